This is an optimization exercise on Yosys and OpenROAD, whose aim is small area and a short achievable clock period, not a production implementation.
At most, simulation tests tie the RTL to the original design; equivalence was not proved.
The runs stand in the order in which they began. Some may have run side by side, so a run need not build on the results above it, and the first need not be the original design.
Not every run is shown, and edits may drop behaviour that the tests do not exercise.
Only the layout flow was run in runs 4 to 7, 9 to 11, 17, 18, 22 and 23; the RTL was not checked for function there.
No activity file was given, so power comes from the tool's default toggle rates.

$ cat flow/constraint.sdc
create_clock -name core_clock -period 7.5 [get_ports {clk}]
set_input_delay 1.5000 -clock core_clock [delete_from_list [all_inputs] [get_ports {clk}]]
set_output_delay 1.5000 -clock core_clock [all_outputs]
set_load 0.01 [all_outputs]
$ cat flow/config.mk
export PLATFORM = sky130hd
export DESIGN_NAME = raw_to_rgb_top
export DESIGN_NICKNAME = raw_to_rgb_top
export VERILOG_FILES = /design/flow/design.v
export SDC_FILE = /design/flow/constraint.sdc
export NUM_CORES = 4
export LEC_CHECK = 0
export CAP_MARGIN = 20
export CORE_MARGIN = 2
export CORE_UTILIZATION = 40
export SLEW_MARGIN = 20
$ cat flow/design.v
package demosaic_pkg;
    localparam int IMG_HDISP    = 32;                   
    localparam int IMG_VDISP    = 16;                   
    localparam int COL_W        = $clog2(IMG_HDISP);    
    localparam int ROW_W        = $clog2(IMG_VDISP);    
    localparam int PIPE_LATENCY = 3;
    typedef logic [7:0]       pixel_t;                  
    typedef logic [COL_W-1:0] col_t;                    
    typedef logic [ROW_W-1:0] row_t;                    
    typedef logic [199:0] window_t;                    
    typedef enum logic [1:0] {
        FRAME_IDLE,                                     
        LINE_ACTIVE,                                    
        LINE_GAP                                        
    } frame_state_t;
endpackage
`timescale 1ns/1ps
module line_buffer
(
    input  logic   clk,
    input  logic   wr_en,
    input  demosaic_pkg::col_t   col,
    input  demosaic_pkg::pixel_t din,
    output demosaic_pkg::pixel_t dout
);
    demosaic_pkg::pixel_t mem [0:demosaic_pkg::IMG_HDISP-1];                       
    assign dout = mem[col];
    always_ff @(posedge clk)
    begin
        if (wr_en)
            mem[col] <= din;
    end
endmodule
`timescale 1ns/1ps
module window_5x5
(
    input  logic    clk,
    input  logic    rst_n,
    input  logic    href,
    input  demosaic_pkg::pixel_t  raw,
    input  demosaic_pkg::row_t    row,
    input  demosaic_pkg::col_t    col,
    output demosaic_pkg::window_t win,
    output logic    win_valid
);
    demosaic_pkg::pixel_t [4:0] tap;                   
    assign tap[0] = raw;                               
    for (genvar k = 0; k < 4; k++)
    begin : g_lb
        line_buffer line_buffer_i (
            .clk   (clk),
            .wr_en (href),
            .col   (col),
            .din   (tap[k]),                           
            .dout  (tap[k+1])
        );
    end
    always_ff @(posedge clk)
    begin
        if (href)
        begin
            for (int i = 0; i < 5; i++)
            begin
                win[8*(5*i+0) +: 8] <= (row < i) ? '0 : tap[i];
                for (int j = 1; j < 5; j++)
                begin
                    win[8*(5*i+j) +: 8] <= (col < j) ? '0 : win[8*(5*i+(j-1)) +: 8];
                end
            end
        end
    end
    always_ff @(posedge clk or negedge rst_n)
    begin
        if (!rst_n)
            win_valid <= 1'b0;
        else
            win_valid <= href;                         
    end
endmodule
`timescale 1ns/1ps
module bayer_kernel
(
    input  logic       clk,
    input  logic       rst_n,
    input  demosaic_pkg::window_t    win,
    input  logic       win_valid,
    input  demosaic_pkg::row_t       row,
    input  demosaic_pkg::col_t       col,
    input  logic [1:0] mirror,
    output demosaic_pkg::pixel_t     red,
    output demosaic_pkg::pixel_t     green,
    output demosaic_pkg::pixel_t     blue
);
    typedef logic signed [13:0] acc_t;                 
    function automatic acc_t ext(input demosaic_pkg::pixel_t p);
        ext = {6'b0, p};
    endfunction
    function automatic demosaic_pkg::pixel_t clamp8(input acc_t v);
        if (v < 0)
            clamp8 = 8'h00;
        else if (v > 255)
            clamp8 = 8'hff;
        else
            clamp8 = v[7:0];
    endfunction
    logic [1:0] par_q;                                 
    logic [1:0] r_par;                                 
    acc_t       c, up1, dn1, lf1, rt1, up2, dn2, lf2, rt2;
    acc_t       diag, n1, n2, h2, v2;
    acc_t       g_raw, h_raw, v_raw, x_raw;
    demosaic_pkg::pixel_t     c_q, g_q, h_q, v_q, x_q;
    logic [1:0] site_q;                                
    logic       valid_q;
    assign c    = ext(win[8*(5*2+2) +: 8]);
    assign up1  = ext(win[8*(5*3+2) +: 8]);
    assign dn1  = ext(win[8*(5*1+2) +: 8]);
    assign lf1  = ext(win[8*(5*2+3) +: 8]);
    assign rt1  = ext(win[8*(5*2+1) +: 8]);
    assign up2  = ext(win[8*(5*4+2) +: 8]);
    assign dn2  = ext(win[8*(5*0+2) +: 8]);
    assign lf2  = ext(win[8*(5*2+4) +: 8]);
    assign rt2  = ext(win[8*(5*2+0) +: 8]);
    assign diag = ext(win[8*(5*1+1) +: 8]) + ext(win[8*(5*1+3) +: 8]) + ext(win[8*(5*3+1) +: 8]) + ext(win[8*(5*3+3) +: 8]);
    assign n1   = up1 + dn1 + lf1 + rt1;
    assign h2   = lf2 + rt2;
    assign v2   = up2 + dn2;
    assign n2   = h2 + v2;
    assign g_raw = ((c <<< 2) + (n1 <<< 1) - n2) >>> 3;                    
    assign h_raw = ((c <<< 2) + c + ((lf1 + rt1) <<< 2) - diag - h2
                   + (v2 >>> 1)) >>> 3;                                     
    assign v_raw = ((c <<< 2) + c + ((up1 + dn1) <<< 2) - diag - v2
                   + (h2 >>> 1)) >>> 3;                                     
    assign x_raw = ((c <<< 2) + (c <<< 1) + (diag <<< 1) - n2
                   - (n2 >>> 1)) >>> 3;                                     
    always_comb
    begin
        case (mirror)
            2'd3:    r_par = 2'b11;
            2'd2:    r_par = 2'b10;
            2'd0:    r_par = 2'b01;
            default: r_par = 2'b00;
        endcase
    end
    always_ff @(posedge clk or negedge rst_n)
    begin
        if (!rst_n)
        begin
            par_q   <= 2'b00;
            valid_q <= 1'b0;
        end
        else
        begin
            par_q   <= {row[0], col[0]};               
            valid_q <= win_valid;
        end
    end
    always_ff @(posedge clk)
    begin
        if (win_valid)
        begin
            c_q    <= win[8*(5*2+2) +: 8];
            g_q    <= clamp8(g_raw);
            h_q    <= clamp8(h_raw);
            v_q    <= clamp8(v_raw);
            x_q    <= clamp8(x_raw);
            site_q <= par_q ^ r_par;                   
        end
    end
    always_ff @(posedge clk or negedge rst_n)
    begin
        if (!rst_n)
        begin
            red   <= '0;
            green <= '0;
            blue  <= '0;
        end
        else if (valid_q)
        begin
            case (site_q)
                2'b00:                                 
                begin
                    red   <= c_q;
                    green <= g_q;
                    blue  <= x_q;
                end
                2'b11:                                 
                begin
                    red   <= x_q;
                    green <= g_q;
                    blue  <= c_q;
                end
                2'b01:                                 
                begin
                    red   <= h_q;
                    green <= c_q;
                    blue  <= v_q;
                end
                default:                               
                begin
                    red   <= v_q;
                    green <= c_q;
                    blue  <= h_q;
                end
            endcase
        end
    end
endmodule
`timescale 1ns/1ps
module frame_ctrl
(
    input  logic clk,
    input  logic rst_n,
    input  logic vsync,
    input  logic href,
    input  logic hsync,
    output logic line_end,
    output logic frame_start,
    output logic post_vsync,
    output logic post_href,
    output logic post_hsync
);
    demosaic_pkg::frame_state_t                 state;
    demosaic_pkg::frame_state_t                 state_nxt;
    logic                         vsync_q;             
    logic [$clog2(demosaic_pkg::IMG_HDISP):0]   run_len;             
    logic [demosaic_pkg::PIPE_LATENCY-1:0]      vsync_dly;
    logic [demosaic_pkg::PIPE_LATENCY-1:0]      href_dly;
    logic [demosaic_pkg::PIPE_LATENCY-1:0]      hsync_dly;
    always_comb
    begin
        state_nxt = state;
        case (state)
            demosaic_pkg::FRAME_IDLE:
                if (vsync && href)
                    state_nxt = demosaic_pkg::LINE_ACTIVE;           
            demosaic_pkg::LINE_ACTIVE:
                if (!href)
                    state_nxt = vsync ? demosaic_pkg::LINE_GAP : demosaic_pkg::FRAME_IDLE;
            demosaic_pkg::LINE_GAP:
                if (!vsync)
                    state_nxt = demosaic_pkg::FRAME_IDLE;            
                else if (href)
                    state_nxt = demosaic_pkg::LINE_ACTIVE;
            default:
                state_nxt = demosaic_pkg::FRAME_IDLE;
        endcase
    end
    always_ff @(posedge clk or negedge rst_n)
    begin
        if (!rst_n)
        begin
            state   <= demosaic_pkg::FRAME_IDLE;
            vsync_q <= 1'b0;
            run_len <= '0;
        end
        else
        begin
            state   <= state_nxt;
            vsync_q <= vsync;
            run_len <= href ? run_len + 1'b1 : '0;     
        end
    end
    assign line_end    = (state == demosaic_pkg::LINE_ACTIVE) && !href;    
    assign frame_start = vsync && !vsync_q;                  
    always_ff @(posedge clk or negedge rst_n)
    begin
        if (!rst_n)
        begin
            vsync_dly <= '0;
            href_dly  <= '0;
            hsync_dly <= '0;
        end
        else
        begin
            vsync_dly <= {vsync_dly[demosaic_pkg::PIPE_LATENCY-2:0], vsync};
            href_dly  <= {href_dly[demosaic_pkg::PIPE_LATENCY-2:0], href};
            hsync_dly <= {hsync_dly[demosaic_pkg::PIPE_LATENCY-2:0], hsync};
        end
    end
    assign post_vsync = vsync_dly[demosaic_pkg::PIPE_LATENCY-1];
    assign post_href  = href_dly[demosaic_pkg::PIPE_LATENCY-1];
    assign post_hsync = hsync_dly[demosaic_pkg::PIPE_LATENCY-1];
endmodule
`timescale 1ns/1ps
module position_counter
(
    input  logic clk,
    input  logic rst_n,
    input  logic href,
    input  logic line_end,
    input  logic frame_start,
    output demosaic_pkg::row_t row,
    output demosaic_pkg::col_t col
);
    always_ff @(posedge clk or negedge rst_n)
    begin
        if (!rst_n)
            col <= '0;
        else if (href)
        begin
            if (col == demosaic_pkg::col_t'(demosaic_pkg::IMG_HDISP - 1))
                col <= '0;                             
            else
                col <= col + 1'b1;
        end
        else if (line_end)
            col <= '0;
    end
    always_ff @(posedge clk or negedge rst_n)
    begin
        if (!rst_n)
            row <= '0;
        else if (frame_start)
            row <= '0;                                 
        else if (line_end)
        begin
            if (row == demosaic_pkg::row_t'(demosaic_pkg::IMG_VDISP - 1))
                row <= '0;
            else
                row <= row + 1'b1;
        end
    end
endmodule
`timescale 1ns/1ps
module raw_to_rgb_top
(
    input  logic       clk,
    input  logic       rst_n,
    input  logic       vsync,
    input  logic       href,
    input  logic       hsync,
    input  logic [1:0] mirror,
    input  demosaic_pkg::pixel_t     raw,
    output logic       post_vsync,
    output logic       post_href,
    output logic       post_hsync,
    output demosaic_pkg::pixel_t     red,
    output demosaic_pkg::pixel_t     green,
    output demosaic_pkg::pixel_t     blue
);
    logic    line_end;
    logic    frame_start;
    demosaic_pkg::row_t    row;                                      
    demosaic_pkg::col_t    col;
    demosaic_pkg::window_t win;
    logic    win_valid;
    frame_ctrl frame_ctrl_i (
        .clk         (clk),
        .rst_n       (rst_n),
        .vsync       (vsync),
        .href        (href),
        .hsync       (hsync),
        .line_end    (line_end),
        .frame_start (frame_start),
        .post_vsync  (post_vsync),
        .post_href   (post_href),
        .post_hsync  (post_hsync)
    );
    position_counter position_counter_i (
        .clk         (clk),
        .rst_n       (rst_n),
        .href        (href),
        .line_end    (line_end),
        .frame_start (frame_start),
        .row         (row),
        .col         (col)
    );
    window_5x5 window_5x5_i (
        .clk       (clk),
        .rst_n     (rst_n),
        .href      (href),
        .raw       (raw),
        .row       (row),
        .col       (col),
        .win       (win),
        .win_valid (win_valid)
    );
    bayer_kernel bayer_kernel_i (
        .clk       (clk),
        .rst_n     (rst_n),
        .win       (win),
        .win_valid (win_valid),
        .row       (row),
        .col       (col),
        .mirror    (mirror),
        .red       (red),
        .green     (green),
        .blue      (blue)
    );
endmodule
$ cat flow/run.sh
#!/bin/bash
# synth_recipe.tcl (not shown) runs the flow's synth.tcl, then flattens the netlist and writes it again
# the make line also repeats each setting of config.mk as NAME=value (left out here)
make -C /OpenROAD-flow-scripts/flow DESIGN_CONFIG=/design/flow/config.mk WORK_HOME=/design/flow/orfs CLKGATE_MAP_FILE= SYNTH_SCRIPT=/design/flow/synth_recipe.tcl finish
==> results.json, run 1 <==
{
  "cap_violations": 0,
  "post-cts-setup-buffer-count": 0,
  "crit_path_max_incr_delay_ns": 0.49,
  "synth_ff_type": "edfxtp_1",
  "worst_path_max_delay_cell": "fa_1",
  "clkSlewWorstSetupHoldPaths_ns": 0.06,
  "cp-start-kind": "register",
  "die_w_um": 377,
  "yosys_warnings": 5,
  "rrSetupSlack_ns": 0.59,
  "ys_ff_latch": 1264,
  "whs_endpoint": "frame_ctrl_i.hsync_dly[2]$_DFF_PN0_",
  "clockBufferDepth": 3,
  "grt_pass1_wl_um": 194000,
  "crit_type": "register to register",
  "final_common_cell": "edfxtp_1",
  "cpMostUsedCell": "fa_1",
  "via_per_inst": 5.53,
  "synth_top_cell_area_share": 0.658,
  "rsz0062_at_grt": "false",
  "synthCells": 3013,
  "min_period_over_period": 0.922,
  "finalSetupTns_ns": 0,
  "cts_tree": "done",
  "syn_to_final_growth_pct": 13.0,
  "drive_gt1_frac": 0.204,
  "cts.sinks": 1264,
  "report.final.hold_viol_count": 0,
  "setup_viol": 0,
  "port_buffers": 41,
  "synth_edf_count": 1218,
  "wl_per_cell_um": 26.2,
  "cts_made_buffers": 135,
  "status": "complete, no violations",
  "timing.final.crit_period_ns": 6.91,
  "fillCellCount": 11600,
  "grt_max_degree": 143,
  "die_y_um": 377,
  "synthArstFlopShare": 0.0364,
  "grt_usage": 0.189,
  "crit_required_ns": 8.01,
  "reg2regPathDepth": 26,
  "vias": 27900,
  "dieArea_mm2": 0.142,
  "cts_max_level": 4,
  "final_cell_mix": "edfxtp_1 (1218), mux4_2 (320), inv_1 (211)",
  "r2r_start": "window_5x5_i.win[48]$_SDFFCE_PN0P_",
  "drtAntennaViolNets": 0,
  "postCtsHoldBufs": 0,
  "netlist.top_cell.by_area": "edfxtp_1",
  "end_kind": "register",
  "fmax_mhz": 145,
  "firstDrtPassIters": 9,
  "slew_headroom": 0.267,
  "core_mm2": 0.138,
  "worstPathMaxFanout": 8,
  "synth_cell_types": 73,
  "finClkSkew_ns": 0.0358,
  "finish.net_count": 3411,
  "min_from": "frame_ctrl_i.hsync_dly[1]$_DFF_PN0_",
  "rows": 136,
  "yosysSeqAreaShare": 0.679,
  "tightest_slew_ns": 1.10,
  "wirelength_um": 132000,
  "min_path_cells": 0,
  "antenna_found_initial": 9,
  "crit_arrival_ns": 7.42,
  "synthesis.area_mm2": 0.0556,
  "r2r_end": "bayer_kernel_i.v_q[2]$_SDFFCE_PN0P_",
  "grt_pass1_vias": 28400,
  "clk_latency_ns": 0.77,
  "cts_resized": 0,
  "root_buffer": "clkbuf_16",
  "synth_area_per_cell_um2": 18.4,
  "dp_hpwl_um": 78600,
  "start_util": 0.404,
  "hp-class": "register to register",
  "synthTopCellsByArea": "edfxtp_1 (66%), mux4_2 (13%), ha_1 (3.7%), fa_1 (3.2%), dfrtp_1 (2.1%)",
  "ios": 42,
  "drc": 0,
  "place_congestion": 0.851,
  "drtIter0Drc": 2944,
  "maxSlewViolCount": 0,
  "grt_overflow": 0
}
==> metal layers <==
layer,GRT usage,part of all wire,up-vias,wire length (um)
li1,-,-,12100,-
met1,0.269,0.44,14600,57900
met5,0,0.000083,-,11
met2,0.297,0.47,924,62500
met4,0.0574,0.026,2,3420
met3,0.0334,0.063,212,8270
==> area by class of cell <==
type / count / area [um2] / share of cell area
Tap cell: 1794 / 2240 / 0.0358
Antenna cell: 2 / 5.00 / 0.0000797
Multi-Input combinational cell: 1430 / 16900 / 0.269
Clock inverter: 60 / 582 / 0.00927
Timing Repair Buffer: 99 / 880 / 0.0140
Sequential cell: 1264 / 37700 / 0.601
Inverter: 212 / 796 / 0.0127
Clock buffer: 181 / 3640 / 0.0581
==> worst max-delay path: cells and delay by family (launching register included) <==
kind | cells | cell delay [ns]
AOI/OAI and AO/OA | 8 | 1.95
xor gates and xnor gates | 2 | 0.36
adders and majority gates | 9 | 3.36
buffers and inverters | 5 | 0.42
DFF | 1 | 0.38
and+or+nand+nor | 2 | 0.20
==> cells in the mapped netlist (5+ instances only) <==
cell      number
a211oi_1       7
a21boi_0      13
a21boi_1      10
a21o_1        38
a21oi_1       94
a222oi_1      16
a31oi_1        5
and2_1         9
and3_1         6
buf_1          9
buf_2         33
clkbuf_1      65
dfrtp_1       46
edfxtp_1    1218
fa_1          90
ha_1         164
inv_1        211
mux2_2        42
mux2i_1       19
mux4_2       320
nand2_1       63
nand2b_1      16
nand3_1       10
nor2_1       122
nor2b_1      109
nor3_1        10
o21a_1        16
o21ai_0       78
o21bai_1      12
o31a_1        10
xnor2_1       63
xor2_1        34
==> flip-flops by register name (all words and copies together) (netlist names), 3 cells and up <==
signal,flops
window_5x5_i.g_lb.line_buffer_i.mem,1024
bayer_kernel_i.c_q,8
bayer_kernel_i.h_q,8
frame_ctrl_i.href_dly,3
bayer_kernel_i.red,8
window_5x5_i.win,152
frame_ctrl_i.hsync_dly,3
bayer_kernel_i.green,8
frame_ctrl_i.vsync_dly,3
bayer_kernel_i.g_q,8
position_counter_i.col,5
bayer_kernel_i.v_q,8
bayer_kernel_i.blue,8
position_counter_i.row,4
bayer_kernel_i.x_q,8
==> cell families (layout without fill, tap and decap cells) <==
group,after synthesis,in the layout,synth area share
and+or+nand+nor,371,371,0.0341
muxes,381,381,0.142
xor gates and xnor gates,98,98,0.0156
AOI/OAI and AO/OA,326,326,0.0382
other,0,2,0
DFF,1264,1264,0.679
buffers and inverters,319,552,0.0223
adders and majority gates,254,254,0.0693
==> per-stage QoR <==
step                       util  cell area [um2]  setup slack, ns  hold WS (ns)  instances
after floorplan               -            55600            0.900         0.331       3013
after global placement    0.425            58500            0.606         0.333       4797
after detailed placement  0.425            58600            0.585         0.339       4798
after CTS                 0.456            62800            0.559         0.330       5039
after global routing      0.456            62800           0.0528         0.350       5040
final                     0.456            62800            0.588         0.312       5042
==> how the worst max path moves through the flow <==
stage	from	to	slack, ns	cells after the start
after floorplan	window_5x5_i.win[48]$_SDFFCE_PN0P_	bayer_kernel_i.h_q[0]$_SDFFCE_PN0P_	0.90	26
after CTS	window_5x5_i.win[48]$_SDFFCE_PN0P_	bayer_kernel_i.v_q[2]$_SDFFCE_PN0P_	0.56	26
after global placement	window_5x5_i.win[48]$_SDFFCE_PN0P_	bayer_kernel_i.h_q[5]$_SDFFCE_PN0P_	0.61	26
after global routing	window_5x5_i.win[48]$_SDFFCE_PN0P_	bayer_kernel_i.h_q[4]$_SDFFCE_PN0P_	0.05	26
after detailed placement	window_5x5_i.win[48]$_SDFFCE_PN0P_	bayer_kernel_i.v_q[2]$_SDFFCE_PN0P_	0.58	26
final	window_5x5_i.win[48]$_SDFFCE_PN0P_	bayer_kernel_i.v_q[2]$_SDFFCE_PN0P_	0.59	26
Power of run 1 is left out: the tool's default activity adds up to more than one toggle a clock period on the data nets, which glitch-free logic cannot reach.
==> inputs of run 2 (changes only) <==
==> flow/design.v (replaced) <==
package demosaic_pkg;
    localparam int IMG_HDISP    = 32;                   
    localparam int IMG_VDISP    = 16;                   
    localparam int COL_W        = $clog2(IMG_HDISP);    
    localparam int ROW_W        = $clog2(IMG_VDISP);    
    localparam int PIPE_LATENCY = 3;
    localparam int CHAIN_LEN    = 4*IMG_HDISP + 1;
    typedef logic [7:0]       pixel_t;                  
    typedef logic [COL_W-1:0] col_t;                    
    typedef logic [ROW_W-1:0] row_t;                    
    typedef logic [199:0] window_t;                    
endpackage
`timescale 1ns/1ps
module line_buffer
#(
    parameter int LEN = demosaic_pkg::CHAIN_LEN
)
(
    input  logic           clk,
    input  logic           shift,
    input  demosaic_pkg::pixel_t din,
    output logic [8*LEN-1:0] taps                      
);
    always_ff @(posedge clk)
    begin
        if (shift)
            taps <= {taps[8*(LEN-1)-1:0], din};
    end
endmodule
`timescale 1ns/1ps
module window_5x5
(
    input  logic    clk,
    input  logic    shift,                             
    input  demosaic_pkg::pixel_t  din,                 
    input  demosaic_pkg::row_t    row,                 
    input  demosaic_pkg::col_t    col,
    output demosaic_pkg::window_t win                  
);
    localparam int LEN = demosaic_pkg::CHAIN_LEN;
    logic [8*LEN-1:0] taps;
    line_buffer #(.LEN(LEN)) line_buffer_i (
        .clk   (clk),
        .shift (shift),
        .din   (din),
        .taps  (taps)
    );
    always_comb
    begin
        win = '0;
        for (int i = 0; i < 5; i++)
            for (int j = 0; j < 5; j++)
                if (32*i + j - 2 >= 0 && 32*i + j - 2 < LEN)
                    win[8*(5*i+j) +: 8] = (row < i || col < j) ? 8'h00 : taps[8*(32*i+j-2) +: 8];
        win[8*(5*2+0) +: 8] = (row < 2) ? 8'h00 : (col == 0) ? taps[8*63 +: 8] : taps[8*62 +: 8];
    end
endmodule
`timescale 1ns/1ps
module bayer_kernel
(
    input  logic       clk,
    input  demosaic_pkg::window_t    win,              
    input  demosaic_pkg::row_t       row,              
    input  demosaic_pkg::col_t       col,
    input  logic [1:0] mirror,
    output demosaic_pkg::pixel_t     red,
    output demosaic_pkg::pixel_t     green,
    output demosaic_pkg::pixel_t     blue
);
    typedef logic signed [12:0] acc_t;                 
    function automatic demosaic_pkg::pixel_t clamp8(input acc_t v);    
        if (v[12])
            clamp8 = 8'h00;
        else if (v[11])
            clamp8 = 8'hff;
        else
            clamp8 = v[10:3];
    endfunction
    function automatic logic [7:0] tap(input demosaic_pkg::window_t w, input int i, input int j);
        tap = w[8*(5*i+j) +: 8];
    endfunction
    logic [1:0] r_par;                                 
    always_comb
    begin
        case (mirror)
            2'd3:    r_par = 2'b11;
            2'd2:    r_par = 2'b10;
            2'd0:    r_par = 2'b01;
            default: r_par = 2'b00;
        endcase
    end
    logic [7:0] c1;
    logic [8:0] h1, v1, h2, v2;
    logic [9:0] d1;
    logic [1:0] site1;                                 
    always_ff @(posedge clk)
    begin
        c1    <= tap(win, 2, 2);
        h1    <= tap(win, 2, 1) + tap(win, 2, 3);
        v1    <= tap(win, 1, 2) + tap(win, 3, 2);
        h2    <= tap(win, 2, 0) + tap(win, 2, 4);
        v2    <= tap(win, 0, 2) + tap(win, 4, 2);
        d1    <= (tap(win, 1, 1) + tap(win, 1, 3)) + (tap(win, 3, 1) + tap(win, 3, 3));
        site1 <= {row[0], col[0]} ^ r_par;             
    end
    acc_t c, sh1, sv1, sh2, sv2, sd, n2;
    acc_t g_raw, h_raw, v_raw, x_raw;
    assign c   = {5'b0, c1};
    assign sh1 = {4'b0, h1};
    assign sv1 = {4'b0, v1};
    assign sh2 = {4'b0, h2};
    assign sv2 = {4'b0, v2};
    assign sd  = {3'b0, d1};
    assign n2  = sh2 + sv2;
    assign g_raw = (c <<< 2) + ((sh1 + sv1) <<< 1) - n2;                           
    assign h_raw = (c <<< 2) + c + (sh1 <<< 2) - sd - sh2 + (sv2 >>> 1);           
    assign v_raw = (c <<< 2) + c + (sv1 <<< 2) - sd - sv2 + (sh2 >>> 1);           
    assign x_raw = (c <<< 2) + (c <<< 1) + (sd <<< 1) - n2 - (n2 >>> 1);           
    demosaic_pkg::pixel_t c2, g2, h2q, v2q, x2;
    logic [1:0] site2;
    always_ff @(posedge clk)
    begin
        c2    <= c1;
        g2    <= clamp8(g_raw);
        h2q   <= clamp8(h_raw);
        v2q   <= clamp8(v_raw);
        x2    <= clamp8(x_raw);
        site2 <= site1;
    end
    always_ff @(posedge clk)
    begin
        case (site2)
            2'b00:                                     
            begin
                red   <= c2;
                green <= g2;
                blue  <= x2;
            end
            2'b11:                                     
            begin
                red   <= x2;
                green <= g2;
                blue  <= c2;
            end
            2'b01:                                     
            begin
                red   <= h2q;
                green <= c2;
                blue  <= v2q;
            end
            default:                                   
            begin
                red   <= v2q;
                green <= c2;
                blue  <= h2q;
            end
        endcase
    end
endmodule
`timescale 1ns/1ps
module frame_ctrl
(
    input  logic clk,
    input  logic rst_n,
    input  logic vsync,
    input  logic href,
    input  logic hsync,
    output logic href_q,                               
    output logic line_end,
    output logic frame_start,
    output logic post_vsync,
    output logic post_href,
    output logic post_hsync
);
    logic                                   vsync_q;   
    logic [demosaic_pkg::PIPE_LATENCY-1:0]  vsync_dly;
    logic [demosaic_pkg::PIPE_LATENCY-1:0]  href_dly;
    logic [demosaic_pkg::PIPE_LATENCY-1:0]  hsync_dly;
    always_ff @(posedge clk)
    begin
        vsync_q <= vsync;
        href_q  <= href;
    end
    assign line_end    = href_q && !href;              
    assign frame_start = vsync && !vsync_q;            
    always_ff @(posedge clk or negedge rst_n)
    begin
        if (!rst_n)
        begin
            vsync_dly <= '0;
            href_dly  <= '0;
            hsync_dly <= '0;
        end
        else
        begin
            vsync_dly <= {vsync_dly[demosaic_pkg::PIPE_LATENCY-2:0], vsync};
            href_dly  <= {href_dly[demosaic_pkg::PIPE_LATENCY-2:0], href};
            hsync_dly <= {hsync_dly[demosaic_pkg::PIPE_LATENCY-2:0], hsync};
        end
    end
    assign post_vsync = vsync_dly[demosaic_pkg::PIPE_LATENCY-1];
    assign post_href  = href_dly[demosaic_pkg::PIPE_LATENCY-1];
    assign post_hsync = hsync_dly[demosaic_pkg::PIPE_LATENCY-1];
endmodule
`timescale 1ns/1ps
module position_counter
(
    input  logic clk,
    input  logic href,
    input  logic line_end,
    input  logic frame_start,
    output demosaic_pkg::row_t row,
    output demosaic_pkg::col_t col
);
    always_ff @(posedge clk)
    begin
        if (href)
            col <= col + 1'b1;
        else
            col <= '0;
    end
    always_ff @(posedge clk)
    begin
        if (frame_start)
            row <= '0;                                 
        else if (line_end)
            row <= row + 1'b1;                         
    end
endmodule
`timescale 1ns/1ps
module raw_to_rgb_top
(
    input  logic       clk,
    input  logic       rst_n,
    input  logic       vsync,
    input  logic       href,
    input  logic       hsync,
    input  logic [1:0] mirror,
    input  demosaic_pkg::pixel_t     raw,
    output logic       post_vsync,
    output logic       post_href,
    output logic       post_hsync,
    output demosaic_pkg::pixel_t     red,
    output demosaic_pkg::pixel_t     green,
    output demosaic_pkg::pixel_t     blue
);
    logic    href_q;
    logic    line_end;
    logic    frame_start;
    demosaic_pkg::row_t    row;                        
    demosaic_pkg::col_t    col;
    demosaic_pkg::pixel_t  raw_q;                      
    logic [1:0]            mirror_q;
    demosaic_pkg::window_t win;
    frame_ctrl frame_ctrl_i (
        .clk         (clk),
        .rst_n       (rst_n),
        .vsync       (vsync),
        .href        (href),
        .hsync       (hsync),
        .href_q      (href_q),
        .line_end    (line_end),
        .frame_start (frame_start),
        .post_vsync  (post_vsync),
        .post_href   (post_href),
        .post_hsync  (post_hsync)
    );
    position_counter position_counter_i (
        .clk         (clk),
        .href        (href),
        .line_end    (line_end),
        .frame_start (frame_start),
        .row         (row),
        .col         (col)
    );
    always_ff @(posedge clk)
    begin
        raw_q    <= raw;
        mirror_q <= mirror;                            
    end
    window_5x5 window_5x5_i (
        .clk   (clk),
        .shift (href_q),
        .din   (raw_q),
        .row   (row),
        .col   (col),
        .win   (win)
    );
    bayer_kernel bayer_kernel_i (
        .clk    (clk),
        .win    (win),
        .row    (row),
        .col    (col),
        .mirror (mirror_q),
        .red    (red),
        .green  (green),
        .blue   (blue)
    );
endmodule
==> run 2 against run 1 <==
Highest routed layer unchanged. Routed wire length is 45% lower. Final cell count is 21% lower. Via count is 32% lower. Sequential share of layout area is 9.3 points higher. Register-to-register slack better by 1.5 ns. Maximum frequency is 27% higher. Global-route usage is 5.9 points lower. Flip-flop and latch count is 80 lower. Die area is 22% lower. Synthesized cell count is 23% lower.
==> results.json, run 2 <==
{
  "finClkSkew_ns": 0.0581,
  "die_w_um": 332,
  "wl_per_cell_um": 18.1,
  "largest_register": "window_5x5_i.line_buffer_i.taps",
  "slew_headroom": 0.321,
  "grt_usage": 0.130,
  "stdcell_count": 3984,
  "wirelength_um": 72100,
  "dp_cells": 3773,
  "dieArea_mm2": 0.111,
  "post-cts-setup-buffer-count": 0,
  "crit_arrival_ns": 6.02,
  "rrSetupSlack_ns": 2.05,
  "rows": 120,
  "grt_pass1_vias": 19200,
  "min_period_over_period": 0.727,
  "drtIter0Drc": 1544,
  "path_cells": "ha_1 -> a21o_1 -> a21oi_1 -> o21bai_1 -> a21oi_1 -> xnor2_1 -> ha_1 -> a21oi_1 -> o21ai_0 -> xnor2_1 -> fa_1 -> inv_1 -> ha_1 -> ha_1 -> o21a_1 -> o21a_1 -> o21ai_1 -> a31oi_1 -> or3_1 -> a22oi_1",
  "hp-class": "register to register",
  "yosysSeqAreaShare": 0.790,
  "vias": 18900,
  "final_cell_mix": "edfxtp_1 (1032), inv_1 (182), ha_1 (166)",
  "cts_max_level": 3,
  "cap_violations": 0,
  "dp_slack_ns": 2.10,
  "top_regs": "window_5x5_i.line_buffer_i.taps: 1032 flops, bayer_kernel_i.d1: 10 flops",
  "firstDrtPassIters": 8,
  "drc": 0,
  "cts_made_buffers": 112,
  "maxSlewViolCount": 0,
  "reg2regPathDepth": 20,
  "synthCells": 2334,
  "crit_required_ns": 8.07,
  "r2r_end": "bayer_kernel_i.h2q[2]$_SDFF_PP0_",
  "yosysMostFrequentCell": "edfxtp_1",
  "crit_type": "register to register",
  "synthArstFlopShare": 0.00760,
  "synth_common_cells": "edfxtp_1 (1032), inv_1 (182), ha_1 (166)",
  "tightest_slew_ns": 1.02,
  "syn_to_final_growth_pct": 13.8,
  "largest_register_ffs": 1032,
  "port_buffers": 41,
  "timing.final.crit_period_ns": 5.45,
  "worst_path_max_delay_cell": "dfxtp_1",
  "end_kind": "register",
  "root_buffer": "clkbuf_16",
  "whs_ns": 0.330,
  "dp_hpwl_um": 46700,
  "critPathLaunch": "bayer_kernel_i.c1[1]$_SDFF_PP0_",
  "report.final.hold_viol_count": 0,
  "cts_tree": "done",
  "power_mw": 17.1,
  "antenna_found_initial": 9,
  "rsz0062_at_grt": "false",
  "cts.sinks": 1184,
  "p_leak_nw": 18.2,
  "synthesis.area_mm2": 0.0432,
  "via_per_inst": 4.74,
  "final_common_cell": "edfxtp_1",
  "cts_resized": 0,
  "synth_area_per_cell_um2": 18.5,
  "clockBufferDepth": 3,
  "synth_ff_type": "edfxtp_1",
  "drive_gt1_frac": 0.0756,
  "cpMostUsedCell": "ha_1",
  "drtAntennaViolNets": 0,
  "synthTopCellsByArea": "edfxtp_1 (72%), dfxtp_1 (6.6%), ha_1 (4.8%), fa_1 (3.6%), inv_1 (1.6%)",
  "worstPathMaxFanout": 9,
  "setup_viol": 0,
  "synth_top_cell_area_share": 0.718,
  "status": "complete, no violations",
  "postLayoutSetupSlackWorst_ns": 2.05,
  "yosys_warnings": 6,
  "ys_ff_latch": 1184,
  "clkSlewWorstSetupHoldPaths_ns": 0.07,
  "clk_latency_ns": 0.71,
  "grt_overflow": 0,
  "netlist.top_cell.by_area": "edfxtp_1",
  "grt_pass1_wl_um": 111000,
  "cp-start-kind": "register",
  "postCtsHoldBufs": 0,
  "synth_edf_count": 1032,
  "worst_ir_drop_vdd_v": 0.000212,
  "r2r_start": "bayer_kernel_i.c1[1]$_SDFF_PP0_",
  "core_mm2": 0.107,
  "fmax_mhz": 183,
  "grt_max_degree": 199,
  "finish.net_count": 2743,
  "start_util": 0.403,
  "crit_path_max_incr_delay_ns": 0.69,
  "die_y_um": 332,
  "p_per_area_mw_per_mm2": 349,
  "ios": 42,
  "place_congestion": 0.869,
  "crit_end": "bayer_kernel_i.h2q[2]$_SDFF_PP0_",
  "fin_util": 0.459,
  "synth_cell_types": 60
}
-- run 2: cell count changes after synthesis, moves of 33 or more --
cell,previous run,this run
dfrtp_1,46,9
mux2_2,42,9
edfxtp_1,1218,1032
dfxtp_1,0,143
o21ai_0,78,28
nor2_1,122,62
buf_2,33,0
and2_1,9,93
mux4_2,320,0
nor2b_1,109,27
clkbuf_1,65,12
-- run 2: area by class of cell --
class	count	area, um2
diodes	1	2.50
clock buffers	144	3020
clock inverters	66	681
fillers	8959	57900
inverters	182	683
multi-input cells	955	8360
flip-flops and latches	1184	34100
well taps	1403	1760
repair buffers	49	533
-- run 2: through the flow --
| stage | setup TNS [ns] | instance area (um2) |
|---|---|---|
| global placement | 0 | 45400 |
| finish | 0 | 49100 |
| CTS | 0 | 49100 |
| floorplan | -305.26 | 43200 |
| global route | 0 | 49100 |
| detailed placement | 0 | 45400 |
-- run 2: how the worst min path moves through the flow --
| stage | start | to | slack [ns] | depth (start not counted) |
|---|---|---|---|---|
| 2_1_floorplan | bayer_kernel_i.site1[0]$_DFF_P_ | bayer_kernel_i.site2[0]$_DFF_P_ | 0.31 | 0 |
| 3_3_place_gp | bayer_kernel_i.site1[0]$_DFF_P_ | bayer_kernel_i.site2[0]$_DFF_P_ | 0.32 | 0 |
| 3_5_place_dp | bayer_kernel_i.site1[1]$_DFF_P_ | bayer_kernel_i.site2[1]$_DFF_P_ | 0.32 | 0 |
| 4_1_cts | bayer_kernel_i.site1[1]$_DFF_P_ | bayer_kernel_i.site2[1]$_DFF_P_ | 0.34 | 0 |
| 5_1_grt | bayer_kernel_i.site1[1]$_DFF_P_ | bayer_kernel_i.site2[1]$_DFF_P_ | 0.34 | 0 |
| 6_report | bayer_kernel_i.site1[1]$_DFF_P_ | bayer_kernel_i.site2[1]$_DFF_P_ | 0.33 | 0 |
-- run 2: power breakdown --
part | internal, mW | switching (mW)
combinational | 1.49 | 2.05
clock | 3.18 | 2.39
sequential | 7.74 | 0.273
-- run 2: per-layer routing --
metal / routed length, um / GRT usage
met5: 13 / 0
met4: 2880 / 0.0580
met3: 3630 / 0.0268
met2: 31300 / 0.192
met1: 34300 / 0.187
-- run 2: logic make-up after synthesis --
group                    Yosys count  synth area share
multiplexers                      25           0.00606
AO/OA/AOI/OAI                    272            0.0434
adder cells (fa/ha/maj)          244            0.0843
AND/OR/NAND/NOR                  301            0.0364
flip-flops                      1184             0.790
buffers and inverters            195            0.0170
XOR/XNOR                         113            0.0231
-- run 2: critical path, delay by kind of cell, from the launching register on --
kind	cells	cell delay (ns)
compound gates	11	1.88
fa+ha+maj	5	1.79
flops	1	0.69
simple gates	1	0.46
xor+xnor	2	0.41
buf+inv	1	0.04
==> inputs of run 3 (changes only) <==
--- a/flow/config.mk
+++ b/flow/config.mk
@@ -8,4 +8,7 @@
 export CAP_MARGIN = 20
 export CORE_MARGIN = 2
-export CORE_UTILIZATION = 40
+export CORE_UTILIZATION = 65
+export CTS_CLUSTER_DIAMETER = 60
+export CTS_CLUSTER_SIZE = 30
+export PLACE_DENSITY = 0.75
 export SLEW_MARGIN = 20
==> run 3 against run 2 <==
Critical path depth unchanged. Sequential power about the same. Flip-flop and latch count unchanged. Largest power group unchanged. Worst setup slack got worse by 0.083 ns. Final cell count decreased by 16%. Die area decreased by 38%.
==> results.json, run 3 <==
{
  "finClkSkew_ns": 0.0367,
  "synth_edf_count": 1032,
  "whs_ns": 0.333,
  "crit_type": "register to register",
  "power_mw": 15.1,
  "synth_cell_types": 60,
  "slew_headroom": 0.321,
  "worst_ir_drop_vdd_v": 0.000257,
  "synthAdderAreaFrac": 0.0843,
  "drtIter0Drc": 1662,
  "rsz0062_at_grt": "false",
  "finish.net_count": 2692,
  "via_per_inst": 5.57,
  "port_buffers": 41,
  "r2r_end": "bayer_kernel_i.h2q[3]$_SDFF_PP0_",
  "grt_usage": 0.207,
  "final_common_cell": "edfxtp_1",
  "crit_required_ns": 8.04,
  "cts_resized": 0,
  "largest_register": "window_5x5_i.line_buffer_i.taps",
  "synthesis.area_mm2": 0.0432,
  "power.switching_mw": 4.30,
  "maxSlewViolCount": 0,
  "cts_max_level": 2,
  "wirelength_um": 70400,
  "status": "complete, no violations",
  "dp_cells": 3238,
  "p_int_mw": 10.8,
  "syn_to_final_growth_pct": 8.28,
  "muxShareOfSynthArea": 0.00606,
  "min_from": "bayer_kernel_i.site1[1]$_DFF_P_",
  "drtAntennaViolNets": 0,
  "final_cell_mix": "edfxtp_1 (1032), inv_1 (182), ha_1 (166)",
  "tightest_slew_ns": 1.02,
  "yosys_warnings": 6,
  "wl_per_cell_um": 21.0,
  "vias": 18600,
  "synthCells": 2334,
  "report.final.hold_viol_count": 0,
  "firstDrtPassIters": 7,
  "post-cts-setup-buffer-count": 0,
  "synth_xor_area_frac": 0.0231,
  "clkSlewWorstSetupHoldPaths_ns": 0.09,
  "end_kind": "register",
  "cts.sinks": 1184,
  "stdcell_count": 3346,
  "synth_top_cell_area_share": 0.718,
  "synthArstFlopShare": 0.00760,
  "clkPwrFrac": 0.243,
  "place_congestion": 0.884,
  "crit_arrival_ns": 6.08,
  "die_y_um": 262,
  "dp_hpwl_um": 46400,
  "netlist.top_cell.by_area": "edfxtp_1",
  "grt_overflow": 0,
  "min_period_over_period": 0.738,
  "drc": 0,
  "postLayoutSetupSlackWorst_ns": 1.96,
  "fmax_mhz": 181,
  "synth_ff_type": "edfxtp_1",
  "ys_ff_latch": 1184,
  "reg2regPathDepth": 20,
  "p_per_area_mw_per_mm2": 324,
  "rrSetupSlack_ns": 1.96,
  "ios": 42,
  "synthTopCellsByArea": "edfxtp_1 (72%), dfxtp_1 (6.6%), ha_1 (4.8%), fa_1 (3.6%), inv_1 (1.6%)",
  "synth_compound_area_frac": 0.0434,
  "antenna_found_initial": 4,
  "min_path_cells": 0,
  "grt_pass1_vias": 18400,
  "dieArea_mm2": 0.0685,
  "p_comb_frac": 0.228,
  "rows": 94,
  "grt_max_degree": 187,
  "clockBufferDepth": 3,
  "multi_input_area_mm2": 0.00835,
  "switching_share": 0.284,
  "cts_made_buffers": 57,
  "whs_endpoint": "bayer_kernel_i.site2[1]$_DFF_P_",
  "worstPathMaxFanout": 9,
  "seq_power_share": 0.529,
  "hp-class": "register to register",
  "synth_common_cells": "edfxtp_1 (1032), inv_1 (182), ha_1 (166)",
  "die_w_um": 262,
  "drive_gt1_frac": 0.0488,
  "regArea_mm2": 0.0341,
  "yosysSeqAreaShare": 0.790,
  "grt_pass1_wl_um": 106000,
  "p_leak_nw": 17.4,
  "core_mm2": 0.0657,
  "timing.final.crit_period_ns": 5.54,
  "cp-start-kind": "register",
  "r2r_start": "bayer_kernel_i.c1[1]$_SDFF_PP0_",
  "fin_area_mm2": 0.0467,
  "largest_register_ffs": 1032,
  "clk_latency_ns": 0.65,
  "synth-simple-area-share": 0.0364,
  "fillCellCount": 3973,
  "top_regs": "window_5x5_i.line_buffer_i.taps: 1032 flops, bayer_kernel_i.d1: 10 flops",
  "start_util": 0.656,
  "placed_cell_area_mm2": 0.0447,
  "dp_slack_ns": 1.97,
  "setup_viol": 0,
  "cap_violations": 0,
  "synth_comb_area_leader": "adder cells",
  "postCtsHoldBufs": 0,
  "root_buffer": "clkbuf_16",
  "yosysMostFrequentCell": "edfxtp_1",
  "synth_area_per_cell_um2": 18.5,
  "cts_tree": "done"
}
## run 3: power by group through the flow
stage | Sequential [mW] | Clock [mW] | Combinational (mW)
global placement | 8.13 | 0 | 3.35
floorplan | 8.17 | 0 | 2.46
finish | 8.00 | 3.67 | 3.46
global route | 8.05 | 3.98 | 3.87
CTS | 8.01 | 3.78 | 3.47
detailed placement | 8.15 | 0 | 3.44
## run 3: critical path, cell delays in order, from the launching register on
cell,delay (ns)
dfxtp_1,0.68
ha_1,0.33
a21o_1,0.18
a21oi_1,0.22
o21bai_1,0.10
a21oi_1,0.24
xnor2_1,0.27
ha_1,0.33
a21oi_1,0.13
o21ai_0,0.14
xnor2_1,0.37
fa_1,0.48
inv_1,0.07
ha_1,0.23
ha_1,0.39
o21a_1,0.22
o21a_1,0.17
o21ai_1,0.12
a31oi_1,0.07
or3_1,0.45
a22oi_1,0.27
## run 3: per-layer routing
layer	global-route usage	routed length, um	vias up
met1	0.299	31900	9423
met3	0.0250	2460	90
li1	-	-	8789
met5	0	0	-
met4	0.0606	1800	0
met2	0.340	34200	334
## run 3: area by class of cell
type | instances | area share
well taps | 864 | 0.0231
flip-flops and latches | 1184 | 0.729
clock buffers | 82 | 0.0348
clock inverters | 25 | 0.00779
repair buffers | 53 | 0.0116
diodes | 1 | 0.0000536
inverters | 182 | 0.0146
multi-input cells | 955 | 0.179
## run 3: cells by family (layout without fill, tap and decap cells)
kind of cell	count (synthesis)	count (layout)
flip-flops	1184	1184
AND/OR/NAND/NOR	301	301
XOR/XNOR	113	113
adder cells (fa/ha/maj)	244	244
buffers and inverters	195	342
AO/OA/AOI/OAI	272	272
multiplexers	25	25
other	0	1
## run 3: how the worst max path moves through the flow
stage	startpoint	endpoint	slack, ns	depth (start not counted)
2_1_floorplan	frame_ctrl_i.href_q$_DFF_P_	position_counter_i.row[3]$_SDFFE_PP0P_	-0.69	4
3_3_place_gp	bayer_kernel_i.c1[1]$_SDFF_PP0_	bayer_kernel_i.h2q[2]$_SDFF_PP0_	2.16	20
3_5_place_dp	bayer_kernel_i.c1[1]$_SDFF_PP0_	bayer_kernel_i.h2q[3]$_SDFF_PP0_	1.97	20
4_1_cts	bayer_kernel_i.c1[1]$_SDFF_PP0_	bayer_kernel_i.h2q[3]$_SDFF_PP0_	1.97	20
5_1_grt	bayer_kernel_i.c1[1]$_SDFF_PP0_	bayer_kernel_i.h2q[3]$_SDFF_PP0_	1.56	20
6_report	bayer_kernel_i.c1[1]$_SDFF_PP0_	bayer_kernel_i.h2q[3]$_SDFF_PP0_	1.96	20
## run 3: per-stage QoR
stage,setup TNS (ns),util
final,0,0.711
after global routing,0,0.711
after CTS,0,0.711
after detailed placement,0,0.680
after global placement,0,0.680
after floorplan,-305.26,-
==> inputs of run 4 (changes only) <==
--- a/flow/design.v
+++ b/flow/design.v
@@ -34,10 +34,12 @@
     input  logic    shift,                             
     input  demosaic_pkg::pixel_t  din,                 
-    input  demosaic_pkg::row_t    row,                 
-    input  demosaic_pkg::col_t    col,
+    input  demosaic_pkg::row_t    row_nxt,             
+    input  demosaic_pkg::col_t    col_nxt,             
     output demosaic_pkg::window_t win                  
 );
     localparam int LEN = demosaic_pkg::CHAIN_LEN;
     logic [8*LEN-1:0] taps;
+    logic [24:0]      pad;                             
+    logic             col0;                            
     line_buffer #(.LEN(LEN)) line_buffer_i (
         .clk   (clk),
@@ -46,4 +48,11 @@
         .taps  (taps)
     );
+    always_ff @(posedge clk)
+    begin
+        for (int i = 0; i < 5; i++)
+            for (int j = 0; j < 5; j++)
+                pad[5*i+j] <= (row_nxt < i) || (col_nxt < j);
+        col0 <= (col_nxt == 0);
+    end
     always_comb
     begin
@@ -52,6 +61,6 @@
             for (int j = 0; j < 5; j++)
                 if (32*i + j - 2 >= 0 && 32*i + j - 2 < LEN)
-                    win[8*(5*i+j) +: 8] = (row < i || col < j) ? 8'h00 : taps[8*(32*i+j-2) +: 8];
-        win[8*(5*2+0) +: 8] = (row < 2) ? 8'h00 : (col == 0) ? taps[8*63 +: 8] : taps[8*62 +: 8];
+                    win[8*(5*i+j) +: 8] = pad[5*i+j] ? 8'h00 : taps[8*(32*i+j-2) +: 8];
+        win[8*(5*2+0) +: 8] = pad[5*2+0] ? 8'h00 : col0 ? taps[8*63 +: 8] : taps[8*62 +: 8];
     end
 endmodule
@@ -68,15 +77,21 @@
     output demosaic_pkg::pixel_t     blue
 );
-    typedef logic signed [12:0] acc_t;                 
-    function automatic demosaic_pkg::pixel_t clamp8(input acc_t v);    
-        if (v[12])
+    typedef logic [13:0] acc_t;                        
+    function automatic logic [7:0] tap(input demosaic_pkg::window_t w, input int i, input int j);
+        tap = w[8*(5*i+j) +: 8];
+    endfunction
+    function automatic logic [27:0] csa(input acc_t a, input acc_t b, input acc_t c);
+        acc_t s, k;
+        s   = a ^ b ^ c;
+        k   = (a & b) | (a & c) | (b & c);
+        csa = {k[12:0], 1'b0, s};
+    endfunction
+    function automatic demosaic_pkg::pixel_t clamp8(input logic [9:0] v);
+        if (v[9])
             clamp8 = 8'h00;
-        else if (v[11])
+        else if (v[8])
             clamp8 = 8'hff;
         else
-            clamp8 = v[10:3];
-    endfunction
-    function automatic logic [7:0] tap(input demosaic_pkg::window_t w, input int i, input int j);
-        tap = w[8*(5*i+j) +: 8];
+            clamp8 = v[7:0];
     endfunction
     logic [1:0] r_par;                                 
@@ -92,6 +107,7 @@
     logic [7:0] c1;
     logic [8:0] h1, v1, h2, v2;
-    logic [9:0] d1;
+    logic [9:0] n2, d1;
     logic [1:0] site1;                                 
+    logic       rb;                                    
     always_ff @(posedge clk)
     begin
@@ -101,31 +117,56 @@
         h2    <= tap(win, 2, 0) + tap(win, 2, 4);
         v2    <= tap(win, 0, 2) + tap(win, 4, 2);
-        d1    <= (tap(win, 1, 1) + tap(win, 1, 3)) + (tap(win, 3, 1) + tap(win, 3, 3));
+        n2    <= 10'(tap(win, 2, 0)) + 10'(tap(win, 2, 4)) + 10'(tap(win, 0, 2)) + 10'(tap(win, 4, 2));
+        d1    <= 10'(tap(win, 1, 1)) + 10'(tap(win, 1, 3)) + 10'(tap(win, 3, 1)) + 10'(tap(win, 3, 3));
         site1 <= {row[0], col[0]} ^ r_par;             
+        rb    <= (row[0] ^ col[0]) == (r_par[1] ^ r_par[0]);
+    end
+    acc_t a1, a2, a3, a4, a5, a6;
+    acc_t b1, b2, b3, b4, b5, b6;
+    acc_t ac, as, bc, bs;
+    always_comb
+    begin
+        a1 = {3'b0, c1, 3'b000} | (rb ? 14'd1 : 14'd2);
+        a2 = rb ? acc_t'({h1, 2'b00})  : acc_t'({h1, 3'b000});
+        a3 = rb ? acc_t'({v1, 2'b00})  : acc_t'({c1, 1'b0});
+        a4 = rb ? ~acc_t'({n2, 1'b0})  : ~acc_t'({h2, 1'b0});
+        a5 = rb ? '0                   : acc_t'(v2);
+        a6 = rb ? '0                   : ~acc_t'({d1, 1'b0});
+        b1 = {3'b0, c1, 3'b000} | (rb ? 14'd3 : 14'd2);
+        b2 = rb ? acc_t'({c1, 2'b00})  : acc_t'({c1, 1'b0});
+        b3 = rb ? acc_t'({d1, 2'b00})  : ~acc_t'({d1, 1'b0});
+        b4 = rb ? ~acc_t'({n2, 1'b0})  : ~acc_t'({v2, 1'b0});
+        b5 = rb ? ~acc_t'(n2)          : acc_t'({v1, 3'b000});
+        b6 = rb ? '0                   : acc_t'(h2);
+        {ac, as} = reduce6(a1, a2, a3, a4, a5, a6);
+        {bc, bs} = reduce6(b1, b2, b3, b4, b5, b6);
     end
-    acc_t c, sh1, sv1, sh2, sv2, sd, n2;
-    acc_t g_raw, h_raw, v_raw, x_raw;
-    assign c   = {5'b0, c1};
-    assign sh1 = {4'b0, h1};
-    assign sv1 = {4'b0, v1};
-    assign sh2 = {4'b0, h2};
-    assign sv2 = {4'b0, v2};
-    assign sd  = {3'b0, d1};
-    assign n2  = sh2 + sv2;
-    assign g_raw = (c <<< 2) + ((sh1 + sv1) <<< 1) - n2;                           
-    assign h_raw = (c <<< 2) + c + (sh1 <<< 2) - sd - sh2 + (sv2 >>> 1);           
-    assign v_raw = (c <<< 2) + c + (sv1 <<< 2) - sd - sv2 + (sh2 >>> 1);           
-    assign x_raw = (c <<< 2) + (c <<< 1) + (sd <<< 1) - n2 - (n2 >>> 1);           
-    demosaic_pkg::pixel_t c2, g2, h2q, v2q, x2;
+    function automatic logic [27:0] reduce6(input acc_t x1, input acc_t x2, input acc_t x3,
+                                            input acc_t x4, input acc_t x5, input acc_t x6);
+        acc_t p1, p2, q1, q2, r1, r2, t1, t2;
+        {p1, p2} = csa(x1, x2, x3);
+        {q1, q2} = csa(x4, x5, x6);
+        {r1, r2} = csa(p1, p2, q1);
+        {t1, t2} = csa(r1, r2, q2);
+        reduce6  = {t1, t2};
+    endfunction
+    acc_t as2, ac2, bs2, bc2;
+    demosaic_pkg::pixel_t c2;
     logic [1:0] site2;
     always_ff @(posedge clk)
     begin
+        as2   <= as;
+        ac2   <= ac;
+        bs2   <= bs;
+        bc2   <= bc;
         c2    <= c1;
-        g2    <= clamp8(g_raw);
-        h2q   <= clamp8(h_raw);
-        v2q   <= clamp8(v_raw);
-        x2    <= clamp8(x_raw);
         site2 <= site1;
     end
+    demosaic_pkg::pixel_t ea, eb;
+    acc_t ra, rb2;
+    assign ra  = as2 + ac2;
+    assign rb2 = bs2 + bc2;
+    assign ea  = clamp8(ra[13:4]);
+    assign eb  = clamp8(rb2[13:4]);
     always_ff @(posedge clk)
     begin
@@ -134,24 +175,24 @@
             begin
                 red   <= c2;
-                green <= g2;
-                blue  <= x2;
+                green <= ea;
+                blue  <= eb;
             end
             2'b11:                                     
             begin
-                red   <= x2;
-                green <= g2;
+                red   <= eb;
+                green <= ea;
                 blue  <= c2;
             end
             2'b01:                                     
             begin
-                red   <= h2q;
+                red   <= ea;
                 green <= c2;
-                blue  <= v2q;
+                blue  <= eb;
             end
             default:                                   
             begin
-                red   <= v2q;
+                red   <= eb;
                 green <= c2;
-                blue  <= h2q;
+                blue  <= ea;
             end
         endcase
@@ -211,19 +252,16 @@
     input  logic frame_start,
     output demosaic_pkg::row_t row,
-    output demosaic_pkg::col_t col
+    output demosaic_pkg::col_t col,
+    output demosaic_pkg::row_t row_nxt,                
+    output demosaic_pkg::col_t col_nxt
 );
+    assign col_nxt = href ? col + 1'b1 : '0;
+    assign row_nxt = frame_start ? '0 :                
+                     line_end    ? row + 1'b1 :        
+                                   row;
     always_ff @(posedge clk)
     begin
-        if (href)
-            col <= col + 1'b1;
-        else
-            col <= '0;
-    end
-    always_ff @(posedge clk)
-    begin
-        if (frame_start)
-            row <= '0;                                 
-        else if (line_end)
-            row <= row + 1'b1;                         
+        col <= col_nxt;
+        row <= row_nxt;
     end
 endmodule
@@ -250,4 +288,6 @@
     demosaic_pkg::row_t    row;                        
     demosaic_pkg::col_t    col;
+    demosaic_pkg::row_t    row_nxt;
+    demosaic_pkg::col_t    col_nxt;
     demosaic_pkg::pixel_t  raw_q;                      
     logic [1:0]            mirror_q;
@@ -272,5 +312,7 @@
         .frame_start (frame_start),
         .row         (row),
-        .col         (col)
+        .col         (col),
+        .row_nxt     (row_nxt),
+        .col_nxt     (col_nxt)
     );
     always_ff @(posedge clk)
@@ -282,7 +324,7 @@
         .clk   (clk),
         .shift (href_q),
-        .din   (raw_q),
-        .row   (row),
-        .col   (col),
+        .din     (raw_q),
+        .row_nxt (row_nxt),
+        .col_nxt (col_nxt),
         .win   (win)
     );
--- a/flow/config.mk
+++ b/flow/config.mk
@@ -10,5 +10,5 @@
 export CORE_UTILIZATION = 65
 export CTS_CLUSTER_DIAMETER = 60
-export CTS_CLUSTER_SIZE = 30
+export CTS_CLUSTER_SIZE = 24
 export PLACE_DENSITY = 0.75
 export SLEW_MARGIN = 20
==> run 4 against run 3 <==
Still clean. Worst hold slack better by 0.021 ns. Die area shrank 0.92%. Global-route usage shrank 1.6 points. Synthesized cell count fell by 3.9%. Count of clock-buffer cells in the layout grew 4. Non-clock buffer count unchanged. Core utilization grew 0.16 points. Routed wire length decreased by 8.9%. Maximum frequency rose by 34%. Flip-flop and latch count grew 44. Area after synthesis shrank 0.93%. Clock power rose by 11%.
==> results.json, run 4 <==
{
  "finish.net_count": 2551,
  "switching_share": 0.270,
  "grt_max_degree": 193,
  "dp_slack_ns": 3.37,
  "vias": 17600,
  "cap_violations": 0,
  "grt_pass1_wl_um": 97600,
  "clkPwrFrac": 0.268,
  "final_common_cell": "edfxtp_1",
  "synthesis.area_mm2": 0.0428,
  "setup_viol": 0,
  "dieArea_mm2": 0.0678,
  "end_kind": "register",
  "cts_resized": 0,
  "antenna_found_initial": 3,
  "firstDrtPassIters": 5,
  "die_y_um": 260,
  "cts_tree": "done",
  "report.final.hold_viol_count": 0,
  "place_congestion": 0.816,
  "synth_top_cell_area_share": 0.725,
  "crit_path_max_incr_delay_ns": 0.60,
  "crit_arrival_ns": 4.66,
  "min_period_over_period": 0.551,
  "dp_hpwl_um": 39200,
  "p_per_area_mw_per_mm2": 328,
  "p_int_mw": 11.2,
  "hp-class": "register to register",
  "synth_edf_count": 1032,
  "synth_area_per_cell_um2": 19.1,
  "crit_required_ns": 8.03,
  "p_comb_frac": 0.186,
  "final_cell_mix": "edfxtp_1 (1032), inv_1 (194), dfxtp_1 (185)",
  "worst_ir_drop_vdd_v": 0.000235,
  "drtAntennaViolNets": 0,
  "post-cts-setup-buffer-count": 0,
  "postCtsHoldBufs": 0,
  "root_buffer": "clkbuf_16",
  "die_w_um": 260,
  "netlist.top_cell.by_area": "edfxtp_1",
  "cts_made_buffers": 69,
  "drc": 0,
  "cts.sinks": 1228,
  "timing.final.crit_period_ns": 4.13,
  "rows": 94,
  "maxSlewViolCount": 0,
  "synth_common_cells": "edfxtp_1 (1032), inv_1 (194), dfxtp_1 (187)",
  "rsz0062_at_grt": "false",
  "wl_per_cell_um": 19.7,
  "synthCells": 2243,
  "yosysMostFrequentCell": "edfxtp_1",
  "syn_to_final_growth_pct": 8.95,
  "drive_gt1_frac": 0.0682,
  "synthTopCellsByArea": "edfxtp_1 (72%), dfxtp_1 (8.8%), fa_1 (4.4%), ha_1 (2.9%), inv_1 (1.7%)",
  "start_util": 0.654,
  "whs_ns": 0.353,
  "synth_ff_type": "edfxtp_1",
  "drtIter0Drc": 1634,
  "synth_cell_types": 59,
  "cts_max_level": 3,
  "postLayoutSetupSlackWorst_ns": 3.37,
  "slew_headroom": 0.275,
  "worstPathMaxFanout": 8,
  "crit_type": "register to register",
  "core_mm2": 0.0654,
  "tightest_slew_ns": 1.09,
  "path_cells": "mux2i_1 -> nor2_1 -> ha_1 -> inv_1 -> fa_1 -> xnor2_1 -> inv_1 -> fa_1 -> inv_1 -> fa_1 -> a21o_1 -> a21oi_1 -> o21bai_1 -> a21oi_1 -> nor2b_1 -> o21ai_0 -> nand2b_1",
  "p_leak_nw": 17.3,
  "grt_usage": 0.191,
  "critPathTopFamily": "adder cells",
  "seq_power_share": 0.546,
  "port_buffers": 41,
  "ys_ff_latch": 1228,
  "fin_area_mm2": 0.0466,
  "cp-start-kind": "register",
  "grt_overflow": 0,
  "diodes": 0,
  "synthArstFlopShare": 0.00733,
  "yosys_warnings": 6,
  "ios": 42,
  "power.switching_mw": 4.12,
  "largest_register_ffs": 1032,
  "via_per_inst": 5.41,
  "clockBufferDepth": 3,
  "crit_buf_inv": 3,
  "yosysSeqAreaShare": 0.818,
  "worst_path_max_delay_cell": "dfxtp_1",
  "clk_latency_ns": 0.64,
  "grt_pass1_vias": 17600,
  "placed_cell_area_mm2": 0.0443,
  "fin_util": 0.712,
  "fmax_mhz": 242,
  "clkSlewWorstSetupHoldPaths_ns": 0.09,
  "wirelength_um": 64100,
  "largest_register": "window_5x5_i.line_buffer_i.taps",
  "status": "complete, no violations",
  "finClkSkew_ns": 0.0293
}
-- run 4: cell count changes after synthesis, sizes merged, moves of 20 or more --
| cell | previous run | this run |
|---|---|---|
| xnor2 | 69 | 47 |
| nand2 | 59 | 96 |
| nor2 | 62 | 42 |
| ha | 166 | 98 |
| xor2 | 44 | 17 |
| a21oi | 80 | 52 |
| nor2b | 27 | 84 |
| dfxtp | 143 | 187 |
| and2 | 93 | 9 |
| o21a | 42 | 7 |
| nand2b | 14 | 37 |
-- run 4: power groups by stage --
stage                     combinational [mW]  clock, mW  sequential (mW)
final                                   2.85       4.09             8.34
after global routing                    3.24       4.43             8.39
after CTS                               2.88       4.23             8.35
after detailed placement                2.86          0             8.49
after global placement                  2.74          0             8.47
after floorplan                         2.02          0             8.51
-- run 4: layout make-up --
cell class / instances / area (um2)
Tap cell: 864 / 1080
Inverter: 195 / 732
Multi-Input combinational cell: 797 / 6970
Sequential cell: 1228 / 35000
Fill cell: 4034 / 18800
Timing Repair Buffer: 53 / 577
Clock inverter: 32 / 399
Clock buffer: 86 / 1850
-- run 4: final timing paths --
| kind | from | to | slack (ns) | depth (start not counted) |
|---|---|---|---|---|
| setup / recovery | window_5x5_i.col0$_DFF_P_ | bayer_kernel_i.n2[9]$_DFF_P_ | 3.37 | 17 |
| hold / removal | frame_ctrl_i.href_dly[0]$_DFF_PN0_ | frame_ctrl_i.href_dly[1]$_DFF_PN0_ | 0.35 | 0 |
| setup reg to reg | window_5x5_i.col0$_DFF_P_ | bayer_kernel_i.n2[9]$_DFF_P_ | 3.37 | 17 |
| hold reg to reg | frame_ctrl_i.href_dly[0]$_DFF_PN0_ | frame_ctrl_i.href_dly[1]$_DFF_PN0_ | 0.35 | 0 |
| max in group asynchronous | rst_n | frame_ctrl_i.href_dly[2]$_DFF_PN0_ | 5.77 | 1 |
| min in group asynchronous | rst_n | frame_ctrl_i.href_dly[0]$_DFF_PN0_ | 1.29 | 1 |
-- run 4: cells by family (layout without fill, tap and decap cells) --
logic type | count (synthesis) | in the layout | share of synthesized area
AOI/OAI and AO/OA | 208 | 208 | 0.0341
xor gates and xnor gates | 64 | 64 | 0.0136
adders and majority gates | 192 | 192 | 0.0727
buffers and inverters | 218 | 366 | 0.0192
DFF | 1228 | 1228 | 0.818
muxes | 22 | 22 | 0.00538
and+or+nand+nor | 311 | 311 | 0.0373
-- run 4: per-layer routing --
metal / GRT usage / vias to the layer above / part of all wire
met3: 0.0296 / 99 / 0.039
met1: 0.271 / 8899 / 0.46
li1: - / 8277 / -
met2: 0.311 / 323 / 0.48
met5: 0 / - / 0
met4: 0.0643 / 0 / 0.026
-- run 4: stage by stage --
step / std cells / TNS, ns / total power, mW
final: 3255 / 0 / 15.3
after global routing: 3255 / 0 / 16.1
after CTS: 3253 / 0 / 15.5
after detailed placement: 3135 / 0 / 11.3
after global placement: 3135 / 0 / 11.2
after floorplan: 2243 / -318.74 / 10.5
==> inputs of run 5 (changes only) <==
--- a/flow/config.mk
+++ b/flow/config.mk
@@ -12,3 +12,4 @@
 export CTS_CLUSTER_SIZE = 24
 export PLACE_DENSITY = 0.75
+export SETUP_SLACK_MARGIN = 4.6
 export SLEW_MARGIN = 20
==> run 5 against run 4 <==
Via count up 2.0%. Register-to-register slack improved by 0.68 ns. Final cell count increased by 1.5%. Synthesized cell count did not move. Sequential power about the same. Core utilization is 1.2 points higher. Highest routed layer unchanged.
==> results.json, run 5 <==
{
  "status": "complete, no violations",
  "clockBufferDepth": 3,
  "start_util": 0.654,
  "finClkSkew_ns": 0.0308,
  "final_common_cell": "edfxtp_1",
  "synth_edf_count": 1032,
  "tightest_slew_ns": 1.07,
  "min_path_cells": 0,
  "synthTopCellsByArea": "edfxtp_1 (72%), dfxtp_1 (8.8%), fa_1 (4.4%), ha_1 (2.9%), inv_1 (1.7%)",
  "largest_register_ffs": 1032,
  "clkSlewWorstSetupHoldPaths_ns": 0.08,
  "cts_max_level": 3,
  "yosys_warnings": 6,
  "antenna_found_initial": 1,
  "power_mw": 15.5,
  "vias": 18000,
  "yosysSeqAreaShare": 0.818,
  "rows": 94,
  "port_buffers": 41,
  "cts.sinks": 1228,
  "dp_slack_ns": 3.72,
  "grt_pass1_vias": 18000,
  "rrSetupSlack_ns": 4.05,
  "synthesis.area_mm2": 0.0428,
  "reg2regPathDepth": 16,
  "finish.net_count": 2591,
  "crit_arrival_ns": 3.96,
  "final_cell_mix": "edfxtp_1 (1032), inv_1 (182), dfxtp_1 (180)",
  "critPathLaunch": "window_5x5_i.line_buffer_i.taps[504]$_DFFE_PP_",
  "die_y_um": 260,
  "grt_pass1_wl_um": 100000,
  "root_buffer": "clkbuf_16",
  "grt_overflow": 0,
  "ys_ff_latch": 1228,
  "min_period_over_period": 0.460,
  "dieArea_mm2": 0.0678,
  "postLayoutSetupSlackWorst_ns": 4.05,
  "wl_per_cell_um": 20.1,
  "cts_made_buffers": 73,
  "via_per_inst": 5.43,
  "die_w_um": 260,
  "synth_ff_type": "edfxtp_1",
  "netlist.top_cell.by_area": "edfxtp_1",
  "min_from": "bayer_kernel_i.site1[0]$_DFF_P_",
  "dp_hpwl_um": 39800,
  "setup_viol": 0,
  "p_leak_nw": 17.8,
  "crit_required_ns": 8.01,
  "end_kind": "register",
  "drtIter0Drc": 1474,
  "syn_to_final_growth_pct": 10.8,
  "cap_violations": 0,
  "synth_top_cell_area_share": 0.725,
  "crit_type": "register to register",
  "hp-class": "register to register",
  "fmax_mhz": 290,
  "drive_gt1_frac": 0.114,
  "cts_tree": "done",
  "synthCells": 2243,
  "ios": 42,
  "place_congestion": 0.803,
  "synth_area_per_cell_um2": 19.1,
  "slew_headroom": 0.287,
  "fillCellCount": 3881,
  "p_per_area_mw_per_mm2": 328,
  "synth_cell_types": 59,
  "core_mm2": 0.0654,
  "cp-start-kind": "register",
  "grt_max_degree": 199,
  "wirelength_um": 66500,
  "largest_register": "window_5x5_i.line_buffer_i.taps",
  "firstDrtPassIters": 5,
  "r2r_end": "bayer_kernel_i.n2[9]$_DFF_P_",
  "rsz0062_at_grt": "true",
  "yosysMostFrequentCell": "edfxtp_1",
  "r2r_start": "window_5x5_i.line_buffer_i.taps[504]$_DFFE_PP_",
  "grt_usage": 0.197,
  "worst_ir_drop_vdd_v": 0.000258,
  "worstPathMaxFanout": 2,
  "drtAntennaViolNets": 0,
  "whs_endpoint": "bayer_kernel_i.site2[0]$_DFF_P_",
  "whs_ns": 0.325,
  "synthArstFlopShare": 0.00733,
  "maxSlewViolCount": 0,
  "synth_common_cells": "edfxtp_1 (1032), inv_1 (194), dfxtp_1 (187)",
  "report.final.hold_viol_count": 0,
  "fin_util": 0.725,
  "timing.final.crit_period_ns": 3.45,
  "clk_latency_ns": 0.63,
  "drc": 0
}
==> run 5: cell counts after synthesis <==
No cell type changed its count.
==> run 5: layout make-up <==
class | count | area (um2) | area share
timing repair buffer | 89 | 875 | 0.0185
antenna | 1 | 2.50 | 0.0000528
clock inverter | 32 | 384 | 0.00811
inverter | 195 | 739 | 0.0156
sequential | 1228 | 35000 | 0.738
multi-input combinational | 797 | 7350 | 0.155
tap | 864 | 1080 | 0.0228
clock buffer | 98 | 1980 | 0.0417
==> run 5: worst max path at each step <==
stage / to / slack [ns] / cells past startpoint
3_3_place_gp: bayer_kernel_i.n2[9]$_DFF_P_ / 3.89 / 18
3_5_place_dp: window_5x5_i.pad[8]$_DFF_P_ / 3.72 / 8
2_1_floorplan: window_5x5_i.pad[7]$_DFF_P_ / -1.26 / 7
4_1_cts: bayer_kernel_i.n2[9]$_DFF_P_ / 4.09 / 16
6_report: bayer_kernel_i.n2[9]$_DFF_P_ / 4.05 / 16
5_1_grt: bayer_kernel_i.n2[9]$_DFF_P_ / 3.90 / 19
==> run 5: through the flow <==
| stage | cell area, um2 | instances | setup TNS, ns |
|---|---|---|---|
| 2_1_floorplan | 42900 | 2243 | -318.74 |
| 3_3_place_gp | 44400 | 3134 | 0 |
| 3_5_place_dp | 44400 | 3134 | 0 |
| 4_1_cts | 47200 | 3291 | 0 |
| 5_1_grt | 47400 | 3303 | 0 |
| 6_report | 47400 | 3304 | 0 |
==> run 5: repair_timing <==
action                                  CTS  global route
setup buffers                            26            11
gates resized for setup                  76            27
hold buffers                              0             0
endpoints found under the setup margin  426           116
pin swaps                                39            43
cloned                                    1             1
==> run 5: report_power, final <==
part / total (mW) / internal (mW) / leakage [nW] / switching, mW
Clock: 4.19 / 1.99 / 1.15 / 2.20
Combinational: 3.01 / 1.21 / 4.86 / 1.80
Sequential: 8.35 / 8.07 / 11.8 / 0.282
==> run 5: logic make-up after synthesis <==
group | share of synthesized area
adders and majority gates | 0.0727
buffers and inverters | 0.0192
xor gates and xnor gates | 0.0136
DFF | 0.818
AOI/OAI and AO/OA | 0.0341
and+or+nand+nor | 0.0373
muxes | 0.00538
==> run 5: critical path: stages (launching register included) <==
cell,delay [ns]
edfxtp_1,0.42
mux2i_1,0.18
nor2_1,0.06
ha_2,0.20
inv_2,0.06
fa_2,0.45
fa_1,0.50
inv_1,0.04
ha_2,0.18
fa_2,0.35
a21o_1,0.22
a21oi_4,0.13
o21bai_1,0.11
a21oi_2,0.16
nor2b_1,0.07
o21ai_1,0.14
nand2b_1,0.06
==> run 5: per-layer routing <==
metal | vias to the layer above | GRT usage | share of wire
met4 | 0 | 0.0629 | 0.026
li1 | 8351 | - | -
met1 | 9146 | 0.279 | 0.45
met2 | 340 | 0.324 | 0.49
met3 | 117 | 0.0266 | 0.037
met5 | - | 0 | 0
==> inputs of run 6 (changes only) <==
--- a/flow/design.v
+++ b/flow/design.v
@@ -107,5 +107,5 @@
     logic [7:0] c1;
     logic [8:0] h1, v1, h2, v2;
-    logic [9:0] n2, d1;
+    logic [8:0] da, db;                                
     logic [1:0] site1;                                 
     logic       rb;                                    
@@ -117,37 +117,52 @@
         h2    <= tap(win, 2, 0) + tap(win, 2, 4);
         v2    <= tap(win, 0, 2) + tap(win, 4, 2);
-        n2    <= 10'(tap(win, 2, 0)) + 10'(tap(win, 2, 4)) + 10'(tap(win, 0, 2)) + 10'(tap(win, 4, 2));
-        d1    <= 10'(tap(win, 1, 1)) + 10'(tap(win, 1, 3)) + 10'(tap(win, 3, 1)) + 10'(tap(win, 3, 3));
+        da    <= tap(win, 1, 1) + tap(win, 1, 3);
+        db    <= tap(win, 3, 1) + tap(win, 3, 3);
         site1 <= {row[0], col[0]} ^ r_par;             
         rb    <= (row[0] ^ col[0]) == (r_par[1] ^ r_par[0]);
     end
-    acc_t a1, a2, a3, a4, a5, a6;
-    acc_t b1, b2, b3, b4, b5, b6;
+    acc_t a1, a2, a3, a4, a5, a6, a7;
+    acc_t b1, b2, b3, b4, b5, b6, b7, b8;
     acc_t ac, as, bc, bs;
     always_comb
     begin
-        a1 = {3'b0, c1, 3'b000} | (rb ? 14'd1 : 14'd2);
+        a1 = {3'b0, c1, 3'b000} | (rb ? 14'd2 : 14'd3);
         a2 = rb ? acc_t'({h1, 2'b00})  : acc_t'({h1, 3'b000});
         a3 = rb ? acc_t'({v1, 2'b00})  : acc_t'({c1, 1'b0});
-        a4 = rb ? ~acc_t'({n2, 1'b0})  : ~acc_t'({h2, 1'b0});
-        a5 = rb ? '0                   : acc_t'(v2);
-        a6 = rb ? '0                   : ~acc_t'({d1, 1'b0});
-        b1 = {3'b0, c1, 3'b000} | (rb ? 14'd3 : 14'd2);
+        a4 = ~acc_t'({h2, 1'b0});
+        a5 = rb ? ~acc_t'({v2, 1'b0})  : acc_t'(v2);
+        a6 = rb ? '0                   : ~acc_t'({da, 1'b0});
+        a7 = rb ? '0                   : ~acc_t'({db, 1'b0});
+        b1 = {3'b0, c1, 3'b000} | (rb ? 14'd5 : 14'd3);
         b2 = rb ? acc_t'({c1, 2'b00})  : acc_t'({c1, 1'b0});
-        b3 = rb ? acc_t'({d1, 2'b00})  : ~acc_t'({d1, 1'b0});
-        b4 = rb ? ~acc_t'({n2, 1'b0})  : ~acc_t'({v2, 1'b0});
-        b5 = rb ? ~acc_t'(n2)          : acc_t'({v1, 3'b000});
-        b6 = rb ? '0                   : acc_t'(h2);
-        {ac, as} = reduce6(a1, a2, a3, a4, a5, a6);
-        {bc, bs} = reduce6(b1, b2, b3, b4, b5, b6);
+        b3 = rb ? acc_t'({da, 2'b00})  : ~acc_t'({da, 1'b0});
+        b4 = rb ? acc_t'({db, 2'b00})  : ~acc_t'({db, 1'b0});
+        b5 = ~acc_t'({v2, 1'b0});
+        b6 = rb ? ~acc_t'({h2, 1'b0})  : acc_t'({v1, 3'b000});
+        b7 = rb ? ~acc_t'(h2)          : acc_t'(h2);
+        b8 = rb ? ~acc_t'(v2)          : '0;
+        {ac, as} = reduce7(a1, a2, a3, a4, a5, a6, a7);
+        {bc, bs} = reduce8(b1, b2, b3, b4, b5, b6, b7, b8);
     end
-    function automatic logic [27:0] reduce6(input acc_t x1, input acc_t x2, input acc_t x3,
-                                            input acc_t x4, input acc_t x5, input acc_t x6);
+    function automatic logic [27:0] reduce7(input acc_t x1, input acc_t x2, input acc_t x3,
+                                            input acc_t x4, input acc_t x5, input acc_t x6,
+                                            input acc_t x7);
         acc_t p1, p2, q1, q2, r1, r2, t1, t2;
         {p1, p2} = csa(x1, x2, x3);
         {q1, q2} = csa(x4, x5, x6);
         {r1, r2} = csa(p1, p2, q1);
-        {t1, t2} = csa(r1, r2, q2);
-        reduce6  = {t1, t2};
+        {t1, t2} = csa(q2, x7, r1);
+        reduce7  = csa(t1, t2, r2);
+    endfunction
+    function automatic logic [27:0] reduce8(input acc_t x1, input acc_t x2, input acc_t x3,
+                                            input acc_t x4, input acc_t x5, input acc_t x6,
+                                            input acc_t x7, input acc_t x8);
+        acc_t p1, p2, q1, q2, r1, r2, t1, t2;
+        {p1, p2} = csa(x1, x2, x3);
+        {q1, q2} = csa(x4, x5, x6);
+        {r1, r2} = csa(p1, p2, q1);
+        {t1, t2} = csa(q2, x7, x8);
+        {p1, p2} = csa(r1, r2, t1);
+        reduce8  = csa(p1, p2, t2);
     endfunction
     acc_t as2, ac2, bs2, bc2;
--- a/flow/config.mk
+++ b/flow/config.mk
@@ -12,4 +12,4 @@
 export CTS_CLUSTER_SIZE = 24
 export PLACE_DENSITY = 0.75
-export SETUP_SLACK_MARGIN = 4.6
+export SETUP_SLACK_MARGIN = 4.7
 export SLEW_MARGIN = 20
==> run 6 against run 5 <==
Highest routed layer unchanged. Worst setup slack improved by 0.33 ns. Combinational power is 44% higher. Register-to-register slack better by 0.33 ns. Critical path depth fell by 5. Largest cell class unchanged. Maximum frequency up 11%. Power increased by 7.3%. Core utilization grew 0.60 points.
==> results.json, run 6 <==
{
  "cts_max_level": 3,
  "synthCells": 2185,
  "grt.met3_usage": 0.0379,
  "yosysMostFrequentCell": "edfxtp_1",
  "synth_area_per_cell_um2": 19.4,
  "syn_to_final_growth_pct": 10.9,
  "synth_cell_types": 48,
  "vias": 17500,
  "cts_tree": "done",
  "r2r_end": "bayer_kernel_i.bs2[6]$_DFF_P_",
  "clkSlewWorstSetupHoldPaths_ns": 0.08,
  "grtUsageMet1": 0.278,
  "rrSetupSlack_ns": 4.38,
  "port_buffers": 41,
  "wl_per_cell_um": 20.1,
  "critPathLaunch": "bayer_kernel_i.rb$_DFF_P_",
  "cts.sinks": 1227,
  "crit_required_ns": 8.00,
  "setup_viol": 0,
  "fillCellCount": 3749,
  "worst_path_max_delay_cell": "fa_2",
  "r2r_start": "bayer_kernel_i.rb$_DFF_P_",
  "synthTopCellsByArea": "edfxtp_1 (73%), dfxtp_1 (8.8%), fa_1 (4.9%), ha_1 (2.9%), inv_1 (1.4%)",
  "antenna_found_initial": 3,
  "rsz0062_at_grt": "true",
  "grt_max_degree": 210,
  "status": "complete, no violations",
  "drc": 0,
  "firstDrtPassIters": 8,
  "synthArstFlopShare": 0.00733,
  "finish.net_count": 2535,
  "synthAdderAreaFrac": 0.0772,
  "cts_made_buffers": 66,
  "synth_top_cell_area_share": 0.730,
  "p_per_area_mw_per_mm2": 354,
  "synth_edf_count": 1032,
  "timing.final.crit_period_ns": 3.12,
  "multi_input_area_mm2": 0.00721,
  "p_leak_nw": 17.3,
  "root_buffer": "clkbuf_16",
  "slew_headroom": 0.296,
  "finalSetupTns_ns": 0,
  "netlist.top_cell.by_area": "edfxtp_1",
  "synth-simple-area-share": 0.0346,
  "path_cells": "buf_16 -> buf_12 -> buf_12 -> nor2_4 -> a21o_1 -> fa_1 -> inv_2 -> fa_2 -> fa_1 -> inv_1 -> fa_2",
  "place_congestion": 0.809,
  "core_mm2": 0.0645,
  "largest_register": "window_5x5_i.line_buffer_i.taps",
  "drive_gt1_frac": 0.114,
  "cp-start-kind": "register",
  "cap_violations": 0,
  "dp_hpwl_um": 37900,
  "crit_path_max_incr_delay_ns": 0.54,
  "yosys_warnings": 6,
  "met2_usage": 0.314,
  "clockBufferDepth": 3,
  "ios": 42,
  "synth_comb_area_leader": "adder cells",
  "tightest_slew_ns": 1.06,
  "critPathTopFamily": "adder cells",
  "maxSlewViolCount": 0,
  "die_y_um": 260,
  "report.final.hold_viol_count": 0,
  "die_w_um": 260,
  "synthesis.area_mm2": 0.0425,
  "synth_ff_type": "edfxtp_1",
  "synth_common_cells": "edfxtp_1 (1032), dfxtp_1 (186), inv_1 (163)",
  "grt_overflow": 0,
  "finClkSkew_ns": 0.0254,
  "ys_ff_latch": 1227,
  "worstPathMaxFanout": 8,
  "power_mw": 16.7,
  "grt_pass1_vias": 17900,
  "min_period_over_period": 0.416,
  "path_depth": 11,
  "grt.busiest_layer": "met2",
  "wirelength_um": 65000,
  "start_util": 0.659,
  "worst_ir_drop_vdd_v": 0.000238,
  "dieArea_mm2": 0.0674,
  "muxShareOfSynthArea": 0.00631,
  "yosysSeqAreaShare": 0.823,
  "final_common_cell": "edfxtp_1",
  "synth_compound_area_frac": 0.0274,
  "regArea_mm2": 0.0350,
  "grt_usage": 0.196,
  "via_per_inst": 5.42,
  "hp-class": "register to register",
  "clk_latency_ns": 0.63,
  "drtAntennaViolNets": 0,
  "drtIter0Drc": 1479,
  "grt_pass1_wl_um": 99000,
  "synth_xor_area_frac": 0.0150,
  "crit_buf_inv": 5,
  "final_cell_mix": "edfxtp_1 (1032), dfxtp_1 (177), inv_1 (142)",
  "largest_register_ffs": 1032,
  "fmax_mhz": 321,
  "end_kind": "register",
  "crit_type": "register to register",
  "crit_arrival_ns": 3.62,
  "reg2regPathDepth": 11,
  "rows": 93,
  "crit_end": "bayer_kernel_i.bs2[6]$_DFF_P_"
}
## run 6: changes by cell type in the layout (fill, tap and decap cells not counted), sizes merged, moves of 9 or more
cell    delta
nand2     -34
o21bai    -13
fa         +9
or2        -9
nor2b     +12
inv       -39
o21ai     +12
nor2      +33
nand2b    -16
xor2      +16
## run 6: layout make-up
cell class	instances	area share
Timing Repair Buffer	87	0.0226
Clock inverter	23	0.00595
Sequential cell	1227	0.742
Inverter	164	0.0136
Timing Repair inverter	1	0.000345
Multi-Input combinational cell	773	0.153
Tap cell	855	0.0227
Antenna cell	3	0.000159
Clock buffer	99	0.0393
## run 6: per-layer routing
layer  share of wire  vias up
li1                -     8174
met1            0.45     8859
met2            0.47      352
met3           0.045      118
met4           0.030        0
met5               0        -
## run 6: worst min path at each step
stage | from | end | slack [ns] | cells past startpoint
3_3_place_gp | bayer_kernel_i.site1[1]$_DFF_P_ | bayer_kernel_i.site2[1]$_DFF_P_ | 0.32 | 0
2_1_floorplan | bayer_kernel_i.site1[0]$_DFF_P_ | bayer_kernel_i.site2[0]$_DFF_P_ | 0.31 | 0
4_1_cts | bayer_kernel_i.site1[1]$_DFF_P_ | bayer_kernel_i.site2[1]$_DFF_P_ | 0.33 | 0
3_5_place_dp | bayer_kernel_i.site1[1]$_DFF_P_ | bayer_kernel_i.site2[1]$_DFF_P_ | 0.31 | 0
6_report | bayer_kernel_i.site1[1]$_DFF_P_ | bayer_kernel_i.site2[1]$_DFF_P_ | 0.33 | 0
5_1_grt | bayer_kernel_i.site1[0]$_DFF_P_ | bayer_kernel_i.site2[0]$_DFF_P_ | 0.35 | 0
## run 6: metrics by stage
stage | instance area, um2 | utilization | hold slack [ns] | setup WS [ns] | std cells
after detailed placement | 44000 | 0.683 | 0.313 | 3.56 | 3070
after global placement | 44000 | 0.683 | 0.319 | 3.62 | 3070
after CTS | 46900 | 0.727 | 0.333 | 4.40 | 3222
after global routing | 47100 | 0.730 | 0.348 | 4.29 | 3229
final | 47100 | 0.731 | 0.332 | 4.38 | 3232
after floorplan | 42600 | - | 0.310 | -1.27 | 2185
## run 6: logic make-up after synthesis
kind of cell / after synthesis
XOR/XNOR: 72
adder cells (fa/ha/maj): 200
flip-flops: 1227
AND/OR/NAND/NOR: 291
AO/OA/AOI/OAI: 184
buffers and inverters: 185
multiplexers: 26
## run 6: what timing repair did
action	CTS	global route
setup buffers	23	7
endpoints found under the setup margin	508	486
cloned	7	0
resized for setup	139	59
pin swaps	38	19
hold buffers	0	0
## run 6: power by group
part | internal [mW] | leakage (nW) | total [mW] | switching [mW]
Sequential | 8.11 | 11.7 | 8.40 | 0.293
Combinational | 1.92 | 4.55 | 4.34 | 2.42
Clock | 1.85 | 1.02 | 3.94 | 2.09
Total | 11.9 | 17.3 | 16.7 | 4.80
==> inputs of run 7 (changes only) <==
--- a/flow/config.mk
+++ b/flow/config.mk
@@ -6,4 +6,5 @@
 export NUM_CORES = 4
 export LEC_CHECK = 0
+export ABC_AREA = 1
 export CAP_MARGIN = 20
 export CORE_MARGIN = 2
==> run 7 against run 6 <==
Still clean on timing, DRC and antenna. Worst hold slack gained 0.0041 ns. Routed wire length rose by 7.1%. Sequential share of layout area is 1.0 points lower. Clock power is essentially flat. Synthesized cell count rose by 20%.
==> results.json, run 7 <==
{
  "status": "complete, no violations",
  "clkSlewWorstSetupHoldPaths_ns": 0.08,
  "cp-start-kind": "register",
  "grt_pass1_wl_um": 106000,
  "vias": 19500,
  "synthesis.area_mm2": 0.0435,
  "synth_top_cell_area_share": 0.713,
  "crit_type": "register to register",
  "cts_tree": "done",
  "ys_ff_latch": 1227,
  "grt_max_degree": 186,
  "hp-class": "register to register",
  "root_buffer": "clkbuf_16",
  "synth_area_per_cell_um2": 16.6,
  "grt_pass1_vias": 19300,
  "yosys_warnings": 6,
  "die_y_um": 263,
  "drtAntennaViolNets": 0,
  "r2r_end": "bayer_kernel_i.bs2[6]$_DFF_P_",
  "dp_hpwl_um": 41000,
  "p_per_area_mw_per_mm2": 345,
  "rows": 94,
  "synthTopCellsByArea": "edfxtp_1 (71%), dfxtp_1 (8.6%), fa_1 (4.7%), inv_1 (3.2%), ha_1 (2.8%)",
  "slew_headroom": 0.325,
  "fillCellCount": 4044,
  "cts_made_buffers": 67,
  "min_period_over_period": 0.420,
  "timing.final.crit_period_ns": 3.15,
  "setup_viol": 0,
  "drive_gt1_frac": 0.0825,
  "cts.sinks": 1227,
  "min_from": "bayer_kernel_i.site1[0]$_DFF_P_",
  "maxSlewViolCount": 0,
  "rrSetupSlack_ns": 4.35,
  "dp_slack_ns": 3.62,
  "power_mw": 16.5,
  "synth_ff_type": "edfxtp_1",
  "die_w_um": 263,
  "synth_cell_types": 36,
  "crit_arrival_ns": 3.65,
  "grt_usage": 0.202,
  "yosysSeqAreaShare": 0.804,
  "postCtsHoldBufs": 0,
  "fmax_mhz": 318,
  "synthCells": 2619,
  "r2r_start": "bayer_kernel_i.rb$_DFF_P_",
  "grt_overflow": 0,
  "p_leak_nw": 18.4,
  "diodes": 0,
  "multi_input_area_mm2": 0.00719,
  "tightest_slew_ns": 1.01,
  "finClkSkew_ns": 0.0311,
  "postLayoutSetupSlackWorst_ns": 4.35,
  "ios": 42,
  "rsz0062_at_grt": "true",
  "netlist.top_cell.by_area": "edfxtp_1",
  "reg2regPathDepth": 11,
  "place_congestion": 0.861,
  "cts_max_level": 3,
  "drc": 0,
  "yosysMostFrequentCell": "edfxtp_1",
  "min_path_cells": 0,
  "port_buffers": 41,
  "final_common_cell": "edfxtp_1",
  "crit_required_ns": 8.00,
  "synthArstFlopShare": 0.00733,
  "syn_to_final_growth_pct": 9.79,
  "via_per_inst": 5.35,
  "report.final.hold_viol_count": 0,
  "regArea_mm2": 0.0350,
  "clockBufferDepth": 3,
  "worst_ir_drop_vdd_v": 0.000261,
  "end_kind": "register",
  "wl_per_cell_um": 19.1,
  "dieArea_mm2": 0.0690,
  "largest_register_ffs": 1032,
  "clk_latency_ns": 0.64,
  "cap_violations": 0,
  "worstPathMaxFanout": 6,
  "synth_common_cells": "edfxtp_1 (1032), inv_1 (368), nand2_1 (293)",
  "synth_edf_count": 1032,
  "wirelength_um": 69600,
  "largest_register": "window_5x5_i.line_buffer_i.taps",
  "finish.net_count": 2946,
  "final_cell_mix": "edfxtp_1 (1032), inv_1 (350), nand2_1 (288)",
  "drtIter0Drc": 1797,
  "start_util": 0.659,
  "whs_endpoint": "bayer_kernel_i.site2[0]$_DFF_P_",
  "core_mm2": 0.0660,
  "antenna_found_initial": 3,
  "firstDrtPassIters": 6
}
## run 7: power by group
part	internal (mW)	switching [mW]
Combinational	1.65	2.52
Sequential	8.09	0.287
Clock	1.79	2.12
Total	11.5	4.93
## run 7: cell families (layout without fill, tap and decap cells)
family	after synthesis	count (layout)	synth area share
AOI/OAI and AO/OA	165	165	0.0209
xor gates and xnor gates	57	57	0.0115
adders and majority gates	200	200	0.0753
buffers and inverters	406	563	0.0356
DFF	1227	1227	0.804
and+or+nand+nor	564	564	0.0531
## run 7: how the worst max path moves through the flow
stage,startpoint,end,depth (start not counted)
finish,bayer_kernel_i.rb$_DFF_P_,bayer_kernel_i.bs2[6]$_DFF_P_,11
global route,bayer_kernel_i.rb$_DFF_P_,bayer_kernel_i.bs2[6]$_DFF_P_,11
CTS,bayer_kernel_i.c1[2]$_SDFF_PP0_,bayer_kernel_i.bs2[4]$_DFF_P_,8
detailed placement,bayer_kernel_i.rb$_DFF_P_,bayer_kernel_i.bs2[4]$_DFF_P_,9
global placement,bayer_kernel_i.rb$_DFF_P_,bayer_kernel_i.bs2[4]$_DFF_P_,9
floorplan,frame_ctrl_i.href_q$_DFF_P_,window_5x5_i.pad[14]$_DFF_P_,10
## run 7: timing repair
item | 4_1_cts | 5_1_grt
resized for setup | 83 | 55
setup buffers | 10 | 10
endpoints found under the setup margin | 614 | 84
pin swaps | 14 | 10
cloned | 6 | 3
## run 7: layout make-up
type | count | share of cell area
Timing Repair Buffer | 78 | 0.0207
Clock inverter | 23 | 0.00529
Multi-Input combinational cell | 986 | 0.151
Sequential cell | 1227 | 0.732
Tap cell | 864 | 0.0226
Inverter | 370 | 0.0297
Clock buffer | 91 | 0.0383
Timing Repair inverter | 1 | 0.000341
## run 7: through the flow
stage / setup TNS [ns] / hold slack (ns) / cells / utilization / cell area (um2)
6_report: 0 / 0.336 / 3640 / 0.723 / 47700
3_3_place_gp: 0 / 0.317 / 3497 / 0.682 / 45000
2_1_floorplan: -317.70 / 0.310 / 2619 / - / 43600
3_5_place_dp: 0 / 0.317 / 3497 / 0.682 / 45000
4_1_cts: 0 / 0.339 / 3627 / 0.719 / 47500
5_1_grt: 0 / 0.358 / 3640 / 0.723 / 47700
## run 7: critical path, cell delays in order, from the launching register on
cell and delay, ns:
dfxtp_4 0.42, buf_6 0.13, buf_16 0.12, buf_12 0.12, nor2_4 0.03, o21bai_4 0.17, fa_1 0.52, inv_2 0.05
fa_2 0.55, fa_1 0.41, inv_1 0.08, fa_2 0.42
## run 7: routing by layer
metal | share of wire | vias to the layer above | track usage
met5 | 0.00019 | - | 0
met4 | 0.026 | 2 | 0.0665
met3 | 0.044 | 107 | 0.0296
met2 | 0.47 | 463 | 0.321
met1 | 0.46 | 9713 | 0.293
li1 | - | 9180 | -
==> inputs of run 8 (changes only) <==
--- a/flow/design.v
+++ b/flow/design.v
@@ -5,9 +5,9 @@
     localparam int ROW_W        = $clog2(IMG_VDISP);    
     localparam int PIPE_LATENCY = 3;
-    localparam int CHAIN_LEN    = 4*IMG_HDISP + 1;
+    localparam int CHAIN_LEN    = 4*IMG_HDISP;
     typedef logic [7:0]       pixel_t;                  
     typedef logic [COL_W-1:0] col_t;                    
     typedef logic [ROW_W-1:0] row_t;                    
-    typedef logic [199:0] window_t;                    
+    typedef logic [8:0]       pair_t;                   
 endpackage
 `timescale 1ns/1ps
@@ -36,10 +36,14 @@
     input  demosaic_pkg::row_t    row_nxt,             
     input  demosaic_pkg::col_t    col_nxt,             
-    output demosaic_pkg::window_t win                  
+    output demosaic_pkg::pixel_t  c,                   
+    output demosaic_pkg::pair_t   h1,                  
+    output demosaic_pkg::pair_t   v1,                  
+    output demosaic_pkg::pair_t   h2,                  
+    output demosaic_pkg::pair_t   v2,                  
+    output demosaic_pkg::pair_t   da,                  
+    output demosaic_pkg::pair_t   db                   
 );
     localparam int LEN = demosaic_pkg::CHAIN_LEN;
     logic [8*LEN-1:0] taps;
-    logic [24:0]      pad;                             
-    logic             col0;                            
     line_buffer #(.LEN(LEN)) line_buffer_i (
         .clk   (clk),
@@ -48,20 +52,50 @@
         .taps  (taps)
     );
+    function automatic demosaic_pkg::pixel_t e(input int p);     
+        e = (p < 0) ? din : taps[8*p +: 8];
+    endfunction
+    demosaic_pkg::pair_t s_h1, s_v1, s_h2, s_v2, s_da, s_db;
     always_ff @(posedge clk)
     begin
-        for (int i = 0; i < 5; i++)
-            for (int j = 0; j < 5; j++)
-                pad[5*i+j] <= (row_nxt < i) || (col_nxt < j);
-        col0 <= (col_nxt == 0);
+        if (shift)
+        begin
+            s_h1 <= e(63-1)  + e(65-1);
+            s_v1 <= e(32-1)  + e(96-1);
+            s_h2 <= e(62-1)  + e(66-1);
+            s_v2 <= e(0-1)   + e(128-1);
+            s_da <= e(31-1)  + e(33-1);
+            s_db <= e(95-1)  + e(97-1);
+        end
     end
-    always_comb
+    logic f_h1, o_h1, f_v1, o_v1, f_h2, o_h2, z_h2, f_v2, o_v2;
+    logic f_da, o_da, f_db, o_db, f_c;
+    always_ff @(posedge clk)
     begin
-        win = '0;
-        for (int i = 0; i < 5; i++)
-            for (int j = 0; j < 5; j++)
-                if (32*i + j - 2 >= 0 && 32*i + j - 2 < LEN)
-                    win[8*(5*i+j) +: 8] = pad[5*i+j] ? 8'h00 : taps[8*(32*i+j-2) +: 8];
-        win[8*(5*2+0) +: 8] = pad[5*2+0] ? 8'h00 : col0 ? taps[8*63 +: 8] : taps[8*62 +: 8];
-    end
+        f_h1 <= row_nxt >= 2 && col_nxt >= 3;          
+        o_h1 <= row_nxt >= 2 && (col_nxt == 1 || col_nxt == 2);
+        f_v1 <= row_nxt >= 3 && col_nxt >= 2;          
+        o_v1 <= row_nxt == 1 || row_nxt == 2 ? col_nxt >= 2 : 1'b0;
+        f_h2 <= row_nxt >= 2 && col_nxt >= 4;          
+        o_h2 <= row_nxt >= 2 && col_nxt >= 1 && col_nxt <= 3;
+        z_h2 <= row_nxt >= 2 && col_nxt == 0;          
+        f_v2 <= row_nxt >= 4 && col_nxt >= 2;          
+        o_v2 <= row_nxt <= 3 && col_nxt >= 2;
+        f_da <= row_nxt >= 1 && col_nxt >= 3;          
+        o_da <= row_nxt >= 1 && (col_nxt == 1 || col_nxt == 2);
+        f_db <= row_nxt >= 3 && col_nxt >= 3;          
+        o_db <= row_nxt >= 3 && (col_nxt == 1 || col_nxt == 2);
+        f_c  <= row_nxt >= 2 && col_nxt >= 2;          
+    end
+    function automatic demosaic_pkg::pair_t pick(input logic f, input demosaic_pkg::pair_t s,
+                                                 input logic o, input demosaic_pkg::pixel_t t);
+        pick = ({9{f}} & s) | ({9{o}} & {1'b0, t});
+    endfunction
+    assign c  = f_c ? e(64) : 8'h00;
+    assign h1 = pick(f_h1, s_h1, o_h1, e(63));
+    assign v1 = pick(f_v1, s_v1, o_v1, e(32));
+    assign h2 = pick(f_h2, s_h2, o_h2, e(62)) | pick(1'b0, '0, z_h2, e(63));
+    assign v2 = pick(f_v2, s_v2, o_v2, e(0));
+    assign da = pick(f_da, s_da, o_da, e(31));
+    assign db = pick(f_db, s_db, o_db, e(95));
 endmodule
 `timescale 1ns/1ps
@@ -69,7 +103,13 @@
 (
     input  logic       clk,
-    input  demosaic_pkg::window_t    win,              
-    input  demosaic_pkg::row_t       row,              
-    input  demosaic_pkg::col_t       col,
+    input  demosaic_pkg::pixel_t     c,                
+    input  demosaic_pkg::pair_t      h1,
+    input  demosaic_pkg::pair_t      v1,
+    input  demosaic_pkg::pair_t      h2,
+    input  demosaic_pkg::pair_t      v2,
+    input  demosaic_pkg::pair_t      da,
+    input  demosaic_pkg::pair_t      db,
+    input  demosaic_pkg::row_t       row_nxt,          
+    input  demosaic_pkg::col_t       col_nxt,
     input  logic [1:0] mirror,
     output demosaic_pkg::pixel_t     red,
@@ -78,7 +118,4 @@
 );
     typedef logic [13:0] acc_t;                        
-    function automatic logic [7:0] tap(input demosaic_pkg::window_t w, input int i, input int j);
-        tap = w[8*(5*i+j) +: 8];
-    endfunction
     function automatic logic [27:0] csa(input acc_t a, input acc_t b, input acc_t c);
         acc_t s, k;
@@ -87,4 +124,15 @@
         csa = {k[12:0], 1'b0, s};
     endfunction
+    function automatic logic [41:0] reduce8(input acc_t x1, input acc_t x2, input acc_t x3,
+                                            input acc_t x4, input acc_t x5, input acc_t x6,
+                                            input acc_t x7, input acc_t x8);
+        acc_t p1, p2, q1, q2, r1, r2, t1, t2, u1, u2;
+        {p1, p2} = csa(x1, x2, x3);
+        {q1, q2} = csa(x4, x5, x6);
+        {r1, r2} = csa(p1, p2, q1);
+        {t1, t2} = csa(q2, x7, x8);
+        {u1, u2} = csa(r1, r2, t1);
+        reduce8  = {u1, u2, t2};
+    endfunction
     function automatic demosaic_pkg::pixel_t clamp8(input logic [9:0] v);
         if (v[9])
@@ -96,4 +144,6 @@
     endfunction
     logic [1:0] r_par;                                 
+    logic [1:0] site;                                  
+    logic       rb;                                    
     always_comb
     begin
@@ -105,35 +155,23 @@
         endcase
     end
-    logic [7:0] c1;
-    logic [8:0] h1, v1, h2, v2;
-    logic [8:0] da, db;                                
-    logic [1:0] site1;                                 
-    logic       rb;                                    
     always_ff @(posedge clk)
     begin
-        c1    <= tap(win, 2, 2);
-        h1    <= tap(win, 2, 1) + tap(win, 2, 3);
-        v1    <= tap(win, 1, 2) + tap(win, 3, 2);
-        h2    <= tap(win, 2, 0) + tap(win, 2, 4);
-        v2    <= tap(win, 0, 2) + tap(win, 4, 2);
-        da    <= tap(win, 1, 1) + tap(win, 1, 3);
-        db    <= tap(win, 3, 1) + tap(win, 3, 3);
-        site1 <= {row[0], col[0]} ^ r_par;             
-        rb    <= (row[0] ^ col[0]) == (r_par[1] ^ r_par[0]);
+        site <= {row_nxt[0], col_nxt[0]} ^ r_par;
+        rb   <= (row_nxt[0] ^ col_nxt[0]) == (r_par[1] ^ r_par[0]);
     end
     acc_t a1, a2, a3, a4, a5, a6, a7;
     acc_t b1, b2, b3, b4, b5, b6, b7, b8;
-    acc_t ac, as, bc, bs;
+    logic [41:0] ar, br;
     always_comb
     begin
-        a1 = {3'b0, c1, 3'b000} | (rb ? 14'd2 : 14'd3);
+        a1 = {3'b0, c, 3'b000} | (rb ? 14'd2 : 14'd3);
         a2 = rb ? acc_t'({h1, 2'b00})  : acc_t'({h1, 3'b000});
-        a3 = rb ? acc_t'({v1, 2'b00})  : acc_t'({c1, 1'b0});
+        a3 = rb ? acc_t'({v1, 2'b00})  : acc_t'({c, 1'b0});
         a4 = ~acc_t'({h2, 1'b0});
         a5 = rb ? ~acc_t'({v2, 1'b0})  : acc_t'(v2);
         a6 = rb ? '0                   : ~acc_t'({da, 1'b0});
         a7 = rb ? '0                   : ~acc_t'({db, 1'b0});
-        b1 = {3'b0, c1, 3'b000} | (rb ? 14'd5 : 14'd3);
-        b2 = rb ? acc_t'({c1, 2'b00})  : acc_t'({c1, 1'b0});
+        b1 = {3'b0, c, 3'b000} | (rb ? 14'd5 : 14'd3);
+        b2 = rb ? acc_t'({c, 2'b00})   : acc_t'({c, 1'b0});
         b3 = rb ? acc_t'({da, 2'b00})  : ~acc_t'({da, 1'b0});
         b4 = rb ? acc_t'({db, 2'b00})  : ~acc_t'({db, 1'b0});
@@ -142,46 +180,38 @@
         b7 = rb ? ~acc_t'(h2)          : acc_t'(h2);
         b8 = rb ? ~acc_t'(v2)          : '0;
-        {ac, as} = reduce7(a1, a2, a3, a4, a5, a6, a7);
-        {bc, bs} = reduce8(b1, b2, b3, b4, b5, b6, b7, b8);
+        ar = reduce8(a1, a4, a2, a3, a5, a6, a7, '0);
+        br = reduce8(b1, b5, b2, b3, b4, b6, b7, b8);
     end
-    function automatic logic [27:0] reduce7(input acc_t x1, input acc_t x2, input acc_t x3,
-                                            input acc_t x4, input acc_t x5, input acc_t x6,
-                                            input acc_t x7);
-        acc_t p1, p2, q1, q2, r1, r2, t1, t2;
-        {p1, p2} = csa(x1, x2, x3);
-        {q1, q2} = csa(x4, x5, x6);
-        {r1, r2} = csa(p1, p2, q1);
-        {t1, t2} = csa(q2, x7, r1);
-        reduce7  = csa(t1, t2, r2);
-    endfunction
-    function automatic logic [27:0] reduce8(input acc_t x1, input acc_t x2, input acc_t x3,
-                                            input acc_t x4, input acc_t x5, input acc_t x6,
-                                            input acc_t x7, input acc_t x8);
-        acc_t p1, p2, q1, q2, r1, r2, t1, t2;
-        {p1, p2} = csa(x1, x2, x3);
-        {q1, q2} = csa(x4, x5, x6);
-        {r1, r2} = csa(p1, p2, q1);
-        {t1, t2} = csa(q2, x7, x8);
-        {p1, p2} = csa(r1, r2, t1);
-        reduce8  = csa(p1, p2, t2);
-    endfunction
-    acc_t as2, ac2, bs2, bc2;
+    logic [41:0] ar1, br1;
+    demosaic_pkg::pixel_t c1;
+    logic [1:0] site1;
+    always_ff @(posedge clk)
+    begin
+        ar1   <= ar;
+        br1   <= br;
+        c1    <= c;
+        site1 <= site;
+    end
+    acc_t as, ac, bs, bc, sa, sb;
+    logic [9:0] ea2, eb2;
     demosaic_pkg::pixel_t c2;
     logic [1:0] site2;
+    always_comb
+    begin
+        {ac, as} = csa(ar1[41:28], ar1[27:14], ar1[13:0]);
+        {bc, bs} = csa(br1[41:28], br1[27:14], br1[13:0]);
+        sa = as + ac;
+        sb = bs + bc;
+    end
     always_ff @(posedge clk)
     begin
-        as2   <= as;
-        ac2   <= ac;
-        bs2   <= bs;
-        bc2   <= bc;
+        ea2   <= sa[13:4];
+        eb2   <= sb[13:4];
         c2    <= c1;
         site2 <= site1;
     end
     demosaic_pkg::pixel_t ea, eb;
-    acc_t ra, rb2;
-    assign ra  = as2 + ac2;
-    assign rb2 = bs2 + bc2;
-    assign ea  = clamp8(ra[13:4]);
-    assign eb  = clamp8(rb2[13:4]);
+    assign ea = clamp8(ea2);
+    assign eb = clamp8(eb2);
     always_ff @(posedge clk)
     begin
@@ -307,5 +337,6 @@
     demosaic_pkg::pixel_t  raw_q;                      
     logic [1:0]            mirror_q;
-    demosaic_pkg::window_t win;
+    demosaic_pkg::pixel_t  c;                          
+    demosaic_pkg::pair_t   h1, v1, h2, v2, da, db;
     frame_ctrl frame_ctrl_i (
         .clk         (clk),
@@ -342,11 +373,23 @@
         .row_nxt (row_nxt),
         .col_nxt (col_nxt),
-        .win   (win)
+        .c       (c),
+        .h1      (h1),
+        .v1      (v1),
+        .h2      (h2),
+        .v2      (v2),
+        .da      (da),
+        .db      (db)
     );
     bayer_kernel bayer_kernel_i (
         .clk    (clk),
-        .win    (win),
-        .row    (row),
-        .col    (col),
+        .c      (c),
+        .h1     (h1),
+        .v1     (v1),
+        .h2     (h2),
+        .v2     (v2),
+        .da     (da),
+        .db     (db),
+        .row_nxt (row_nxt),
+        .col_nxt (col_nxt),
         .mirror (mirror_q),
         .red    (red),
--- a/flow/config.mk
+++ b/flow/config.mk
@@ -6,5 +6,4 @@
 export NUM_CORES = 4
 export LEC_CHECK = 0
-export ABC_AREA = 1
 export CAP_MARGIN = 20
 export CORE_MARGIN = 2
@@ -13,4 +12,4 @@
 export CTS_CLUSTER_SIZE = 24
 export PLACE_DENSITY = 0.75
-export SETUP_SLACK_MARGIN = 4.7
+export SETUP_SLACK_MARGIN = 4.8
 export SLEW_MARGIN = 20
==> run 8 against run 7 <==
Still clean on timing, DRC and antenna. Area after synthesis grew 0.71%. Highest routed layer unchanged. Combinational power grew 4%. Clock skew shrank 0.0027 ns. Flip-flop and latch count grew 35. Non-clock buffer count grew 18. Power grew 5.4%. Routed wire length grew 0.63%. First-iteration DRC count shrank 10%. Worst setup slack gained 0.40 ns.
==> results.json, run 8 <==
{
  "ios": 42,
  "dp_hpwl_um": 41400,
  "crit_required_ns": 7.75,
  "switching_share": 0.288,
  "finish.net_count": 2575,
  "r2r_end": "window_5x5_i.line_buffer_i.taps[995]$_DFFE_PP_",
  "worst_ir_drop_vdd_v": 0.000237,
  "status": "complete, no violations",
  "cp-start-kind": "register",
  "synth_area_per_cell_um2": 19.7,
  "min_period_over_period": 0.367,
  "dp_slack_ns": 4.11,
  "synth_top_cell_area_share": 0.739,
  "cts.sinks": 1262,
  "core_mm2": 0.0669,
  "worstPathMaxFanout": 218,
  "start_util": 0.654,
  "synthTopCellsByArea": "edfxtp_1 (74%), dfxtp_1 (8.0%), fa_1 (4.5%), ha_1 (3.1%), xnor2_1 (1.5%)",
  "placed_cell_area_mm2": 0.0453,
  "via_per_inst": 5.67,
  "vias": 18500,
  "slew_headroom": 0.320,
  "top_regs": "window_5x5_i.line_buffer_i.taps: 1024 flops, bayer_kernel_i.ar1: 37 flops, bayer_kernel_i.br1: 36 flops",
  "p_int_mw": 12.4,
  "netlist.top_cell.by_area": "edfxtp_1",
  "clk_latency_ns": 0.64,
  "rrSetupSlack_ns": 4.75,
  "rsz0062_at_grt": "true",
  "diodes": 0,
  "postCtsHoldBufs": 0,
  "synth_common_cells": "edfxtp_1 (1078), dfxtp_1 (175), inv_1 (143)",
  "yosys_warnings": 6,
  "grt_max_degree": 222,
  "cts_max_level": 3,
  "tightest_slew_ns": 1.02,
  "wirelength_um": 70000,
  "whs_endpoint": "bayer_kernel_i.site1[1]$_DFF_P_",
  "port_buffers": 41,
  "setup_viol": 0,
  "clkPwrFrac": 0.238,
  "whs_ns": 0.332,
  "reg2regPathDepth": 2,
  "postLayoutSetupSlackWorst_ns": 4.75,
  "crit_arrival_ns": 3.00,
  "dieArea_mm2": 0.0695,
  "fin_util": 0.719,
  "ys_ff_latch": 1262,
  "p_leak_nw": 17.4,
  "maxSlewViolCount": 0,
  "finalSetupTns_ns": 0,
  "synthesis.area_mm2": 0.0438,
  "end_kind": "register",
  "report.final.hold_viol_count": 0,
  "antenna_found_initial": 3,
  "crit_type": "register to register",
  "syn_to_final_growth_pct": 9.84,
  "synthArstFlopShare": 0.00713,
  "finClkSkew_ns": 0.0284,
  "yosysSeqAreaShare": 0.825,
  "r2r_start": "frame_ctrl_i.href_q$_DFF_P_",
  "clockBufferDepth": 3,
  "grt_overflow": 0,
  "p_per_area_mw_per_mm2": 361,
  "final_cell_mix": "edfxtp_1 (1078), dfxtp_1 (156), inv_1 (137)",
  "final_common_cell": "edfxtp_1",
  "seq_power_share": 0.512,
  "largest_register": "window_5x5_i.line_buffer_i.taps",
  "grt_pass1_vias": 18400,
  "drtAntennaViolNets": 0,
  "yosysMostFrequentCell": "edfxtp_1",
  "timing.final.crit_period_ns": 2.75,
  "synth_edf_count": 1078,
  "die_w_um": 264,
  "synth_ff_type": "edfxtp_1",
  "largest_register_ffs": 1024,
  "grt_pass1_wl_um": 106000,
  "synthCells": 2223,
  "drive_gt1_frac": 0.112,
  "root_buffer": "clkbuf_16",
  "wl_per_cell_um": 21.4,
  "drtIter0Drc": 1616,
  "power.switching_mw": 5.00,
  "rows": 95,
  "firstDrtPassIters": 12,
  "p_comb_frac": 0.250,
  "clkSlewWorstSetupHoldPaths_ns": 0.09,
  "cts_tree": "done",
  "grt_usage": 0.201,
  "fin_area_mm2": 0.0481,
  "die_y_um": 264,
  "fmax_mhz": 363,
  "place_congestion": 0.918,
  "cap_violations": 0,
  "cts_made_buffers": 70,
  "synth_cell_types": 52,
  "drc": 0,
  "min_from": "bayer_kernel_i.site[1]$_DFF_P_",
  "min_path_cells": 0,
  "hp-class": "register to register"
}
run 8: changes by cell type after synthesis, moves of 14 or more:
cell / previous run / this run
a21o_1: 0 / 14
a22o_1: 0 / 21
a22oi_1: 0 / 18
edfxtp_1: 1032 / 1078
inv_1: 368 / 143
nand2_1: 293 / 59
nand2b_1: 0 / 15
nand3_1: 63 / 8
nor2_1: 171 / 90
o21ai_0: 60 / 33
xnor2_1: 21 / 77
xor2_1: 36 / 21
run 8: cell families (layout without fill, tap and decap cells):
logic type / count (synthesis) / count (layout) / share of synthesized area
adders and majority gates: 211 / 211 / 0.0770
buffers and inverters: 181 / 350 / 0.0156
xor gates and xnor gates: 98 / 98 / 0.0196
muxes: 9 / 9 / 0.00211
DFF: 1262 / 1262 / 0.825
AOI/OAI and AO/OA: 243 / 243 / 0.0380
and+or+nand+nor: 219 / 219 / 0.0231
run 8: worst max-delay path by stage:
stage	startpoint	endpoint	cells after the start
after detailed placement	bayer_kernel_i.rb$_DFF_P_	bayer_kernel_i.ar1[24]$_DFF_P_	7
after global placement	href	bayer_kernel_i.rb$_DFF_P_	4
final	frame_ctrl_i.href_q$_DFF_P_	window_5x5_i.line_buffer_i.taps[995]$_DFFE_PP_	2
after global routing	frame_ctrl_i.href_q$_DFF_P_	window_5x5_i.line_buffer_i.taps[859]$_DFFE_PP_	2
after CTS	frame_ctrl_i.href_q$_DFF_P_	window_5x5_i.line_buffer_i.taps[200]$_DFFE_PP_	2
after floorplan	frame_ctrl_i.href_q$_DFF_P_	window_5x5_i.o_da$_DFF_P_	6
run 8: metal layers:
metal / wire, um / vias to the layer above / track usage
met1: 31200 / 9415 / 0.294
met3: 3470 / 152 / 0.0311
met5: 13 / - / 0
li1: - / 8442 / -
met2: 32800 / 499 / 0.316
met4: 2550 / 2 / 0.0709
run 8: what timing repair did:
action	4_1_cts	5_1_grt
gates resized for setup	134	70
setup buffers	21	23
endpoints found under the setup margin	372	690
hold endpoints to repair	0	0
gates cloned	1	1
pin swaps	11	17
run 8: final cells by class:
| class | instances | area, um2 |
|---|---|---|
| Sequential cell | 1262 | 36100 |
| Fill cell | 3866 | 18800 |
| Multi-Input combinational cell | 780 | 7240 |
| Clock buffer | 80 | 1830 |
| Tap cell | 873 | 1090 |
| Timing Repair Buffer | 96 | 860 |
| Inverter | 143 | 549 |
| Clock inverter | 30 | 369 |
| Timing Repair inverter | 1 | 8.76 |
run 8: through the flow:
stage / power (mW) / instances
2_1_floorplan: 11.9 / 2223
3_3_place_gp: 12.9 / 3108
3_5_place_dp: 13.1 / 3108
4_1_cts: 17.3 / 3240
5_1_grt: 18.3 / 3265
6_report: 17.4 / 3265
run 8: worst max-delay path: stages (launching register included):
cell     delay (ns)
dfxtp_4        0.87
buf_4          0.56
buf_16         0.70
run 8: power by group through the flow:
| stage | combinational (mW) | sequential, mW | clock [mW] |
|---|---|---|---|
| 2_1_floorplan | 2.87 | 9.02 | 0 |
| 3_3_place_gp | 3.86 | 9.03 | 0 |
| 3_5_place_dp | 4.04 | 9.05 | 0 |
| 4_1_cts | 4.18 | 8.89 | 4.25 |
| 5_1_grt | 4.89 | 8.96 | 4.47 |
| 6_report | 4.33 | 8.89 | 4.13 |
==> inputs of run 9 (changes only) <==
--- a/flow/design.v
+++ b/flow/design.v
@@ -37,4 +37,5 @@
     input  demosaic_pkg::col_t    col_nxt,             
     output demosaic_pkg::pixel_t  c,                   
+    output demosaic_pkg::pixel_t  c_out,               
     output demosaic_pkg::pair_t   h1,                  
     output demosaic_pkg::pair_t   v1,                  
@@ -58,16 +59,13 @@
     always_ff @(posedge clk)
     begin
-        if (shift)
-        begin
-            s_h1 <= e(63-1)  + e(65-1);
-            s_v1 <= e(32-1)  + e(96-1);
-            s_h2 <= e(62-1)  + e(66-1);
-            s_v2 <= e(0-1)   + e(128-1);
-            s_da <= e(31-1)  + e(33-1);
-            s_db <= e(95-1)  + e(97-1);
-        end
+        s_h1 <= e(63-1)  + e(65-1);
+        s_v1 <= e(32-1)  + e(96-1);
+        s_h2 <= e(62-1)  + e(66-1);
+        s_v2 <= e(0-1)   + e(128-1);
+        s_da <= e(31-1)  + e(33-1);
+        s_db <= e(95-1)  + e(97-1);
     end
     logic f_h1, o_h1, f_v1, o_v1, f_h2, o_h2, z_h2, f_v2, o_v2;
-    logic f_da, o_da, f_db, o_db, f_c;
+    logic f_da, o_da, f_db, o_db, f_c, f_c1, f_c2;
     always_ff @(posedge clk)
     begin
@@ -86,4 +84,6 @@
         o_db <= row_nxt >= 3 && (col_nxt == 1 || col_nxt == 2);
         f_c  <= row_nxt >= 2 && col_nxt >= 2;          
+        f_c1 <= f_c;
+        f_c2 <= f_c1;
     end
     function automatic demosaic_pkg::pair_t pick(input logic f, input demosaic_pkg::pair_t s,
@@ -92,4 +92,5 @@
     endfunction
     assign c  = f_c ? e(64) : 8'h00;
+    assign c_out = f_c2 ? e(66) : 8'h00;
     assign h1 = pick(f_h1, s_h1, o_h1, e(63));
     assign v1 = pick(f_v1, s_v1, o_v1, e(32));
@@ -104,4 +105,5 @@
     input  logic       clk,
     input  demosaic_pkg::pixel_t     c,                
+    input  demosaic_pkg::pixel_t     c_out,            
     input  demosaic_pkg::pair_t      h1,
     input  demosaic_pkg::pair_t      v1,
@@ -184,5 +186,4 @@
     end
     logic [41:0] ar1, br1;
-    demosaic_pkg::pixel_t c1;
     logic [1:0] site1;
     always_ff @(posedge clk)
@@ -190,10 +191,8 @@
         ar1   <= ar;
         br1   <= br;
-        c1    <= c;
         site1 <= site;
     end
     acc_t as, ac, bs, bc, sa, sb;
-    logic [9:0] ea2, eb2;
-    demosaic_pkg::pixel_t c2;
+    demosaic_pkg::pixel_t ea, eb;
     logic [1:0] site2;
     always_comb
@@ -206,12 +205,8 @@
     always_ff @(posedge clk)
     begin
-        ea2   <= sa[13:4];
-        eb2   <= sb[13:4];
-        c2    <= c1;
+        ea    <= clamp8(sa[13:4]);
+        eb    <= clamp8(sb[13:4]);
         site2 <= site1;
     end
-    demosaic_pkg::pixel_t ea, eb;
-    assign ea = clamp8(ea2);
-    assign eb = clamp8(eb2);
     always_ff @(posedge clk)
     begin
@@ -219,5 +214,5 @@
             2'b00:                                     
             begin
-                red   <= c2;
+                red   <= c_out;
                 green <= ea;
                 blue  <= eb;
@@ -227,10 +222,10 @@
                 red   <= eb;
                 green <= ea;
-                blue  <= c2;
+                blue  <= c_out;
             end
             2'b01:                                     
             begin
                 red   <= ea;
-                green <= c2;
+                green <= c_out;
                 blue  <= eb;
             end
@@ -238,5 +233,5 @@
             begin
                 red   <= eb;
-                green <= c2;
+                green <= c_out;
                 blue  <= ea;
             end
@@ -338,4 +333,5 @@
     logic [1:0]            mirror_q;
     demosaic_pkg::pixel_t  c;                          
+    demosaic_pkg::pixel_t  c_out;                      
     demosaic_pkg::pair_t   h1, v1, h2, v2, da, db;
     frame_ctrl frame_ctrl_i (
@@ -374,4 +370,5 @@
         .col_nxt (col_nxt),
         .c       (c),
+        .c_out   (c_out),
         .h1      (h1),
         .v1      (v1),
@@ -384,4 +381,5 @@
         .clk    (clk),
         .c      (c),
+        .c_out  (c_out),
         .h1     (h1),
         .v1     (v1),
--- a/flow/config.mk
+++ b/flow/config.mk
@@ -12,4 +12,4 @@
 export CTS_CLUSTER_SIZE = 24
 export PLACE_DENSITY = 0.75
-export SETUP_SLACK_MARGIN = 4.8
+export SETUP_SLACK_MARGIN = 5.0
 export SLEW_MARGIN = 20
==> run 9 against run 8 <==
Flip-flop and latch count fell by 18. Register-to-register slack got worse by 0.06 ns. Highest routed layer is now met4. Still clean. Final cell count rose by 3.0%. Critical path depth rose by 9.
==> results.json, run 9 <==
{
  "timing.final.crit_period_ns": 2.81,
  "clockBufferDepth": 3,
  "yosysMostFrequentCell": "edfxtp_1",
  "start_util": 0.655,
  "seq_power_share": 0.436,
  "final_common_cell": "edfxtp_1",
  "drtAntennaViolNets": 0,
  "crit_type": "register to register",
  "p_leak_nw": 18.0,
  "yosysSeqAreaShare": 0.819,
  "critPathTopFamily": "compound AO/OA/AOI/OAI gates",
  "r2r_start": "bayer_kernel_i.ar1[16]$_DFF_P_",
  "cts_max_level": 3,
  "rrSetupSlack_ns": 4.69,
  "status": "complete, no violations",
  "postLayoutSetupSlackWorst_ns": 4.69,
  "maxSlewViolCount": 0,
  "synth_area_per_cell_um2": 19.3,
  "syn_to_final_growth_pct": 14.6,
  "p_int_mw": 13.6,
  "root_buffer": "clkbuf_16",
  "grt_usage": 0.210,
  "dp_slack_ns": 3.78,
  "worst_ir_drop_vdd_v": 0.000454,
  "largest_register": "window_5x5_i.line_buffer_i.taps",
  "top_regs": "window_5x5_i.line_buffer_i.taps: 1024 flops, bayer_kernel_i.ar1: 37 flops, bayer_kernel_i.br1: 36 flops",
  "hp-class": "register to register",
  "finish.net_count": 2665,
  "reg2regPathDepth": 11,
  "largest_register_ffs": 1024,
  "finClkSkew_ns": 0.0259,
  "diodes": 0,
  "cts_made_buffers": 70,
  "drive_gt1_frac": 0.200,
  "synthTopCellsByArea": "edfxtp_1 (72%), dfxtp_1 (9.8%), fa_1 (4.6%), ha_1 (3.1%), inv_1 (1.3%)",
  "crit_path_max_incr_delay_ns": 0.55,
  "p_per_area_mw_per_mm2": 407,
  "crit_required_ns": 8.02,
  "grt_pass1_wl_um": 107000,
  "cpMostUsedCell": "inv_2",
  "clkPwrFrac": 0.213,
  "synth_cell_types": 54,
  "whs_endpoint": "bayer_kernel_i.site1[0]$_DFF_P_",
  "via_per_inst": 5.68,
  "clkSlewWorstSetupHoldPaths_ns": 0.09,
  "cap_violations": 0,
  "cp-start-kind": "register",
  "dp_hpwl_um": 40300,
  "crit_arrival_ns": 3.32,
  "setup_viol": 0,
  "ios": 42,
  "synth_ff_type": "edfxtp_1",
  "worstPathMaxFanout": 4,
  "slew_headroom": 0.295,
  "path_cells": "inv_2 -> fa_1 -> inv_2 -> ha_4 -> a41o_4 -> o221ai_4 -> o211ai_4 -> and2_4 -> or4_4 -> a41oi_4 -> a211oi_4",
  "end_kind": "register",
  "firstDrtPassIters": 7,
  "vias": 19100,
  "place_congestion": 0.847,
  "ys_ff_latch": 1244,
  "die_w_um": 261,
  "synth_common_cells": "edfxtp_1 (1024), dfxtp_1 (211), inv_1 (154)",
  "fmax_mhz": 356,
  "grt_pass1_vias": 18700,
  "synth_edf_count": 1024,
  "power_mw": 20.0,
  "port_buffers": 41,
  "dieArea_mm2": 0.0682,
  "rsz0062_at_grt": "true",
  "cts.sinks": 1244,
  "netlist.top_cell.by_area": "edfxtp_1",
  "min_period_over_period": 0.374,
  "worst_path_max_delay_cell": "fa_1",
  "grt_overflow": 0,
  "synthesis.area_mm2": 0.0430,
  "antenna_found_initial": 2,
  "postCtsHoldBufs": 0,
  "synthCells": 2229,
  "rows": 94,
  "power.switching_mw": 6.39,
  "clk_latency_ns": 0.64,
  "yosys_warnings": 6,
  "tightest_slew_ns": 1.06,
  "report.final.hold_viol_count": 0,
  "drtIter0Drc": 1833,
  "synth_top_cell_area_share": 0.716,
  "grt_max_degree": 191,
  "min_path_cells": 0,
  "drc": 0,
  "switching_share": 0.319,
  "r2r_end": "bayer_kernel_i.ea[6]$_SDFF_PP0_",
  "wirelength_um": 74800,
  "die_y_um": 261,
  "min_from": "bayer_kernel_i.site[0]$_DFF_P_",
  "synthArstFlopShare": 0.00723,
  "cts_tree": "done",
  "crit_buf_inv": 2,
  "final_cell_mix": "edfxtp_1 (1024), dfxtp_1 (180), inv_1 (126)",
  "p_comb_frac": 0.351,
  "wl_per_cell_um": 22.2,
  "whs_ns": 0.346,
  "core_mm2": 0.0656
}
run 9: cell types whose count changed after synthesis, sizes merged, moves of 16 or more:
| cell | previous run | this run |
|---|---|---|
| o21ai | 33 | 49 |
| xor2 | 21 | 37 |
| dfxtp | 175 | 211 |
| xnor2 | 77 | 52 |
| o21bai | 21 | 1 |
| edfxtp | 1078 | 1024 |
run 9: worst max-delay path by stage:
stage | start | to | slack, ns | cells after the start
4_1_cts | bayer_kernel_i.ar1[16]$_DFF_P_ | bayer_kernel_i.ea[6]$_SDFF_PP0_ | 4.63 | 11
6_report | bayer_kernel_i.ar1[16]$_DFF_P_ | bayer_kernel_i.ea[6]$_SDFF_PP0_ | 4.69 | 11
5_1_grt | bayer_kernel_i.ar1[16]$_DFF_P_ | bayer_kernel_i.ea[6]$_SDFF_PP0_ | 4.63 | 11
2_1_floorplan | frame_ctrl_i.href_q$_DFF_P_ | window_5x5_i.z_h2$_DFF_P_ | -1.24 | 6
3_3_place_gp | href | window_5x5_i.z_h2$_DFF_P_ | 3.95 | 7
3_5_place_dp | href | window_5x5_i.z_h2$_DFF_P_ | 3.78 | 7
run 9: per-layer routing:
metal  up-vias  wire length (um)  GRT usage
met5         -                 0          0
met4         0              2350     0.0639
met3       144              4000     0.0343
met2       579             35900      0.330
met1      9761             32500      0.311
li1       8636                 -          -
run 9: worst reg2reg max path, delay by kind of cell, from the launching register on:
family | cells | cell delay (ns)
AOI/OAI and AO/OA | 5 | 0.91
DFF | 1 | 0.33
adders and majority gates | 2 | 0.76
buffers and inverters | 2 | 0.08
and+or+nand+nor | 2 | 0.62
run 9: cell families after synthesis:
family                     share of synthesized area
DFF                                            0.819
AOI/OAI and AO/OA                             0.0420
and+or+nand+nor                               0.0227
adders and majority gates                     0.0787
buffers and inverters                         0.0171
xor gates and xnor gates                      0.0181
muxes                                        0.00189
run 9: what timing repair did:
| item | CTS | global route |
|---|---|---|
| resized for setup | 265 | 171 |
| setup buffers | 76 | 46 |
| gates cloned | 4 | 9 |
| pin swaps | 70 | 72 |
| endpoints found under the setup margin | 826 | 690 |
| endpoints found under the hold margin | 0 | 0 |
run 9: power by group through the flow:
stage | clock network (mW) | registers, mW | logic (mW)
6_report | 4.27 | 8.73 | 7.04
5_1_grt | 4.58 | 8.80 | 7.71
4_1_cts | 4.37 | 8.72 | 5.83
3_5_place_dp | 0 | 8.92 | 4.84
3_3_place_gp | 0 | 8.90 | 4.68
2_1_floorplan | 0 | 8.85 | 3.60
run 9: stage by stage:
stage	std cells	util	setup TNS, ns	area, um2
6_report	3364	0.750	0	49200
5_1_grt	3364	0.750	0	49200
3_5_place_dp	3101	0.677	0	44500
3_3_place_gp	3101	0.677	0	44500
4_1_cts	3309	0.731	0	48000
2_1_floorplan	2229	-	-263.43	43100
run 9: final cells by class:
class                      count  area, um2
inverter                     155        598
fill                        3549      16400
multi-input combinational    791       7940
timing repair buffer         179       1920
clock buffer                 104       2010
clock inverter                24        364
tap                          864       1080
timing repair inverter         3       41.3
sequential                  1244      35300
==> inputs of run 10 (changes only) <==
--- a/flow/config.mk
+++ b/flow/config.mk
@@ -8,8 +8,8 @@
 export CAP_MARGIN = 20
 export CORE_MARGIN = 2
-export CORE_UTILIZATION = 65
-export CTS_CLUSTER_DIAMETER = 60
-export CTS_CLUSTER_SIZE = 24
-export PLACE_DENSITY = 0.75
+export CORE_UTILIZATION = 80
+export CTS_CLUSTER_DIAMETER = 50
+export CTS_CLUSTER_SIZE = 28
+export PLACE_DENSITY = 0.88
 export SETUP_SLACK_MARGIN = 5.0
 export SLEW_MARGIN = 20
==> run 10 against run 9 <==
The flow now stops in clock tree synthesis (4_1_cts). Area after synthesis unchanged. Synthesized cell count unchanged.
==> results.json, run 10 <==
{
  "post-cts-setup-buffer-count": 108,
  "synthTopCellsByArea": "edfxtp_1 (72%), dfxtp_1 (9.8%), fa_1 (4.6%), ha_1 (3.1%), inv_1 (1.3%)",
  "die_y_um": 236,
  "root_buffer": "clkbuf_16",
  "clockBufferDepth": 3,
  "cts_resized": 414,
  "ys_ff_latch": 1244,
  "synth_top_cell_area_share": 0.716,
  "cts_made_buffers": 72,
  "synthArstFlopShare": 0.00723,
  "cts.sinks": 1244,
  "haltStage": "clock tree synthesis (4_1_cts)",
  "status": "did not finish",
  "synth_area_per_cell_um2": 19.3,
  "die_w_um": 236,
  "synth_edf_count": 1024,
  "synthesis.area_mm2": 0.0430,
  "placed_cell_area_mm2": 0.0442,
  "yosysMostFrequentCell": "edfxtp_1",
  "dp_slack_ns": 3.60,
  "synth_cell_types": 54,
  "ios": 42,
  "tool.error": "[ERROR DPL-0033] detailed placement checks failed during check placement.",
  "start_util": 0.813,
  "synth_ff_type": "edfxtp_1",
  "port_buffers": 41,
  "dp_cells": 2929,
  "netlist.top_cell.by_area": "edfxtp_1",
  "place_congestion": 0.867,
  "synth_common_cells": "edfxtp_1 (1024), dfxtp_1 (211), inv_1 (154)",
  "yosys_warnings": 6,
  "cts_max_level": 3,
  "dp_hpwl_um": 51600,
  "synthCells": 2229,
  "postCtsHoldBufs": 0,
  "rows": 84,
  "yosysSeqAreaShare": 0.819
}
[run 10: stage by stage]
stage          hold slack, ns  setup TNS (ns)
3_5_place_dp            0.322               0
3_3_place_gp            0.312               0
2_1_floorplan           0.310         -263.43
[run 10: cell families after synthesis]
logic type,share of synthesized area
xor+xnor,0.0181
flops,0.819
buf+inv,0.0171
fa+ha+maj,0.0787
mux,0.00189
compound gates,0.0420
simple gates,0.0227
[run 10: worst max-delay path by stage]
stage          cells after the start                         to
2_1_floorplan                      6  window_5x5_i.z_h2$_DFF_P_
3_3_place_gp                       7  window_5x5_i.z_h2$_DFF_P_
3_5_place_dp                       7  window_5x5_i.z_h2$_DFF_P_
==> inputs of run 11 (changes only) <==
--- a/flow/design.v
+++ b/flow/design.v
@@ -194,5 +194,5 @@
     end
     acc_t as, ac, bs, bc, sa, sb;
-    demosaic_pkg::pixel_t ea, eb;
+    logic [9:0] ea2, eb2;
     logic [1:0] site2;
     always_comb
@@ -205,8 +205,11 @@
     always_ff @(posedge clk)
     begin
-        ea    <= clamp8(sa[13:4]);
-        eb    <= clamp8(sb[13:4]);
+        ea2   <= sa[13:4];
+        eb2   <= sb[13:4];
         site2 <= site1;
     end
+    demosaic_pkg::pixel_t ea, eb;
+    assign ea = clamp8(ea2);
+    assign eb = clamp8(eb2);
     always_ff @(posedge clk)
     begin
--- a/flow/config.mk
+++ b/flow/config.mk
@@ -8,8 +8,8 @@
 export CAP_MARGIN = 20
 export CORE_MARGIN = 2
-export CORE_UTILIZATION = 80
-export CTS_CLUSTER_DIAMETER = 50
-export CTS_CLUSTER_SIZE = 28
-export PLACE_DENSITY = 0.88
+export CORE_UTILIZATION = 65
+export CTS_CLUSTER_DIAMETER = 60
+export CTS_CLUSTER_SIZE = 24
+export PLACE_DENSITY = 0.75
 export SETUP_SLACK_MARGIN = 5.0
 export SLEW_MARGIN = 20
==> run 11 against run 10 <==
Now clean on timing, DRC and antenna. Synthesized cell count is 1.3% higher. Area after synthesis up 0.38%.
==> results.json, run 11 <==
{
  "r2r_start": "window_5x5_i.line_buffer_i.taps[497]$_DFFE_PP_",
  "firstDrtPassIters": 7,
  "setup_viol": 0,
  "drtAntennaViolNets": 0,
  "largest_register_ffs": 1024,
  "p_leak_nw": 17.6,
  "cts_made_buffers": 67,
  "synth_ff_type": "edfxtp_1",
  "seq_power_share": 0.498,
  "rsz0062_at_grt": "true",
  "crit_arrival_ns": 3.24,
  "fillCellCount": 3748,
  "clkPwrFrac": 0.221,
  "min_period_over_period": 0.355,
  "ys_ff_latch": 1248,
  "worst_path_max_delay_cell": "fa_2",
  "yosysSeqAreaShare": 0.818,
  "worstPathMaxFanout": 2,
  "synthCells": 2257,
  "maxSlewViolCount": 0,
  "p_comb_frac": 0.281,
  "antenna_found_initial": 1,
  "top_regs": "window_5x5_i.line_buffer_i.taps: 1024 flops, bayer_kernel_i.ar1: 37 flops, bayer_kernel_i.br1: 36 flops",
  "die_w_um": 262,
  "slew_headroom": 0.291,
  "postCtsHoldBufs": 0,
  "whs_endpoint": "bayer_kernel_i.site1[1]$_DFF_P_",
  "status": "complete, no violations",
  "drc": 0,
  "clk_latency_ns": 0.63,
  "finClkSkew_ns": 0.0165,
  "power.switching_mw": 5.25,
  "largest_register": "window_5x5_i.line_buffer_i.taps",
  "timing.final.crit_period_ns": 2.67,
  "crit_type": "register to register",
  "p_per_area_mw_per_mm2": 365,
  "worst_ir_drop_vdd_v": 0.000273,
  "whs_ns": 0.334,
  "vias": 19000,
  "drive_gt1_frac": 0.175,
  "wirelength_um": 71300,
  "dp_hpwl_um": 41100,
  "switching_share": 0.298,
  "clockBufferDepth": 3,
  "dp_slack_ns": 3.89,
  "diodes": 0,
  "port_buffers": 41,
  "synthArstFlopShare": 0.00721,
  "wl_per_cell_um": 21.2,
  "cp-start-kind": "register",
  "end_kind": "register",
  "grt_max_degree": 191,
  "report.final.hold_viol_count": 0,
  "crit_path_max_incr_delay_ns": 0.52,
  "p_int_mw": 12.4,
  "via_per_inst": 5.65,
  "synth_common_cells": "edfxtp_1 (1024), dfxtp_1 (215), inv_1 (146)",
  "path_cells": "a222oi_1 -> buf_4 -> ha_1 -> inv_1 -> fa_2 -> inv_1 -> fa_2 -> fa_2",
  "min_path_cells": 0,
  "rows": 94,
  "final_common_cell": "edfxtp_1",
  "clkSlewWorstSetupHoldPaths_ns": 0.09,
  "final_cell_mix": "edfxtp_1 (1024), dfxtp_1 (179), inv_1 (118)",
  "power_mw": 17.6,
  "synthTopCellsByArea": "edfxtp_1 (71%), dfxtp_1 (10%), fa_1 (4.6%), ha_1 (3.1%), xnor2_1 (1.3%)",
  "yosys_warnings": 6,
  "grt_overflow": 0,
  "cts_max_level": 3,
  "synth_top_cell_area_share": 0.713,
  "core_mm2": 0.0657,
  "postLayoutSetupSlackWorst_ns": 4.83,
  "netlist.top_cell.by_area": "edfxtp_1",
  "hp-class": "register to register",
  "multi_input_area_mm2": 0.00768,
  "dieArea_mm2": 0.0684,
  "min_from": "bayer_kernel_i.site[1]$_DFF_P_",
  "cap_violations": 0,
  "ios": 42,
  "reg2regPathDepth": 8,
  "finish.net_count": 2666,
  "r2r_end": "bayer_kernel_i.br1[17]$_DFF_P_",
  "root_buffer": "clkbuf_16",
  "grt_pass1_vias": 18800,
  "synth_edf_count": 1024,
  "die_y_um": 262,
  "regArea_mm2": 0.0354,
  "yosysMostFrequentCell": "edfxtp_1",
  "start_util": 0.656,
  "drtIter0Drc": 1644,
  "rrSetupSlack_ns": 4.83,
  "tightest_slew_ns": 1.06,
  "grt_pass1_wl_um": 106000,
  "synth_cell_types": 54,
  "cts.sinks": 1248,
  "grt_usage": 0.207,
  "synth_area_per_cell_um2": 19.1,
  "synthesis.area_mm2": 0.0431,
  "place_congestion": 0.868,
  "fmax_mhz": 375,
  "cts_tree": "done",
  "syn_to_final_growth_pct": 12.0,
  "cpMostUsedCell": "fa_2",
  "crit_required_ns": 8.08
}
run 11: changes by cell type after synthesis, moves of 7 or more:
| cell | before | now |
|---|---|---|
| xor2_1 | 37 | 23 |
| nand2b_1 | 17 | 9 |
| a21oi_1 | 77 | 68 |
| xnor2_1 | 52 | 66 |
| o21ai_0 | 48 | 34 |
| o31ai_1 | 0 | 13 |
| a21o_1 | 20 | 11 |
| a211oi_1 | 2 | 9 |
| nor2_1 | 84 | 127 |
| inv_1 | 154 | 146 |
| a21boi_0 | 14 | 21 |
run 11: how the worst max path moves through the flow:
stage                                                              start                             end  slack, ns  cells after the start
after floorplan                              frame_ctrl_i.href_q$_DFF_P_       window_5x5_i.z_h2$_DFF_P_      -1.43                      5
after global placement                         bayer_kernel_i.rb$_DFF_P_  bayer_kernel_i.ar1[21]$_DFF_P_       3.94                      8
after detailed placement                       bayer_kernel_i.rb$_DFF_P_  bayer_kernel_i.ar1[19]$_DFF_P_       3.89                      8
after CTS                            frame_ctrl_i.vsync_dly[2]$_DFF_PN0_                      post_vsync       4.84                      1
after global routing      window_5x5_i.line_buffer_i.taps[497]$_DFFE_PP_  bayer_kernel_i.br1[17]$_DFF_P_       4.74                      8
final                     window_5x5_i.line_buffer_i.taps[497]$_DFFE_PP_  bayer_kernel_i.br1[17]$_DFF_P_       4.83                      8
run 11: power by group through the flow:
| stage | Combinational (mW) | Clock (mW) | Sequential [mW] |
|---|---|---|---|
| CTS | 4.46 | 4.02 | 8.77 |
| global placement | 4.00 | 0 | 8.96 |
| global route | 5.53 | 4.24 | 8.85 |
| finish | 4.95 | 3.90 | 8.77 |
| floorplan | 3.03 | 0 | 8.88 |
| detailed placement | 4.13 | 0 | 8.97 |
run 11: cells by family (layout without fill, tap and decap cells):
group | count (synthesis) | in the layout | synth area share
flops | 1248 | 1248 | 0.818
compound gates | 257 | 257 | 0.0410
simple gates | 253 | 253 | 0.0259
fa+ha+maj | 212 | 212 | 0.0784
buf+inv | 190 | 428 | 0.0167
xor+xnor | 89 | 89 | 0.0181
mux | 8 | 8 | 0.00189
run 11: worst max-delay path, delay by kind of cell (launching register included):
kind | cells | cell delay (ns)
buffers and inverters | 3 | 0.29
adder cells (fa/ha/maj) | 4 | 1.52
AO/OA/AOI/OAI | 1 | 0.37
flip-flops | 1 | 0.44
run 11: timing repair:
| action | in CTS | in global routing |
|---|---|---|
| setup endpoints to repair | 364 | 73 |
| gates cloned | 3 | 3 |
| resized for setup | 219 | 128 |
| pin swaps | 25 | 54 |
| setup buffers | 60 | 44 |
run 11: layout make-up:
cell class,count,share of cell area
timing repair buffer,160,0.0315
clock inverter,19,0.00401
inverter,146,0.0119
multi-input combinational,819,0.159
clock buffer,100,0.0386
sequential,1248,0.732
tap,864,0.0224
timing repair inverter,3,0.000751
run 11: through the flow:
stage | utilization | setup TNS [ns] | area, um2 | instances
3_3_place_gp | 0.679 | 0 | 44700 | 3130
5_1_grt | 0.735 | 0 | 48300 | 3359
2_1_floorplan | - | -272.16 | 43300 | 2257
4_1_cts | 0.722 | 0 | 47500 | 3312
3_5_place_dp | 0.679 | 0 | 44700 | 3130
6_report | 0.735 | 0 | 48300 | 3359
run 11: routing by layer:
| metal | GRT usage | up-vias | share of wire |
|---|---|---|---|
| li1 | - | 8664 | - |
| met1 | 0.303 | 9691 | 0.45 |
| met2 | 0.330 | 511 | 0.48 |
| met3 | 0.0322 | 119 | 0.048 |
| met4 | 0.0627 | 2 | 0.026 |
| met5 | 0 | - | 0.00015 |
==> inputs of run 12 (changes only) <==
==> flow/design.v: back to that of run 8 <==
==> run 12 against run 11 <==
Maximum frequency fell by 0.55%. Power is 2.5% higher. Die area rose by 1.5%. Clock power increased by 7.2%. Global-route usage increased by 0.36 points. Final cell count is 1.1% lower. First-iteration DRC count is 4.6% higher. Sequential share of layout area increased by 0.16 points.
==> results.json, run 12 <==
{
  "status": "complete, no violations",
  "synth_ff_type": "edfxtp_1",
  "crit_arrival_ns": 3.28,
  "whs_ns": 0.325,
  "start_util": 0.654,
  "grt_pass1_vias": 19200,
  "drtIter0Drc": 1719,
  "hp-class": "register to register",
  "crit_buf_inv": 4,
  "tightest_slew_ns": 1.06,
  "synth_top_cell_area_share": 0.739,
  "maxSlewViolCount": 0,
  "die_w_um": 264,
  "yosysSeqAreaShare": 0.825,
  "report.final.hold_viol_count": 0,
  "final_common_cell": "edfxtp_1",
  "antenna_found_initial": 3,
  "postCtsHoldBufs": 0,
  "drive_gt1_frac": 0.177,
  "end_kind": "register",
  "cts_made_buffers": 72,
  "power.switching_mw": 5.30,
  "drtAntennaViolNets": 0,
  "largest_register_ffs": 1024,
  "dp_hpwl_um": 41900,
  "top_regs": "window_5x5_i.line_buffer_i.taps: 1024 flops, bayer_kernel_i.ar1: 37 flops, bayer_kernel_i.br1: 36 flops",
  "grt_overflow": 0,
  "die_y_um": 264,
  "dp_slack_ns": 4.14,
  "switching_share": 0.293,
  "fillCellCount": 3704,
  "wl_per_cell_um": 22.0,
  "vias": 18900,
  "multi_input_area_mm2": 0.00765,
  "dieArea_mm2": 0.0695,
  "place_congestion": 0.884,
  "seq_power_share": 0.491,
  "ys_ff_latch": 1262,
  "synth_edf_count": 1078,
  "netlist.top_cell.by_area": "edfxtp_1",
  "synthTopCellsByArea": "edfxtp_1 (74%), dfxtp_1 (8.0%), fa_1 (4.5%), ha_1 (3.1%), xnor2_1 (1.5%)",
  "crit_path_max_incr_delay_ns": 0.55,
  "firstDrtPassIters": 6,
  "clkPwrFrac": 0.232,
  "grt_pass1_wl_um": 110000,
  "slew_headroom": 0.294,
  "core_mm2": 0.0669,
  "ios": 42,
  "path_cells": "buf_6 -> buf_16 -> a221oi_2 -> a21oi_2 -> fa_1 -> inv_2 -> fa_1 -> inv_2 -> fa_2",
  "clk_latency_ns": 0.65,
  "cts_max_level": 3,
  "cts_tree": "done",
  "drc": 0,
  "path_depth": 9,
  "cts.sinks": 1262,
  "dp_cells": 3109,
  "min_path_cells": 0,
  "syn_to_final_growth_pct": 12.6,
  "cp-start-kind": "register",
  "synth_common_cells": "edfxtp_1 (1078), dfxtp_1 (175), inv_1 (143)",
  "rsz0062_at_grt": "true",
  "reg2regPathDepth": 9,
  "p_int_mw": 12.8,
  "crit_type": "register to register",
  "yosysMostFrequentCell": "edfxtp_1",
  "worst_path_max_delay_cell": "fa_1",
  "synth_area_per_cell_um2": 19.7,
  "p_comb_frac": 0.277,
  "placed_cell_area_mm2": 0.0453,
  "synthCells": 2223,
  "largest_register": "window_5x5_i.line_buffer_i.taps",
  "p_per_area_mw_per_mm2": 367,
  "root_buffer": "clkbuf_16",
  "regArea_mm2": 0.0362,
  "fin_area_mm2": 0.0493,
  "critPathTopFamily": "adder cells",
  "p_leak_nw": 17.8,
  "postLayoutSetupSlackWorst_ns": 4.82,
  "crit_required_ns": 8.10,
  "setup_viol": 0,
  "yosys_warnings": 6,
  "grt_max_degree": 196,
  "timing.final.crit_period_ns": 2.68,
  "stdcell_count": 3323,
  "clockBufferDepth": 3,
  "wirelength_um": 73200,
  "synthArstFlopShare": 0.00713,
  "cap_violations": 0,
  "worstPathMaxFanout": 5,
  "fmax_mhz": 373,
  "synth_cell_types": 52,
  "final_cell_mix": "edfxtp_1 (1078), dfxtp_1 (149), inv_1 (119)",
  "clkSlewWorstSetupHoldPaths_ns": 0.09,
  "synthesis.area_mm2": 0.0438,
  "rows": 95,
  "via_per_inst": 5.70,
  "port_buffers": 41,
  "min_period_over_period": 0.357,
  "worst_ir_drop_vdd_v": 0.000218,
  "grt_usage": 0.211,
  "finClkSkew_ns": 0.0265,
  "finish.net_count": 2633
}
## run 12: logic make-up (layout without fill, tap and decap cells)
logic type,after synthesis,after routing,share of synthesized area
and+or+nand+nor,219,219,0.0231
muxes,9,9,0.00211
DFF,1262,1262,0.825
other,0,1,0
AOI/OAI and AO/OA,243,243,0.0380
xor gates and xnor gates,98,98,0.0196
buffers and inverters,181,407,0.0156
adders and majority gates,211,211,0.0770
## run 12: worst paths after layout
path                                                   start                                   to  slack [ns]
worst max-delay path               bayer_kernel_i.rb$_DFF_P_       bayer_kernel_i.ar1[20]$_DFF_P_        4.82
worst min-delay path            bayer_kernel_i.c1[4]$_DFF_P_         bayer_kernel_i.c2[4]$_DFF_P_        0.33
worst max register to register     bayer_kernel_i.rb$_DFF_P_       bayer_kernel_i.ar1[20]$_DFF_P_        4.82
worst min register to register  bayer_kernel_i.c1[4]$_DFF_P_         bayer_kernel_i.c2[4]$_DFF_P_        0.33
max in group asynchronous                              rst_n  frame_ctrl_i.hsync_dly[0]$_DFF_PN0_        6.08
min in group asynchronous                              rst_n   frame_ctrl_i.href_dly[2]$_DFF_PN0_        1.14
## run 12: area by class of cell
| class | count | share of cell area |
|---|---|---|
| Antenna cell | 1 | 0.0000508 |
| Sequential cell | 1262 | 0.733 |
| Timing Repair inverter | 4 | 0.00102 |
| Tap cell | 873 | 0.0222 |
| Clock buffer | 83 | 0.0384 |
| Timing Repair Buffer | 149 | 0.0310 |
| Multi-Input combinational cell | 780 | 0.155 |
| Inverter | 143 | 0.0112 |
| Clock inverter | 28 | 0.00744 |
## run 12: metal layers
layer / track usage / routed length [um]
met5: 0 / 0
met2: 0.347 / 35900
met4: 0.0819 / 2640
met1: 0.293 / 31500
met3: 0.0282 / 3220
## run 12: metrics by stage
stage                     utilization  power, mW  TNS, ns
after floorplan                     -       11.9  -697.13
final                           0.737       18.1        0
after CTS                       0.727       17.8        0
after detailed placement        0.677       13.1        0
after global routing            0.737       19.0        0
after global placement          0.677       12.9        0
## run 12: timing repair
action / CTS / global route
resized for setup: 261 / 98
pin swaps: 34 / 40
gates cloned: 9 / 1
setup buffers: 61 / 31
setup endpoints to repair: 750 / 488
## run 12: power by group through the flow
stage	Clock (mW)	Sequential (mW)	Combinational, mW
final	4.18	8.88	5.01
after floorplan	0	9.02	2.90
after global routing	4.51	8.95	5.58
after CTS	4.29	8.88	4.61
after detailed placement	0	9.04	4.08
after global placement	0	9.02	3.90
==> inputs of run 13 (changes only) <==
--- a/flow/design.v
+++ b/flow/design.v
@@ -37,4 +37,5 @@
     input  demosaic_pkg::col_t    col_nxt,             
     output demosaic_pkg::pixel_t  c,                   
+    output demosaic_pkg::pixel_t  c_out,               
     output demosaic_pkg::pair_t   h1,                  
     output demosaic_pkg::pair_t   v1,                  
@@ -58,16 +59,13 @@
     always_ff @(posedge clk)
     begin
-        if (shift)
-        begin
-            s_h1 <= e(63-1)  + e(65-1);
-            s_v1 <= e(32-1)  + e(96-1);
-            s_h2 <= e(62-1)  + e(66-1);
-            s_v2 <= e(0-1)   + e(128-1);
-            s_da <= e(31-1)  + e(33-1);
-            s_db <= e(95-1)  + e(97-1);
-        end
+        s_h1 <= e(63-1)  + e(65-1);
+        s_v1 <= e(32-1)  + e(96-1);
+        s_h2 <= e(62-1)  + e(66-1);
+        s_v2 <= e(0-1)   + e(128-1);
+        s_da <= e(31-1)  + e(33-1);
+        s_db <= e(95-1)  + e(97-1);
     end
     logic f_h1, o_h1, f_v1, o_v1, f_h2, o_h2, z_h2, f_v2, o_v2;
-    logic f_da, o_da, f_db, o_db, f_c;
+    logic f_da, o_da, f_db, o_db, f_c, f_c1, f_c2;
     always_ff @(posedge clk)
     begin
@@ -86,4 +84,6 @@
         o_db <= row_nxt >= 3 && (col_nxt == 1 || col_nxt == 2);
         f_c  <= row_nxt >= 2 && col_nxt >= 2;          
+        f_c1 <= f_c;
+        f_c2 <= f_c1;
     end
     function automatic demosaic_pkg::pair_t pick(input logic f, input demosaic_pkg::pair_t s,
@@ -92,4 +92,5 @@
     endfunction
     assign c  = f_c ? e(64) : 8'h00;
+    assign c_out = f_c2 ? e(66) : 8'h00;
     assign h1 = pick(f_h1, s_h1, o_h1, e(63));
     assign v1 = pick(f_v1, s_v1, o_v1, e(32));
@@ -104,4 +105,5 @@
     input  logic       clk,
     input  demosaic_pkg::pixel_t     c,                
+    input  demosaic_pkg::pixel_t     c_out,            
     input  demosaic_pkg::pair_t      h1,
     input  demosaic_pkg::pair_t      v1,
@@ -165,24 +167,23 @@
     always_comb
     begin
-        a1 = {3'b0, c, 3'b000} | (rb ? 14'd2 : 14'd3);
+        a1 = {2'b11, rb, c, 1'b1, !rb, 1'b0};
         a2 = rb ? acc_t'({h1, 2'b00})  : acc_t'({h1, 3'b000});
-        a3 = rb ? acc_t'({v1, 2'b00})  : acc_t'({c, 1'b0});
-        a4 = ~acc_t'({h2, 1'b0});
-        a5 = rb ? ~acc_t'({v2, 1'b0})  : acc_t'(v2);
-        a6 = rb ? '0                   : ~acc_t'({da, 1'b0});
-        a7 = rb ? '0                   : ~acc_t'({db, 1'b0});
-        b1 = {3'b0, c, 3'b000} | (rb ? 14'd5 : 14'd3);
-        b2 = rb ? acc_t'({c, 2'b00})   : acc_t'({c, 1'b0});
-        b3 = rb ? acc_t'({da, 2'b00})  : ~acc_t'({da, 1'b0});
-        b4 = rb ? acc_t'({db, 2'b00})  : ~acc_t'({db, 1'b0});
-        b5 = ~acc_t'({v2, 1'b0});
-        b6 = rb ? ~acc_t'({h2, 1'b0})  : acc_t'({v1, 3'b000});
-        b7 = rb ? ~acc_t'(h2)          : acc_t'(h2);
-        b8 = rb ? ~acc_t'(v2)          : '0;
+        a3 = rb ? acc_t'({v1, 2'b00})  : acc_t'({3'b000, 1'b1, 1'b0, c, 1'b0});
+        a4 = acc_t'({~h2, 1'b0});
+        a5 = rb ? acc_t'({~v2, 1'b0})  : acc_t'(v2);
+        a6 = rb ? '0                   : acc_t'({~da, 1'b0});
+        a7 = rb ? '0                   : acc_t'({~db, 1'b0});
+        b1 = {3'b110, c, 2'b11, rb};
+        b2 = rb ? acc_t'({4'b0001, c, 2'b00}) : acc_t'({4'b0001, 1'b0, c, 1'b0});
+        b3 = rb ? acc_t'({da, 2'b00})  : acc_t'({~da, 1'b0});
+        b4 = rb ? acc_t'({db, 2'b00})  : acc_t'({~db, 1'b0});
+        b5 = acc_t'({~v2, 1'b0});
+        b6 = rb ? acc_t'({~h2, 1'b0})  : acc_t'({v1, 3'b000});
+        b7 = rb ? acc_t'({~h2})        : acc_t'(h2);
+        b8 = rb ? acc_t'({~v2})        : '0;
         ar = reduce8(a1, a4, a2, a3, a5, a6, a7, '0);
         br = reduce8(b1, b5, b2, b3, b4, b6, b7, b8);
     end
     logic [41:0] ar1, br1;
-    demosaic_pkg::pixel_t c1;
     logic [1:0] site1;
     always_ff @(posedge clk)
@@ -190,10 +191,8 @@
         ar1   <= ar;
         br1   <= br;
-        c1    <= c;
         site1 <= site;
     end
     acc_t as, ac, bs, bc, sa, sb;
     logic [9:0] ea2, eb2;
-    demosaic_pkg::pixel_t c2;
     logic [1:0] site2;
     always_comb
@@ -208,5 +207,4 @@
         ea2   <= sa[13:4];
         eb2   <= sb[13:4];
-        c2    <= c1;
         site2 <= site1;
     end
@@ -219,5 +217,5 @@
             2'b00:                                     
             begin
-                red   <= c2;
+                red   <= c_out;
                 green <= ea;
                 blue  <= eb;
@@ -227,10 +225,10 @@
                 red   <= eb;
                 green <= ea;
-                blue  <= c2;
+                blue  <= c_out;
             end
             2'b01:                                     
             begin
                 red   <= ea;
-                green <= c2;
+                green <= c_out;
                 blue  <= eb;
             end
@@ -238,5 +236,5 @@
             begin
                 red   <= eb;
-                green <= c2;
+                green <= c_out;
                 blue  <= ea;
             end
@@ -338,4 +336,5 @@
     logic [1:0]            mirror_q;
     demosaic_pkg::pixel_t  c;                          
+    demosaic_pkg::pixel_t  c_out;                      
     demosaic_pkg::pair_t   h1, v1, h2, v2, da, db;
     frame_ctrl frame_ctrl_i (
@@ -374,4 +373,5 @@
         .col_nxt (col_nxt),
         .c       (c),
+        .c_out   (c_out),
         .h1      (h1),
         .v1      (v1),
@@ -384,4 +384,5 @@
         .clk    (clk),
         .c      (c),
+        .c_out  (c_out),
         .h1     (h1),
         .v1     (v1),
==> run 13 against run 12 <==
Still clean on timing, DRC and antenna. Combinational power decreased by 7.2%. Via count decreased by 0.80%. Count of clock-buffer cells in the layout increased by 17. Register-to-register slack improved by 0.07 ns. Flip-flop and latch count decreased by 16. Die area decreased by 2.3%. Power decreased by 3.9%. Non-clock buffer count decreased by 19. Design area decreased by 2.9%. Largest cell class unchanged.
==> results.json, run 13 <==
{
  "drtAntennaViolNets": 0,
  "crit_arrival_ns": 1.13,
  "synth_ff_type": "edfxtp_1",
  "setup_viol": 0,
  "netlist.top_cell.by_area": "edfxtp_1",
  "wirelength_um": 70000,
  "clkSlewWorstSetupHoldPaths_ns": 0.09,
  "rsz0062_at_grt": "true",
  "cts_max_level": 3,
  "finClkSkew_ns": 0.0277,
  "yosysMostFrequentCell": "edfxtp_1",
  "status": "complete, no violations",
  "cts_made_buffers": 68,
  "grt_overflow": 0,
  "p_per_area_mw_per_mm2": 363,
  "grt_pass1_wl_um": 105000,
  "timing.final.crit_period_ns": 2.63,
  "crit_required_ns": 6.00,
  "largest_register_ffs": 1024,
  "final_cell_mix": "edfxtp_1 (1024), dfxtp_1 (180), inv_1 (123)",
  "power_mw": 17.4,
  "tightest_slew_ns": 0.771,
  "cp-start-kind": "register",
  "dp_hpwl_um": 40800,
  "report.final.hold_viol_count": 0,
  "place_congestion": 0.867,
  "die_y_um": 261,
  "min_period_over_period": 0.350,
  "vias": 18800,
  "ys_ff_latch": 1246,
  "largest_register": "window_5x5_i.line_buffer_i.taps",
  "stdcell_count": 3304,
  "synth_common_cells": "edfxtp_1 (1024), dfxtp_1 (213), inv_1 (144)",
  "drive_gt1_frac": 0.155,
  "start_util": 0.653,
  "clockBufferDepth": 3,
  "grt_usage": 0.206,
  "drc": 0,
  "crit_buf_inv": 1,
  "synth_top_cell_area_share": 0.719,
  "placed_cell_area_mm2": 0.0443,
  "critPathTopFamily": "flip-flops",
  "worstPathMaxFanout": 1,
  "syn_to_final_growth_pct": 11.9,
  "die_w_um": 261,
  "drtIter0Drc": 1620,
  "end_kind": "output pin",
  "wl_per_cell_um": 21.2,
  "crit_type": "register to output pin",
  "fin_util": 0.731,
  "path_cells": "buf_2",
  "hp-class": "register to register",
  "dieArea_mm2": 0.0679,
  "via_per_inst": 5.69,
  "top_regs": "window_5x5_i.line_buffer_i.taps: 1024 flops, bayer_kernel_i.br1: 37 flops, bayer_kernel_i.ar1: 34 flops",
  "worst_path_max_delay_cell": "dfrtp_1",
  "fmax_mhz": 381,
  "root_buffer": "clkbuf_16",
  "final_common_cell": "edfxtp_1",
  "diodes": 0,
  "cts.sinks": 1246,
  "synthTopCellsByArea": "edfxtp_1 (72%), dfxtp_1 (10%), fa_1 (4.6%), ha_1 (3.2%), inv_1 (1.3%)",
  "core_mm2": 0.0655,
  "yosysSeqAreaShare": 0.824,
  "synthCells": 2227,
  "fin_area_mm2": 0.0479,
  "firstDrtPassIters": 6,
  "grt_max_degree": 203,
  "yosys_warnings": 6,
  "crit_path_max_incr_delay_ns": 0.37,
  "grt_pass1_vias": 18700,
  "rows": 94,
  "cap_violations": 0,
  "synthArstFlopShare": 0.00722,
  "ios": 42,
  "synth_area_per_cell_um2": 19.2,
  "p_leak_nw": 17.4,
  "synth_edf_count": 1024,
  "antenna_found_initial": 0,
  "slew_headroom": 0.486,
  "maxSlewViolCount": 0,
  "cts_tree": "done",
  "port_buffers": 41,
  "worst_ir_drop_vdd_v": 0.000291,
  "finish.net_count": 2609,
  "clk_latency_ns": 0.64,
  "synth_cell_types": 60,
  "dp_cells": 3099,
  "postCtsHoldBufs": 0,
  "synthesis.area_mm2": 0.0428
}
run 13: changes by cell type in the layout (fill, tap and decap cells not counted), moves of 17 or more:
cell,delta
o21ai_1,+21
dfxtp_1,+31
a21oi_1,-17
nor2_1,+41
xnor2_1,-27
o21bai_1,-20
clkbuf_1,+18
edfxtp_1,-54
run 13: final timing paths:
kind / from / end / slack, ns / cells after the start
max: frame_ctrl_i.hsync_dly[2]$_DFF_PN0_ / post_hsync / 4.87 / 1
min reg2reg: bayer_kernel_i.site[0]$_DFF_P_ / bayer_kernel_i.site1[0]$_DFF_P_ / 0.35 / 0
min: bayer_kernel_i.site[0]$_DFF_P_ / bayer_kernel_i.site1[0]$_DFF_P_ / 0.35 / 0
min in group asynchronous: rst_n / frame_ctrl_i.hsync_dly[1]$_DFF_PN0_ / 1.14 / 1
max reg2reg: bayer_kernel_i.rb$_DFF_P_ / bayer_kernel_i.br1[20]$_DFF_P_ / 4.89 / 8
max in group asynchronous: rst_n / frame_ctrl_i.vsync_dly[0]$_DFF_PN0_ / 6.09 / 1
run 13: per-stage QoR:
stage                     hold WS [ns]  setup slack, ns  setup TNS (ns)
final                            0.346             4.87               0
after global routing             0.352             4.80               0
after CTS                        0.344             4.82               0
after detailed placement         0.324             3.87               0
after global placement           0.317             3.92               0
after floorplan                  0.310            -1.46         -270.91
run 13: what timing repair did:
item	4_1_cts	5_1_grt
pin swaps	45	35
setup buffers	57	19
hold endpoints to repair	0	0
gates resized for setup	244	77
setup endpoints to repair	602	415
gates cloned	4	2
run 13: per-layer routing:
metal | vias up | routed length [um] | track usage
li1 | 8523 | - | -
met1 | 9600 | 31300 | 0.300
met4 | 0 | 2500 | 0.0729
met5 | - | 0 | 0
met2 | 529 | 32900 | 0.325
met3 | 145 | 3310 | 0.0321
run 13: logic make-up (layout without fill, tap and decap cells):
kind of cell / after synthesis / in the layout / share of synthesized area
and+or+nand+nor: 268 / 268 / 0.0274
DFF: 1246 / 1246 / 0.824
muxes: 7 / 7 / 0.00170
buffers and inverters: 187 / 399 / 0.0165
other: 1 / 2 / 0.0000877
xor gates and xnor gates: 62 / 62 / 0.0127
adders and majority gates: 207 / 207 / 0.0777
AOI/OAI and AO/OA: 249 / 249 / 0.0402
run 13: where the power goes:
part	internal, mW	switching, mW
sequential	8.32	0.379
clock	1.90	2.12
combinational	2.05	2.60
run 13: cell type report:
| cell class | instances | area [um2] |
|---|---|---|
| repair inverters | 1 | 8.76 |
| clock buffers | 100 | 1900 |
| clock inverters | 23 | 280 |
| repair buffers | 130 | 1360 |
| flip-flops and latches | 1246 | 35300 |
| inverters | 145 | 561 |
| fillers | 3678 | 17600 |
| multi-input cells | 795 | 7390 |
| well taps | 864 | 1080 |
==> inputs of run 14 (changes only) <==
--- a/flow/config.mk
+++ b/flow/config.mk
@@ -10,5 +10,5 @@
 export CORE_UTILIZATION = 65
 export CTS_CLUSTER_DIAMETER = 60
-export CTS_CLUSTER_SIZE = 24
+export CTS_CLUSTER_SIZE = 30
 export PLACE_DENSITY = 0.75
 export SETUP_SLACK_MARGIN = 5.0
==> run 14 against run 13 <==
Sequential power about the same. Core utilization up 0.49 points. Count of clock-buffer cells in the layout down 26. Design area up 0.67%. Flip-flop and latch count unchanged. Clock power down 4%. Die area unchanged. Critical path depth up 10. Synthesized cell count unchanged. Critical path type is now register to register. Critical endpoint is now bayer_kernel_i.ar1[19]$_DFF_P_. Largest cell class unchanged.
==> results.json, run 14 <==
{
  "cap_violations": 0,
  "synthesis.area_mm2": 0.0428,
  "drive_gt1_frac": 0.176,
  "critPathTopFamily": "adder cells",
  "cp-start-kind": "register",
  "synth_xor_area_frac": 0.0127,
  "end_kind": "register",
  "p_leak_nw": 17.5,
  "top_regs": "window_5x5_i.line_buffer_i.taps: 1024 flops, bayer_kernel_i.br1: 37 flops, bayer_kernel_i.ar1: 34 flops",
  "clockBufferDepth": 3,
  "yosysMostFrequentCell": "edfxtp_1",
  "worst_path_max_delay_cell": "dfxtp_4",
  "multi_input_area_mm2": 0.00751,
  "drtIter0Drc": 1880,
  "grt_pass1_vias": 18700,
  "rrSetupSlack_ns": 4.83,
  "stdcell_count": 3317,
  "cts_tree": "done",
  "cts.sinks": 1246,
  "start_util": 0.653,
  "crit_arrival_ns": 3.23,
  "fin_util": 0.736,
  "synthArstFlopShare": 0.00722,
  "finalSetupTns_ns": 0,
  "die_y_um": 261,
  "p_per_area_mw_per_mm2": 363,
  "grt_overflow": 0,
  "report.final.hold_viol_count": 0,
  "antenna_found_initial": 0,
  "yosysSeqAreaShare": 0.824,
  "crit_path_max_incr_delay_ns": 0.44,
  "die_w_um": 261,
  "postCtsHoldBufs": 0,
  "hp-class": "register to register",
  "via_per_inst": 5.71,
  "setup_viol": 0,
  "grt_usage": 0.206,
  "synth_ff_type": "edfxtp_1",
  "postLayoutSetupSlackWorst_ns": 4.83,
  "crit_required_ns": 8.06,
  "min_period_over_period": 0.356,
  "drtAntennaViolNets": 0,
  "drc": 0,
  "regArea_mm2": 0.0353,
  "yosys_warnings": 6,
  "synth_edf_count": 1024,
  "synth_cell_types": 60,
  "synth-simple-area-share": 0.0274,
  "wirelength_um": 71300,
  "finClkSkew_ns": 0.0315,
  "crit_type": "register to register",
  "rsz0062_at_grt": "true",
  "final_common_cell": "edfxtp_1",
  "grt_max_degree": 185,
  "netlist.top_cell.by_area": "edfxtp_1",
  "dp_slack_ns": 3.87,
  "clkSlewWorstSetupHoldPaths_ns": 0.11,
  "diodes": 0,
  "dieArea_mm2": 0.0679,
  "finish.net_count": 2626,
  "synth_comb_area_leader": "adder cells",
  "synthAdderAreaFrac": 0.0777,
  "worst_ir_drop_vdd_v": 0.000275,
  "tightest_slew_ns": 0.765,
  "ios": 42,
  "dp_cells": 3099,
  "power_mw": 17.5,
  "cts_made_buffers": 59,
  "fin_area_mm2": 0.0482,
  "synth_area_per_cell_um2": 19.2,
  "syn_to_final_growth_pct": 12.7,
  "timing.final.crit_period_ns": 2.67,
  "synthTopCellsByArea": "edfxtp_1 (72%), dfxtp_1 (10%), fa_1 (4.6%), ha_1 (3.2%), inv_1 (1.3%)",
  "rows": 94,
  "placed_cell_area_mm2": 0.0443,
  "worstPathMaxFanout": 11,
  "root_buffer": "clkbuf_16",
  "wl_per_cell_um": 21.5,
  "path_cells": "buf_12 -> clkinv_16 -> clkbuf_16 -> buf_4 -> nor2_1 -> a21oi_1 -> fa_2 -> inv_1 -> fa_1 -> inv_1 -> fa_2",
  "cts_max_level": 2,
  "firstDrtPassIters": 5,
  "grt_pass1_wl_um": 106000,
  "fillCellCount": 3607,
  "core_mm2": 0.0655,
  "largest_register_ffs": 1024,
  "fmax_mhz": 375,
  "dp_hpwl_um": 40800,
  "vias": 18900,
  "port_buffers": 41,
  "ys_ff_latch": 1246,
  "synth_compound_area_frac": 0.0402,
  "muxShareOfSynthArea": 0.00170,
  "slew_headroom": 0.489,
  "clk_latency_ns": 0.66,
  "synth_top_cell_area_share": 0.719,
  "place_congestion": 0.867,
  "largest_register": "window_5x5_i.line_buffer_i.taps",
  "crit_buf_inv": 6,
  "synth_common_cells": "edfxtp_1 (1024), dfxtp_1 (213), inv_1 (144)",
  "final_cell_mix": "edfxtp_1 (1024), dfxtp_1 (179), inv_1 (116)",
  "whs_ns": 0.350,
  "maxSlewViolCount": 0,
  "status": "complete, no violations",
  "synthCells": 2227
}
==> run 14: cell counts after synthesis <==
Identical to the previous run, type by type.
==> run 14: cell type report <==
cell class | instances | area share
flip-flops and latches | 1246 | 0.732
repair buffers | 156 | 0.0344
well taps | 864 | 0.0224
repair inverters | 1 | 0.000337
clock inverters | 36 | 0.0100
inverters | 145 | 0.0118
clock buffers | 74 | 0.0327
multi-input cells | 795 | 0.156
==> run 14: repair_timing <==
item | 4_1_cts | 5_1_grt
pin swaps | 37 | 57
endpoints found under the setup margin | 601 | 348
gates resized for setup | 254 | 116
gates cloned | 6 | 3
setup buffers | 51 | 48
==> run 14: worst register-to-register path, stage by stage, from the launching register on <==
cell       delay (ns)
dfxtp_4          0.44
buf_12           0.15
clkinv_16        0.08
clkbuf_16        0.17
buf_4            0.13
nor2_1           0.15
a21oi_1          0.09
fa_2             0.36
inv_1            0.10
fa_1             0.42
inv_1            0.08
fa_2             0.42
==> run 14: routing by layer <==
| layer | vias to the layer above | part of all wire | GRT usage |
|---|---|---|---|
| li1 | 8555 | - | - |
| met1 | 9717 | 0.44 | 0.305 |
| met2 | 541 | 0.48 | 0.329 |
| met3 | 116 | 0.051 | 0.0265 |
| met4 | 0 | 0.028 | 0.0606 |
| met5 | - | 0 | 0 |
==> run 14: cell families after synthesis <==
| kind of cell | count (synthesis) |
|---|---|
| other | 1 |
| buffers and inverters | 187 |
| multiplexers | 7 |
| AO/OA/AOI/OAI | 249 |
| XOR/XNOR | 62 |
| flip-flops | 1246 |
| AND/OR/NAND/NOR | 268 |
| adder cells (fa/ha/maj) | 207 |
==> run 14: where the power goes <==
group | switching (mW) | internal, mW | total [mW] | leakage, nW
combinational | 2.72 | 2.24 | 4.96 | 4.63
clock | 2.18 | 1.68 | 3.85 | 0.985
sequential | 0.384 | 8.32 | 8.70 | 11.9
total | 5.28 | 12.2 | 17.5 | 17.5
==> run 14: final timing paths <==
path	from	cells past startpoint	end
min in group asynchronous	rst_n	1	frame_ctrl_i.vsync_dly[0]$_DFF_PN0_
setup / recovery	bayer_kernel_i.rb$_DFF_P_	11	bayer_kernel_i.ar1[19]$_DFF_P_
hold / removal	bayer_kernel_i.site[0]$_DFF_P_	0	bayer_kernel_i.site1[0]$_DFF_P_
max in group asynchronous	rst_n	1	frame_ctrl_i.hsync_dly[2]$_DFF_PN0_
hold reg to reg	bayer_kernel_i.site[0]$_DFF_P_	0	bayer_kernel_i.site1[0]$_DFF_P_
setup reg to reg	bayer_kernel_i.rb$_DFF_P_	11	bayer_kernel_i.ar1[19]$_DFF_P_
==> inputs of run 15 (changes only) <==
--- a/flow/config.mk
+++ b/flow/config.mk
@@ -10,6 +10,6 @@
 export CORE_UTILIZATION = 65
 export CTS_CLUSTER_DIAMETER = 60
-export CTS_CLUSTER_SIZE = 30
+export CTS_CLUSTER_SIZE = 24
 export PLACE_DENSITY = 0.75
-export SETUP_SLACK_MARGIN = 5.0
+export SETUP_SLACK_MARGIN = 4.9
 export SLEW_MARGIN = 20
==> run 15 against run 14 <==
Count of clock-buffer cells in the layout up 27. Global-route usage up 0.11 points. Critical path depth down 2. Worst hold slack worse by 0.016 ns. Non-clock buffer count down 47. Routed wire length down 2.1%. Sequential share of layout area up 0.58 points. Register-to-register slack better by 0.02 ns. Final cell count down 0.75%. Critical path type unchanged. Critical endpoint is now bayer_kernel_i.ar1[20]$_DFF_P_. Highest routed layer unchanged.
==> results.json, run 15 <==
{
  "start_util": 0.653,
  "report.final.hold_viol_count": 0,
  "finClkSkew_ns": 0.0256,
  "worst_path_max_delay_cell": "fa_1",
  "synth_area_per_cell_um2": 19.2,
  "tightest_slew_ns": 1.07,
  "fin_area_mm2": 0.0478,
  "grt_max_degree": 216,
  "p_leak_nw": 17.4,
  "drtIter0Drc": 1628,
  "synthesis.area_mm2": 0.0428,
  "dp_hpwl_um": 41000,
  "synth_top_cell_area_share": 0.719,
  "syn_to_final_growth_pct": 11.8,
  "place_congestion": 0.859,
  "timing.final.crit_period_ns": 2.65,
  "cts_tree": "done",
  "cpMostUsedCell": "fa_1",
  "rsz0062_at_grt": "true",
  "synth_common_cells": "edfxtp_1 (1024), dfxtp_1 (213), inv_1 (144)",
  "status": "complete, no violations",
  "ys_ff_latch": 1246,
  "path_cells": "buf_12 -> clkinv_16 -> a221oi_4 -> a21oi_2 -> fa_1 -> inv_2 -> fa_1 -> inv_2 -> fa_1",
  "synth_edf_count": 1024,
  "synth_ff_type": "edfxtp_1",
  "grt_pass1_vias": 18500,
  "yosysMostFrequentCell": "edfxtp_1",
  "firstDrtPassIters": 5,
  "grt_usage": 0.207,
  "postLayoutSetupSlackWorst_ns": 4.85,
  "clk_latency_ns": 0.65,
  "fin_util": 0.730,
  "wirelength_um": 69800,
  "synthTopCellsByArea": "edfxtp_1 (72%), dfxtp_1 (10%), fa_1 (4.6%), ha_1 (3.2%), inv_1 (1.3%)",
  "worst_ir_drop_vdd_v": 0.000239,
  "wl_per_cell_um": 21.2,
  "core_mm2": 0.0655,
  "yosysSeqAreaShare": 0.824,
  "dp_slack_ns": 3.76,
  "crit_required_ns": 8.01,
  "antenna_found_initial": 0,
  "largest_register_ffs": 1024,
  "worstPathMaxFanout": 7,
  "end_kind": "register",
  "crit_type": "register to register",
  "netlist.top_cell.by_area": "edfxtp_1",
  "grt_pass1_wl_um": 105000,
  "hp-class": "register to register",
  "cp-start-kind": "register",
  "clkSlewWorstSetupHoldPaths_ns": 0.09,
  "maxSlewViolCount": 0,
  "rows": 94,
  "cap_violations": 0,
  "finalSetupTns_ns": 0,
  "largest_register": "window_5x5_i.line_buffer_i.taps",
  "clockBufferDepth": 3,
  "synthCells": 2227,
  "fmax_mhz": 377,
  "die_y_um": 261,
  "drive_gt1_frac": 0.145,
  "cts_made_buffers": 71,
  "min_period_over_period": 0.354,
  "finish.net_count": 2592,
  "synth_cell_types": 60,
  "cts.sinks": 1246,
  "vias": 18700,
  "dp_cells": 3103,
  "power_mw": 17.5,
  "cts_max_level": 3,
  "final_cell_mix": "edfxtp_1 (1024), dfxtp_1 (181), inv_1 (122)",
  "synthArstFlopShare": 0.00722,
  "crit_arrival_ns": 3.16,
  "drtAntennaViolNets": 0,
  "yosys_warnings": 6,
  "stdcell_count": 3292,
  "setup_viol": 0,
  "slew_headroom": 0.285,
  "root_buffer": "clkbuf_16",
  "grt_overflow": 0,
  "dieArea_mm2": 0.0679,
  "diodes": 0,
  "placed_cell_area_mm2": 0.0443,
  "p_per_area_mw_per_mm2": 367,
  "die_w_um": 261,
  "via_per_inst": 5.67,
  "drc": 0,
  "crit_path_max_incr_delay_ns": 0.56,
  "final_common_cell": "edfxtp_1",
  "port_buffers": 41,
  "whs_ns": 0.335,
  "top_regs": "window_5x5_i.line_buffer_i.taps: 1024 flops, bayer_kernel_i.br1: 37 flops, bayer_kernel_i.ar1: 34 flops",
  "ios": 42
}
==> run 15: area by class of cell <==
cell class | count | area (um2)
Timing Repair inverter | 2 | 22.5
Tap cell | 864 | 1080
Multi-Input combinational cell | 795 | 7310
Sequential cell | 1246 | 35300
Timing Repair Buffer | 109 | 1120
Clock buffer | 101 | 1970
Clock inverter | 30 | 437
Inverter | 145 | 571
Fill cell | 3700 | 17700
==> run 15: power breakdown <==
group	total [mW]	internal, mW	switching [mW]
Clock	4.30	2.10	2.20
Sequential	8.70	8.32	0.379
Combinational	4.55	1.98	2.56
Total	17.5	12.4	5.14
==> run 15: kinds of logic (layout without fill, tap and decap cells) <==
logic type	after synthesis	count (layout)	synth area share
adder cells (fa/ha/maj)	207	207	0.0777
AND/OR/NAND/NOR	268	268	0.0274
XOR/XNOR	62	62	0.0127
flip-flops	1246	1246	0.824
other	1	2	0.0000877
AO/OA/AOI/OAI	249	249	0.0402
buffers and inverters	187	387	0.0165
multiplexers	7	7	0.00170
==> run 15: layer usage <==
metal | GRT usage | vias up | wire [um]
met5 | 0 | - | 0
met4 | 0.0754 | 0 | 2350
met3 | 0.0341 | 127 | 3150
met2 | 0.317 | 525 | 32500
met1 | 0.307 | 9517 | 31800
li1 | - | 8489 | -
==> run 15: final timing paths <==
kind                                            from                             endpoint  slack, ns  depth (start not counted)
max                        bayer_kernel_i.rb$_DFF_P_       bayer_kernel_i.ar1[20]$_DFF_P_       4.85                          9
min                        window_5x5_i.f_c1$_DFF_P_            window_5x5_i.f_c2$_DFF_P_       0.33                          0
max reg2reg                bayer_kernel_i.rb$_DFF_P_       bayer_kernel_i.ar1[20]$_DFF_P_       4.85                          9
min reg2reg                window_5x5_i.f_c1$_DFF_P_            window_5x5_i.f_c2$_DFF_P_       0.33                          0
max in group asynchronous                      rst_n   frame_ctrl_i.href_dly[1]$_DFF_PN0_       6.07                          1
min in group asynchronous                      rst_n  frame_ctrl_i.hsync_dly[2]$_DFF_PN0_       1.15                          1
==> run 15: critical path, delay by kind of cell, from the launching register on <==
kind | cells | cell delay, ns
compound gates | 2 | 0.25
flops | 1 | 0.41
fa+ha+maj | 3 | 1.51
buf+inv | 4 | 0.33
==> run 15: what timing repair did <==
item / in CTS / in global routing
endpoints found under the hold margin: 0 / 0
pin swaps: 18 / 48
cloned: 5 / 3
setup buffers: 23 / 27
setup endpoints to repair: 249 / 159
resized for setup: 207 / 107
hold buffers: 0 / 0
==> inputs of run 16 (changes only) <==
--- a/flow/config.mk
+++ b/flow/config.mk
@@ -8,8 +8,8 @@
 export CAP_MARGIN = 20
 export CORE_MARGIN = 2
-export CORE_UTILIZATION = 65
+export CORE_UTILIZATION = 70
 export CTS_CLUSTER_DIAMETER = 60
 export CTS_CLUSTER_SIZE = 24
-export PLACE_DENSITY = 0.75
-export SETUP_SLACK_MARGIN = 4.9
+export PLACE_DENSITY = 0.8
+export SETUP_SLACK_MARGIN = 5.0
 export SLEW_MARGIN = 20
==> run 16 against run 15 <==
Still clean on timing, DRC and antenna. Clock skew decreased by 0.0024 ns. Routed wire length is 5.1% higher. Sequential share of layout area increased by 0.44 points. Combinational power up 0.9%. Final cell count decreased by 2.3%. Count of clock-buffer cells in the layout rose by 3. Sequential power barely moved. Flip-flop and latch count is the same. Power down 1.8%. Area after synthesis stayed put. Critical path depth did not move.
==> results.json, run 16 <==
{
  "status": "complete, no violations",
  "crit_path_max_incr_delay_ns": 0.56,
  "final_cell_mix": "edfxtp_1 (1024), dfxtp_1 (180), inv_1 (124)",
  "drtIter0Drc": 1521,
  "worstPathMaxFanout": 6,
  "fmax_mhz": 373,
  "synthCells": 2227,
  "synth_comb_area_leader": "adder cells",
  "muxShareOfSynthArea": 0.00170,
  "min_period_over_period": 0.358,
  "die_y_um": 251,
  "diodes": 0,
  "synth_ff_type": "edfxtp_1",
  "netlist.top_cell.by_area": "edfxtp_1",
  "drive_gt1_frac": 0.150,
  "clockBufferDepth": 3,
  "synthTopCellsByArea": "edfxtp_1 (72%), dfxtp_1 (10%), fa_1 (4.6%), ha_1 (3.2%), inv_1 (1.3%)",
  "place_congestion": 0.882,
  "cts_tree": "done",
  "yosys_warnings": 6,
  "firstDrtPassIters": 6,
  "synth_cell_types": 60,
  "synthAdderAreaFrac": 0.0777,
  "core_mm2": 0.0604,
  "largest_register": "window_5x5_i.line_buffer_i.taps",
  "final_common_cell": "edfxtp_1",
  "drc": 0,
  "slew_headroom": 0.294,
  "grt_max_degree": 219,
  "synth_top_cell_area_share": 0.719,
  "p_leak_nw": 17.3,
  "grt_pass1_vias": 19100,
  "die_w_um": 251,
  "worst_path_max_delay_cell": "fa_2",
  "ys_ff_latch": 1246,
  "via_per_inst": 5.90,
  "wirelength_um": 73400,
  "grt_pass1_wl_um": 110000,
  "report.final.hold_viol_count": 0,
  "cp-start-kind": "register",
  "end_kind": "register",
  "root_buffer": "clkbuf_16",
  "ios": 42,
  "largest_register_ffs": 1024,
  "antenna_found_initial": 2,
  "grt_overflow": 0,
  "maxSlewViolCount": 0,
  "postLayoutSetupSlackWorst_ns": 4.82,
  "syn_to_final_growth_pct": 11.2,
  "yosysSeqAreaShare": 0.824,
  "port_buffers": 41,
  "rsz0062_at_grt": "true",
  "worst_ir_drop_vdd_v": 0.000255,
  "fin_area_mm2": 0.0476,
  "top_regs": "window_5x5_i.line_buffer_i.taps: 1024 flops, bayer_kernel_i.br1: 37 flops, bayer_kernel_i.ar1: 34 flops",
  "start_util": 0.709,
  "drtAntennaViolNets": 0,
  "setup_viol": 0,
  "vias": 19000,
  "clkSlewWorstSetupHoldPaths_ns": 0.09,
  "wl_per_cell_um": 22.8,
  "synth_xor_area_frac": 0.0127,
  "tightest_slew_ns": 1.06,
  "finClkSkew_ns": 0.0232,
  "synth_edf_count": 1024,
  "hp-class": "register to register",
  "dieArea_mm2": 0.0631,
  "rows": 90,
  "cts_made_buffers": 66,
  "cts.sinks": 1246,
  "p_per_area_mw_per_mm2": 362,
  "clk_latency_ns": 0.63,
  "cts_max_level": 3,
  "fin_util": 0.788,
  "crit_arrival_ns": 3.25,
  "synth_common_cells": "edfxtp_1 (1024), dfxtp_1 (213), inv_1 (144)",
  "synth_compound_area_frac": 0.0402,
  "dp_hpwl_um": 41700,
  "dp_cells": 3018,
  "synthesis.area_mm2": 0.0428,
  "timing.final.crit_period_ns": 2.68,
  "dp_slack_ns": 3.84,
  "yosysMostFrequentCell": "edfxtp_1",
  "whs_ns": 0.333,
  "synth_area_per_cell_um2": 19.2,
  "crit_required_ns": 8.07,
  "grt_usage": 0.234,
  "synthArstFlopShare": 0.00722,
  "stdcell_count": 3216,
  "cap_violations": 0,
  "path_cells": "buf_8 -> a22oi_2 -> buf_4 -> a21oi_2 -> fa_1 -> inv_1 -> fa_1 -> inv_2 -> fa_2",
  "crit_type": "register to register",
  "cpMostUsedCell": "fa_1",
  "finish.net_count": 2603,
  "synth-simple-area-share": 0.0274,
  "placed_cell_area_mm2": 0.0442
}
run 16: kinds of logic after synthesis:
kind of cell / after synthesis
flops: 1246
simple gates: 268
mux: 7
xor+xnor: 62
buf+inv: 187
compound gates: 249
fa+ha+maj: 207
other cells: 1
run 16: final cells by class:
type | count | area (um2)
flip-flops and latches | 1246 | 35300
multi-input cells | 795 | 7370
fillers | 3033 | 12800
repair inverters | 1 | 8.76
clock inverters | 17 | 240
repair buffers | 126 | 1220
well taps | 782 | 978
clock buffers | 104 | 1860
inverters | 145 | 561
run 16: timing repair:
item / CTS / global route
hold endpoints to repair: 0 / 0
endpoints found under the setup margin: 272 / 160
gates resized for setup: 228 / 90
hold buffers: 0 / 0
cloned: 2 / 1
pin swaps: 41 / 36
setup buffers: 56 / 17
run 16: power breakdown:
| group | switching [mW] | internal, mW | total, mW | leakage, nW |
|---|---|---|---|---|
| sequential | 0.396 | 8.32 | 8.72 | 11.9 |
| combinational | 2.62 | 1.97 | 4.59 | 4.37 |
| clock | 2.11 | 1.81 | 3.92 | 1.00 |
run 16: path summary, 6_finish.rpt:
path                                           startpoint                                   to  slack (ns)  cells past startpoint
worst max-delay path            window_5x5_i.f_h1$_DFF_P_       bayer_kernel_i.ar1[18]$_DFF_P_        4.82                      9
worst min-delay path            window_5x5_i.f_c1$_DFF_P_            window_5x5_i.f_c2$_DFF_P_        0.33                      0
worst max register to register  window_5x5_i.f_h1$_DFF_P_       bayer_kernel_i.ar1[18]$_DFF_P_        4.82                      9
worst min register to register  window_5x5_i.f_c1$_DFF_P_            window_5x5_i.f_c2$_DFF_P_        0.33                      0
max in group asynchronous                           rst_n  frame_ctrl_i.vsync_dly[2]$_DFF_PN0_        6.02                      1
min in group asynchronous                           rst_n   frame_ctrl_i.href_dly[2]$_DFF_PN0_        1.18                      1
run 16: critical path: cells and delay by family, from the launching register on:
family	cells	cell delay, ns
compound gates	2	0.28
fa+ha+maj	3	1.53
flops	1	0.40
buf+inv	4	0.43
run 16: routing by layer:
layer | track usage | up-vias | share of wire
met2 | 0.383 | 581 | 0.48
li1 | - | 8521 | -
met1 | 0.337 | 9723 | 0.44
met4 | 0.0782 | 0 | 0.031
met5 | 0 | - | 0
met3 | 0.0299 | 152 | 0.045
run 16: through the flow:
stage          power (mW)  setup TNS [ns]
2_1_floorplan        11.5         -270.91
3_3_place_gp         12.5               0
3_5_place_dp         12.6               0
4_1_cts              16.9               0
5_1_grt              18.1               0
6_report             17.2               0
==> inputs of run 17 (changes only) <==
--- a/flow/design.v
+++ b/flow/design.v
@@ -126,4 +126,14 @@
         csa = {k[12:0], 1'b0, s};
     endfunction
+    function automatic logic [41:0] reduce7(input acc_t x1, input acc_t x2, input acc_t x3,
+                                            input acc_t x4, input acc_t x5, input acc_t x6,
+                                            input acc_t x7);
+        acc_t p1, p2, q1, q2, r1, r2, u1, u2;
+        {p1, p2} = csa(x1, x2, x3);
+        {q1, q2} = csa(x4, x5, x6);
+        {r1, r2} = csa(p1, p2, q1);
+        {u1, u2} = csa(r1, r2, q2);
+        reduce7  = {u1, u2, x7};
+    endfunction
     function automatic logic [41:0] reduce8(input acc_t x1, input acc_t x2, input acc_t x3,
                                             input acc_t x4, input acc_t x5, input acc_t x6,
@@ -182,5 +192,5 @@
         b7 = rb ? acc_t'({~h2})        : acc_t'(h2);
         b8 = rb ? acc_t'({~v2})        : '0;
-        ar = reduce8(a1, a4, a2, a3, a5, a6, a7, '0);
+        ar = reduce7(a1, a4, a2, a3, a5, a6, a7);
         br = reduce8(b1, b5, b2, b3, b4, b6, b7, b8);
     end
--- a/flow/config.mk
+++ b/flow/config.mk
@@ -8,8 +8,8 @@
 export CAP_MARGIN = 20
 export CORE_MARGIN = 2
-export CORE_UTILIZATION = 70
+export CORE_UTILIZATION = 65
 export CTS_CLUSTER_DIAMETER = 60
 export CTS_CLUSTER_SIZE = 24
-export PLACE_DENSITY = 0.8
+export PLACE_DENSITY = 0.75
 export SETUP_SLACK_MARGIN = 5.0
 export SLEW_MARGIN = 20
==> run 17 against run 16 <==
Synthesized cell count is 0.22% higher. Routed wire length shrank 1.2%. Flip-flop and latch count stayed put. Core utilization fell by 4.8 points. Still clean. Critical path type unchanged. Design area increased by 0.73%. Worst setup slack lost 0.013 ns.
==> results.json, run 17 <==
{
  "synth-simple-area-share": 0.0285,
  "cts_tree": "done",
  "p_per_area_mw_per_mm2": 364,
  "synth_area_per_cell_um2": 19.1,
  "largest_register": "window_5x5_i.line_buffer_i.taps",
  "end_kind": "register",
  "worstPathMaxFanout": 6,
  "grt_usage": 0.215,
  "synth_edf_count": 1024,
  "power_mw": 17.4,
  "synth_xor_area_frac": 0.0148,
  "postCtsHoldBufs": 0,
  "drive_gt1_frac": 0.158,
  "netlist.top_cell.by_area": "edfxtp_1",
  "largest_register_ffs": 1024,
  "grt_pass1_vias": 18700,
  "cap_violations": 0,
  "synthesis.area_mm2": 0.0427,
  "synthTopCellsByArea": "edfxtp_1 (72%), dfxtp_1 (10%), fa_1 (4.4%), ha_1 (3.0%), xnor2_1 (1.2%)",
  "synthCells": 2232,
  "final_cell_mix": "edfxtp_1 (1024), dfxtp_1 (187), inv_1 (116)",
  "synthArstFlopShare": 0.00722,
  "synth_common_cells": "edfxtp_1 (1024), dfxtp_1 (213), inv_1 (136)",
  "min_from": "window_5x5_i.f_c1$_DFF_P_",
  "place_congestion": 0.854,
  "port_buffers": 41,
  "r2r_end": "bayer_kernel_i.br1[19]$_DFF_P_",
  "hp-class": "register to register",
  "finish.net_count": 2613,
  "cts_max_level": 3,
  "ys_ff_latch": 1246,
  "p_leak_nw": 17.4,
  "yosysSeqAreaShare": 0.825,
  "cts.sinks": 1246,
  "tightest_slew_ns": 1.01,
  "syn_to_final_growth_pct": 12.2,
  "muxShareOfSynthArea": 0.000469,
  "final_common_cell": "edfxtp_1",
  "r2r_start": "bayer_kernel_i.rb$_DFF_P_",
  "whs_endpoint": "window_5x5_i.f_c2$_DFF_P_",
  "synth_compound_area_frac": 0.0411,
  "crit_arrival_ns": 3.21,
  "start_util": 0.660,
  "grt_overflow": 0,
  "firstDrtPassIters": 5,
  "fmax_mhz": 371,
  "wl_per_cell_um": 21.9,
  "grt_max_degree": 191,
  "crit_type": "register to register",
  "drtIter0Drc": 1692,
  "die_y_um": 260,
  "rsz0062_at_grt": "true",
  "yosys_warnings": 6,
  "dieArea_mm2": 0.0678,
  "min_period_over_period": 0.360,
  "cp-start-kind": "register",
  "critPathLaunch": "bayer_kernel_i.rb$_DFF_P_",
  "ios": 42,
  "reg2regPathDepth": 10,
  "stdcell_count": 3305,
  "placed_cell_area_mm2": 0.0442,
  "root_buffer": "clkbuf_16",
  "synthAdderAreaFrac": 0.0741,
  "clkSlewWorstSetupHoldPaths_ns": 0.09,
  "cts_made_buffers": 67,
  "clockBufferDepth": 3,
  "synth_ff_type": "edfxtp_1",
  "synth_comb_area_leader": "adder cells",
  "min_path_cells": 0,
  "die_w_um": 260,
  "grt_pass1_wl_um": 108000,
  "maxSlewViolCount": 0,
  "dp_hpwl_um": 40800,
  "synth_top_cell_area_share": 0.720,
  "setup_viol": 0,
  "drc": 0,
  "synth_cell_types": 60,
  "antenna_found_initial": 1,
  "drtAntennaViolNets": 0,
  "timing.final.crit_period_ns": 2.70,
  "via_per_inst": 5.65,
  "fillCellCount": 3704,
  "dp_cells": 3095,
  "wirelength_um": 72500,
  "vias": 18700,
  "rows": 93,
  "status": "complete, no violations",
  "fin_area_mm2": 0.0479,
  "core_mm2": 0.0647,
  "yosysMostFrequentCell": "edfxtp_1",
  "crit_required_ns": 8.02,
  "slew_headroom": 0.325,
  "rrSetupSlack_ns": 4.80,
  "worst_ir_drop_vdd_v": 0.000269,
  "top_regs": "window_5x5_i.line_buffer_i.taps: 1024 flops, bayer_kernel_i.br1: 37 flops, bayer_kernel_i.ar1: 34 flops",
  "report.final.hold_viol_count": 0,
  "finClkSkew_ns": 0.0378,
  "clk_latency_ns": 0.65
}
==> run 17: changes by cell type after synthesis, moves of 4 or more <==
cell and change:
a21boi_0 +11, a21boi_1 -8, a21oi_1 -10, a221o_1 +5, a221oi_1 -4, a222oi_1 -4, fa_1 -5, ha_1 -8
inv_1 -8, maj3_1 +4, nand2_1 +15, o21ai_0 +32, o21ai_1 -17, xnor2_1 +8
==> run 17: through the flow <==
stage / setup slack [ns] / hold WS, ns / setup TNS [ns] / utilization
floorplan: -1.05 / 0.310 / -281.13 / -
global placement: 3.64 / 0.317 / 0 / 0.683
global route: 4.74 / 0.341 / 0 / 0.740
CTS: 4.83 / 0.335 / 0 / 0.731
finish: 4.80 / 0.333 / 0 / 0.740
detailed placement: 3.58 / 0.313 / 0 / 0.683
==> run 17: timing repair <==
action                     CTS  global route
setup buffers               53            31
setup endpoints to repair  747           512
pin swaps                   45            49
resized for setup          246           112
cloned                      10             1
==> run 17: layout make-up <==
| cell class | count | area (um2) | share of cell area |
|---|---|---|---|
| diodes | 1 | 2.50 | 0.0000522 |
| clock buffers | 92 | 1840 | 0.0385 |
| clock inverters | 22 | 263 | 0.00549 |
| inverters | 137 | 527 | 0.0110 |
| multi-input cells | 809 | 7320 | 0.153 |
| flip-flops and latches | 1246 | 35300 | 0.737 |
| well taps | 855 | 1070 | 0.0223 |
| repair buffers | 142 | 1560 | 0.0327 |
| repair inverters | 1 | 8.76 | 0.000183 |
==> run 17: cells by family (layout without fill, tap and decap cells) <==
| family | count (synthesis) | after routing |
|---|---|---|
| flops | 1246 | 1246 |
| compound gates | 256 | 256 |
| buf+inv | 178 | 394 |
| fa+ha+maj | 198 | 198 |
| other cells | 1 | 3 |
| mux | 2 | 2 |
| simple gates | 279 | 279 |
| xor+xnor | 72 | 72 |
==> run 17: how the worst max path moves through the flow <==
stage	cells past startpoint	to	slack [ns]
global route	10	bayer_kernel_i.br1[19]$_DFF_P_	4.74
detailed placement	8	bayer_kernel_i.ar1[22]$_DFF_P_	3.58
finish	10	bayer_kernel_i.br1[19]$_DFF_P_	4.80
floorplan	5	window_5x5_i.f_h2$_DFF_P_	-1.05
global placement	8	bayer_kernel_i.ar1[22]$_DFF_P_	3.64
CTS	1	post_vsync	4.83
==> run 17: worst max-delay path, cell delays in order, from the launching register on <==
cell,delay [ns]
dfxtp_4,0.40
buf_12,0.15
buf_12,0.12
buf_16,0.14
nand2_1,0.06
o21ai_1,0.07
fa_1,0.51
inv_1,0.07
fa_1,0.52
inv_1,0.07
fa_1,0.45
==> run 17: metal layers <==
metal / wire (um) / global-route usage / up-vias / part of all wire
met1: 32200 / 0.313 / 9533 / 0.44
li1: - / - / 8539 / -
met3: 3650 / 0.0306 / 103 / 0.050
met5: 0 / 0 / - / 0
met2: 35300 / 0.351 / 490 / 0.49
met4: 1370 / 0.0575 / 0 / 0.019
==> run 17: where the power goes <==
part	switching, mW	internal [mW]
Sequential	0.378	8.31
Clock	2.15	1.83
Combinational	2.69	2.07
Total	5.22	12.2
==> inputs of run 18 (changes only) <==
--- a/flow/config.mk
+++ b/flow/config.mk
@@ -8,8 +8,8 @@
 export CAP_MARGIN = 20
 export CORE_MARGIN = 2
-export CORE_UTILIZATION = 65
+export CORE_UTILIZATION = 70
 export CTS_CLUSTER_DIAMETER = 60
 export CTS_CLUSTER_SIZE = 24
-export PLACE_DENSITY = 0.75
+export PLACE_DENSITY = 0.8
 export SETUP_SLACK_MARGIN = 5.0
 export SLEW_MARGIN = 20
==> run 18 against run 17 <==
Area after synthesis unchanged. Clock skew decreased by 0.012 ns. Final cell count decreased by 1.8%. Worst setup slack improved by 0.039 ns. Synthesized cell count unchanged. Core utilization increased by 5.4 points. Global-route usage increased by 3.5 points. Sequential power about the same. Clock power decreased by 2%. Via count increased by 3.3%. First-iteration DRC count increased by 8.9%. Critical path type unchanged.
==> results.json, run 18 <==
{
  "finClkSkew_ns": 0.0260,
  "synth_cell_types": 60,
  "clk_latency_ns": 0.63,
  "clkSlewWorstSetupHoldPaths_ns": 0.09,
  "netlist.top_cell.by_area": "edfxtp_1",
  "largest_register": "window_5x5_i.line_buffer_i.taps",
  "seq_power_share": 0.498,
  "drc": 0,
  "cts_made_buffers": 66,
  "grt_pass1_vias": 19500,
  "grt_max_degree": 99,
  "drtIter0Drc": 1842,
  "clockBufferDepth": 3,
  "synth_common_cells": "edfxtp_1 (1024), dfxtp_1 (213), inv_1 (136)",
  "p_comb_frac": 0.278,
  "antenna_found_initial": 2,
  "drtAntennaViolNets": 0,
  "cts_max_level": 3,
  "core_mm2": 0.0604,
  "regArea_mm2": 0.0353,
  "cp-start-kind": "register",
  "crit_path_max_incr_delay_ns": 0.54,
  "synth_area_per_cell_um2": 19.1,
  "port_buffers": 41,
  "cap_violations": 0,
  "yosys_warnings": 6,
  "yosysSeqAreaShare": 0.825,
  "synthCells": 2232,
  "p_per_area_mw_per_mm2": 365,
  "path_cells": "buf_6 -> buf_6 -> a221oi_2 -> a21o_1 -> fa_2 -> fa_2 -> inv_2 -> fa_2",
  "finish.net_count": 2623,
  "crit_arrival_ns": 3.22,
  "cts.sinks": 1246,
  "ys_ff_latch": 1246,
  "grt_usage": 0.250,
  "end_kind": "register",
  "synthArstFlopShare": 0.00722,
  "diodes": 0,
  "power.switching_mw": 5.27,
  "grt_pass1_wl_um": 116000,
  "setup_viol": 0,
  "fillCellCount": 2912,
  "synthTopCellsByArea": "edfxtp_1 (72%), dfxtp_1 (10%), fa_1 (4.4%), ha_1 (3.0%), xnor2_1 (1.2%)",
  "yosysMostFrequentCell": "edfxtp_1",
  "critPathLaunch": "window_5x5_i.line_buffer_i.taps[510]$_DFFE_PP_",
  "postLayoutSetupSlackWorst_ns": 4.84,
  "cts_tree": "done",
  "synth_edf_count": 1024,
  "start_util": 0.708,
  "timing.final.crit_period_ns": 2.66,
  "synth-simple-area-share": 0.0285,
  "final_common_cell": "edfxtp_1",
  "cpMostUsedCell": "fa_2",
  "ios": 42,
  "drive_gt1_frac": 0.167,
  "crit_type": "register to register",
  "dp_slack_ns": 3.68,
  "tightest_slew_ns": 0.801,
  "switching_share": 0.301,
  "wl_per_cell_um": 24.2,
  "root_buffer": "clkbuf_16",
  "r2r_start": "window_5x5_i.line_buffer_i.taps[510]$_DFFE_PP_",
  "multi_input_area_mm2": 0.00741,
  "dieArea_mm2": 0.0630,
  "vias": 19300,
  "worst_ir_drop_vdd_v": 0.000310,
  "fin_util": 0.795,
  "largest_register_ffs": 1024,
  "final_cell_mix": "edfxtp_1 (1024), dfxtp_1 (176), inv_1 (116)",
  "p_int_mw": 12.2,
  "status": "complete, no violations",
  "rsz0062_at_grt": "true",
  "synthesis.area_mm2": 0.0427,
  "report.final.hold_viol_count": 0,
  "synth_compound_area_frac": 0.0411,
  "min_period_over_period": 0.354,
  "dp_hpwl_um": 42200,
  "synth_ff_type": "edfxtp_1",
  "rows": 90,
  "firstDrtPassIters": 6,
  "grt_overflow": 0,
  "worstPathMaxFanout": 2,
  "fmax_mhz": 376,
  "die_w_um": 251,
  "crit_required_ns": 8.06,
  "maxSlewViolCount": 0,
  "synth_xor_area_frac": 0.0148,
  "clkPwrFrac": 0.224,
  "hp-class": "register to register",
  "slew_headroom": 0.465,
  "place_congestion": 0.896,
  "synth_top_cell_area_share": 0.720,
  "via_per_inst": 5.94,
  "synth_comb_area_leader": "adder cells",
  "p_leak_nw": 17.4,
  "top_regs": "window_5x5_i.line_buffer_i.taps: 1024 flops, bayer_kernel_i.br1: 37 flops, bayer_kernel_i.ar1: 34 flops",
  "die_y_um": 251,
  "muxShareOfSynthArea": 0.000469,
  "min_from": "window_5x5_i.f_c1$_DFF_P_",
  "syn_to_final_growth_pct": 12.3,
  "wirelength_um": 78400,
  "synthAdderAreaFrac": 0.0741,
  "worst_path_max_delay_cell": "fa_2"
}
run 18: cell types whose count changed in the layout (fill, tap and decap cells not counted), sizes merged:
cell,previous run,this run
bufbuf,3,4
diode,1,0
bufinv,1,0
clkbuf,93,105
inv,149,146
clkinvlp,2,3
buf,125,134
clkinv,8,4
run 18: logic make-up (layout without fill, tap and decap cells):
family	Yosys count	count (layout)
compound gates	256	256
xor+xnor	72	72
fa+ha+maj	198	198
buf+inv	178	409
flops	1246	1246
mux	2	2
other cells	1	2
simple gates	279	279
run 18: area by class of cell:
class,instances,area share
timing repair buffer,153,0.0348
clock buffer,103,0.0391
tap,782,0.0204
sequential,1246,0.736
inverter,137,0.0110
multi-input combinational,809,0.155
clock inverter,15,0.00339
timing repair inverter,1,0.000339
run 18: final timing paths:
check,to,slack (ns),cells after the start
min reg2reg,window_5x5_i.f_c2$_DFF_P_,0.32,0
max reg2reg,bayer_kernel_i.ar1[23]$_DFF_P_,4.84,8
min in group asynchronous,frame_ctrl_i.vsync_dly[1]$_DFF_PN0_,1.14,1
min,window_5x5_i.f_c2$_DFF_P_,0.32,0
max in group asynchronous,frame_ctrl_i.href_dly[1]$_DFF_PN0_,6.08,1
max,bayer_kernel_i.ar1[23]$_DFF_P_,4.84,8
run 18: routing by layer:
layer	vias up	GRT usage	wire (um)
met4	2	0.0884	2860
li1	8570	-	-
met5	-	0	14
met2	657	0.412	38700
met3	186	0.0339	4020
met1	9861	0.351	32800
run 18: metrics by stage:
stage	TNS [ns]	hold WS (ns)	cells	area [um2]	power (mW)
after CTS	0	0.324	3210	47200	17.0
final	0	0.324	3246	48000	17.5
after floorplan	-281.13	0.310	2233	42800	11.5
after global routing	0	0.322	3246	48000	18.3
after detailed placement	0	0.319	3024	44100	12.6
after global placement	0	0.313	3024	44100	12.5
run 18: worst max-delay path: cells and delay by family, from the launching register on:
| kind | cells | cell delay, ns |
|---|---|---|
| AO/OA/AOI/OAI | 2 | 0.37 |
| buffers and inverters | 3 | 0.30 |
| adder cells (fa/ha/maj) | 3 | 1.50 |
| flip-flops | 1 | 0.42 |
run 18: power by group through the flow:
stage                     registers, mW  clock network, mW  logic, mW
after CTS                          8.71               4.00       4.32
after global placement             8.86                  0       3.60
final                              8.72               3.92       4.86
after detailed placement           8.89                  0       3.76
after floorplan                    8.81                  0       2.70
after global routing               8.79               4.21       5.35
run 18: timing repair:
item	in CTS	in global routing
gates cloned	8	1
pin swaps	39	44
setup endpoints to repair	781	248
hold buffers	0	0
gates resized for setup	265	137
setup buffers	60	35
==> inputs of run 19 (changes only) <==
--- a/flow/design.v
+++ b/flow/design.v
@@ -126,14 +126,4 @@
         csa = {k[12:0], 1'b0, s};
     endfunction
-    function automatic logic [41:0] reduce7(input acc_t x1, input acc_t x2, input acc_t x3,
-                                            input acc_t x4, input acc_t x5, input acc_t x6,
-                                            input acc_t x7);
-        acc_t p1, p2, q1, q2, r1, r2, u1, u2;
-        {p1, p2} = csa(x1, x2, x3);
-        {q1, q2} = csa(x4, x5, x6);
-        {r1, r2} = csa(p1, p2, q1);
-        {u1, u2} = csa(r1, r2, q2);
-        reduce7  = {u1, u2, x7};
-    endfunction
     function automatic logic [41:0] reduce8(input acc_t x1, input acc_t x2, input acc_t x3,
                                             input acc_t x4, input acc_t x5, input acc_t x6,
@@ -192,5 +182,5 @@
         b7 = rb ? acc_t'({~h2})        : acc_t'(h2);
         b8 = rb ? acc_t'({~v2})        : '0;
-        ar = reduce7(a1, a4, a2, a3, a5, a6, a7);
+        ar = reduce8(a1, a4, a2, a3, a5, a6, a7, '0);
         br = reduce8(b1, b5, b2, b3, b4, b6, b7, b8);
     end
--- a/flow/config.mk
+++ b/flow/config.mk
@@ -8,8 +8,9 @@
 export CAP_MARGIN = 20
 export CORE_MARGIN = 2
-export CORE_UTILIZATION = 70
+export CORE_UTILIZATION = 65
 export CTS_CLUSTER_DIAMETER = 60
 export CTS_CLUSTER_SIZE = 24
-export PLACE_DENSITY = 0.8
+export PLACE_DENSITY = 0.75
 export SETUP_SLACK_MARGIN = 5.0
 export SLEW_MARGIN = 20
+export TNS_END_PERCENT = 5
==> run 19 against run 18 <==
Flip-flop and latch count unchanged. Maximum frequency decreased by 0.21%. Area after synthesis increased by 0.17%. Sequential share of layout area increased by 1.3 points. Largest power group unchanged. Routed wire length decreased by 12%. Via count decreased by 4.4%. Die area increased by 7.7%. Non-clock buffer count decreased by 50. First-iteration DRC count decreased by 7.9%. Register-to-register slack about the same. Global-route usage decreased by 4.6 points. Core utilization decreased by 7.5 points.
==> results.json, run 19 <==
{
  "timing.final.crit_period_ns": 2.66,
  "yosys_warnings": 6,
  "start_util": 0.653,
  "crit_path_max_incr_delay_ns": 0.50,
  "drc": 0,
  "fin_area_mm2": 0.0471,
  "synth_common_cells": "edfxtp_1 (1024), dfxtp_1 (213), inv_1 (144)",
  "drtIter0Drc": 1696,
  "cts.sinks": 1246,
  "rows": 94,
  "cts_made_buffers": 67,
  "rsz0062_at_grt": "true",
  "grt_pass1_vias": 18400,
  "stdcell_count": 3278,
  "synth_area_per_cell_um2": 19.2,
  "worst_path_max_delay_cell": "fa_1",
  "ys_ff_latch": 1246,
  "postLayoutSetupSlackWorst_ns": 4.84,
  "synth_edf_count": 1024,
  "p_per_area_mw_per_mm2": 355,
  "dp_cells": 3102,
  "synthesis.area_mm2": 0.0428,
  "antenna_found_initial": 0,
  "die_y_um": 261,
  "regArea_mm2": 0.0353,
  "synthCells": 2227,
  "tightest_slew_ns": 1.04,
  "synthAdderAreaFrac": 0.0777,
  "power_mw": 16.7,
  "via_per_inst": 5.62,
  "synth_top_cell_area_share": 0.719,
  "core_mm2": 0.0655,
  "synth_ff_type": "edfxtp_1",
  "ios": 42,
  "dieArea_mm2": 0.0679,
  "top_regs": "window_5x5_i.line_buffer_i.taps: 1024 flops, bayer_kernel_i.br1: 37 flops, bayer_kernel_i.ar1: 34 flops",
  "final_common_cell": "edfxtp_1",
  "status": "complete, no violations",
  "r2r_start": "bayer_kernel_i.rb$_DFF_P_",
  "grt_max_degree": 207,
  "worst_ir_drop_vdd_v": 0.000244,
  "cts_tree": "done",
  "cap_violations": 0,
  "path_cells": "buf_6 -> buf_16 -> buf_4 -> nor2_1 -> a21oi_1 -> fa_1 -> fa_1 -> inv_1 -> fa_1",
  "hp-class": "register to register",
  "clockBufferDepth": 3,
  "worstPathMaxFanout": 7,
  "setup_viol": 0,
  "synthTopCellsByArea": "edfxtp_1 (72%), dfxtp_1 (10%), fa_1 (4.6%), ha_1 (3.2%), inv_1 (1.3%)",
  "drive_gt1_frac": 0.110,
  "syn_to_final_growth_pct": 10.1,
  "synth_comb_area_leader": "adder cells",
  "place_congestion": 0.878,
  "grt_usage": 0.204,
  "root_buffer": "clkbuf_16",
  "cpMostUsedCell": "fa_1",
  "yosysSeqAreaShare": 0.824,
  "finish.net_count": 2582,
  "grt_overflow": 0,
  "clkSlewWorstSetupHoldPaths_ns": 0.09,
  "fin_util": 0.719,
  "finClkSkew_ns": 0.0270,
  "synth_xor_area_frac": 0.0127,
  "netlist.top_cell.by_area": "edfxtp_1",
  "report.final.hold_viol_count": 0,
  "crit_arrival_ns": 3.17,
  "maxSlewViolCount": 0,
  "dp_slack_ns": 3.80,
  "end_kind": "register",
  "fmax_mhz": 375,
  "placed_cell_area_mm2": 0.0442,
  "largest_register_ffs": 1024,
  "port_buffers": 41,
  "critPathLaunch": "bayer_kernel_i.rb$_DFF_P_",
  "clk_latency_ns": 0.64,
  "grt_pass1_wl_um": 104000,
  "p_leak_nw": 17.2,
  "min_from": "window_5x5_i.f_c1$_DFF_P_",
  "synth-simple-area-share": 0.0274,
  "firstDrtPassIters": 5,
  "yosysMostFrequentCell": "edfxtp_1",
  "synthArstFlopShare": 0.00722,
  "muxShareOfSynthArea": 0.00170,
  "diodes": 0,
  "multi_input_area_mm2": 0.00708,
  "largest_register": "window_5x5_i.line_buffer_i.taps",
  "die_w_um": 261,
  "synth_compound_area_frac": 0.0402,
  "slew_headroom": 0.309,
  "postCtsHoldBufs": 0,
  "cts_max_level": 3,
  "crit_type": "register to register",
  "finalSetupTns_ns": 0,
  "wirelength_um": 68900,
  "fillCellCount": 3789,
  "cp-start-kind": "register",
  "crit_required_ns": 8.00,
  "drtAntennaViolNets": 0,
  "min_period_over_period": 0.355,
  "final_cell_mix": "edfxtp_1 (1024), dfxtp_1 (194), inv_1 (141)",
  "dp_hpwl_um": 41200,
  "vias": 18400,
  "synth_cell_types": 60,
  "wl_per_cell_um": 21.0,
  "whs_ns": 0.332
}
## run 19: cell types whose count changed after synthesis, sizes merged, moves of 5 or more
cell	change
a221o	-5
ha	+8
nand2	-15
xnor2	-8
o21ai	-15
a221oi	+5
fa	+5
a21oi	+10
inv	+9
## run 19: logic make-up after synthesis
family                   after synthesis
AO/OA/AOI/OAI                        249
flip-flops                          1246
XOR/XNOR                              62
adder cells (fa/ha/maj)              207
AND/OR/NAND/NOR                      268
multiplexers                           7
other                                  1
buffers and inverters                187
## run 19: power by group
group	internal, mW	switching, mW
combinational	1.73	2.32
clock	1.88	2.12
sequential	8.31	0.370
## run 19: cell type report
| type | count | share of cell area |
|---|---|---|
| sequential | 1246 | 0.749 |
| multi-input combinational | 795 | 0.150 |
| clock buffer | 102 | 0.0399 |
| tap | 864 | 0.0229 |
| timing repair buffer | 103 | 0.0198 |
| inverter | 145 | 0.0119 |
| clock inverter | 21 | 0.00590 |
| timing repair inverter | 2 | 0.000372 |
## run 19: what timing repair did
action,in CTS,in global routing
pin swaps,32,5
resized for setup,209,5
setup buffers,45,3
setup endpoints to repair,317,297
cloned,5,0
## run 19: path summary, 6_finish.rpt
kind                                                  endpoint  slack [ns]  cells after the start
min in group asynchronous   frame_ctrl_i.href_dly[1]$_DFF_PN0_        1.16                      1
min                                  window_5x5_i.f_c2$_DFF_P_        0.33                      0
max                             bayer_kernel_i.br1[17]$_DFF_P_        4.84                      9
max in group asynchronous  frame_ctrl_i.hsync_dly[1]$_DFF_PN0_        6.07                      1
max reg2reg                     bayer_kernel_i.br1[17]$_DFF_P_        4.84                      9
min reg2reg                          window_5x5_i.f_c2$_DFF_P_        0.33                      0
## run 19: per-layer routing
metal,track usage,vias up,wire [um]
met1,0.299,9385,31300
li1,-,8467,-
met3,0.0310,107,3240
met2,0.323,478,32400
met5,0,-,0
met4,0.0648,0,1930
## run 19: critical path, delay by kind of cell (launching register included)
kind	cells	cell delay (ns)
fa+ha+maj	3	1.33
simple gates	1	0.25
compound gates	1	0.10
flops	1	0.39
buf+inv	4	0.46
==> inputs of run 20 (changes only) <==
--- a/flow/config.mk
+++ b/flow/config.mk
@@ -14,3 +14,3 @@
 export SETUP_SLACK_MARGIN = 5.0
 export SLEW_MARGIN = 20
-export TNS_END_PERCENT = 5
+export TNS_END_PERCENT = 30
==> run 20 against run 19 <==
Still clean. Maximum frequency about the same. Sequential power about the same. First-iteration DRC count rose by 3.1%. Die area is the same. Non-clock buffer count increased by 15. Combinational power rose by 9.4%. Worst setup slack got worse by 0.0024 ns. Design area grew 0.94%. Via count increased by 0.80%. Clock power barely moved. Critical endpoint is now bayer_kernel_i.ar1[18]$_DFF_P_.
==> results.json, run 20 <==
{
  "rsz0062_at_grt": "true",
  "core_mm2": 0.0655,
  "report.final.hold_viol_count": 0,
  "fmax_mhz": 375,
  "synth_ff_type": "edfxtp_1",
  "place_congestion": 0.878,
  "grt_usage": 0.205,
  "whs_ns": 0.332,
  "clk_latency_ns": 0.63,
  "cts_tree": "done",
  "worstPathMaxFanout": 4,
  "rows": 94,
  "drc": 0,
  "root_buffer": "clkbuf_16",
  "worst_ir_drop_vdd_v": 0.000243,
  "final_cell_mix": "edfxtp_1 (1024), dfxtp_1 (184), inv_1 (122)",
  "cts.sinks": 1246,
  "diodes": 0,
  "finalSetupTns_ns": 0,
  "crit_arrival_ns": 3.17,
  "hp-class": "register to register",
  "dp_cells": 3102,
  "final_common_cell": "edfxtp_1",
  "fillCellCount": 3716,
  "stdcell_count": 3293,
  "port_buffers": 41,
  "placed_cell_area_mm2": 0.0442,
  "cts_max_level": 3,
  "syn_to_final_growth_pct": 11.2,
  "fin_area_mm2": 0.0476,
  "postLayoutSetupSlackWorst_ns": 4.83,
  "start_util": 0.653,
  "synth_cell_types": 60,
  "yosysSeqAreaShare": 0.824,
  "tightest_slew_ns": 1.04,
  "via_per_inst": 5.64,
  "ios": 42,
  "wl_per_cell_um": 21.0,
  "dieArea_mm2": 0.0679,
  "cp-start-kind": "register",
  "ys_ff_latch": 1246,
  "die_w_um": 261,
  "grt_pass1_vias": 18400,
  "crit_required_ns": 8.01,
  "slew_headroom": 0.303,
  "crit_type": "register to register",
  "finish.net_count": 2597,
  "timing.final.crit_period_ns": 2.67,
  "setup_viol": 0,
  "clockBufferDepth": 3,
  "die_y_um": 261,
  "yosys_warnings": 6,
  "yosysMostFrequentCell": "edfxtp_1",
  "synth_edf_count": 1024,
  "firstDrtPassIters": 7,
  "p_leak_nw": 17.3,
  "synthCells": 2227,
  "grt_max_degree": 207,
  "wirelength_um": 69300,
  "antenna_found_initial": 0,
  "synthesis.area_mm2": 0.0428,
  "dp_hpwl_um": 41200,
  "synth_common_cells": "edfxtp_1 (1024), dfxtp_1 (213), inv_1 (144)",
  "fin_util": 0.726,
  "power_mw": 17.1,
  "netlist.top_cell.by_area": "edfxtp_1",
  "synth_area_per_cell_um2": 19.2,
  "cap_violations": 0,
  "cts_made_buffers": 67,
  "largest_register": "window_5x5_i.line_buffer_i.taps",
  "synth_top_cell_area_share": 0.719,
  "regArea_mm2": 0.0353,
  "synthTopCellsByArea": "edfxtp_1 (72%), dfxtp_1 (10%), fa_1 (4.6%), ha_1 (3.2%), inv_1 (1.3%)",
  "finClkSkew_ns": 0.0217,
  "dp_slack_ns": 3.80,
  "drtAntennaViolNets": 0,
  "largest_register_ffs": 1024,
  "min_period_over_period": 0.355,
  "status": "complete, no violations",
  "end_kind": "register",
  "top_regs": "window_5x5_i.line_buffer_i.taps: 1024 flops, bayer_kernel_i.br1: 37 flops, bayer_kernel_i.ar1: 34 flops",
  "drive_gt1_frac": 0.146,
  "drtIter0Drc": 1748,
  "clkSlewWorstSetupHoldPaths_ns": 0.09,
  "synthArstFlopShare": 0.00722,
  "maxSlewViolCount": 0,
  "grt_pass1_wl_um": 104000,
  "multi_input_area_mm2": 0.00730,
  "vias": 18600,
  "grt_overflow": 0,
  "p_per_area_mw_per_mm2": 360
}
==> run 20: cell counts after synthesis <==
No cell type changed its count.
==> run 20: final timing paths <==
kind                                                  endpoint  cells after the start  slack [ns]                 startpoint
setup reg to reg                bayer_kernel_i.ar1[18]$_DFF_P_                      9        4.83  window_5x5_i.f_h2$_DFF_P_
hold / removal                       window_5x5_i.f_c2$_DFF_P_                      0        0.33  window_5x5_i.f_c1$_DFF_P_
max in group asynchronous  frame_ctrl_i.hsync_dly[1]$_DFF_PN0_                      1        6.07                      rst_n
setup / recovery                bayer_kernel_i.ar1[18]$_DFF_P_                      9        4.83  window_5x5_i.f_h2$_DFF_P_
min in group asynchronous   frame_ctrl_i.href_dly[1]$_DFF_PN0_                      1        1.16                      rst_n
hold reg to reg                      window_5x5_i.f_c2$_DFF_P_                      0        0.33  window_5x5_i.f_c1$_DFF_P_
==> run 20: timing repair <==
item                       4_1_cts  5_1_grt
pin swaps                       45       43
cloned                           5        0
hold buffers                     0        0
setup endpoints to repair      317      281
gates resized for setup        247       74
setup buffers                   51       12
==> run 20: layout make-up <==
type,instances,share of cell area
clock inverters,21,0.00584
multi-input cells,795,0.154
flip-flops and latches,1246,0.742
clock buffers,102,0.0395
well taps,864,0.0227
repair buffers,118,0.0237
inverters,145,0.0118
repair inverters,2,0.000526
==> run 20: kinds of logic (layout without fill, tap and decap cells) <==
kind of cell               count (synthesis)  after routing  share of synthesized area
other                                      1              2                  0.0000877
adders and majority gates                207            207                     0.0777
muxes                                      7              7                    0.00170
buffers and inverters                    187            388                     0.0165
xor gates and xnor gates                  62             62                     0.0127
AOI/OAI and AO/OA                        249            249                     0.0402
and+or+nand+nor                          268            268                     0.0274
DFF                                     1246           1246                      0.824
==> run 20: report_power, final <==
group | internal (mW) | total, mW | switching [mW]
combinational | 1.94 | 4.43 | 2.48
clock | 1.88 | 4.00 | 2.12
sequential | 8.32 | 8.69 | 0.378
==> run 20: layer usage <==
metal,global-route usage,vias to the layer above,share of wire
li1,-,8494,-
met1,0.301,9503,0.46
met2,0.325,483,0.48
met3,0.0317,104,0.043
met4,0.0621,0,0.026
met5,0,-,0
==> run 20: worst max-delay path, stage by stage, from the launching register on <==
cell	delay, ns
dfxtp_4	0.37
buf_6	0.12
a222oi_1	0.36
buf_4	0.23
buf_4	0.12
fa_1	0.37
inv_1	0.08
fa_1	0.42
inv_2	0.06
fa_1	0.39
==> inputs of run 21 (changes only) <==
--- a/flow/config.mk
+++ b/flow/config.mk
@@ -14,3 +14,3 @@
 export SETUP_SLACK_MARGIN = 5.0
 export SLEW_MARGIN = 20
-export TNS_END_PERCENT = 30
+export TNS_END_PERCENT = 0
==> run 21 against run 20 <==
Design area decreased by 1.4%. Non-clock buffer count shrank 38. Via count shrank 1.3%. Maximum frequency grew 0.31%. Sequential share of layout area grew 1.0 points. Global-route usage up 0.078 points. Critical path type unchanged. Largest cell class unchanged. Largest power group unchanged. Highest routed layer is now met5.
==> results.json, run 21 <==
{
  "report.final.hold_viol_count": 0,
  "final_common_cell": "edfxtp_1",
  "power.switching_mw": 4.80,
  "finish.net_count": 2558,
  "min_from": "window_5x5_i.f_c1$_DFF_P_",
  "crit_arrival_ns": 3.16,
  "cts_tree": "done",
  "cpMostUsedCell": "fa_1",
  "rsz0062_at_grt": "true",
  "syn_to_final_growth_pct": 9.65,
  "dieArea_mm2": 0.0679,
  "largest_register_ffs": 1024,
  "synth_edf_count": 1024,
  "netlist.top_cell.by_area": "edfxtp_1",
  "worst_path_max_delay_cell": "fa_1",
  "yosysMostFrequentCell": "edfxtp_1",
  "start_util": 0.653,
  "dp_slack_ns": 3.80,
  "crit_required_ns": 8.00,
  "critPathTopFamily": "adder cells",
  "whs_ns": 0.334,
  "place_congestion": 0.889,
  "clockBufferDepth": 3,
  "maxSlewViolCount": 0,
  "fin_area_mm2": 0.0469,
  "tightest_slew_ns": 1.08,
  "switching_share": 0.288,
  "drtAntennaViolNets": 0,
  "cap_violations": 0,
  "cp-start-kind": "register",
  "rows": 94,
  "fillCellCount": 3852,
  "yosys_warnings": 6,
  "crit_path_max_incr_delay_ns": 0.50,
  "synth_top_cell_area_share": 0.719,
  "vias": 18300,
  "p_leak_nw": 17.1,
  "drive_gt1_frac": 0.0972,
  "grt_pass1_vias": 18400,
  "postLayoutSetupSlackWorst_ns": 4.84,
  "synthesis.area_mm2": 0.0428,
  "wirelength_um": 68500,
  "grt_max_degree": 201,
  "min_period_over_period": 0.354,
  "grt_usage": 0.206,
  "setup_viol": 0,
  "cts.sinks": 1246,
  "grt_pass1_wl_um": 105000,
  "antenna_found_initial": 2,
  "timing.final.crit_period_ns": 2.66,
  "cts_made_buffers": 68,
  "ys_ff_latch": 1246,
  "synth_cell_types": 60,
  "power_mw": 16.7,
  "p_int_mw": 11.9,
  "clkPwrFrac": 0.243,
  "ios": 42,
  "grt_overflow": 0,
  "synth_area_per_cell_um2": 19.2,
  "synth_common_cells": "edfxtp_1 (1024), dfxtp_1 (213), inv_1 (144)",
  "synth_ff_type": "edfxtp_1",
  "hp-class": "register to register",
  "finClkSkew_ns": 0.0260,
  "fin_util": 0.716,
  "r2r_start": "window_5x5_i.line_buffer_i.taps[7]$_DFFE_PP_",
  "worstPathMaxFanout": 3,
  "path_cells": "a22oi_2 -> nand2_1 -> o21a_1 -> fa_1 -> fa_1 -> inv_1 -> fa_1",
  "finalSetupTns_ns": 0,
  "synthCells": 2227,
  "worst_ir_drop_vdd_v": 0.000210,
  "p_per_area_mw_per_mm2": 356,
  "cts_max_level": 3,
  "p_comb_frac": 0.236,
  "rrSetupSlack_ns": 4.84,
  "clk_latency_ns": 0.63,
  "core_mm2": 0.0655,
  "synthTopCellsByArea": "edfxtp_1 (72%), dfxtp_1 (10%), fa_1 (4.6%), ha_1 (3.2%), inv_1 (1.3%)",
  "critPathLaunch": "window_5x5_i.line_buffer_i.taps[7]$_DFFE_PP_",
  "synthArstFlopShare": 0.00722,
  "crit_buf_inv": 1,
  "dp_cells": 3102,
  "largest_register": "window_5x5_i.line_buffer_i.taps",
  "seq_power_share": 0.520,
  "drc": 0,
  "crit_type": "register to register",
  "die_y_um": 261,
  "stdcell_count": 3252,
  "port_buffers": 41,
  "via_per_inst": 5.64,
  "root_buffer": "clkbuf_16",
  "diodes": 0,
  "fmax_mhz": 376,
  "top_regs": "window_5x5_i.line_buffer_i.taps: 1024 flops, bayer_kernel_i.br1: 37 flops, bayer_kernel_i.ar1: 34 flops",
  "drtIter0Drc": 1901,
  "clkSlewWorstSetupHoldPaths_ns": 0.09,
  "status": "complete, no violations",
  "slew_headroom": 0.280,
  "postCtsHoldBufs": 0,
  "yosysSeqAreaShare": 0.824,
  "die_w_um": 261,
  "dp_hpwl_um": 41300,
  "wl_per_cell_um": 21.1,
  "end_kind": "register",
  "final_cell_mix": "edfxtp_1 (1024), dfxtp_1 (190), inv_1 (140)",
  "placed_cell_area_mm2": 0.0443,
  "firstDrtPassIters": 5
}
[run 21: logic make-up (layout without fill, tap and decap cells)]
family,count (synthesis),after routing,share of synthesized area
xor gates and xnor gates,62,62,0.0127
other,1,2,0.0000877
adders and majority gates,207,207,0.0777
buffers and inverters,187,347,0.0165
AOI/OAI and AO/OA,249,249,0.0402
muxes,7,7,0.00170
DFF,1246,1246,0.824
and+or+nand+nor,268,268,0.0274
[run 21: path summary, 6_finish.rpt]
| check | endpoint | depth (start not counted) |
|---|---|---|
| setup / recovery | bayer_kernel_i.ar1[23]$_DFF_P_ | 7 |
| hold / removal | window_5x5_i.f_c2$_DFF_P_ | 0 |
| setup reg to reg | bayer_kernel_i.ar1[23]$_DFF_P_ | 7 |
| hold reg to reg | window_5x5_i.f_c2$_DFF_P_ | 0 |
| max in group asynchronous | frame_ctrl_i.hsync_dly[2]$_DFF_PN0_ | 1 |
| min in group asynchronous | frame_ctrl_i.vsync_dly[1]$_DFF_PN0_ | 1 |
[run 21: power groups by stage]
stage	logic (mW)	clock network, mW	registers (mW)
after floorplan	2.64	0	8.81
after CTS	3.93	4.18	8.68
after global routing	4.50	4.38	8.74
after detailed placement	3.78	0	8.81
final	3.94	4.06	8.68
after global placement	3.64	0	8.80
[run 21: timing repair]
action,in CTS,in global routing
setup buffers,16,8
setup endpoints to repair,473,327
resized for setup,151,32
cloned,3,1
pin swaps,9,5
[run 21: per-layer routing]
| layer | GRT usage | vias up | part of all wire |
|---|---|---|---|
| li1 | - | 8423 | - |
| met1 | 0.305 | 9338 | 0.46 |
| met2 | 0.323 | 460 | 0.46 |
| met3 | 0.0317 | 122 | 0.047 |
| met4 | 0.0622 | 4 | 0.028 |
| met5 | 0 | - | 0.00039 |
[run 21: area by class of cell]
type	count	area, um2	share of cell area
flip-flops and latches	1246	35300	0.752
multi-input cells	795	7000	0.149
clock buffers	96	1890	0.0403
well taps	864	1080	0.0230
repair buffers	80	758	0.0162
inverters	145	561	0.0120
clock inverters	26	327	0.00696
[run 21: worst register-to-register path, stage by stage (launching register included)]
cell and delay (ns):
edfxtp_1 0.48, a22oi_2 0.30, nand2_1 0.15, o21a_1 0.15, fa_1 0.44, fa_1 0.50, inv_1 0.05, fa_1 0.45
==> inputs of run 22 (changes only) <==
--- a/flow/design.v
+++ b/flow/design.v
@@ -126,4 +126,14 @@
         csa = {k[12:0], 1'b0, s};
     endfunction
+    function automatic logic [41:0] reduce7(input acc_t x1, input acc_t x2, input acc_t x3,
+                                            input acc_t x4, input acc_t x5, input acc_t x6,
+                                            input acc_t x7);
+        acc_t p1, p2, q1, q2, r1, r2, u1, u2;
+        {p1, p2} = csa(x1, x2, x3);
+        {q1, q2} = csa(x4, x5, x6);
+        {r1, r2} = csa(p1, p2, q1);
+        {u1, u2} = csa(r1, r2, q2);
+        reduce7  = {u1, u2, x7};
+    endfunction
     function automatic logic [41:0] reduce8(input acc_t x1, input acc_t x2, input acc_t x3,
                                             input acc_t x4, input acc_t x5, input acc_t x6,
@@ -182,5 +192,5 @@
         b7 = rb ? acc_t'({~h2})        : acc_t'(h2);
         b8 = rb ? acc_t'({~v2})        : '0;
-        ar = reduce8(a1, a4, a2, a3, a5, a6, a7, '0);
+        ar = reduce7(a1, a4, a2, a3, a5, a6, a7);
         br = reduce8(b1, b5, b2, b3, b4, b6, b7, b8);
     end
--- a/flow/config.mk
+++ b/flow/config.mk
@@ -14,3 +14,3 @@
 export SETUP_SLACK_MARGIN = 5.0
 export SLEW_MARGIN = 20
-export TNS_END_PERCENT = 0
+export TNS_END_PERCENT = 5
==> run 22 against run 21 <==
Die area down 0.16%. Global-route usage up 0.39 points. Still clean on timing, DRC and antenna. Sequential share of layout area down 0.76 points. Critical endpoint is now bayer_kernel_i.eb2[8]$_DFF_P_. Largest power group unchanged.
==> results.json, run 22 <==
{
  "netlist.top_cell.by_area": "edfxtp_1",
  "dieArea_mm2": 0.0678,
  "synth_top_cell_area_share": 0.720,
  "maxSlewViolCount": 0,
  "dp_slack_ns": 4.00,
  "cts_max_level": 3,
  "worstPathMaxFanout": 2,
  "yosys_warnings": 6,
  "p_leak_nw": 17.2,
  "start_util": 0.660,
  "drtAntennaViolNets": 0,
  "dp_hpwl_um": 41900,
  "setup_viol": 0,
  "cap_violations": 0,
  "clockBufferDepth": 3,
  "drtIter0Drc": 1982,
  "rrSetupSlack_ns": 4.80,
  "fin_util": 0.732,
  "yosysMostFrequentCell": "edfxtp_1",
  "wl_per_cell_um": 21.5,
  "synth_common_cells": "edfxtp_1 (1024), dfxtp_1 (213), inv_1 (136)",
  "fin_area_mm2": 0.0474,
  "slew_headroom": 0.391,
  "drive_gt1_frac": 0.124,
  "drc": 0,
  "grt_overflow": 0,
  "synthesis.area_mm2": 0.0427,
  "synth_ff_type": "edfxtp_1",
  "p_per_area_mw_per_mm2": 362,
  "min_period_over_period": 0.360,
  "cp-start-kind": "register",
  "crit_arrival_ns": 3.23,
  "hp-class": "register to register",
  "placed_cell_area_mm2": 0.0442,
  "crit_required_ns": 8.02,
  "cts_made_buffers": 67,
  "status": "complete, no violations",
  "die_y_um": 260,
  "finish.net_count": 2586,
  "final_common_cell": "edfxtp_1",
  "finClkSkew_ns": 0.0260,
  "core_mm2": 0.0647,
  "reg2regPathDepth": 9,
  "fillCellCount": 3759,
  "yosysSeqAreaShare": 0.825,
  "postLayoutSetupSlackWorst_ns": 4.80,
  "report.final.hold_viol_count": 0,
  "whs_ns": 0.335,
  "worst_ir_drop_vdd_v": 0.000263,
  "wirelength_um": 70600,
  "vias": 18700,
  "timing.final.crit_period_ns": 2.70,
  "grt_max_degree": 151,
  "die_w_um": 260,
  "cts.sinks": 1246,
  "stdcell_count": 3278,
  "grt_pass1_wl_um": 106000,
  "cts_tree": "done",
  "postCtsHoldBufs": 0,
  "largest_register": "window_5x5_i.line_buffer_i.taps",
  "synthCells": 2232,
  "synth_area_per_cell_um2": 19.1,
  "r2r_end": "bayer_kernel_i.eb2[8]$_DFF_P_",
  "tightest_slew_ns": 0.914,
  "grt_usage": 0.210,
  "crit_end": "bayer_kernel_i.eb2[8]$_DFF_P_",
  "via_per_inst": 5.72,
  "fmax_mhz": 370,
  "synthArstFlopShare": 0.00722,
  "ys_ff_latch": 1246,
  "synth_cell_types": 60,
  "place_congestion": 0.863,
  "critPathLaunch": "bayer_kernel_i.br1[32]$_DFF_P_",
  "root_buffer": "clkbuf_16",
  "r2r_start": "bayer_kernel_i.br1[32]$_DFF_P_",
  "largest_register_ffs": 1024,
  "rsz0062_at_grt": "true",
  "final_cell_mix": "edfxtp_1 (1024), dfxtp_1 (195), inv_1 (126)",
  "end_kind": "register",
  "dp_cells": 3102,
  "rows": 93,
  "antenna_found_initial": 3,
  "port_buffers": 41,
  "ios": 42,
  "synthTopCellsByArea": "edfxtp_1 (72%), dfxtp_1 (10%), fa_1 (4.4%), ha_1 (3.0%), xnor2_1 (1.2%)",
  "diodes": 0,
  "grt_pass1_vias": 18600,
  "synth_edf_count": 1024,
  "top_regs": "window_5x5_i.line_buffer_i.taps: 1024 flops, bayer_kernel_i.br1: 37 flops, bayer_kernel_i.ar1: 34 flops",
  "clk_latency_ns": 0.63,
  "crit_type": "register to register",
  "syn_to_final_growth_pct": 11.0,
  "firstDrtPassIters": 7,
  "clkSlewWorstSetupHoldPaths_ns": 0.09
}
## run 22: layer usage
metal / global-route usage / share of wire / up-vias
met5: 0 / 0 / -
met4: 0.0681 / 0.031 / 0
met3: 0.0347 / 0.048 / 146
met2: 0.320 / 0.46 / 474
met1: 0.316 / 0.46 / 9626
li1: - / - / 8496
## run 22: final cells by class
class | count | area (um2) | area share
flip-flops and latches | 1246 | 35300 | 0.745
clock inverters | 18 | 216 | 0.00457
multi-input cells | 809 | 7180 | 0.152
clock buffers | 97 | 1870 | 0.0395
repair buffers | 116 | 1230 | 0.0260
inverters | 137 | 527 | 0.0111
well taps | 855 | 1070 | 0.0226
## run 22: cell families (layout without fill, tap and decap cells)
family / after synthesis / count (layout) / synth area share
AO/OA/AOI/OAI: 256 / 256 / 0.0411
XOR/XNOR: 72 / 72 / 0.0148
adder cells (fa/ha/maj): 198 / 198 / 0.0741
buffers and inverters: 178 / 368 / 0.0158
flip-flops: 1246 / 1246 / 0.825
multiplexers: 2 / 2 / 0.000469
other: 1 / 2 / 0.0000878
AND/OR/NAND/NOR: 279 / 279 / 0.0285
## run 22: power by group
group          total (mW)  internal, mW  switching [mW]
Clock                3.92          1.83            2.10
Sequential           8.69          8.31           0.377
Combinational        4.52          1.95            2.58
## run 22: how the worst min path moves through the flow
stage                                               from  depth (start not counted)  slack [ns]                         endpoint
after global placement    bayer_kernel_i.site[0]$_DFF_P_                          0        0.31  bayer_kernel_i.site1[0]$_DFF_P_
after detailed placement  bayer_kernel_i.site[0]$_DFF_P_                          0        0.31  bayer_kernel_i.site1[0]$_DFF_P_
after global routing      bayer_kernel_i.site[1]$_DFF_P_                          0        0.35  bayer_kernel_i.site1[1]$_DFF_P_
final                          window_5x5_i.f_c1$_DFF_P_                          0        0.34        window_5x5_i.f_c2$_DFF_P_
after CTS                      window_5x5_i.f_c1$_DFF_P_                          0        0.34        window_5x5_i.f_c2$_DFF_P_
after floorplan           bayer_kernel_i.site[0]$_DFF_P_                          0        0.31  bayer_kernel_i.site1[0]$_DFF_P_
## run 22: worst max-delay path, cell delays in order (launching register included)
cell,delay [ns]
dfxtp_1,0.37
fa_1,0.44
ha_1,0.34
nor2_1,0.27
a2111oi_4,0.08
buf_4,0.17
buf_6,0.11
or4_1,0.42
a41o_1,0.26
xor2_1,0.14
## run 22: repair_timing
item,CTS,global route
gates resized for setup,183,77
setup buffers,27,26
cloned,7,1
pin swaps,34,20
endpoints found under the setup margin,416,734
## run 22: metrics by stage
step	power, mW	setup TNS (ns)
after global placement	12.5	0
after global routing	18.0	0
final	17.1	0
after floorplan	11.5	-281.03
after detailed placement	12.7	0
after CTS	17.0	0
==> inputs of run 23 (changes only) <==
--- a/flow/design.v
+++ b/flow/design.v
@@ -158,4 +158,5 @@
     logic [1:0] site;                                  
     logic       rb;                                    
+    logic       gs;                                    
     always_comb
     begin
@@ -171,4 +172,5 @@
         site <= {row_nxt[0], col_nxt[0]} ^ r_par;
         rb   <= (row_nxt[0] ^ col_nxt[0]) == (r_par[1] ^ r_par[0]);
+        gs   <= (row_nxt[0] ^ col_nxt[0]) != (r_par[1] ^ r_par[0]);
     end
     acc_t a1, a2, a3, a4, a5, a6, a7;
@@ -184,12 +186,12 @@
         a6 = rb ? '0                   : acc_t'({~da, 1'b0});
         a7 = rb ? '0                   : acc_t'({~db, 1'b0});
-        b1 = {3'b110, c, 2'b11, rb};
-        b2 = rb ? acc_t'({4'b0001, c, 2'b00}) : acc_t'({4'b0001, 1'b0, c, 1'b0});
-        b3 = rb ? acc_t'({da, 2'b00})  : acc_t'({~da, 1'b0});
-        b4 = rb ? acc_t'({db, 2'b00})  : acc_t'({~db, 1'b0});
+        b1 = {3'b110, c, 2'b11, !gs};
+        b2 = gs ? acc_t'({4'b0001, 1'b0, c, 1'b0}) : acc_t'({4'b0001, c, 2'b00});
+        b3 = gs ? acc_t'({~da, 1'b0})  : acc_t'({da, 2'b00});
+        b4 = gs ? acc_t'({~db, 1'b0})  : acc_t'({db, 2'b00});
         b5 = acc_t'({~v2, 1'b0});
-        b6 = rb ? acc_t'({~h2, 1'b0})  : acc_t'({v1, 3'b000});
-        b7 = rb ? acc_t'({~h2})        : acc_t'(h2);
-        b8 = rb ? acc_t'({~v2})        : '0;
+        b6 = gs ? acc_t'({v1, 3'b000}) : acc_t'({~h2, 1'b0});
+        b7 = gs ? acc_t'(h2)           : acc_t'({~h2});
+        b8 = gs ? '0                   : acc_t'({~v2});
         ar = reduce7(a1, a4, a2, a3, a5, a6, a7);
         br = reduce8(b1, b5, b2, b3, b4, b6, b7, b8);
--- a/flow/config.mk
+++ b/flow/config.mk
@@ -14,3 +14,3 @@
 export SETUP_SLACK_MARGIN = 5.0
 export SLEW_MARGIN = 20
-export TNS_END_PERCENT = 5
+export TNS_END_PERCENT = 0
==> run 23 against run 22 <==
Clock power increased by 2%. Core utilization decreased by 1.9 points. Synthesized cell count rose by 1.2%. Design area fell by 1.4%. Critical path type unchanged. Largest power group unchanged. Non-clock buffer count down 46. Sequential share of layout area rose by 1.0 points. Area after synthesis up 0.30%. Clock skew increased by 0.014 ns. Worst setup slack better by 0.018 ns. Flip-flop and latch count is 1 higher. Routed wire length decreased by 3.2%. Combinational power down 16%.
==> results.json, run 23 <==
{
  "end_kind": "register",
  "drtAntennaViolNets": 0,
  "cap_violations": 0,
  "dp_hpwl_um": 41000,
  "tightest_slew_ns": 1.01,
  "report.final.hold_viol_count": 0,
  "port_buffers": 41,
  "yosysSeqAreaShare": 0.823,
  "timing.final.crit_period_ns": 2.69,
  "maxSlewViolCount": 0,
  "p_per_area_mw_per_mm2": 352,
  "synthArstFlopShare": 0.00722,
  "worst_ir_drop_vdd_v": 0.000264,
  "place_congestion": 0.896,
  "ios": 42,
  "final_cell_mix": "edfxtp_1 (1024), dfxtp_1 (196), inv_1 (138)",
  "fin_util": 0.713,
  "syn_to_final_growth_pct": 9.11,
  "whs_ns": 0.329,
  "antenna_found_initial": 0,
  "yosys_warnings": 6,
  "synth_area_per_cell_um2": 19.0,
  "cts_made_buffers": 69,
  "cts.sinks": 1247,
  "crit_type": "register to register",
  "die_w_um": 261,
  "netlist.top_cell.by_area": "edfxtp_1",
  "grt_overflow": 0,
  "worstPathMaxFanout": 6,
  "dp_cells": 3135,
  "root_buffer": "clkbuf_16",
  "synth_ff_type": "edfxtp_1",
  "slew_headroom": 0.325,
  "p_leak_nw": 17.0,
  "core_mm2": 0.0655,
  "rsz0062_at_grt": "true",
  "clockBufferDepth": 3,
  "synth_cell_types": 57,
  "ys_ff_latch": 1247,
  "setup_viol": 0,
  "yosysMostFrequentCell": "edfxtp_1",
  "grt_usage": 0.206,
  "synth_top_cell_area_share": 0.718,
  "synth_edf_count": 1024,
  "top_regs": "window_5x5_i.line_buffer_i.taps: 1024 flops, bayer_kernel_i.br1: 37 flops, bayer_kernel_i.ar1: 34 flops",
  "clkSlewWorstSetupHoldPaths_ns": 0.10,
  "drive_gt1_frac": 0.0849,
  "synth_common_cells": "edfxtp_1 (1024), dfxtp_1 (214), inv_1 (141)",
  "min_from": "window_5x5_i.f_c1$_DFF_P_",
  "final_common_cell": "edfxtp_1",
  "largest_register": "window_5x5_i.line_buffer_i.taps",
  "critPathLaunch": "window_5x5_i.line_buffer_i.taps[515]$_DFFE_PP_",
  "synthesis.area_mm2": 0.0428,
  "wl_per_cell_um": 20.9,
  "drc": 0,
  "cp-start-kind": "register",
  "crit_required_ns": 8.03,
  "dieArea_mm2": 0.0680,
  "fmax_mhz": 372,
  "firstDrtPassIters": 5,
  "finClkSkew_ns": 0.0403,
  "largest_register_ffs": 1024,
  "grt_pass1_vias": 18300,
  "drtIter0Drc": 1809,
  "grt_pass1_wl_um": 105000,
  "grt_max_degree": 181,
  "status": "complete, no violations",
  "via_per_inst": 5.64,
  "cts_max_level": 3,
  "crit_arrival_ns": 3.22,
  "clk_latency_ns": 0.65,
  "hp-class": "register to register",
  "cts_tree": "done",
  "r2r_start": "window_5x5_i.line_buffer_i.taps[515]$_DFFE_PP_",
  "start_util": 0.654,
  "die_y_um": 261,
  "vias": 18400,
  "min_period_over_period": 0.358,
  "rows": 94,
  "diodes": 0,
  "synthCells": 2259,
  "synthTopCellsByArea": "edfxtp_1 (72%), dfxtp_1 (10%), fa_1 (4.3%), ha_1 (3.0%), inv_1 (1.2%)",
  "stdcell_count": 3268,
  "finish.net_count": 2566,
  "wirelength_um": 68300
}
-- run 23: cell count changes after synthesis, moves of 4 or more --
cell / previous run / this run
maj3_1: 4 / 0
nor2_1: 124 / 132
mux2i_1: 2 / 7
nand2b_1: 2 / 6
buf_1: 4 / 8
inv_1: 136 / 141
nor3_1: 12 / 8
a222oi_1: 4 / 8
nand2_1: 81 / 89
-- run 23: report_power, final --
part	switching, mW	internal, mW
combinational	2.22	1.58
sequential	0.358	8.32
clock	2.15	1.84
total	4.73	11.7
-- run 23: metal layers --
metal	part of all wire	track usage
met1	0.46	0.311
met2	0.46	0.316
met3	0.042	0.0308
met4	0.030	0.0689
met5	0	0
-- run 23: worst paths after layout --
check,endpoint,slack [ns],cells after the start
worst max-delay path,bayer_kernel_i.br1[18]$_DFF_P_,4.81,9
worst min-delay path,window_5x5_i.f_c2$_DFF_P_,0.33,0
worst max register to register,bayer_kernel_i.br1[18]$_DFF_P_,4.81,9
worst min register to register,window_5x5_i.f_c2$_DFF_P_,0.33,0
max in group asynchronous,frame_ctrl_i.hsync_dly[0]$_DFF_PN0_,6.07,1
min in group asynchronous,frame_ctrl_i.href_dly[2]$_DFF_PN0_,1.15,1
-- run 23: metrics by stage --
step,power (mW),TNS [ns],instance area (um2),setup WS [ns]
after floorplan,11.4,-269.93,42800,-1.34
after global placement,12.3,0,44300,3.85
after global routing,17.4,0,46700,4.70
final,16.5,0,46700,4.81
after detailed placement,12.5,0,44300,3.78
after CTS,16.6,0,46700,4.82
-- run 23: what timing repair did --
item	in CTS	in global routing
resized for setup	153	16
cloned	4	0
setup buffers	10	1
hold buffers	0	0
setup endpoints to repair	755	602
pin swaps	5	4
-- run 23: layout make-up --
class / instances / area (um2)
repair buffers: 70 / 711
inverters: 142 / 549
multi-input cells: 827 / 6960
flip-flops and latches: 1247 / 35300
clock inverters: 26 / 312
well taps: 864 / 1080
clock buffers: 92 / 1830
fillers: 3842 / 18800
-- run 23: kinds of logic after synthesis --
group / count (synthesis) / share of synthesized area
flops: 1247 / 0.823
simple gates: 295 / 0.0297
compound gates: 255 / 0.0407
fa+ha+maj: 194 / 0.0730
buf+inv: 186 / 0.0165
xor+xnor: 72 / 0.0147
mux: 9 / 0.00216
other cells: 1 / 0.0000875
-- run 23: worst max-delay path, cell delays in order (launching register included) --
cell and delay, ns:
edfxtp_1 0.46, nand2_1 0.24, inv_1 0.12, nand2_1 0.08, o21ai_0 0.10, fa_1 0.51
inv_1 0.07, fa_1 0.50, inv_1 0.06, fa_1 0.46
==> inputs of run 24 (changes only) <==
--- a/flow/design.v
+++ b/flow/design.v
@@ -126,14 +126,4 @@
         csa = {k[12:0], 1'b0, s};
     endfunction
-    function automatic logic [41:0] reduce7(input acc_t x1, input acc_t x2, input acc_t x3,
-                                            input acc_t x4, input acc_t x5, input acc_t x6,
-                                            input acc_t x7);
-        acc_t p1, p2, q1, q2, r1, r2, u1, u2;
-        {p1, p2} = csa(x1, x2, x3);
-        {q1, q2} = csa(x4, x5, x6);
-        {r1, r2} = csa(p1, p2, q1);
-        {u1, u2} = csa(r1, r2, q2);
-        reduce7  = {u1, u2, x7};
-    endfunction
     function automatic logic [41:0] reduce8(input acc_t x1, input acc_t x2, input acc_t x3,
                                             input acc_t x4, input acc_t x5, input acc_t x6,
@@ -158,5 +148,4 @@
     logic [1:0] site;                                  
     logic       rb;                                    
-    logic       gs;                                    
     always_comb
     begin
@@ -172,5 +161,4 @@
         site <= {row_nxt[0], col_nxt[0]} ^ r_par;
         rb   <= (row_nxt[0] ^ col_nxt[0]) == (r_par[1] ^ r_par[0]);
-        gs   <= (row_nxt[0] ^ col_nxt[0]) != (r_par[1] ^ r_par[0]);
     end
     acc_t a1, a2, a3, a4, a5, a6, a7;
@@ -186,13 +174,13 @@
         a6 = rb ? '0                   : acc_t'({~da, 1'b0});
         a7 = rb ? '0                   : acc_t'({~db, 1'b0});
-        b1 = {3'b110, c, 2'b11, !gs};
-        b2 = gs ? acc_t'({4'b0001, 1'b0, c, 1'b0}) : acc_t'({4'b0001, c, 2'b00});
-        b3 = gs ? acc_t'({~da, 1'b0})  : acc_t'({da, 2'b00});
-        b4 = gs ? acc_t'({~db, 1'b0})  : acc_t'({db, 2'b00});
+        b1 = {3'b110, c, 2'b11, rb};
+        b2 = rb ? acc_t'({4'b0001, c, 2'b00}) : acc_t'({4'b0001, 1'b0, c, 1'b0});
+        b3 = rb ? acc_t'({da, 2'b00})  : acc_t'({~da, 1'b0});
+        b4 = rb ? acc_t'({db, 2'b00})  : acc_t'({~db, 1'b0});
         b5 = acc_t'({~v2, 1'b0});
-        b6 = gs ? acc_t'({v1, 3'b000}) : acc_t'({~h2, 1'b0});
-        b7 = gs ? acc_t'(h2)           : acc_t'({~h2});
-        b8 = gs ? '0                   : acc_t'({~v2});
-        ar = reduce7(a1, a4, a2, a3, a5, a6, a7);
+        b6 = rb ? acc_t'({~h2, 1'b0})  : acc_t'({v1, 3'b000});
+        b7 = rb ? acc_t'({~h2})        : acc_t'(h2);
+        b8 = rb ? acc_t'({~v2})        : '0;
+        ar = reduce8(a1, a4, a2, a3, a5, a6, a7, '0);
         br = reduce8(b1, b5, b2, b3, b4, b6, b7, b8);
     end
--- a/flow/config.mk
+++ b/flow/config.mk
@@ -9,4 +9,5 @@
 export CORE_MARGIN = 2
 export CORE_UTILIZATION = 65
+export CTS_BUF_LIST = sky130_fd_sc_hd__clkbuf_8 sky130_fd_sc_hd__clkbuf_16
 export CTS_CLUSTER_DIAMETER = 60
 export CTS_CLUSTER_SIZE = 24
==> run 24 against run 23 <==
Critical path depth is 2 lower. Non-clock buffer count grew 10. Clock power grew 1%. Via count fell by 0.54%. Sequential share of layout area is 0.28 points lower. Maximum frequency rose by 0.68%.
==> results.json, run 24 <==
{
  "status": "complete, no violations",
  "cap_violations": 0,
  "drtAntennaViolNets": 0,
  "ios": 42,
  "cts_max_level": 3,
  "clkSlewWorstSetupHoldPaths_ns": 0.09,
  "synth_cell_types": 60,
  "p_comb_frac": 0.237,
  "clk_latency_ns": 0.63,
  "regArea_mm2": 0.0353,
  "wirelength_um": 68500,
  "core_mm2": 0.0655,
  "start_util": 0.653,
  "clkPwrFrac": 0.242,
  "crit_required_ns": 8.00,
  "r2r_end": "bayer_kernel_i.ar1[23]$_DFF_P_",
  "reg2regPathDepth": 7,
  "r2r_start": "window_5x5_i.line_buffer_i.taps[7]$_DFFE_PP_",
  "p_per_area_mw_per_mm2": 355,
  "final_common_cell": "edfxtp_1",
  "port_buffers": 41,
  "min_period_over_period": 0.356,
  "antenna_found_initial": 2,
  "synth_top_cell_area_share": 0.719,
  "synth_ff_type": "edfxtp_1",
  "synth_edf_count": 1024,
  "synthArstFlopShare": 0.00722,
  "clockBufferDepth": 3,
  "tightest_slew_ns": 1.08,
  "yosys_warnings": 6,
  "dp_cells": 3102,
  "crit_type": "register to register",
  "fillCellCount": 3852,
  "drive_gt1_frac": 0.0972,
  "via_per_inst": 5.63,
  "stdcell_count": 3252,
  "placed_cell_area_mm2": 0.0443,
  "fmax_mhz": 375,
  "yosysSeqAreaShare": 0.824,
  "grt_pass1_wl_um": 105000,
  "cts.sinks": 1246,
  "slew_headroom": 0.281,
  "timing.final.crit_period_ns": 2.67,
  "multi_input_area_mm2": 0.00700,
  "wl_per_cell_um": 21.1,
  "place_congestion": 0.889,
  "whs_endpoint": "bayer_kernel_i.site1[0]$_DFF_P_",
  "crit_path_max_incr_delay_ns": 0.50,
  "min_path_cells": 0,
  "grt_overflow": 0,
  "vias": 18300,
  "worstPathMaxFanout": 3,
  "fin_area_mm2": 0.0469,
  "synthTopCellsByArea": "edfxtp_1 (72%), dfxtp_1 (10%), fa_1 (4.6%), ha_1 (3.2%), inv_1 (1.3%)",
  "rsz0062_at_grt": "true",
  "ys_ff_latch": 1246,
  "postCtsHoldBufs": 0,
  "critPathTopFamily": "adder cells",
  "firstDrtPassIters": 7,
  "maxSlewViolCount": 0,
  "top_regs": "window_5x5_i.line_buffer_i.taps: 1024 flops, bayer_kernel_i.br1: 37 flops, bayer_kernel_i.ar1: 34 flops",
  "switching_share": 0.288,
  "syn_to_final_growth_pct": 9.65,
  "hp-class": "register to register",
  "crit_buf_inv": 1,
  "grt_usage": 0.206,
  "die_y_um": 261,
  "crit_arrival_ns": 3.17,
  "largest_register": "window_5x5_i.line_buffer_i.taps",
  "final_cell_mix": "edfxtp_1 (1024), dfxtp_1 (190), inv_1 (164)",
  "grt_max_degree": 201,
  "yosysMostFrequentCell": "edfxtp_1",
  "cp-start-kind": "register",
  "p_leak_nw": 17.2,
  "finClkSkew_ns": 0.0252,
  "netlist.top_cell.by_area": "edfxtp_1",
  "rrSetupSlack_ns": 4.83,
  "power.switching_mw": 4.80,
  "diodes": 0,
  "worst_path_max_delay_cell": "fa_1",
  "die_w_um": 261,
  "synthCells": 2227,
  "rows": 94,
  "min_from": "bayer_kernel_i.site[0]$_DFF_P_",
  "report.final.hold_viol_count": 0,
  "dieArea_mm2": 0.0679,
  "dp_hpwl_um": 41300,
  "p_int_mw": 11.9,
  "drtIter0Drc": 1909,
  "cts_made_buffers": 68,
  "synth_common_cells": "edfxtp_1 (1024), dfxtp_1 (213), inv_1 (144)",
  "cpMostUsedCell": "fa_1",
  "root_buffer": "clkbuf_16",
  "cts_tree": "done",
  "drc": 0,
  "seq_power_share": 0.521,
  "synthesis.area_mm2": 0.0428,
  "end_kind": "register",
  "setup_viol": 0,
  "finish.net_count": 2558,
  "worst_ir_drop_vdd_v": 0.000210,
  "grt_pass1_vias": 18400,
  "path_cells": "a22oi_2 -> nand2_1 -> o21a_1 -> fa_1 -> fa_1 -> inv_1 -> fa_1",
  "power_mw": 16.7,
  "synth_area_per_cell_um2": 19.2,
  "largest_register_ffs": 1024
}
-- run 24: power by group through the flow --
stage,Sequential (mW),Combinational [mW],Clock [mW]
global placement,8.80,3.64,0
CTS,8.68,3.93,4.15
detailed placement,8.81,3.78,0
global route,8.74,4.50,4.35
finish,8.68,3.95,4.03
floorplan,8.81,2.64,0
-- run 24: worst max-delay path by stage --
stage	from	end	slack, ns	depth (start not counted)
final	window_5x5_i.line_buffer_i.taps[7]$_DFFE_PP_	bayer_kernel_i.ar1[23]$_DFF_P_	4.83	7
after global routing	bayer_kernel_i.rb$_DFF_P_	bayer_kernel_i.ar1[20]$_DFF_P_	4.77	9
after CTS	frame_ctrl_i.hsync_dly[2]$_DFF_PN0_	post_hsync	4.84	1
after detailed placement	bayer_kernel_i.rb$_DFF_P_	bayer_kernel_i.ar1[22]$_DFF_P_	3.80	9
after global placement	bayer_kernel_i.rb$_DFF_P_	bayer_kernel_i.ar1[22]$_DFF_P_	3.86	9
after floorplan	frame_ctrl_i.href_q$_DFF_P_	window_5x5_i.o_da$_DFF_P_	-1.46	5
-- run 24: worst reg2reg max path, stage by stage, from the launching register on --
cell and delay [ns]:
edfxtp_1 0.48, a22oi_2 0.30, nand2_1 0.15, o21a_1 0.15, fa_1 0.45, fa_1 0.50
inv_1 0.05, fa_1 0.45
-- run 24: cell type report --
cell class              instances  area share
inverters                     145      0.0120
repair buffers                 80      0.0162
clock inverters                50     0.00888
flip-flops and latches       1246       0.752
well taps                     864      0.0230
clock buffers                  72      0.0384
multi-input cells             795       0.149
-- run 24: logic make-up after synthesis --
family | count (synthesis) | synth area share
multiplexers | 7 | 0.00170
XOR/XNOR | 62 | 0.0127
AND/OR/NAND/NOR | 268 | 0.0274
flip-flops | 1246 | 0.824
AO/OA/AOI/OAI | 249 | 0.0402
other | 1 | 0.0000877
buffers and inverters | 187 | 0.0165
adder cells (fa/ha/maj) | 207 | 0.0777
-- run 24: what timing repair did --
action	4_1_cts	5_1_grt
setup buffers	16	8
gates resized for setup	151	32
setup endpoints to repair	473	327
pin swaps	9	5
cloned	3	1
-- run 24: per-stage QoR --
| step | hold WS, ns | TNS [ns] | util | worst slack (ns) |
|---|---|---|---|---|
| after global placement | 0.315 | 0 | 0.676 | 3.86 |
| after detailed placement | 0.313 | 0 | 0.676 | 3.80 |
| after global routing | 0.344 | 0 | 0.716 | 4.77 |
| after CTS | 0.334 | 0 | 0.713 | 4.84 |
| after floorplan | 0.310 | -270.78 | - | -1.46 |
| final | 0.335 | 0 | 0.716 | 4.83 |
-- run 24: layer usage --
layer	vias to the layer above	GRT usage	part of all wire
met4	2	0.0622	0.028
met5	-	0	0.00019
li1	8420	-	-
met2	443	0.323	0.47
met3	118	0.0317	0.044
met1	9342	0.305	0.46
==> inputs of run 25 (changes only) <==
--- a/flow/config.mk
+++ b/flow/config.mk
@@ -9,7 +9,7 @@
 export CORE_MARGIN = 2
 export CORE_UTILIZATION = 65
-export CTS_BUF_LIST = sky130_fd_sc_hd__clkbuf_8 sky130_fd_sc_hd__clkbuf_16
-export CTS_CLUSTER_DIAMETER = 60
-export CTS_CLUSTER_SIZE = 24
+export CTS_BUF_LIST = sky130_fd_sc_hd__clkbuf_8
+export CTS_CLUSTER_DIAMETER = 50
+export CTS_CLUSTER_SIZE = 16
 export PLACE_DENSITY = 0.75
 export SETUP_SLACK_MARGIN = 5.0
==> run 25 against run 24 <==
Still clean on timing, DRC and antenna. Register-to-register slack lost 0.07 ns. Core utilization down 0.43 points. Worst setup slack worse by 0.067 ns. Worst hold slack about the same. Sequential power barely moved. Critical path type unchanged. Highest routed layer unchanged.
==> results.json, run 25 <==
{
  "end_kind": "register",
  "tightest_slew_ns": 1.03,
  "rrSetupSlack_ns": 4.77,
  "yosysSeqAreaShare": 0.824,
  "yosysMostFrequentCell": "edfxtp_1",
  "grt_pass1_wl_um": 104000,
  "cap_violations": 0,
  "port_buffers": 41,
  "hp-class": "register to register",
  "firstDrtPassIters": 7,
  "whs_ns": 0.335,
  "synth_top_cell_area_share": 0.719,
  "postCtsHoldBufs": 0,
  "final_common_cell": "edfxtp_1",
  "die_w_um": 261,
  "p_leak_nw": 17.2,
  "wl_per_cell_um": 20.5,
  "clockBufferDepth": 3,
  "report.final.hold_viol_count": 0,
  "p_per_area_mw_per_mm2": 350,
  "rows": 94,
  "synth_edf_count": 1024,
  "top_regs": "window_5x5_i.line_buffer_i.taps: 1024 flops, bayer_kernel_i.br1: 37 flops, bayer_kernel_i.ar1: 34 flops",
  "status": "complete, no violations",
  "core_mm2": 0.0655,
  "cp-start-kind": "register",
  "root_buffer": "clkbuf_8",
  "synthArstFlopShare": 0.00722,
  "synth_cell_types": 60,
  "cts.sinks": 1246,
  "vias": 18500,
  "dieArea_mm2": 0.0679,
  "timing.final.crit_period_ns": 2.73,
  "min_period_over_period": 0.365,
  "final_cell_mix": "edfxtp_1 (1024), dfxtp_1 (190), inv_1 (187)",
  "drc": 0,
  "largest_register": "window_5x5_i.line_buffer_i.taps",
  "postLayoutSetupSlackWorst_ns": 4.77,
  "grt_usage": 0.204,
  "dp_slack_ns": 3.80,
  "finClkSkew_ns": 0.0339,
  "worstPathMaxFanout": 38,
  "fillCellCount": 3805,
  "fmax_mhz": 366,
  "setup_viol": 0,
  "synth_ff_type": "edfxtp_1",
  "clk_latency_ns": 0.74,
  "ys_ff_latch": 1246,
  "rsz0062_at_grt": "true",
  "synth_common_cells": "edfxtp_1 (1024), dfxtp_1 (213), inv_1 (144)",
  "cts_tree": "done",
  "dp_hpwl_um": 41300,
  "start_util": 0.653,
  "drive_gt1_frac": 0.104,
  "syn_to_final_growth_pct": 8.99,
  "wirelength_um": 68000,
  "worst_ir_drop_vdd_v": 0.000222,
  "slew_headroom": 0.310,
  "synthCells": 2227,
  "crit_required_ns": 8.09,
  "grt_pass1_vias": 18500,
  "netlist.top_cell.by_area": "edfxtp_1",
  "die_y_um": 261,
  "crit_arrival_ns": 3.32,
  "via_per_inst": 5.57,
  "grt_max_degree": 201,
  "yosys_warnings": 6,
  "synth_area_per_cell_um2": 19.2,
  "maxSlewViolCount": 0,
  "drtIter0Drc": 1984,
  "cts_max_level": 3,
  "synthesis.area_mm2": 0.0428,
  "fin_util": 0.712,
  "grt_overflow": 0,
  "place_congestion": 0.889,
  "ios": 42,
  "finish.net_count": 2582,
  "synthTopCellsByArea": "edfxtp_1 (72%), dfxtp_1 (10%), fa_1 (4.6%), ha_1 (3.2%), inv_1 (1.3%)",
  "drtAntennaViolNets": 0,
  "crit_type": "register to register",
  "largest_register_ffs": 1024,
  "clkSlewWorstSetupHoldPaths_ns": 0.09,
  "cts_made_buffers": 102,
  "antenna_found_initial": 4
}
==> run 25: cell type report <==
| type | count | area, um2 | share of cell area |
|---|---|---|---|
| clock inverter | 82 | 593 | 0.0127 |
| sequential | 1246 | 35300 | 0.757 |
| antenna | 2 | 5.00 | 0.000107 |
| clock buffer | 111 | 1530 | 0.0328 |
| inverter | 145 | 552 | 0.0118 |
| tap | 864 | 1080 | 0.0232 |
| timing repair buffer | 70 | 656 | 0.0141 |
| multi-input combinational | 795 | 6930 | 0.149 |
==> run 25: critical path, cell delays in order (launching register included) <==
cell and delay [ns]:
dfxtp_4 0.42, buf_12 0.17, inv_8 0.11, a221oi_2 0.23
a21oi_1 0.09, fa_1 0.49, inv_1 0.05, fa_1 0.50
inv_1 0.06, fa_1 0.45
==> run 25: cell families (layout without fill, tap and decap cells) <==
| kind of cell | count (synthesis) | in the layout | synth area share |
|---|---|---|---|
| XOR/XNOR | 62 | 62 | 0.0127 |
| flip-flops | 1246 | 1246 | 0.824 |
| adder cells (fa/ha/maj) | 207 | 207 | 0.0777 |
| AND/OR/NAND/NOR | 268 | 268 | 0.0274 |
| buffers and inverters | 187 | 408 | 0.0165 |
| multiplexers | 7 | 7 | 0.00170 |
| other | 1 | 4 | 0.0000877 |
| AO/OA/AOI/OAI | 249 | 249 | 0.0402 |
==> run 25: worst paths after layout <==
path / start / endpoint / cells past startpoint
min in group asynchronous: rst_n / frame_ctrl_i.vsync_dly[0]$_DFF_PN0_ / 1
max in group asynchronous: rst_n / frame_ctrl_i.vsync_dly[1]$_DFF_PN0_ / 1
hold / removal: bayer_kernel_i.site[0]$_DFF_P_ / bayer_kernel_i.site1[0]$_DFF_P_ / 0
setup reg to reg: bayer_kernel_i.rb$_DFF_P_ / bayer_kernel_i.ar1[20]$_DFF_P_ / 9
hold reg to reg: bayer_kernel_i.site[0]$_DFF_P_ / bayer_kernel_i.site1[0]$_DFF_P_ / 0
setup / recovery: bayer_kernel_i.rb$_DFF_P_ / bayer_kernel_i.ar1[20]$_DFF_P_ / 9
==> run 25: per-stage QoR <==
stage	power [mW]	instance area (um2)	setup TNS [ns]	std cells
floorplan	11.5	42800	-270.78	2228
global placement	12.4	44300	0	3102
detailed placement	12.6	44300	0	3102
CTS	16.4	46500	0	3307
global route	17.3	46600	0	3315
finish	16.3	46600	0	3315
==> run 25: metal layers <==
layer,track usage,part of all wire,vias up
met1,0.306,0.46,9335
met4,0.0649,0.025,2
li1,-,-,8495
met2,0.313,0.46,502
met5,0,0.00019,-
met3,0.0356,0.049,137
==> run 25: power by group <==
part	total (mW)	switching (mW)	internal [mW]	leakage (nW)
registers	8.68	0.362	8.31	11.9
clock network	3.75	2.17	1.57	1.24
logic	3.91	2.28	1.63	4.07
==> run 25: timing repair <==
action | 4_1_cts | 5_1_grt
setup buffers | 10 | 5
pin swaps | 7 | 4
cloned | 2 | 1
resized for setup | 135 | 23
setup endpoints to repair | 473 | 334

-- afterwards: timing with drivers on the ports --
No port has a modelled driver above. Below, the same layouts with a new extraction and two added sets of constraints. Step 1: set_driving_cell puts a clkbuf_16 on clk and a buf_2 on each other input, an assumption about the parent block. Step 2 also shifts input and output timing later by t, the mid clock arrival at the registers, as if the neighbouring blocks saw the same clock. Three values: ideal ports, drivers, drivers and shift; two values: the first two.
| run | t, ns | slack for setup (ns) | hold slack, ns | slew at the worst register clock pin (ns) | cell pins on the clock port's net |
|---|---|---|---|---|---|
| run 1 | 0.827 | 0.588 / 0.588 / 0.588 | 0.312 / 0.312 / 0.312 | 0.06 / 0.06 | 1 |
| run 2 | 0.740 | 2.046 / 2.046 / 2.046 | 0.330 / 0.330 / 0.330 | 0.07 / 0.07 | 1 |
| run 3 | 0.700 | 1.964 / 1.964 / 1.964 | 0.333 / 0.333 / 0.333 | 0.11 / 0.11 | 1 |
| run 4 | 0.679 | 3.365 / 3.365 / 3.365 | 0.353 / 0.353 / 0.353 | 0.10 / 0.10 | 1 |
| run 5 | 0.676 | 4.050 / 4.050 / 4.050 | 0.325 / 0.325 / 0.325 | 0.09 / 0.09 | 1 |
| run 6 | 0.678 | 4.381 / 4.381 / 4.381 | 0.332 / 0.332 / 0.332 | 0.10 / 0.10 | 1 |
| run 7 | 0.682 | 4.351 / 4.351 / 4.351 | 0.336 / 0.336 / 0.336 | 0.09 / 0.09 | 1 |
| run 8 | 0.690 | 4.747 / 4.747 / 4.221 | 0.332 / 0.332 / 0.332 | 0.10 / 0.10 | 1 |
| run 9 | 0.698 | 4.692 / 4.692 / 4.389 | 0.346 / 0.346 / 0.346 | 0.09 / 0.09 | 1 |
| run 11 | 0.687 | 4.834 / 4.819 / 4.452 | 0.334 / 0.334 / 0.334 | 0.10 / 0.10 | 1 |
| run 12 | 0.694 | 4.819 / 4.791 / 4.463 | 0.325 / 0.325 / 0.325 | 0.09 / 0.09 | 1 |
| run 13 | 0.685 | 4.873 / 4.810 / 4.443 | 0.346 / 0.346 / 0.346 | 0.10 / 0.10 | 1 |
| run 14 | 0.714 | 4.830 / 4.768 / 4.415 | 0.350 / 0.350 / 0.350 | 0.11 / 0.11 | 1 |
| run 15 | 0.702 | 4.846 / 4.784 / 4.357 | 0.335 / 0.335 / 0.335 | 0.09 / 0.09 | 1 |
| run 16 | 0.691 | 4.817 / 4.790 / 4.479 | 0.333 / 0.333 / 0.333 | 0.10 / 0.10 | 1 |
| run 17 | 0.696 | 4.804 / 4.800 / 4.503 | 0.333 / 0.333 / 0.333 | 0.11 / 0.11 | 1 |
| run 18 | 0.687 | 4.842 / 4.797 / 4.443 | 0.324 / 0.324 / 0.324 | 0.10 / 0.10 | 1 |
| run 19 | 0.686 | 4.837 / 4.799 / 4.289 | 0.332 / 0.332 / 0.332 | 0.09 / 0.09 | 1 |
| run 20 | 0.683 | 4.834 / 4.802 / 4.450 | 0.332 / 0.332 / 0.332 | 0.09 / 0.09 | 1 |
| run 21 | 0.682 | 4.843 / 4.816 / 4.234 | 0.334 / 0.334 / 0.334 | 0.09 / 0.09 | 1 |
| run 22 | 0.685 | 4.797 / 4.739 / 4.274 | 0.335 / 0.335 / 0.335 | 0.09 / 0.09 | 1 |
| run 23 | 0.692 | 4.815 / 4.797 / 4.185 | 0.329 / 0.329 / 0.329 | 0.10 / 0.10 | 1 |
| run 24 | 0.682 | 4.833 / 4.814 / 4.239 | 0.335 / 0.335 / 0.335 | 0.09 / 0.09 | 1 |
| run 25 | 0.770 | 4.766 / 4.720 / 4.102 | 0.335 / 0.335 / 0.335 | 0.11 / 0.11 | 1 |
After both steps setup and hold are still met in every run listed. The setup slack of run 25, which loses most, moves by -0.046 ns with the drivers and by -0.664 ns with both steps.
